From an optimization exercise on the open Yosys and OpenROAD flow, aimed at small area; shortcuts taken in it are not production practice. Where RTL was checked, it was by simulation tests only, not by an equivalence proof against the original. Runs are listed by start time; runs that overlapped did not see each other's results, and the first one shown may already differ from the original design. Not every run is shown, and edits may drop behaviour that the tests do not exercise. The RTL of run 1 was laid out without a check of its function. Power figures rest on the tool's default switching activity, not on a simulated workload. The clock port is modelled as an ideal driver; clocking choices that lean on that would not hold on a real chip.

==> design.v <==
package uartAxiBridgePkg;
  typedef enum logic [5:0]
  {
    OP_NOP   = 6'd0,
    OP_READ  = 6'd1,
    OP_WRITE = 6'd2
  } cmdOpcodeE;
  typedef enum logic [5:0]
  {
    RSP_NOP        = 6'd0,
    RSP_READ       = 6'd1,
    RSP_WRITE      = 6'd2,
    RSP_INVALID    = 6'd3,
    RSP_BUSY_READ  = 6'd9,
    RSP_BUSY_WRITE = 6'd10
  } respCodeE;
  function automatic logic [15:0] crc16Update(input logic [15:0] crcIn,
                                              input logic [7:0] dataByte);
    logic [15:0] crc;
    crc = crcIn ^ {8'h00, dataByte};
    for (int i = 0; i < 8; i++)
    begin
      if (crc[0])
        crc = (crc >> 1) ^ 16'hA001;
      else
        crc = crc >> 1;
    end
    crc16Update = crc;
  endfunction
endpackage
`timescale 1ns/100ps
module frameReceiver
(
  input  logic        clk,
  input  logic        axi_resetn,
  input  logic [7:0]  rxByte,
  input  logic        rxByteValid,
  output logic        cmdValid,
  output logic [7:0]  cmdByte,
  output logic [7:0]  cmdSeq,
  output logic [63:0] cmdAddr,
  output logic [31:0] cmdData
);
  logic [16*8-1:0] rxWindow;
  logic [16*8-1:0] nextWindow;
  logic [4:0]                byteCount;
  logic [15:0]               calcCrc;
  logic [15:0]               rxCrc;
  logic                      frameMatch;
  assign nextWindow = {rxWindow[16*8-9:0], rxByte};
  assign rxCrc = {nextWindow[7:0], nextWindow[15:8]};
  always_comb
  begin
    calcCrc = 16'hFFFF;
    for (int i = 0; i < 14; i++)
    begin
      calcCrc = uartAxiBridgePkg::crc16Update(calcCrc, nextWindow[16*8-1-8*i -: 8]);
    end
  end
  assign frameMatch = rxByteValid && (byteCount >= 5'(16 - 1)) &&
                      (calcCrc == rxCrc);
  always_ff @(posedge clk)
  begin
    if (!axi_resetn)
    begin
      byteCount <= '0;
      cmdValid  <= 1'b0;
    end
    else
    begin
      cmdValid <= frameMatch;
      if (rxByteValid)
      begin
        if (frameMatch)
          byteCount <= '0;
        else if (byteCount < 5'(16))
          byteCount <= byteCount + 5'd1;
      end
    end
  end
  always_ff @(posedge clk)
  begin
    if (rxByteValid)
      rxWindow <= nextWindow;
    if (frameMatch)
    begin
      cmdByte <= nextWindow[127:120];
      cmdSeq  <= nextWindow[119:112];
      cmdAddr <= nextWindow[111:48];
      cmdData <= nextWindow[47:16];
    end
  end
endmodule
`timescale 1ns/100ps
module commandEngine
(
  input  logic                   clk,
  input  logic                   axi_resetn,
  input  logic                   cmdValid,
  input  logic [7:0]             cmdByte,
  input  logic [7:0]             cmdSeq,
  input  logic [63:0]            cmdAddr,
  input  logic [31:0]            cmdData,
  output logic [31:0]            axi_awaddr,
  output logic                   axi_awvalid,
  input  logic                   axi_awready,
  output logic [31:0]            axi_wdata,
  output logic                   axi_wvalid,
  input  logic                   axi_wready,
  input  logic [1:0]             axi_bresp,
  input  logic                   axi_bvalid,
  output logic                   axi_bready,
  output logic [31:0]            axi_araddr,
  output logic                   axi_arvalid,
  input  logic                   axi_arready,
  input  logic [31:0]            axi_rdata,
  input  logic [1:0]             axi_rresp,
  input  logic                   axi_rvalid,
  output logic                   axi_rready,
  input  logic                   respFull,
  output logic                   respPush,
  output logic [14*8-1:0] respMsg
);
  typedef enum logic [1:0] {RD_IDLE, RD_ADDR, RD_DATA, RD_DONE} readStateE;
  typedef enum logic [1:0] {WR_IDLE, WR_REQ, WR_RESP, WR_DONE} writeStateE;
  readStateE  rdState;
  writeStateE wrState;
  logic [5:0] opcode;
  logic awDone, wDone, awHs, wHs;
  logic immValid, immPush, startRead, startWrite;
  logic rdPushOk, wrPushOk;
  logic [14*8-1:0] immMsg;
  logic [7:0]  rdSeq, wrSeq;
  logic [63:0] rdAddr, wrAddr;
  logic [31:0] rdData, wrData;
  logic [1:0]  rdResp, wrResp;
  assign opcode = cmdByte[5:0];
  always_comb
  begin
    case (opcode)
      uartAxiBridgePkg::OP_NOP:
      begin
        immValid = 1'b1;
        immMsg   = {2'b00, uartAxiBridgePkg::RSP_NOP, cmdSeq, 64'hDEAD_CAFE_1234_5678, 32'h0000_0001};
      end
      uartAxiBridgePkg::OP_READ:
      begin
        immValid = (rdState != RD_IDLE);
        immMsg   = {2'b00, uartAxiBridgePkg::RSP_BUSY_READ, cmdSeq, cmdAddr, 32'h0};
      end
      uartAxiBridgePkg::OP_WRITE:
      begin
        immValid = (wrState != WR_IDLE);
        immMsg   = {2'b00, uartAxiBridgePkg::RSP_BUSY_WRITE, cmdSeq, cmdAddr, cmdData};
      end
      default:
      begin
        immValid = 1'b1;
        immMsg   = {2'b00, uartAxiBridgePkg::RSP_INVALID, cmdSeq, 64'h10BA_D0BA_D00D_AD00, 32'hFFFF_FFFF};
      end
    endcase
  end
  assign immPush    = cmdValid && immValid;
  assign startRead  = cmdValid && (opcode == uartAxiBridgePkg::OP_READ) && (rdState == RD_IDLE);
  assign startWrite = cmdValid && (opcode == uartAxiBridgePkg::OP_WRITE) && (wrState == WR_IDLE);
  assign rdPushOk = (rdState == RD_DONE) && !respFull && !respPush && !immPush;
  assign wrPushOk = (wrState == WR_DONE) && !respFull && !respPush && !immPush && !rdPushOk;
  assign axi_arvalid = (rdState == RD_ADDR);
  assign axi_rready  = (rdState != RD_DONE);
  assign axi_awvalid = (wrState == WR_REQ) && !awDone;
  assign axi_wvalid  = (wrState == WR_REQ) && !wDone;
  assign axi_bready  = (wrState != WR_DONE);
  assign awHs        = axi_awvalid && axi_awready;
  assign wHs         = axi_wvalid && axi_wready;
  assign axi_araddr = rdAddr[31:0];
  assign axi_awaddr = wrAddr[31:0];
  assign axi_wdata  = wrData;
  always_ff @(posedge clk)
  begin
    if (!axi_resetn)
    begin
      rdState  <= RD_IDLE;
      wrState  <= WR_IDLE;
      awDone   <= 1'b0;
      wDone    <= 1'b0;
      respPush <= 1'b0;
    end
    else
    begin
      respPush <= (immPush && !respFull) || rdPushOk || wrPushOk;
      case (rdState)
        RD_IDLE: if (startRead) rdState <= RD_ADDR;
        RD_ADDR: if (axi_arready) rdState <= RD_DATA;
        RD_DATA: if (axi_rvalid) rdState <= RD_DONE;
        RD_DONE: if (rdPushOk) rdState <= RD_IDLE;
      endcase
      case (wrState)
        WR_IDLE:
        begin
          if (startWrite)
          begin
            wrState <= WR_REQ;
            awDone  <= 1'b0;
            wDone   <= 1'b0;
          end
        end
        WR_REQ:
        begin
          awDone <= awDone || awHs;
          wDone  <= wDone || wHs;
          if ((awDone || awHs) && (wDone || wHs))
            wrState <= WR_RESP;
        end
        WR_RESP: if (axi_bvalid) wrState <= WR_DONE;
        WR_DONE: if (wrPushOk) wrState <= WR_IDLE;
      endcase
    end
  end
  always_ff @(posedge clk)
  begin
    if (startRead)
    begin
      rdSeq  <= cmdSeq;
      rdAddr <= cmdAddr;
    end
    if ((rdState == RD_DATA) && axi_rvalid)
    begin
      rdData <= axi_rdata;
      rdResp <= axi_rresp;
    end
    if (startWrite)
    begin
      wrSeq  <= cmdSeq;
      wrAddr <= cmdAddr;
      wrData <= cmdData;
    end
    if ((wrState == WR_RESP) && axi_bvalid)
      wrResp <= axi_bresp;
    if (immPush)
      respMsg <= immMsg;
    else if (rdPushOk)
      respMsg <= {rdResp, uartAxiBridgePkg::RSP_READ, rdSeq, rdAddr, rdData};
    else if (wrPushOk)
      respMsg <= {wrResp, uartAxiBridgePkg::RSP_WRITE, wrSeq, wrAddr, wrData};
  end
endmodule
`timescale 1ns/100ps
module responseQueue #(
  parameter int DEPTH = 4
) (
  input  logic                    clk,
  input  logic                    axi_resetn,
  input  logic                    respPush,
  input  logic [14*8-1:0] respMsg,
  input  logic                    respPop,
  output logic [14*8-1:0] respHead,
  output logic                    respFull,
  output logic                    respEmpty
);
  localparam int PTR_W = (DEPTH > 1) ? $clog2(DEPTH) : 1;
  logic [14*8-1:0] queueMem [DEPTH];
  logic [PTR_W-1:0]        wrPtr;
  logic [PTR_W-1:0]        rdPtr;
  logic [PTR_W:0]          count;
  logic                    doPush;
  logic                    doPop;
  assign doPush = respPush && !respFull;
  assign doPop  = respPop && !respEmpty;
  assign respHead  = queueMem[rdPtr];
  assign respFull  = (count == (PTR_W+1)'(DEPTH));
  assign respEmpty = (count == '0);
  always_ff @(posedge clk)
  begin
    if (!axi_resetn)
    begin
      wrPtr <= '0;
      rdPtr <= '0;
      count <= '0;
    end
    else
    begin
      if (doPush)
        wrPtr <= (wrPtr == PTR_W'(DEPTH - 1)) ? '0 : wrPtr + 1'b1;
      if (doPop)
        rdPtr <= (rdPtr == PTR_W'(DEPTH - 1)) ? '0 : rdPtr + 1'b1;
      case ({doPush, doPop})
        2'b10:   count <= count + 1'b1;
        2'b01:   count <= count - 1'b1;
        default: count <= count;
      endcase
    end
  end
  always_ff @(posedge clk)
  begin
    if (doPush)
      queueMem[wrPtr] <= respMsg;
  end
endmodule
`timescale 1ns/100ps
module frameTransmitter
(
  input  logic                    clk,
  input  logic                    axi_resetn,
  input  logic [14*8-1:0] respHead,
  input  logic                    respEmpty,
  output logic                    respPop,
  input  logic                    txReady,
  output logic [7:0]              txByte,
  output logic                    txByteStrobe
);
  typedef enum logic {TX_IDLE, TX_SEND} txStateE;
  txStateE                 txState;
  logic [14*8-1:0] txShift;
  logic [15:0]             txCrc;
  logic [3:0]              byteIdx;
  logic                    lastStrobe;
  assign respPop = (txState == TX_IDLE) && !respEmpty;
  assign txByteStrobe = (txState == TX_SEND) && txReady && !lastStrobe;
  always_comb
  begin
    if (byteIdx < 4'(14))
      txByte = txShift[14*8-1 -: 8];
    else if (byteIdx == 4'(14))
      txByte = txCrc[7:0];
    else
      txByte = txCrc[15:8];
  end
  always_ff @(posedge clk)
  begin
    if (!axi_resetn)
    begin
      txState    <= TX_IDLE;
      byteIdx    <= '0;
      lastStrobe <= 1'b0;
    end
    else
    begin
      lastStrobe <= txByteStrobe;
      if (respPop)
      begin
        txState <= TX_SEND;
        byteIdx <= '0;
      end
      else if (txByteStrobe)
      begin
        byteIdx <= byteIdx + 4'd1;
        if (byteIdx == 4'(16 - 1))
          txState <= TX_IDLE;
      end
    end
  end
  always_ff @(posedge clk)
  begin
    if (respPop)
    begin
      txShift <= respHead;
      txCrc   <= 16'hFFFF;
    end
    else if (txByteStrobe && (byteIdx < 4'(14)))
    begin
      txShift <= {txShift[14*8-9:0], 8'h00};
      txCrc   <= uartAxiBridgePkg::crc16Update(txCrc, txShift[14*8-1 -: 8]);
    end
  end
endmodule
`timescale 1ns/100ps
module uartAxiBridge (
  input  logic        clk,
  input  logic        axi_resetn,
  input  logic [7:0]  rxByte,
  input  logic        rxByteValid,
  input  logic        txReady,
  output logic [7:0]  txByte,
  output logic        txByteStrobe,
  output logic [31:0] axi_awaddr,
  output logic [2:0]  axi_awprot,
  output logic        axi_awvalid,
  input  logic        axi_awready,
  output logic [31:0] axi_wdata,
  output logic [3:0]  axi_wstrb,
  output logic        axi_wvalid,
  input  logic        axi_wready,
  input  logic [1:0]  axi_bresp,
  input  logic        axi_bvalid,
  output logic        axi_bready,
  output logic [31:0] axi_araddr,
  output logic [2:0]  axi_arprot,
  output logic        axi_arvalid,
  input  logic        axi_arready,
  input  logic [31:0] axi_rdata,
  input  logic [1:0]  axi_rresp,
  input  logic        axi_rvalid,
  output logic        axi_rready
);
  logic                    cmdValid;
  logic [7:0]              cmdByte;
  logic [7:0]              cmdSeq;
  logic [63:0]             cmdAddr;
  logic [31:0]             cmdData;
  logic                    respPush;
  logic [14*8-1:0] respMsg;
  logic                    respPop;
  logic [14*8-1:0] respHead;
  logic                    respFull;
  logic                    respEmpty;
  assign axi_awprot = 3'b001;
  assign axi_arprot = 3'b001;
  assign axi_wstrb  = 4'hF;
  frameReceiver i_frameReceiver (
    .clk(clk), .axi_resetn(axi_resetn),
    .rxByte(rxByte), .rxByteValid(rxByteValid),
    .cmdValid(cmdValid), .cmdByte(cmdByte), .cmdSeq(cmdSeq),
    .cmdAddr(cmdAddr), .cmdData(cmdData)
  );
  commandEngine i_commandEngine (
    .clk(clk), .axi_resetn(axi_resetn),
    .cmdValid(cmdValid), .cmdByte(cmdByte), .cmdSeq(cmdSeq),
    .cmdAddr(cmdAddr), .cmdData(cmdData),
    .axi_awaddr(axi_awaddr), .axi_awvalid(axi_awvalid), .axi_awready(axi_awready),
    .axi_wdata(axi_wdata), .axi_wvalid(axi_wvalid), .axi_wready(axi_wready),
    .axi_bresp(axi_bresp), .axi_bvalid(axi_bvalid), .axi_bready(axi_bready),
    .axi_araddr(axi_araddr), .axi_arvalid(axi_arvalid), .axi_arready(axi_arready),
    .axi_rdata(axi_rdata), .axi_rresp(axi_rresp), .axi_rvalid(axi_rvalid),
    .axi_rready(axi_rready),
    .respFull(respFull), .respPush(respPush), .respMsg(respMsg)
  );
  responseQueue #(.DEPTH(4)) i_responseQueue (
    .clk(clk), .axi_resetn(axi_resetn),
    .respPush(respPush), .respMsg(respMsg), .respPop(respPop),
    .respHead(respHead), .respFull(respFull), .respEmpty(respEmpty)
  );
  frameTransmitter i_frameTransmitter (
    .clk(clk), .axi_resetn(axi_resetn),
    .respHead(respHead), .respEmpty(respEmpty), .respPop(respPop),
    .txReady(txReady), .txByte(txByte), .txByteStrobe(txByteStrobe)
  );
endmodule
==> run.sh <==
#!/bin/bash
# synth_recipe.tcl (not shown) runs the flow's synth.tcl, then flattens the netlist and writes it again
# the make line also repeats each setting of config.mk as NAME=value (left out here)
make -C /OpenROAD-flow-scripts/flow DESIGN_CONFIG=/design/flow/config.mk WORK_HOME=/design/flow/orfs CLKGATE_MAP_FILE= SYNTH_SCRIPT=/design/flow/synth_recipe.tcl finish
==> config.mk <==
export PLATFORM = sky130hd
export DESIGN_NAME = uartAxiBridge
export DESIGN_NICKNAME = uartAxiBridge
export VERILOG_FILES = /design/flow/design.v
export SDC_FILE = /design/flow/constraint.sdc
export NUM_CORES = 4
export LEC_CHECK = 0
export CAP_MARGIN = 20
export CORE_MARGIN = 2
export CORE_UTILIZATION = 40
export SLEW_MARGIN = 20
==> constraint.sdc <==
create_clock -name core_clock -period 5.5 [get_ports {clk}]
set_input_delay 1.1000 -clock core_clock [delete_from_list [all_inputs] [get_ports {clk}]]
set_output_delay 1.1000 -clock core_clock [all_outputs]
set_load 0.01 [all_outputs]
==> impl_results.md, run 1 <==
* R2r setup slk at between 0.8 and 0.9 ns
* Worst setup EP type: register
* Worst-Margin Slew at 0.9975 ns
* Starting Density at 0.4040
* CP max-delay cell: xnor3_1
* Clock root buffer: clkbuf_16
* Max-slew violations at 0
* Hold path depth at 1
* Worst Skew at 0.02266 ns
* Reg2reg end: i_frameReceiver.cmdData[8]$_DFFE_PN_
* Number of detailed-route iterations in the first pass at 5
* CTS tree: done
* Pint at ~17000 uW
* Vias at around 23k
* Number of enable flip-flop cells after synthesis at ~1.1k
* First-pass GRT wire length at 159500 um
* CTS buffer count at 112
* Hold crit path type: register to register
* Post-Syn Instances at 2655
* # clock sinks at 1143
* Yosys warning count at 4
* Max incr delay on CP at 0.58 ns
* Post-Layout Cell Count at 4388
* Final GP Congestion at between 0.8 and 0.9
* Commonest non-fill, non-tap cell in the layout: edfxtp_1
* Full die area at 0.1165 sq mm
* PwrDens at 450.8 mW/mm^2
* Core ar. at 0.1127 sq mm
* Seq/Total Area, Yosys at 0.7444
* Die span in x at 341.3 um
* Placed Area at 0.04857 sq mm
* Cells after DPL at 4178
* Crit path launch type: register
* Total GRT Usage at 0.1853
* Kind of critical path: register to register
* Final Hold Fails at 0
* Clock Power Share at 0.326
* Fmax at roughly 210 MHz
* Longest Clk Path Bufs at 3
* Clock Latency Late Sink at 0.68 ns
* HPWL after DPL at 71280 um
* Sw frac at 0.2626
* Max-Cap Viols at 0
* PostCTS Resize Cnt at 0
* Leakage power at roughly 0.017 uW
* Share of power burned in combinational logic at 0.223
* Reg area at ~0.034 sq mm
* Yosys reg bits at approximately 1.1k
* Vias per cell at 5.239
* Finish-stage setup viols at 0
* Crit path cell chain: xnor3_2 -> xnor3_4 -> xnor2_1 -> xnor3_1 -> xnor3_4 -> or2_2 -> o221ai_1 -> o2111ai_1 -> nor2_4 -> buf_12
* Post-synth cell types at 54
* Worst-case hold path end point: i_frameTransmitter.lastStrobe$_SDFF_PN0_
* Die height at 341.3 um
* Status: no timing/DRC/antenna violations
* Most frequent cells in the layout: edfxtp_1, nand2_1, clkdlybuf4s50_1, xnor2_1, clkbuf_16
* Final worst setup slack at 0.8410 ns
* Total setup buffers inserted after CTS at 0
* Fin crit period at 4.659 ns
* Nets at roughly 2.9k
* # fillers at 9576
* Ant. Diodes at 0
* Worst path bufs/invs at 1
* Share of flip-flops with an asynchronous set or reset at 0
* R2R Path Start: i_frameReceiver.rxWindow[119]$_DFFE_PP_
* Cells on worst reg2reg path at 10
* Largest net degree at the start of global routing at 103
* Routed Antenna Nets at 0
* Final TNS setup at 0 ns
* Sw Pwr at 6192 uW
* Synthesized area per cell at 17.14 sq um
* Gr ovfl total at 0
* Worst-path maximum fanout at 55
* Unrepaired setup endpoints after global routing: no
* CP delay by family, top: XOR/XNOR gates
* Most used cell, CP: xnor3_4
* Ports at 173
* Area of the multi-input gates at 0.01070 sq mm
* Finished layout cell area at ~0.052 sq mm
* Residual DRC at 0
* Clk pin slew, worst setup/hold paths at around 0.060 ns
* Initial DRC Count at 2105
* Hold path startpoint: i_frameTransmitter.lastStrobe$_SDFF_PN0_
* VDD IR max at 0.6428 mV
* Ys flop type: edfxtp_1
* Routed wire length at 108200 um
* Htree depth at 3
* Post-place setup slack at roughly 0.85 ns
* Vias in the first global route at 23.42k
* Post-synthesis cell area at between 0.04 and 0.05 sq mm
* P&R area growth vs syn at 14.89%
* Flop pwr share at 0.452
* Initial antenna violation count at 2
* Worst path required time at about 5.8 ns
* Relative slew slack at 0.3319
* Layout cell share with drive strength beyond 1 at 0.1274
* Row count at 123
* Final Cycle Share at 0.8471
* Worst EP arrival at 4.99 ns
* Port Buf Inserts at around 160
* WL/cell at between 20 and 25 um
* CTS hold repair buffers at 0
[routing by layer]
metal	vias to the layer above	GRT usage	wire length, um
li1	10240	-	-
met1	11860	0.2624	47570
met2	751	0.3007	51890
met3	140	0.02644	6221
met4	0	0.05158	2497
met5	-	0	0
[area by class of cell]
class                      instances  area share
sequential                      1143      0.6481
multi-input combinational       1313      0.2045
clock buffer                     127     0.05549
timing repair buffer             205     0.03919
tap                             1500     0.03589
clock inverter                    82     0.01548
inverter                          18    0.001340
[state kept, by name (all words and copies together), names as in the netlist, 3 cells and up, named ones only]
| register | cells |
|---|---|
| i_responseQueue.queueMem | 436 |
| i_frameReceiver.rxWindow | 120 |
| i_frameTransmitter.txShift | 112 |
| i_commandEngine.respMsg | 109 |
| i_commandEngine.rdAddr | 64 |
| i_commandEngine.wrAddr | 64 |
| i_frameReceiver.cmdAddr | 64 |
| i_commandEngine.rdData | 32 |
| i_commandEngine.wrData | 32 |
| i_frameReceiver.cmdData | 32 |
| i_frameTransmitter.txCrc | 16 |
| i_commandEngine.rdSeq | 8 |
| i_commandEngine.wrSeq | 8 |
| i_frameReceiver.cmdSeq | 8 |
| i_frameReceiver.cmdByte | 6 |
| i_frameReceiver.byteCount | 5 |
| i_frameTransmitter.byteIdx | 4 |
| i_responseQueue.count | 3 |
[synthesized netlist by cell type, types with 20 or more instances]
master	instances	area, sq um
edfxtp_1	1099	33000
nand2_1	522	1959
xnor2_1	134	1174
mux4_2	109	2455
clkbuf_1	97	364.1
a31oi_1	92	575.6
buf_4	74	555.5
a211oi_1	60	450.4
xnor3_1	57	1284
xor2_1	51	446.7
dfxtp_1	44	880.8
nor2_1	34	127.6
a21oi_1	33	165.2
o21ai_0	33	165.2
mux2i_1	24	240.2
nor3_1	20	100.1
[logic make-up (layout without fill, tap and decap cells)]
family / count (synthesis) / in the layout / share of synthesized area
flops: 1143 / 1143 / 0.7444
simple gates: 630 / 630 / 0.05566
xor+xnor: 264 / 264 / 0.07455
compound gates: 255 / 255 / 0.03697
buf+inv: 207 / 432 / 0.02317
mux: 135 / 135 / 0.05970
fa+ha+maj: 19 / 19 / 0.005388
other cells: 2 / 10 / 0.0001650
[worst max-delay path by stage]
| stage | from | cells past startpoint | slack [ns] | to |
|---|---|---|---|---|
| after detailed placement | i_frameReceiver.rxWindow[119]$_DFFE_PP_ | 10 | 0.85 | i_frameReceiver.cmdData[5]$_DFFE_PN_ |
| after global placement | i_frameReceiver.rxWindow[105]$_DFFE_PP_ | 10 | 0.83 | i_frameReceiver.cmdData[5]$_DFFE_PN_ |
| after CTS | i_frameReceiver.rxWindow[119]$_DFFE_PP_ | 10 | 0.83 | i_frameReceiver.cmdAddr[2]$_DFFE_PN_ |
| after global routing | i_frameReceiver.rxWindow[105]$_DFFE_PP_ | 10 | 0.63 | i_frameReceiver.cmdAddr[4]$_DFFE_PN_ |
| after floorplan | i_frameReceiver.cmdByte[3]$_DFFE_PN_ | 10 | 0.10 | i_commandEngine.respPush$_SDFF_PN0_ |
| final | i_frameReceiver.rxWindow[119]$_DFFE_PP_ | 10 | 0.84 | i_frameReceiver.cmdData[8]$_DFFE_PN_ |
[power groups by stage]
stage          sequential, uW  clock (uW)  combinational, uW
6_report                10700        7680               5250
5_1_grt                 10700        8180               5690
3_5_place_dp            10800           0               5310
4_1_cts                 10700        7850               5330
2_1_floorplan           10700           0               4040
3_3_place_gp            10800           0               5310
[per-stage QoR]
stage,power [uW],util,hold WS (ns)
detailed placement,16150,0.4311,0.4111
global route,24580,0.4642,0.4495
floorplan,14740,-,0.3994
global placement,16130,0.4311,0.4111
finish,23580,0.4642,0.4286
CTS,23840,0.4641,0.4256
==> run 2, diff against run 1 <==
==> design.v (replaced) <==
package uartAxiBridgePkg;
  typedef enum logic [5:0]
  {
    OP_NOP   = 6'd0,
    OP_READ  = 6'd1,
    OP_WRITE = 6'd2
  } cmdOpcodeE;
  function automatic logic [15:0] crc16Update(input logic [15:0] crcIn,
                                              input logic [7:0] dataByte);
    logic [15:0] crc;
    crc = crcIn ^ {8'h00, dataByte};
    for (int i = 0; i < 8; i++)
    begin
      if (crc[0])
        crc = (crc >> 1) ^ 16'hA001;
      else
        crc = crc >> 1;
    end
    crc16Update = crc;
  endfunction
  function automatic logic [15:0] crc16Aged(input logic [7:0] dataByte);
    logic [15:0] crc;
    crc = uartAxiBridgePkg::crc16Update(16'h0000, dataByte);
    for (int i = 0; i < 16; i++)
      crc = uartAxiBridgePkg::crc16Update(crc, 8'h00);
    crc16Aged = crc;
  endfunction
endpackage
`timescale 1ns/100ps
module frameReceiver
(
  input  logic                       clk,
  input  logic                       axi_resetn,
  input  logic [7:0]                 rxByte,
  input  logic                       rxByteValid,
  output logic                       cmdValid,
  output logic [16*8-1:0]  rxWindow
);
  logic [4:0]  byteCount;    
  logic [15:0] crcAcc;
  logic [15:0] crcNext;
  logic [7:0]  oldByte;
  logic        frameMatch;
  assign oldByte = byteCount[4] ? rxWindow[16*8-1 -: 8] : 8'h00;
  assign crcNext = uartAxiBridgePkg::crc16Update(crcAcc, rxByte) ^
                   uartAxiBridgePkg::crc16Aged(oldByte);
  assign frameMatch = rxByteValid && (byteCount[4] || (&byteCount[3:0])) &&
                      (crcNext == 16'hF0BE);
  always_ff @(posedge clk)
  begin
    if (!axi_resetn)
    begin
      byteCount <= '0;
      crcAcc    <= '0;
      cmdValid  <= 1'b0;
    end
    else
    begin
      cmdValid <= frameMatch;
      if (rxByteValid)
      begin
        if (frameMatch)
        begin
          byteCount <= '0;
          crcAcc    <= '0;
        end
        else
        begin
          if (!byteCount[4])
            byteCount <= byteCount + 5'd1;
          crcAcc <= crcNext;
        end
      end
    end
  end
  always_ff @(posedge clk)
  begin
    if (rxByteValid)
      rxWindow <= {rxWindow[16*8-9:0], rxByte};
  end
endmodule
`timescale 1ns/100ps
module commandEngine
(
  input  logic                      clk,
  input  logic                      axi_resetn,
  input  logic                      cmdValid,
  input  logic [16*8-1:0] cmdFrame,
  output logic [31:0]               axi_awaddr,
  output logic                      axi_awvalid,
  input  logic                      axi_awready,
  output logic [31:0]               axi_wdata,
  output logic                      axi_wvalid,
  input  logic                      axi_wready,
  input  logic [1:0]                axi_bresp,
  input  logic                      axi_bvalid,
  output logic                      axi_bready,
  output logic [31:0]               axi_araddr,
  output logic                      axi_arvalid,
  input  logic                      axi_arready,
  input  logic [31:0]               axi_rdata,
  input  logic [1:0]                axi_rresp,
  input  logic                      axi_rvalid,
  output logic                      axi_rready,
  input  logic                      respFull,
  input  logic                      respPush,
  output logic                      pushReq,
  output logic [109-1:0]    pushEntry
);
  typedef enum logic [1:0] {RD_IDLE, RD_ADDR, RD_DATA, RD_DONE} readStateE;
  typedef enum logic [1:0] {WR_IDLE, WR_REQ, WR_RESP, WR_DONE} writeStateE;
  readStateE  rdState;
  writeStateE wrState;
  logic [5:0]  opcode;
  logic [7:0]  cmdSeq;
  logic [63:0] cmdAddr;
  logic [31:0] cmdData;
  logic awDone, wDone, awHs, wHs;
  logic immValid, immPush, startRead, startWrite;
  logic rdPushOk, wrPushOk;
  logic [2:0] immCode;
  logic [7:0]  rdSeq, wrSeq;
  logic [63:0] rdAddr, wrAddr;
  logic [31:0] rdData, wrData;
  logic [1:0]  rdResp, wrResp;
  assign opcode  = cmdFrame[125:120];
  assign cmdSeq  = cmdFrame[119:112];
  assign cmdAddr = cmdFrame[111:48];
  assign cmdData = cmdFrame[47:16];
  always_comb
  begin
    case (opcode)
      uartAxiBridgePkg::OP_NOP:
      begin
        immValid = 1'b1;
        immCode  = 3'b000;
      end
      uartAxiBridgePkg::OP_READ:
      begin
        immValid = (rdState != RD_IDLE);
        immCode  = 3'b101;
      end
      uartAxiBridgePkg::OP_WRITE:
      begin
        immValid = (wrState != WR_IDLE);
        immCode  = 3'b110;
      end
      default:
      begin
        immValid = 1'b1;
        immCode  = 3'b011;
      end
    endcase
  end
  assign immPush    = cmdValid && immValid;
  assign startRead  = cmdValid && (opcode == uartAxiBridgePkg::OP_READ) && (rdState == RD_IDLE);
  assign startWrite = cmdValid && (opcode == uartAxiBridgePkg::OP_WRITE) && (wrState == WR_IDLE);
  assign rdPushOk = (rdState == RD_DONE) && !respFull && !respPush && !immPush;
  assign wrPushOk = (wrState == WR_DONE) && !respFull && !respPush && !immPush && !rdPushOk;
  assign pushReq = (immPush && !respFull) || rdPushOk || wrPushOk;
  always_comb
  begin
    if (immPush)
      pushEntry = {2'b00, immCode, cmdSeq, cmdAddr, cmdData};
    else if (rdPushOk)
      pushEntry = {rdResp, 3'b001, rdSeq, rdAddr, rdData};
    else
      pushEntry = {wrResp, 3'b010, wrSeq, wrAddr, wrData};
  end
  assign axi_arvalid = (rdState == RD_ADDR);
  assign axi_rready  = (rdState != RD_DONE);
  assign axi_awvalid = (wrState == WR_REQ) && !awDone;
  assign axi_wvalid  = (wrState == WR_REQ) && !wDone;
  assign axi_bready  = (wrState != WR_DONE);
  assign awHs        = axi_awvalid && axi_awready;
  assign wHs         = axi_wvalid && axi_wready;
  assign axi_araddr = rdAddr[31:0];
  assign axi_awaddr = wrAddr[31:0];
  assign axi_wdata  = wrData;
  always_ff @(posedge clk)
  begin
    if (!axi_resetn)
    begin
      rdState  <= RD_IDLE;
      wrState  <= WR_IDLE;
      awDone   <= 1'b0;
      wDone    <= 1'b0;
    end
    else
    begin
      case (rdState)
        RD_IDLE: if (startRead) rdState <= RD_ADDR;
        RD_ADDR: if (axi_arready) rdState <= RD_DATA;
        RD_DATA: if (axi_rvalid) rdState <= RD_DONE;
        RD_DONE: if (rdPushOk) rdState <= RD_IDLE;
      endcase
      case (wrState)
        WR_IDLE:
        begin
          if (startWrite)
          begin
            wrState <= WR_REQ;
            awDone  <= 1'b0;
            wDone   <= 1'b0;
          end
        end
        WR_REQ:
        begin
          awDone <= awDone || awHs;
          wDone  <= wDone || wHs;
          if ((awDone || awHs) && (wDone || wHs))
            wrState <= WR_RESP;
        end
        WR_RESP: if (axi_bvalid) wrState <= WR_DONE;
        WR_DONE: if (wrPushOk) wrState <= WR_IDLE;
      endcase
    end
  end
  always_ff @(posedge clk)
  begin
    if (startRead)
    begin
      rdSeq  <= cmdSeq;
      rdAddr <= cmdAddr;
    end
    if ((rdState == RD_DATA) && axi_rvalid)
    begin
      rdData <= axi_rdata;
      rdResp <= axi_rresp;
    end
    if (startWrite)
    begin
      wrSeq  <= cmdSeq;
      wrAddr <= cmdAddr;
      wrData <= cmdData;
    end
    if ((wrState == WR_RESP) && axi_bvalid)
      wrResp <= axi_bresp;
  end
endmodule
`timescale 1ns/100ps
module responseQueue
(
  input  logic                    clk,
  input  logic                    axi_resetn,
  input  logic                    pushReq,
  input  logic [109-1:0]  pushEntry,
  input  logic                    respPop,
  output logic                    respPush,
  output logic [109-1:0]  respHead,
  output logic                    respFull,
  output logic                    respEmpty
);
  logic [109-1:0] queueMem [4];
  logic [1:0]             wrPtr;
  logic [1:0]             rdPtr;
  logic [2:0]             count;
  logic [2:0]             countNext;
  logic [1:0]             wrPtrNext;
  logic                   doPush;
  logic                   doPop;
  assign doPush = respPush && !respFull;
  assign doPop  = respPop && !respEmpty;
  assign respHead  = queueMem[rdPtr];
  assign respFull  = (count == 3'(4));
  assign respEmpty = (count == '0);
  assign countNext = count + {2'b00, doPush} - {2'b00, doPop};
  assign wrPtrNext = wrPtr + {1'b0, doPush};
  always_ff @(posedge clk)
  begin
    if (!axi_resetn)
    begin
      wrPtr    <= '0;
      rdPtr    <= '0;
      count    <= '0;
      respPush <= 1'b0;
    end
    else
    begin
      respPush <= pushReq;
      wrPtr    <= wrPtrNext;
      count    <= countNext;
      if (doPop)
        rdPtr <= rdPtr + 2'd1;
    end
  end
  always_ff @(posedge clk)
  begin
    if (pushReq && (countNext != 3'(4)))
      queueMem[wrPtrNext] <= pushEntry;
  end
endmodule
`timescale 1ns/100ps
module frameTransmitter
(
  input  logic                    clk,
  input  logic                    axi_resetn,
  input  logic [109-1:0]  respHead,
  input  logic                    respEmpty,
  output logic                    respPop,
  input  logic                    txReady,
  output logic [7:0]              txByte,
  output logic                    txByteStrobe
);
  typedef enum logic {TX_IDLE, TX_SEND} txStateE;
  txStateE                txState;
  logic [109-1:0] txEntry;
  logic [15:0]            txCrc;
  logic [3:0]             byteIdx;
  logic                   lastStrobe;
  logic [7:0]             msgByte;
  logic [2:0]             code;
  logic [63:0]            addrField;
  logic [31:0]            dataField;
  logic [8*14-1:0] msg;
  assign respPop = (txState == TX_IDLE) && !respEmpty;
  assign txByteStrobe = (txState == TX_SEND) && txReady && !lastStrobe;
  assign code = txEntry[106:104];
  always_comb
  begin
    addrField = txEntry[95:32];
    dataField = txEntry[31:0];
    case (code)
      3'b000:
      begin
        addrField = 64'hDEAD_CAFE_1234_5678;
        dataField = 32'h0000_0001;
      end
      3'b011:
      begin
        addrField = 64'h10BA_D0BA_D00D_AD00;
        dataField = 32'hFFFF_FFFF;
      end
      3'b101:  dataField = 32'h0;
      default: ;
    endcase
  end
  assign msg = {txEntry[108:107], 2'b00, code[2], 1'b0, code[1:0], txEntry[103:96],
                addrField, dataField};
  always_comb
  begin
    msgByte = 8'h00;
    for (int i = 0; i < 14; i++)
      if (byteIdx == 4'(i))
        msgByte = msg[8*14-1-8*i -: 8];
  end
  always_comb
  begin
    if (byteIdx < 4'(14))
      txByte = msgByte;
    else if (byteIdx == 4'(14))
      txByte = txCrc[7:0];
    else
      txByte = txCrc[15:8];
  end
  always_ff @(posedge clk)
  begin
    if (!axi_resetn)
    begin
      txState    <= TX_IDLE;
      byteIdx    <= '0;
      lastStrobe <= 1'b0;
    end
    else
    begin
      lastStrobe <= txByteStrobe;
      if (respPop)
      begin
        txState <= TX_SEND;
        byteIdx <= '0;
      end
      else if (txByteStrobe)
      begin
        byteIdx <= byteIdx + 4'd1;
        if (byteIdx == 4'(16 - 1))
          txState <= TX_IDLE;
      end
    end
  end
  always_ff @(posedge clk)
  begin
    if (respPop)
    begin
      txEntry <= respHead;
      txCrc   <= 16'hFFFF;
    end
    else if (txByteStrobe && (byteIdx < 4'(14)))
      txCrc <= uartAxiBridgePkg::crc16Update(txCrc, msgByte);
  end
endmodule
`timescale 1ns/100ps
module uartAxiBridge (
  input  logic        clk,
  input  logic        axi_resetn,
  input  logic [7:0]  rxByte,
  input  logic        rxByteValid,
  input  logic        txReady,
  output logic [7:0]  txByte,
  output logic        txByteStrobe,
  output logic [31:0] axi_awaddr,
  output logic [2:0]  axi_awprot,
  output logic        axi_awvalid,
  input  logic        axi_awready,
  output logic [31:0] axi_wdata,
  output logic [3:0]  axi_wstrb,
  output logic        axi_wvalid,
  input  logic        axi_wready,
  input  logic [1:0]  axi_bresp,
  input  logic        axi_bvalid,
  output logic        axi_bready,
  output logic [31:0] axi_araddr,
  output logic [2:0]  axi_arprot,
  output logic        axi_arvalid,
  input  logic        axi_arready,
  input  logic [31:0] axi_rdata,
  input  logic [1:0]  axi_rresp,
  input  logic        axi_rvalid,
  output logic        axi_rready
);
  logic                      cmdValid;
  logic [16*8-1:0] rxWindow;
  logic                      pushReq;
  logic [109-1:0]    pushEntry;
  logic                      respPush;
  logic                      respPop;
  logic [109-1:0]    respHead;
  logic                      respFull;
  logic                      respEmpty;
  assign axi_awprot = 3'b001;
  assign axi_arprot = 3'b001;
  assign axi_wstrb  = 4'hF;
  frameReceiver i_frameReceiver (
    .clk(clk), .axi_resetn(axi_resetn),
    .rxByte(rxByte), .rxByteValid(rxByteValid),
    .cmdValid(cmdValid), .rxWindow(rxWindow)
  );
  commandEngine i_commandEngine (
    .clk(clk), .axi_resetn(axi_resetn),
    .cmdValid(cmdValid), .cmdFrame(rxWindow),
    .axi_awaddr(axi_awaddr), .axi_awvalid(axi_awvalid), .axi_awready(axi_awready),
    .axi_wdata(axi_wdata), .axi_wvalid(axi_wvalid), .axi_wready(axi_wready),
    .axi_bresp(axi_bresp), .axi_bvalid(axi_bvalid), .axi_bready(axi_bready),
    .axi_araddr(axi_araddr), .axi_arvalid(axi_arvalid), .axi_arready(axi_arready),
    .axi_rdata(axi_rdata), .axi_rresp(axi_rresp), .axi_rvalid(axi_rvalid),
    .axi_rready(axi_rready),
    .respFull(respFull), .respPush(respPush),
    .pushReq(pushReq), .pushEntry(pushEntry)
  );
  responseQueue i_responseQueue (
    .clk(clk), .axi_resetn(axi_resetn),
    .pushReq(pushReq), .pushEntry(pushEntry), .respPop(respPop),
    .respPush(respPush), .respHead(respHead), .respFull(respFull), .respEmpty(respEmpty)
  );
  frameTransmitter i_frameTransmitter (
    .clk(clk), .axi_resetn(axi_resetn),
    .respHead(respHead), .respEmpty(respEmpty), .respPop(respPop),
    .txReady(txReady), .txByte(txByte), .txByteStrobe(txByteStrobe)
  );
endmodule
--- a/config.mk
+++ b/config.mk
@@ -5,6 +5,7 @@
 export SDC_FILE = /design/flow/constraint.sdc
 export NUM_CORES = 4
 export LEC_CHECK = 0
+export ABC_AREA = 1
 export CAP_MARGIN = 20
 export CORE_MARGIN = 2
 export CORE_UTILIZATION = 40
==> run 2 against run 1 <==
- sequential share of layout area fell by 0.71 points
- critical path type is now register to output pin
- wire length fell by 15%
- highest routed layer unchanged
- worst hold slack worse by 0.010 ns
- worst setup slack worse by 0.54 ns
- sequential power fell by 11%
- utilization grew 0.17 points
- count of clock-buffer cells in the layout fell by 2
- synthesized area is 18% lower
- final cell count increased by 0.96%
==> impl_results.md, run 2 <==
* Area contributors post-synth: edfxtp_1, nand2_1, o21ai_0
* Die span in x at 309.6 um
* Worst-Margin Slew at 1.059 ns
* Post-synthesis simple-gate area fraction at 0.1216
* Worst Skew at about 0.022 ns
* Worst path required time at between 4 and 5 ns
* Compound-gate portion of the synthesized area at 0.07632
* Number of detailed-route iterations in the first pass at 7
* Core ar. at 0.09291 sq mm
* Leakage power at 0.01497 uW
* Vias at 22.92k
* Area leader, netlist: edfxtp_1
* Die height at a little over 300 um
* Worst path bufs/invs at 4
* Post-synthesis cell area at about 0.037 sq mm
* CP delay by family, top: compound AO/OA/AOI/OAI gates
* Full die area at between 0.09 and 0.1 sq mm
* Post-synthesis mux area share at 0
* Initial DRC Count at 2279
* Yosys warning count at 4
* Post-layout util at 0.4659
* HPWL after DPL at 57180 um
* Finish-stage setup viols at 0
* Ant. Diodes at 0
* Clock root buffer: clkbuf_16
* Final GP Congestion at around 0.87
* # clock sinks at 943
* Hold crit path type: register to register
* Nets at approximately 3.2k
* Total setup buffers inserted after CTS at 0
* Synthesized area per cell at 12.52 sq um
* Commonest non-fill, non-tap cell in the layout: edfxtp_1
* Largest register FFs at 436
* Worst EP arrival at 4.10 ns
* Worst setup EP type: output pin
* Vias in the first global route at 21.84k
* Routed Antenna Nets at 0
* Clock Power Share at 0.317
* Largest regs: i_responseQueue.queueMem x436, i_frameReceiver.rxWindow x128, i_frameTransmitter.txEntry x109
* Routed wire length at ~92000 um
* Yosys top cell area share at 0.7112
* Fmax at approximately 190 MHz
* Crit path cell chain: inv_1 -> nand2_1 -> nand2_1 -> inv_1 -> buf_4 -> nand3_1 -> nand3_1 -> o21ai_0 -> a21oi_1 -> o21ai_0 -> nand2_1 -> nand2_1 -> nand2_1 -> a21oi_1 -> a21oi_1 -> nor2_1 -> o21a_1 -> o21ai_2 -> nand2_1 -> o21ai_0 -> clkdlybuf4s50_1
* Most frequent cell after synthesis: edfxtp_1
* Final Cycle Share at 0.9455
* Yosys reg bits at 943
* Row count at 112
* Most used cell, CP: nand2_1
* CTS buffer count at 95
* Max incr delay on CP at approximately 0.6 ns
* Vias per cell at around 5.2
* Placed Area at 0.04017 sq mm
* Clock Latency Late Sink at 0.66 ns
* Adder-cell share of the synthesized area at 0.005894
* Seq/Total Area, Yosys at 0.7423
* Max-Cap Viols at 0
* P&R area growth vs syn at 15.84%
* Relative slew slack at 0.2939
* Initial antenna violation count at 1
* Pint at roughly 14000 uW
* Max-slew violations at 0
* Post-synth cell types at 44
* PwrDens at 466.3 mW/mm^2
* Largest net degree at the start of global routing at 120
* Worst-path maximum fanout at 13
* Finished layout cell area at 0.04328 sq mm
* Main combinational cell family by area after synthesis: simple AND/OR/NAND/NOR gates
* Residual DRC at 0
* Status: no timing/DRC/antenna violations
* Kind of critical path: register to output pin
* Clk pin slew, worst setup/hold paths at 0.06 ns
* CP max-delay cell: clkdlybuf4s50_1
* Total GRT Usage at 0.1915
* Post-synth top cells: edfxtp_1, nand2_1, nor2_1
* WL/cell at 20.84 um
* Ys flop type: edfxtp_1
* Ports at 173
* Layout cell share with drive strength beyond 1 at 0.07053
* Number of enable flip-flop cells after synthesis at between 800 and 900
* Most frequent cells in the layout: edfxtp_1, nand2_1, o21ai_0, nor2_1, clkdlybuf4s50_1
* First-pass GRT wire length at ~140000 um
* Share of flip-flops with an asynchronous set or reset at 0
* Flop pwr share at 0.471
* Share of power burned in combinational logic at 0.212
* Gr ovfl total at 0
* Final TNS setup at 0 ns
* VDD IR max at between 0.4 and 0.5 mV
* Sw frac at 0.3106
* Fin crit period at 5.200 ns
* Hold Slack at 0.4182 ns
* Crit path launch type: register
* CTS tree: done
* Post-Syn Instances at 2984
* Unrepaired setup endpoints after global routing: no
* Xor/xnor share of the synthesized area at 0.01450
* Final Hold Fails at 0
* Port Buf Inserts at 162
* Starting Density at 0.4022
* Htree depth at 3
* Sw Pwr at 6270 uW
* Top reg by flops: i_responseQueue.queueMem
* Longest Clk Path Bufs at 3
## run 2: area by class of cell
type / instances / area, sq um
clock buffers: 125 / 2562
clock inverters: 53 / 524.3
fillers: 8146 / 49630
inverters: 109 / 416.7
multi-input cells: 1736 / 8320
flip-flops and latches: 943 / 27750
well taps: 1254 / 1569
repair buffers: 210 / 2146
## run 2: through the flow
stage | instances | power (uW) | worst slack, ns
floorplan | 2992 | 12210 | 0.01590
global placement | 4252 | 13900 | 0.6939
detailed placement | 4252 | 13910 | 0.7021
CTS | 4430 | 20320 | 0.1075
global route | 4430 | 21150 | 0.0008868
finish | 4430 | 20180 | 0.2995
## run 2: final timing paths
check	end	depth (start not counted)	startpoint	slack, ns
worst max-delay path	txByte[5]	21	i_frameTransmitter.txEntry[104]$_DFFE_PP_	0.30
worst min-delay path	i_frameReceiver.rxWindow[19]$_DFFE_PP_	0	i_frameReceiver.rxWindow[11]$_DFFE_PP_	0.42
worst max register to register	i_frameReceiver.crcAcc[12]$_SDFFE_PN0P_	17	i_frameReceiver.byteCount[4]$_SDFFE_PN0P_	1.63
worst min register to register	i_frameReceiver.rxWindow[19]$_DFFE_PP_	0	i_frameReceiver.rxWindow[11]$_DFFE_PP_	0.42
## run 2: kinds of logic (layout without fill, tap and decap cells)
group,count (synthesis),in the layout
other,2,10
XOR/XNOR,61,61
AND/OR/NAND/NOR,1128,1128
adder cells (fa/ha/maj),17,17
buffers and inverters,313,497
AO/OA/AOI/OAI,520,520
flip-flops,943,943
## run 2: metal layers
metal | wire [um] | track usage | share of wire
met4 | 2247 | 0.05803 | 0.024
met5 | 0 | 0 | 0
met1 | 41270 | 0.2688 | 0.45
met3 | 5198 | 0.02890 | 0.056
met2 | 43610 | 0.3086 | 0.47
## run 2: worst reg2reg max path, stage by stage (launching register included)
cell and delay, ns:
dfxtp_1 0.59, nand2_1 0.24, o21ai_0 0.44, xnor2_1 0.16
xnor2_1 0.23, inv_1 0.09, nand2_1 0.08, nand2_2 0.10
xor2_2 0.20, xor2_1 0.19, xor2_1 0.21, xor2_1 0.20
and3b_1 0.20, nand4_2 0.13, nor4_4 0.32, nor2_2 0.18
nand2_1 0.11, a21oi_1 0.06
## run 2: power groups by stage
stage,sequential (uW),clock (uW),combinational (uW)
global placement,9660,0,4240
floorplan,9350,0,2860
CTS,9510,6500,4300
global route,9570,6800,4790
detailed placement,9630,0,4280
finish,9510,6390,4280
## run 2: repair_timing
action | in CTS | in global routing
hold buffers | 0 | 0
setup endpoints to repair | 1 | 4
resized for setup | 1 | 12
==> run 3, diff against run 2 <==
--- a/config.mk
+++ b/config.mk
@@ -9,4 +9,5 @@
 export CAP_MARGIN = 20
 export CORE_MARGIN = 2
 export CORE_UTILIZATION = 40
+export CTS_BUF_LIST = sky130_fd_sc_hd__clkbuf_4
 export SLEW_MARGIN = 20
==> run 3 against run 2 <==
- utilization about the same
- worst hold slack got worse by 0.0055 ns
- sequential power about the same
- synthesized area unchanged
- final area about the same
- largest cell class unchanged
- critical endpoint is now txByte[2]
- sequential share of layout area increased by 0.064 points
==> impl_results.md, run 3 <==
* Largest regs: i_responseQueue.queueMem x436, i_frameReceiver.rxWindow x128, i_frameTransmitter.txEntry x109
* Max incr delay on CP at 0.59 ns
* Row count at roughly 110
* Worst-path maximum fanout at 10
* Hold crit path type: register to register
* Worst path required time at 4.40 ns
* Core ar. at 0.09291 sq mm
* Crit path cell chain: nand2_1 -> nor2_2 -> buf_6 -> nor2_1 -> o21ai_0 -> nand2_1 -> nand2_1 -> nand3_1 -> nand2_1 -> nand2_1 -> nand2_1 -> nand2_1 -> nand2_1 -> nand2_1 -> nand2_1 -> nand2_1 -> nand2_1 -> nand2_1 -> nand2_1 -> nand2_1 -> nand2_1 -> o21ai_1 -> clkdlybuf4s50_1
* Finish-stage setup viols at 0
* Ys flop type: edfxtp_1
* Full die area at roughly 0.096 sq mm
* Ports at 173
* Yosys reg bits at 943
* Unrepaired setup endpoints after global routing: yes
* First-pass GRT wire length at ~140000 um
* Initial DRC Count at 2052
* Number of detailed-route iterations in the first pass at 5
* # fillers at approximately 8.3k
* Clk pin slew, worst setup/hold paths at 0.07 ns
* CP delay by family, top: simple AND/OR/NAND/NOR gates
* Top reg by flops: i_responseQueue.queueMem
* Die height at 309.6 um
* Worst setup startpoint: i_frameTransmitter.txEntry[104]$_DFFE_PP_
* Yosys warning count at 4
* Synthesized area per cell at 12.52 sq um
* Most frequent cells in the layout: edfxtp_1, nand2_1, clkbuf_4, nor2_1, o21ai_0
* Worst EP arrival at 4.12 ns
* Post-layout util at 0.4654
* Most frequent cell after synthesis: edfxtp_1
* R2r setup slk at 1.63 ns
* Port Buf Inserts at 162
* Post-Syn Instances at 2984
* PwrDens at between 400 and 500 mW/mm^2
* Share of flip-flops with an asynchronous set or reset at 0
* Nets at 3301
* Worst path bufs/invs at 2
* Commonest non-fill, non-tap cell in the layout: edfxtp_1
* Worst Skew at 0.08348 ns
* Area contributors post-synth: edfxtp_1, nand2_1, o21ai_0
* Worst-Margin Slew at 1.041 ns
* CTS tree: done
* Routed Antenna Nets at 0
* Vias in the first global route at 22.99k
* Max-Cap Viols at 0
* Final TNS setup at 0 ns
* Max-slew violations at 0
* # clock sinks at between 900 and 1k
* Initial antenna violation count at 3
* Most used cell, CP: nand2_1
* Layout cell share with drive strength beyond 1 at 0.1334
* Htree depth at 4
* Post-synth top cells: edfxtp_1, nand2_1, nor2_1
* Residual DRC at 0
* Number of enable flip-flop cells after synthesis at 885
* Final Hold Fails at 0
* P&R area growth vs syn at 15.73%
* Area leader, netlist: edfxtp_1
* CTS buffer count at 230
* Post-synthesis cell area at 0.03736 sq mm
* VDD IR max at 0.4553 mV
* Largest net degree at the start of global routing at 120
* Vias at 23.84k
* Yosys top cell area share at 0.7112
* Vias per cell at 5.087
* WL/cell at 19.99 um
* Leakage power at 0.01527 uW
* Total GRT Usage at 0.1955
* Clock Latency Late Sink at 1.12 ns
* Gr ovfl total at 0
* Clock root buffer: clkbuf_4
* HPWL after DPL at roughly 57000 um
* Status: no timing/DRC/antenna violations
* Die span in x at roughly 310 um
* Longest Clk Path Bufs at 3
* Post-synth cell types at 44
* Fin crit period at between 5 and 6 ns
* Hold path startpoint: i_frameReceiver.rxWindow[15]$_DFFE_PP_
* Seq/Total Area, Yosys at 0.7423
* Final Cycle Share at 0.9495
* Crit path launch type: register
* Largest register FFs at roughly 440
* Relative slew slack at 0.3043
* Fmax at 191.5 MHz
* CP max-delay cell: clkdlybuf4s50_1
* Starting Density at 0.4022
* Routed wire length at 93660 um
* Worst setup EP type: output pin
* Final GP Congestion at 0.8668
* R2R Path Start: i_frameReceiver.byteCount[4]$_SDFFE_PN0P_
* Kind of critical path: register to output pin
==> run 3: logic make-up after synthesis <==
logic type | synth area share
flops | 0.7423
compound gates | 0.07632
xor+xnor | 0.01450
simple gates | 0.1216
fa+ha+maj | 0.005894
other cells | 0.0002010
buf+inv | 0.03915
==> run 3: through the flow <==
stage	setup WS (ns)	total power, uW	std cells	hold WS, ns	instance area [sq um]
final	0.2778	19520	4686	0.4127	43240
after global routing	-0.1114	20630	4686	0.3633	43240
after CTS	0.02197	19700	4679	0.3541	43180
after detailed placement	0.7021	13910	4252	0.4045	40170
after global placement	0.6939	13900	4252	0.4001	40170
after floorplan	0.01590	12210	2992	0.4003	37480
==> run 3: final timing paths <==
check	cells after the start	to
max	23	txByte[2]
min	0	i_frameReceiver.rxWindow[23]$_DFFE_PP_
max reg2reg	17	i_frameReceiver.crcAcc[12]$_SDFFE_PN0P_
min reg2reg	0	i_frameReceiver.rxWindow[23]$_DFFE_PP_
==> run 3: where the power goes <==
| part | internal [uW] | total (uW) | switching, uW |
|---|---|---|---|
| sequential | 9020 | 9510 | 488 |
| clock | 2880 | 5720 | 2840 |
| combinational | 1220 | 4300 | 3080 |
==> run 3: area by class of cell <==
| type | count | area [sq um] | area share |
|---|---|---|---|
| flip-flops and latches | 943 | 27750 | 0.6416 |
| inverters | 109 | 421.7 | 0.009751 |
| repair buffers | 211 | 2161 | 0.04997 |
| multi-input cells | 1736 | 8363 | 0.1934 |
| clock buffers | 322 | 2417 | 0.05590 |
| diodes | 6 | 15.01 | 0.0003472 |
| clock inverters | 105 | 549.3 | 0.01270 |
| well taps | 1254 | 1569 | 0.03628 |
==> run 3: routing by layer <==
layer	track usage	up-vias	part of all wire
met1	0.2686	11720	0.44
met3	0.03702	116	0.060
met2	0.3153	787	0.48
met4	0.06074	0	0.017
met5	0	-	0
li1	-	11220	-
==> run 3: timing repair <==
action | CTS | global route
resized for setup | 29 | 16
gates cloned | 0 | 0
hold buffers | 0 | 0
setup endpoints to repair | 8 | 8
setup buffers | 0 | 1
==> run 4, diff against run 3 <==
==> flow/run.sh (new file) <==
#!/bin/bash
# Own layout flow: the standard ORFS flow (standard.sh, unchanged synthesis, floorplan,
# power grid and routing) with a lighter clock tree (no dummy loads, larger sink clusters)
# and the smallest buffer on the ports. Each step's full log stays in orfs/logs/; make's own
# output goes to make.log in this folder.
set -euo pipefail
bash standard.sh finish \
  "CTS_ARGS=-sink_clustering_enable -repair_clock_nets -dont_use_dummy_load -buf_list sky130_fd_sc_hd__clkbuf_16 -sink_clustering_size 30 -sink_clustering_max_diameter 100" \
  "BUFFER_PORTS_ARGS=-buffer_cell sky130_fd_sc_hd__buf_1" > make.log 2>&1
==> standard.sh (new file) <==
#!/bin/bash
# synth_recipe.tcl (not shown) runs the flow's synth.tcl, then flattens the netlist and writes it again
# the make line also repeats each setting of config.mk as NAME=value (left out here)
make -C /OpenROAD-flow-scripts/flow DESIGN_CONFIG=/design/flow/config.mk WORK_HOME=/design/flow/orfs CLKGATE_MAP_FILE= SYNTH_SCRIPT=/design/flow/synth_recipe.tcl "${@:-finish}"
--- a/config.mk
+++ b/config.mk
@@ -9,5 +9,4 @@
 export CAP_MARGIN = 20
 export CORE_MARGIN = 2
 export CORE_UTILIZATION = 40
-export CTS_BUF_LIST = sky130_fd_sc_hd__clkbuf_4
 export SLEW_MARGIN = 20
removed: run.sh
==> run 4 against run 3 <==
- synthesized cell count is the same
- sequential share of layout area grew 5.1 points
- via count shrank 5.7%
- first-iteration DRC count grew 9.9%
- clock power shrank 42%
- final area shrank 7.4%
- largest power group unchanged
- highest routed layer unchanged
==> impl_results.md, run 4 <==
* Hold path startpoint: i_frameReceiver.rxWindow[2]$_DFFE_PP_
* Vias per cell at 5.247
* Yosys top cell area share at 0.7112
* Total GRT Usage at 0.1861
* # fillers at 8476
* Worst-Margin Slew at 0.9894 ns
* R2R Path Start: i_frameTransmitter.txEntry[106]$_DFFE_PP_
* Yosys warning count at 4
* Final Hold Fails at 0
* Final Cycle Share at 0.9351
* Number of enable flip-flop cells after synthesis at around 900
* Number of detailed-route iterations in the first pass at 7
* Post-synth cell types at 44
* Ys flop type: edfxtp_1
* Crit path cell chain: nor2_1 -> nand2_1 -> buf_4 -> nand2_1 -> clkinvlp_4 -> nand3_1 -> nand3_1 -> o21ai_0 -> a21oi_1 -> o21ai_0 -> nand2_1 -> nand2_1 -> nand2_1 -> a21oi_1 -> a21oi_1 -> nor2_1 -> o21a_1 -> o21ai_0 -> nand2_1 -> o21ai_0 -> buf_1
* Worst Skew at between 0.09 and 0.1 ns
* Most frequent cell after synthesis: edfxtp_1
* Cells on worst reg2reg path at 36
* PwrDens at 424.7 mW/mm^2
* Seq/Total Area, Yosys at 0.7423
* Leakage power at 0.01346 uW
* Max-slew violations at 0
* R2r setup slk at 1.51 ns
* WL/cell at 21.04 um
* Kind of critical path: register to output pin
* Status: no timing/DRC/antenna violations
* Post-synth top cells: edfxtp_1, nand2_1, nor2_1
* Largest net degree at the start of global routing at 138
* Post-synthesis cell area at roughly 0.037 sq mm
* Worst path required time at 4.40 ns
* Fmax at 194.4 MHz
* Nets at 3101
* Max-Cap Viols at 0
* Worst EP arrival at 4.04 ns
* VDD IR max at roughly 0.39 mV
* CTS tree: done
* Largest regs: i_responseQueue.queueMem x436, i_frameReceiver.rxWindow x128, i_frameTransmitter.txEntry x109
* Layout cell share with drive strength beyond 1 at 0.03797
* Unrepaired setup endpoints after global routing: no
* P&R area growth vs syn at 7.176%
* Crit path launch type: register
* Hold Slack at 0.4275 ns
* Clock root buffer: clkbuf_16
* Synthesized area per cell at around 13 sq um
* CP max-delay cell: edfxtp_1
* Vias at ~22k
* Worst path bufs/invs at 3
* Full die area at 0.09587 sq mm
* Starting Density at 0.4022
* Commonest non-fill, non-tap cell in the layout: edfxtp_1
* Top reg by flops: i_responseQueue.queueMem
* Largest register FFs at about 440
* Hold crit path type: register to register
* Reg2reg end: i_frameTransmitter.txCrc[0]$_SDFFE_PP1P_
* Final GP Congestion at approximately 0.86
* Yosys reg bits at 943
* Share of flip-flops with an asynchronous set or reset at 0
* # clock sinks at 943
* First-pass GRT wire length at 134600 um
* Clk pin slew, worst setup/hold paths at 0.11 ns
* Post-Syn Instances at 2984
* Worst-case hold path end point: i_frameReceiver.rxWindow[10]$_DFFE_PP_
* Initial antenna violation count at 1
* Fin crit period at 5.143 ns
* Clock Latency Late Sink at 0.61 ns
* Worst-path maximum fanout at 19
* Die span in x at 309.6 um
* Port Buf Inserts at 162
* Routed wire length at 90130 um
* HPWL after DPL at 54620 um
* CTS buffer count at 39
* Most frequent cells in the layout: edfxtp_1, nand2_1, o21ai_0, nor2_1, buf_1
* Relative slew slack at 0.3363
* Row count at 112
* Finish-stage setup viols at 0
* Vias in the first global route at 21.18k
* Core ar. at a little over 0.09 sq mm
* Initial DRC Count at around 2.3k
* Gr ovfl total at 0
* Htree depth at 2
* Worst setup EP type: output pin
* Ant. Diodes at 0
* Final TNS setup at 0 ns
* Longest Clk Path Bufs at 3
* Residual DRC at 0
* Hold path depth at 0
* Routed Antenna Nets at 0
* Max incr delay on CP at 0.44 ns
* Area leader, netlist: edfxtp_1
* Die height at 309.6 um
* Ports at 173
* Most used cell, CP: nand2_1
* Area contributors post-synth: edfxtp_1, nand2_1, o21ai_0
* Post-layout util at 0.4310
* CP delay by family, top: compound AO/OA/AOI/OAI gates
run 4: cell types whose count changed in the layout (fill, tap and decap cells not counted), sizes merged, moves of 4 or more:
cell	before	now
inv	112	104
buf	50	201
clkinv	95	4
diode	6	0
dlygate4sd2	4	0
clkdlybuf4s50	155	0
clkbuf	322	40
run 4: layer usage:
metal  global-route usage  part of all wire  wire, um  vias to the layer above
met3              0.01851             0.047      4234                       72
li1                     -                 -         -                    10530
met2               0.3089              0.48     43380                      572
met4              0.03116             0.014      1232                        0
met5                    0                 0         0                        -
met1               0.2699              0.46     41280                    11300
run 4: area by class of cell:
cell class	instances	area (sq um)	area share
clock buffers	39	975.9	0.02437
inverters	109	420.4	0.01050
multi-input cells	1736	8298	0.2072
flip-flops and latches	943	27750	0.6928
well taps	1254	1569	0.03918
repair buffers	202	1037	0.02590
run 4: worst max-delay path by stage:
stage	slack, ns	cells past startpoint	startpoint	to
2_1_floorplan	0.02	12	i_responseQueue.count[1]$_SDFF_PN0_	i_responseQueue.queueMem[2][0]$_DFFE_PP_
3_3_place_gp	0.93	21	i_frameTransmitter.txEntry[104]$_DFFE_PP_	txByte[5]
3_5_place_dp	0.83	21	i_frameTransmitter.txEntry[105]$_DFFE_PP_	txByte[5]
4_1_cts	0.12	21	i_frameTransmitter.txEntry[105]$_DFFE_PP_	txByte[5]
5_1_grt	0.06	21	i_frameTransmitter.txEntry[105]$_DFFE_PP_	txByte[5]
6_report	0.36	21	i_frameTransmitter.txEntry[105]$_DFFE_PP_	txByte[5]
run 4: repair_timing:
action,in CTS,in global routing
hold buffers,0,0
setup buffers,0,3
gates resized for setup,0,1
setup endpoints to repair,0,1
run 4: report_power, final:
group	total, uW	internal, uW	switching (uW)	leakage, uW
clock	3330	1290	2040	0.000481
sequential	9560	9010	552	0.00860
combinational	4110	1130	2990	0.00438
run 4: cells by family after synthesis:
| family | synth area share |
|---|---|
| simple gates | 0.1216 |
| other cells | 0.0002010 |
| compound gates | 0.07632 |
| flops | 0.7423 |
| buf+inv | 0.03915 |
| fa+ha+maj | 0.005894 |
| xor+xnor | 0.01450 |
run 4: metrics by stage:
step | area [sq um] | total power (uW) | setup WS (ns) | std cells
floorplan | 37480 | 12210 | 0.01590 | 2992
global placement | 39040 | 13790 | 0.9340 | 4241
detailed placement | 39040 | 13830 | 0.8267 | 4241
CTS | 40020 | 17100 | 0.1244 | 4280
global route | 40050 | 17890 | 0.05976 | 4283
finish | 40050 | 17010 | 0.3568 | 4283
==> run 5, diff against run 4 <==
--- a/design.v
+++ b/design.v
@@ -5,6 +5,15 @@
     OP_READ  = 6'd1,
     OP_WRITE = 6'd2
   } cmdOpcodeE;
+  typedef enum logic [5:0]
+  {
+    RSP_NOP        = 6'd0,
+    RSP_READ       = 6'd1,
+    RSP_WRITE      = 6'd2,
+    RSP_INVALID    = 6'd3,
+    RSP_BUSY_READ  = 6'd9,
+    RSP_BUSY_WRITE = 6'd10
+  } respCodeE;
   function automatic logic [15:0] crc16Update(input logic [15:0] crcIn,
                                               input logic [7:0] dataByte);
     logic [15:0] crc;
@@ -21,7 +30,7 @@
   function automatic logic [15:0] crc16Aged(input logic [7:0] dataByte);
     logic [15:0] crc;
     crc = uartAxiBridgePkg::crc16Update(16'h0000, dataByte);
-    for (int i = 0; i < 16; i++)
+    for (int i = 0; i < 16 - 2; i++)
       crc = uartAxiBridgePkg::crc16Update(crc, 8'h00);
     crc16Aged = crc;
   endfunction
@@ -42,10 +51,10 @@
   logic [7:0]  oldByte;
   logic        frameMatch;
   assign oldByte = byteCount[4] ? rxWindow[16*8-1 -: 8] : 8'h00;
-  assign crcNext = uartAxiBridgePkg::crc16Update(crcAcc, rxByte) ^
+  assign crcNext = uartAxiBridgePkg::crc16Update(crcAcc, 8'h00) ^ {rxByte, 8'h00} ^
                    uartAxiBridgePkg::crc16Aged(oldByte);
   assign frameMatch = rxByteValid && (byteCount[4] || (&byteCount[3:0])) &&
-                      (crcNext == 16'hF0BE);
+                      (crcNext == 16'h01AB);
   always_ff @(posedge clk)
   begin
     if (!axi_resetn)
@@ -105,7 +114,7 @@
   input  logic                      respFull,
   input  logic                      respPush,
   output logic                      pushReq,
-  output logic [109-1:0]    pushEntry
+  output logic [108-1:0]    pushEntry
 );
   typedef enum logic [1:0] {RD_IDLE, RD_ADDR, RD_DATA, RD_DONE} readStateE;
   typedef enum logic [1:0] {WR_IDLE, WR_REQ, WR_RESP, WR_DONE} writeStateE;
@@ -118,7 +127,7 @@
   logic awDone, wDone, awHs, wHs;
   logic immValid, immPush, startRead, startWrite;
   logic rdPushOk, wrPushOk;
-  logic [2:0] immCode;
+  logic [1:0] immKind;
   logic [7:0]  rdSeq, wrSeq;
   logic [63:0] rdAddr, wrAddr;
   logic [31:0] rdData, wrData;
@@ -133,22 +142,22 @@
       uartAxiBridgePkg::OP_NOP:
       begin
         immValid = 1'b1;
-        immCode  = 3'b000;
+        immKind  = 2'd0;
       end
       uartAxiBridgePkg::OP_READ:
       begin
         immValid = (rdState != RD_IDLE);
-        immCode  = 3'b101;
+        immKind  = 2'd1;
       end
       uartAxiBridgePkg::OP_WRITE:
       begin
         immValid = (wrState != WR_IDLE);
-        immCode  = 3'b110;
+        immKind  = 2'd2;
       end
       default:
       begin
         immValid = 1'b1;
-        immCode  = 3'b011;
+        immKind  = 2'd3;
       end
     endcase
   end
@@ -161,11 +170,11 @@
   always_comb
   begin
     if (immPush)
-      pushEntry = {2'b00, immCode, cmdSeq, cmdAddr, cmdData};
+      pushEntry = {2'd0, immKind, cmdSeq, cmdAddr, cmdData};
     else if (rdPushOk)
-      pushEntry = {rdResp, 3'b001, rdSeq, rdAddr, rdData};
+      pushEntry = {2'd1, rdResp, rdSeq, rdAddr, rdData};
     else
-      pushEntry = {wrResp, 3'b010, wrSeq, wrAddr, wrData};
+      pushEntry = {2'd2, wrResp, wrSeq, wrAddr, wrData};
   end
   assign axi_arvalid = (rdState == RD_ADDR);
   assign axi_rready  = (rdState != RD_DONE);
@@ -244,14 +253,14 @@
   input  logic                    clk,
   input  logic                    axi_resetn,
   input  logic                    pushReq,
-  input  logic [109-1:0]  pushEntry,
+  input  logic [108-1:0]  pushEntry,
   input  logic                    respPop,
   output logic                    respPush,
-  output logic [109-1:0]  respHead,
+  output logic [108-1:0]  respHead,
   output logic                    respFull,
   output logic                    respEmpty
 );
-  logic [109-1:0] queueMem [4];
+  logic [108-1:0] queueMem [4];
   logic [1:0]             wrPtr;
   logic [1:0]             rdPtr;
   logic [2:0]             count;
@@ -295,7 +304,7 @@
 (
   input  logic                    clk,
   input  logic                    axi_resetn,
-  input  logic [109-1:0]  respHead,
+  input  logic [108-1:0]  respHead,
   input  logic                    respEmpty,
   output logic                    respPop,
   input  logic                    txReady,
@@ -304,45 +313,53 @@
 );
   typedef enum logic {TX_IDLE, TX_SEND} txStateE;
   txStateE                txState;
-  logic [109-1:0] txEntry;
+  logic [108-1:0] txEntry;
   logic [15:0]            txCrc;
   logic [3:0]             byteIdx;
   logic                   lastStrobe;
   logic [7:0]             msgByte;
-  logic [2:0]             code;
-  logic [63:0]            addrField;
-  logic [31:0]            dataField;
+  logic [3:0]             kind;
+  logic [7:0]             respByte;
+  logic [95:0]            fixedFields;
+  logic                   useFixed;
+  logic [7:0]             rawByte;
+  logic [7:0]             fixedByte;
   logic [8*14-1:0] msg;
   assign respPop = (txState == TX_IDLE) && !respEmpty;
   assign txByteStrobe = (txState == TX_SEND) && txReady && !lastStrobe;
-  assign code = txEntry[106:104];
+  assign kind = txEntry[107:104];
   always_comb
   begin
-    addrField = txEntry[95:32];
-    dataField = txEntry[31:0];
-    case (code)
-      3'b000:
-      begin
-        addrField = 64'hDEAD_CAFE_1234_5678;
-        dataField = 32'h0000_0001;
-      end
-      3'b011:
-      begin
-        addrField = 64'h10BA_D0BA_D00D_AD00;
-        dataField = 32'hFFFF_FFFF;
-      end
-      3'b101:  dataField = 32'h0;
-      default: ;
+    case (kind)
+      4'd0:    respByte = {2'b00, uartAxiBridgePkg::RSP_NOP};
+      4'd1:    respByte = {2'b00, uartAxiBridgePkg::RSP_BUSY_READ};
+      4'd2:    respByte = {2'b00, uartAxiBridgePkg::RSP_BUSY_WRITE};
+      4'd3:    respByte = {2'b00, uartAxiBridgePkg::RSP_INVALID};
+      4'd4, 4'd5, 4'd6, 4'd7:
+               respByte = {kind[1:0], uartAxiBridgePkg::RSP_READ};
+      default: respByte = {kind[1:0], uartAxiBridgePkg::RSP_WRITE};
     endcase
   end
-  assign msg = {txEntry[108:107], 2'b00, code[2], 1'b0, code[1:0], txEntry[103:96],
-                addrField, dataField};
+  assign fixedFields = (kind == 4'd3) ? {64'h10BA_D0BA_D00D_AD00, 32'hFFFF_FFFF} :
+                                         {64'hDEAD_CAFE_1234_5678, 32'h0000_0001};
+  assign useFixed    = (kind == 4'd0) || (kind == 4'd3);
+  assign msg         = {respByte, txEntry[103:0]};
   always_comb
   begin
-    msgByte = 8'h00;
+    rawByte   = 8'h00;
+    fixedByte = 8'h00;
     for (int i = 0; i < 14; i++)
       if (byteIdx == 4'(i))
-        msgByte = msg[8*14-1-8*i -: 8];
+        rawByte = msg[8*14-1-8*i -: 8];
+    for (int i = 2; i < 14; i++)
+      if (byteIdx == 4'(i))
+        fixedByte = fixedFields[8*14-17-8*(i-2) -: 8];
+    if (useFixed && (byteIdx >= 4'd2))
+      msgByte = fixedByte;
+    else if ((kind == 4'd1) && (byteIdx >= 4'd10))
+      msgByte = 8'h00;
+    else
+      msgByte = rawByte;
   end
   always_comb
   begin
@@ -420,10 +437,10 @@
   logic                      cmdValid;
   logic [16*8-1:0] rxWindow;
   logic                      pushReq;
-  logic [109-1:0]    pushEntry;
+  logic [108-1:0]    pushEntry;
   logic                      respPush;
   logic                      respPop;
-  logic [109-1:0]    respHead;
+  logic [108-1:0]    respHead;
   logic                      respFull;
   logic                      respEmpty;
   assign axi_awprot = 3'b001;
==> run 5 against run 4 <==
- still clean
- fmax is 9.4% higher
- final area is 1.0% lower
- clock power shrank 4%
- count of clock-buffer cells in the layout decreased by 2
- via count shrank 2.7%
- sequential share of layout area is 0.35 points higher
- clock skew fell by 0.028 ns
- wire length is 2.1% lower
- largest power group unchanged
==> impl_results.md, run 5 <==
* Share of power burned in combinational logic at 0.227
* Fmax at 212.8 MHz
* Flop pwr share at 0.577
* Crit path cell chain: ha_1 -> inv_1 -> nor2_1 -> inv_1 -> or2_2 -> nand2_1 -> nand2_1 -> nand2_1 -> nand2_1 -> nand2_1 -> o21ai_0 -> buf_1
* Post-synth top cells: edfxtp_1, nand2_1, nor2_1
* Unrepaired setup endpoints after global routing: no
* Finish-stage setup viols at 0
* Clk pin slew, worst setup/hold paths at 0.11 ns
* Fin crit period at 4.700 ns
* Vias per cell at 5.189
* Worst setup EP type: output pin
* Final TNS setup at 0 ns
* Commonest non-fill, non-tap cell in the layout: edfxtp_1
* Ant. Diodes at 0
* HPWL after DPL at 57900 um
* Routed Antenna Nets at 0
* Initial antenna violation count at 2
* Vias in the first global route at 20.33k
* Worst-path maximum fanout at 12
* Area leader, netlist: edfxtp_1
* Worst path bufs/invs at 3
* Pint at 11140 uW
* CP delay by family, top: simple AND/OR/NAND/NOR gates
* CP max-delay cell: nor2_1
* Initial DRC Count at 2069
* Largest register FFs at roughly 430
* Gr ovfl total at 0
* Worst Skew at 0.06238 ns
* Nets at between 3k and 4k
* Die span in x at 308.4 um
* Max-Cap Viols at 0
* Sw frac at 0.3188
* Total GRT Usage at 0.1825
* Hold Slack at 0.4234 ns
* Max incr delay on CP at 0.63 ns
* Htree depth at 2
* Routed wire length at between 80000 and 90000 um
* Hold crit path type: register to register
* Leakage power at around 0.013 uW
* Seq/Total Area, Yosys at 0.7441
* Relative slew slack at 0.3111
* Kind of critical path: register to output pin
* First-pass GRT wire length at between 100000 and 150000 um
* Number of detailed-route iterations in the first pass at 5
* Post-synth cell types at 49
* Most frequent cell after synthesis: edfxtp_1
* Ports at 173
* Full die area at 0.09514 sq mm
* PostCTS Resize Cnt at 0
* Vias at between 20k and 25k
* Post-synthesis cell area at 0.03707 sq mm
* Row count at 111
* Max-slew violations at 0
* PwrDens at 412.8 mW/mm^2
* Die height at 308.4 um
* Area contributors post-synth: edfxtp_1, nand2_1, o21ai_0
* Clock Power Share at 0.196
* Number of enable flip-flop cells after synthesis at 880
* Most used cell, CP: nand2_1
* Residual DRC at 0
* Final GP Congestion at 0.8782
* WL/cell at 20.93 um
* Crit path launch type: register
* Core ar. at just over 0.09 sq mm
* Worst-Margin Slew at 1.030 ns
* Yosys top cell area share at 0.7128
* Top reg by flops: i_responseQueue.queueMem
* Starting Density at 0.4039
* Worst path required time at 4.40 ns
* Sw Pwr at 5215 uW
* VDD IR max at 0.3767 mV
* Ys flop type: edfxtp_1
* Final Hold Fails at 0
* CTS tree: done
* Worst EP arrival at 3.60 ns
* # clock sinks at 938
* Status: no timing/DRC/antenna violations
* Largest net degree at the start of global routing at between 150 and 200
* Clock Latency Late Sink at about 0.62 ns
* CTS hold repair buffers at 0
* Post-Syn Instances at a little under 3k
* Yosys reg bits at roughly 940
* Port Buf Inserts at 162
* CTS buffer count at 37
* Synthesized area per cell at 12.67 sq um
* Layout cell share with drive strength beyond 1 at 0.04542
* Share of flip-flops with an asynchronous set or reset at 0
* Most frequent cells in the layout: edfxtp_1, nand2_1, nor2_1, o21ai_0, buf_1
* Final Cycle Share at 0.8545
* Largest regs: i_responseQueue.queueMem x432, i_frameReceiver.rxWindow x128, i_frameTransmitter.txEntry x108
* P&R area growth vs syn at 6.881%
* Yosys warning count at 4
* Clock root buffer: clkbuf_16
* Longest Clk Path Bufs at 3
* Total setup buffers inserted after CTS at 0
==> run 5: cell types whose count changed after synthesis, sizes merged, moves of 6 or more <==
| cell | change |
|---|---|
| nand2 | -78 |
| nor2 | +33 |
| inv | +17 |
| o22ai | +13 |
| nand3 | -12 |
| clkbuf | -11 |
| o21ai | -10 |
| xnor2 | -9 |
| xor2 | -7 |
| a31oi | -6 |
| buf | +6 |
==> run 5: layer usage <==
layer,track usage,up-vias,wire [um]
li1,-,10360,-
met1,0.2667,10830,39840
met2,0.2893,584,41500
met3,0.02302,99,4664
met4,0.04719,2,2226
met5,0,-,4
==> run 5: metrics by stage <==
step | instance area (sq um) | instances | util | setup WS (ns) | total power (uW)
2_1_floorplan | 37200 | 2934 | - | 0.01397 | 11800
3_3_place_gp | 38670 | 4177 | 0.4213 | 1.431 | 13330
3_5_place_dp | 38670 | 4177 | 0.4213 | 1.382 | 13360
4_1_cts | 39600 | 4214 | 0.4313 | 0.7276 | 16490
5_1_grt | 39630 | 4215 | 0.4316 | 0.4194 | 17170
6_report | 39630 | 4215 | 0.4316 | 0.8002 | 16360
==> run 5: cell type report <==
type                    instances  area (sq um)
inverters                     128         495.5
well taps                    1243          1555
flip-flops and latches        938         27590
fillers                      8409         52180
repair buffers                200         992.2
multi-input cells            1669          8063
clock buffers                  37         925.9
==> run 5: cells by family after synthesis <==
family | Yosys count | synth area share
simple gates | 1078 | 0.1199
flops | 938 | 0.7441
compound gates | 519 | 0.07722
buf+inv | 327 | 0.04205
xor+xnor | 45 | 0.01063
fa+ha+maj | 17 | 0.005940
other cells | 2 | 0.0002026
==> run 5: power groups by stage <==
stage          Combinational [uW]  Clock [uW]  Sequential [uW]
2_1_floorplan                2530           0             9280
3_3_place_gp                 3700           0             9630
3_5_place_dp                 3740           0             9620
4_1_cts                      3750        3280             9460
5_1_grt                      4160        3500             9510
6_report                     3710        3200             9450
==> run 5: final timing paths <==
check | startpoint | to | slack, ns | depth (start not counted)
worst max-delay path | i_frameTransmitter.byteIdx[0]$_SDFFE_PP0P_ | txByte[1] | 0.80 | 12
worst min-delay path | i_frameReceiver.rxWindow[11]$_DFFE_PP_ | i_frameReceiver.rxWindow[19]$_DFFE_PP_ | 0.42 | 0
worst max register to register | i_frameReceiver.rxWindow[123]$_DFFE_PP_ | i_responseQueue.queueMem[3][67]$_DFFE_PP_ | 1.65 | 10
worst min register to register | i_frameReceiver.rxWindow[11]$_DFFE_PP_ | i_frameReceiver.rxWindow[19]$_DFFE_PP_ | 0.42 | 0
==> run 6, diff against run 5 <==
==> flow/run.sh (replaced) <==
#!/bin/bash
# Own layout flow: the standard ORFS flow (standard.sh) with three changes to how the layout
# is made:
#  - ABC maps the logic for area with amap (flow/abc_area.script) instead of ORFS's area script,
#    which maps with map -B 0.9 and then buffers and upsizes; flip-flop mapping is unchanged;
#  - a lighter clock tree: no dummy loads, larger sink clusters;
#  - the smallest buffer (buf_1) on the ports.
# Every step's full log stays in orfs/logs/; make's own output goes to make.log in this folder.
set -euo pipefail
here=$(pwd)
rm -rf "$here/scripts_own"
cp -r "$FLOW_HOME/scripts" "$here/scripts_own"
cp "$here/flow/abc_area.script" "$here/scripts_own/abc_area.script"
bash standard.sh finish \
  "SCRIPTS_DIR=$here/scripts_own" \
  "CTS_ARGS=-sink_clustering_enable -repair_clock_nets -dont_use_dummy_load -buf_list sky130_fd_sc_hd__clkbuf_16 -sink_clustering_size 30 -sink_clustering_max_diameter 100" \
  "BUFFER_PORTS_ARGS=-buffer_cell sky130_fd_sc_hd__buf_1" > make.log 2>&1
==> flow/abc_area.script (new file) <==
strash
dch -f
amap
strash
dch -f
amap
topo
==> run 6 against run 5 <==
- sequential cell count unchanged
- worst hold slack improved by 0.0058 ns
- fmax decreased by 9.3%
- synthesized cell count decreased by 24%
- highest routed layer unchanged
==> impl_results.md, run 6 <==
* Status: no timing/DRC/antenna violations
* Die height at 300.2 um
* Finish-stage setup viols at 0
* Post-synth top cells: edfxtp_1, o22ai_1, nor2_1
* Post-synth cell types at 47
* Leakage power at roughly 0.012 uW
* Residual DRC at 0
* Worst-case hold path end point: i_frameReceiver.rxWindow[18]$_DFFE_PP_
* Share of power burned in combinational logic at 0.221
* Routed Antenna Nets at 0
* Nets at 2499
* Yosys top cell area share at 0.7530
* R2R Path Start: i_frameTransmitter.byteIdx[0]$_SDFFE_PP0P_
* Top reg by flops: i_responseQueue.queueMem
* Cells on worst reg2reg path at 32
* Final Cycle Share at 0.9420
* Number of detailed-route iterations in the first pass at 6
* Yosys reg bits at 938
* Post-synthesis mux area share at 0
* Area contributors post-synth: edfxtp_1, o22ai_1, dfxtp_1
* Sw Pwr at about 5000 uW
* Max incr delay on CP at around 0.37 ns
* Worst-Margin Slew at 1.078 ns
* Max-Cap Viols at 0
* Share of flip-flops with an asynchronous set or reset at 0
* WL/cell at between 20 and 25 um
* Top layer in use: met5
* Post-synthesis cell area at approximately 0.035 sq mm
* Port Buf Inserts at about 160
* Initial DRC Count at 2456
* Most frequent cell after synthesis: edfxtp_1
* Htree depth at 2
* Routed wire length at 86270 um
* Largest regs: i_responseQueue.queueMem x432, i_frameReceiver.rxWindow x128, i_frameTransmitter.txEntry x108
* HPWL after DPL at 54500 um
* Fmax at 193.0 MHz
* Ports at 173
* Post-Syn Instances at 2231
* Worst EP arrival at just over 4 ns
* Hold crit path type: register to register
* Clk pin slew, worst setup/hold paths at approximately 0.1 ns
* Synthesized area per cell at 15.73 sq um
* First-pass GRT wire length at 128000 um
* Adder-cell share of the synthesized area at 0.006275
* Pint at 11390 uW
* # clock sinks at between 900 and 1k
* Clock Latency Late Sink at 0.61 ns
* CTS hold repair buffers at 0
* Vias per cell at ~5.7
* PwrDens at around 430 mW/mm^2
* CTS tree: done
* Relative slew slack at 0.2815
* Worst Skew at 0.04662 ns
* Most frequent cells in the layout: edfxtp_1, o22ai_1, nor2_1, clkinv_1, buf_1
* Total GRT Usage at 0.1870
* Starting Density at 0.4039
* CTS buffer count at 38
* Seq/Total Area, Yosys at 0.7861
* Reg2reg end: i_frameTransmitter.txCrc[0]$_SDFFE_PP1P_
* Max-slew violations at 0
* Hold Slack at ~0.43 ns
* R2r setup slk at 0.48 ns
* Layout cell share with drive strength beyond 1 at 0.06469
* Worst setup startpoint: i_frameTransmitter.byteIdx[1]$_SDFFE_PP0P_
* Clock Power Share at 0.197
* Post-place setup slack at 0.1732 ns
* Post-layout util at 0.4425
* Number of enable flip-flop cells after synthesis at 880
* Total power at between 15000 and 20000 uW
* CP max-delay cell: dfxtp_2
* Post-synthesis simple-gate area fraction at 0.03769
* Final Hold Fails at 0
* Finished layout cell area at 0.03845 sq mm
* Initial antenna violation count at 1
* # fillers at 7636
* Core ar. at approximately 0.087 sq mm
* Final GP Congestion at 0.9036
* Vias at 20.57k
* Area leader, netlist: edfxtp_1
* Yosys warning count at 4
* Longest Clk Path Bufs at 3
* Crit path launch type: register
* Most used cell, CP: nor2_1
* Gr ovfl total at 0
* Largest net degree at the start of global routing at 136
* Worst path required time at between 4 and 5 ns
* P&R area growth vs syn at 9.559%
* Hold path depth at 0
* Worst-path maximum fanout at 7
* Largest register FFs at approximately 430
* Routed length on met3 at 4996 um
* Sw frac at 0.3060
* Fin crit period at ~5.2 ns
* Met1 wire length at roughly 39000 um
* Main combinational cell family by area after synthesis: compound AO/OA/AOI/OAI gates
* Compound-gate portion of the synthesized area at 0.1339
* Commonest non-fill, non-tap cell in the layout: edfxtp_1
* Clock root buffer: clkbuf_16
* Xor/xnor share of the synthesized area at 0.0004992
* Crit path cell chain: inv_2 -> ha_1 -> inv_2 -> nor2_4 -> and2_0 -> a221o_1 -> o21ai_0 -> nor3_1 -> a211oi_2 -> nor3_2 -> a211oi_1 -> o31ai_1 -> o22ai_1 -> nand2_1 -> o21a_1 -> nor2_1 -> nor2_1 -> nand2_1 -> nor2_1 -> nor2_1 -> o22ai_2 -> buf_4 -> buf_1
* Kind of critical path: register to output pin
* Die span in x at 300.2 um
* Row count at about 110
* Placed Area at about 0.037 sq mm
* Vias in the first global route at just under 20k
* Ys flop type: edfxtp_1
* Unrepaired setup endpoints after global routing: no
* Flop pwr share at 0.582
* VDD IR max at 0.3433 mV
* Worst setup EP type: output pin
* Met2 routed WL at 40570 um
* Final worst setup slack at 0.3192 ns
* Hold path startpoint: i_frameReceiver.rxWindow[10]$_DFFE_PP_
* Full die area at 0.09012 sq mm
-- run 6: changes by cell type after synthesis, moves of 12 or more --
cell,change
nand2_2,-14
a222oi_1,+83
o221a_1,+12
nor2_1,-89
inv_1,-114
xnor2_1,-21
clkbuf_1,-107
xor2_1,-22
clkinv_1,+177
o21ai_0,-223
nand3_1,-136
nand2_1,-507
o22ai_1,+251
-- run 6: cell type report --
cell class | count | area [sq um] | area share
timing repair buffer | 224 | 1216 | 0.03163
multi-input combinational | 1045 | 6536 | 0.1700
clock buffer | 38 | 950.9 | 0.02473
sequential | 938 | 27600 | 0.7178
tap | 1155 | 1445 | 0.03759
inverter | 182 | 699.4 | 0.01819
antenna | 1 | 2.502 | 0.00006509
-- run 6: worst max-delay path by stage --
stage / endpoint / slack [ns] / cells after the start
floorplan: i_responseQueue.queueMem[0][0]$_DFFE_PP_ / -0.66 / 10
global placement: i_frameTransmitter.txCrc[0]$_SDFFE_PP1P_ / 0.24 / 36
detailed placement: i_frameTransmitter.txCrc[0]$_SDFFE_PP1P_ / 0.17 / 33
CTS: txByte[7] / 0.02 / 20
global route: txByte[7] / 0.004 / 21
finish: txByte[2] / 0.32 / 23
-- run 6: cell families after synthesis --
kind of cell | Yosys count
adder cells (fa/ha/maj) | 17
other | 2
AND/OR/NAND/NOR | 326
AO/OA/AOI/OAI | 690
buffers and inverters | 256
XOR/XNOR | 2
flip-flops | 938
-- run 6: per-stage QoR --
step / cells / setup TNS (ns)
after floorplan: 2239 / -282.98
after global placement: 3538 / 0
after detailed placement: 3538 / 0
after CTS: 3576 / 0
after global routing: 3582 / 0
final: 3583 / 0
-- run 6: what timing repair did --
action	4_1_cts	5_1_grt
endpoints found under the setup margin	6	11
setup buffers	0	6
pin swaps	0	10
resized for setup	6	35
cloned	0	0
-- run 6: routing by layer --
| layer | vias to the layer above | GRT usage |
|---|---|---|
| li1 | 9292 | - |
| met2 | 715 | 0.2969 |
| met3 | 72 | 0.02298 |
| met4 | 2 | 0.03583 |
| met1 | 10490 | 0.2794 |
| met5 | - | 0 |
-- run 6: power by group through the flow --
stage / sequential [uW] / combinational (uW) / clock, uW
floorplan: 9460 / 2270 / 0
global placement: 9720 / 3490 / 0
detailed placement: 9700 / 3560 / 0
CTS: 9550 / 3580 / 3320
global route: 9610 / 3980 / 3540
finish: 9550 / 3620 / 3240
-- run 6: critical path, delay by kind of cell, from the launching register on --
kind,cells,cell delay (ns)
simple gates,10,1.32
buf+inv,4,0.53
flops,1,0.37
compound gates,8,1.05
fa+ha+maj,1,0.22
==> run 7, diff against run 6 <==
--- a/config.mk
+++ b/config.mk
@@ -6,7 +6,7 @@
 export NUM_CORES = 4
 export LEC_CHECK = 0
 export ABC_AREA = 1
-export CAP_MARGIN = 20
+export CAP_MARGIN = 0
 export CORE_MARGIN = 2
 export CORE_UTILIZATION = 40
-export SLEW_MARGIN = 20
+export SLEW_MARGIN = 0
==> run 7 against run 6 <==
- synthesized area unchanged
- first-iteration DRC count is the same
- global-route usage stayed put
- via count stayed put
- sequential share of layout area did not move
- worst setup slack is the same
- final area unchanged
- register-to-register slack about the same
- clock power hardly changed
- critical path type unchanged
- final cell count stayed put
==> impl_results.md, run 7 <==
* Commonest non-fill, non-tap cell in the layout: edfxtp_1
* Htree depth at 2
* Flop pwr share at 0.582
* Longest Clk Path Bufs at 3
* Worst path required time at 4.40 ns
* VDD IR max at 0.3433 mV
* HPWL after DPL at ~55000 um
* Port Buf Inserts at 162
* Ys flop type: edfxtp_1
* # clock sinks at 938
* Hold path startpoint: i_frameReceiver.rxWindow[10]$_DFFE_PP_
* Total power at around 16000 uW
* Hold crit path type: register to register
* Max incr delay on CP at 0.37 ns
* Max-slew violations at 0
* Unrepaired setup endpoints after global routing: no
* CTS buffer count at 38
* Most frequent cells in the layout: edfxtp_1, o22ai_1, nor2_1, clkinv_1, buf_1
* Area leader, netlist: edfxtp_1
* Relative slew slack at 0.2815
* PwrDens at 426.7 mW/mm^2
* Post-place setup slack at 0.1732 ns
* Most used cell, CP: nor2_1
* Sw Pwr at 5020 uW
* Die span in x at 300.2 um
* Fin crit period at 5.181 ns
* CP delay by family, top: simple AND/OR/NAND/NOR gates
* Pint at 11390 uW
* Area contributors post-synth: edfxtp_1, o22ai_1, dfxtp_1
* Worst Skew at 0.04662 ns
* Share of power burned in combinational logic at 0.221
* Routed wire length at 86270 um
* Max-Cap Viols at 0
* Largest regs: i_responseQueue.queueMem x432, i_frameReceiver.rxWindow x128, i_frameTransmitter.txEntry x108
* Yosys reg bits at 938
* Residual DRC at 0
* Post-synth top cells: edfxtp_1, o22ai_1, nor2_1
* Yosys warning count at 4
* Final worst setup slack at roughly 0.32 ns
* Largest register FFs at 432
* Vias at 20.57k
* P&R area growth vs syn at 9.559%
* Number of detailed-route iterations in the first pass at 6
* Yosys top cell area share at 0.7530
* Core ar. at approximately 0.087 sq mm
* Worst-Margin Slew at 1.078 ns
* Final Hold Fails at 0
* Final Cycle Share at 0.9420
* Clock Power Share at 0.197
* Hold Slack at 0.4292 ns
* Layout cell share with drive strength beyond 1 at 0.06469
* Total GRT Usage at 0.1870
* Clock root buffer: clkbuf_16
* # fillers at 7636
* Post-synthesis cell area at ~0.035 sq mm
* First-pass GRT wire length at about 130000 um
* Number of enable flip-flop cells after synthesis at 880
* Crit path launch type: register
* Vias in the first global route at around 20k
* WL/cell at 24.08 um
* Post-Syn Instances at 2231
* Routed Antenna Nets at 0
* Clock Latency Late Sink at 0.61 ns
* Gr ovfl total at 0
* Initial antenna violation count at 1
* Full die area at ~0.09 sq mm
* Worst EP arrival at 4.08 ns
* Kind of critical path: register to output pin
* Worst setup startpoint: i_frameTransmitter.byteIdx[1]$_SDFFE_PP0P_
* Sw frac at 0.3060
* Vias per cell at 5.740
* Row count at roughly 110
* Post-layout util at 0.4425
* Starting Density at 0.4039
* Clk pin slew, worst setup/hold paths at 0.10 ns
* Crit path cell chain: inv_2 -> ha_1 -> inv_2 -> nor2_4 -> and2_0 -> a221o_1 -> o21ai_0 -> nor3_1 -> a211oi_2 -> nor3_2 -> a211oi_1 -> o31ai_1 -> o22ai_1 -> nand2_1 -> o21a_1 -> nor2_1 -> nor2_1 -> nand2_1 -> nor2_1 -> nor2_1 -> o22ai_2 -> buf_4 -> buf_1
* Share of flip-flops with an asynchronous set or reset at 0
* Seq/Total Area, Yosys at 0.7861
* R2R Path Start: i_frameTransmitter.byteIdx[0]$_SDFFE_PP0P_
* Worst-path maximum fanout at 7
* Most frequent cell after synthesis: edfxtp_1
* Final TNS setup at 0 ns
* Top reg by flops: i_responseQueue.queueMem
* Leakage power at 0.01173 uW
* Synthesized area per cell at 15.73 sq um
* Initial DRC Count at 2456
* Post-synth cell types at 47
* CP max-delay cell: dfxtp_2
* Worst setup EP type: output pin
* Ports at 173
* Status: no timing/DRC/antenna violations
* Final GP Congestion at 0.9036
* Worst path bufs/invs at 4
* Die height at 300.2 um
* Fmax at 193.0 MHz
* Finish-stage setup viols at 0
* CTS tree: done
* Nets at between 2k and 2.5k
* Largest net degree at the start of global routing at 136
run 7: path summary, 6_finish.rpt:
check	endpoint	slack [ns]	cells past startpoint
setup / recovery	txByte[2]	0.32	23
hold / removal	i_frameReceiver.rxWindow[18]$_DFFE_PP_	0.43	0
setup reg to reg	i_frameTransmitter.txCrc[0]$_SDFFE_PP1P_	0.48	32
hold reg to reg	i_frameReceiver.rxWindow[18]$_DFFE_PP_	0.43	0
run 7: area by class of cell:
cell class                 count  area, sq um  area share
antenna                        1        2.502  0.00006509
clock buffer                  38        950.9     0.02473
inverter                     182        699.4     0.01819
multi-input combinational   1045         6536      0.1700
sequential                   938        27600      0.7178
tap                         1155         1445     0.03759
timing repair buffer         224         1216     0.03163
run 7: worst register-to-register path, delay by kind of cell (launching register included):
family | cells | cell delay [ns]
simple gates | 11 | 1.04
compound gates | 16 | 2.76
fa+ha+maj | 1 | 0.21
buf+inv | 4 | 0.48
flops | 1 | 0.39
run 7: per-stage QoR:
stage | cells | area [sq um]
after floorplan | 2239 | 35220
after global placement | 3538 | 37300
after detailed placement | 3538 | 37300
after CTS | 3576 | 38280
after global routing | 3582 | 38440
final | 3583 | 38450
run 7: logic make-up (layout without fill, tap and decap cells):
kind of cell | after synthesis | count (layout) | synth area share
flip-flops | 938 | 938 | 0.7861
AO/OA/AOI/OAI | 690 | 690 | 0.1339
AND/OR/NAND/NOR | 326 | 326 | 0.03769
buffers and inverters | 256 | 444 | 0.03530
adder cells (fa/ha/maj) | 17 | 17 | 0.006275
other | 2 | 11 | 0.0002140
XOR/XNOR | 2 | 2 | 0.0004993
run 7: layer usage:
layer	share of wire	vias to the layer above	GRT usage
li1	-	9292	-
met1	0.46	10490	0.2794
met2	0.47	715	0.2969
met3	0.058	72	0.02298
met4	0.016	2	0.03583
met5	0.00021	-	0
run 7: repair_timing:
action	in CTS	in global routing
pin swaps	0	10
setup endpoints to repair	6	11
hold buffers	0	0
gates resized for setup	6	35
setup buffers	0	6
run 7: power groups by stage:
stage	combinational, uW	sequential [uW]	clock, uW
2_1_floorplan	2270	9460	0
3_3_place_gp	3490	9720	0
3_5_place_dp	3560	9700	0
4_1_cts	3580	9550	3320
5_1_grt	3980	9610	3540
6_report	3620	9550	3240
==> run 8, diff against run 7 <==
--- a/design.v
+++ b/design.v
@@ -167,15 +167,9 @@
   assign rdPushOk = (rdState == RD_DONE) && !respFull && !respPush && !immPush;
   assign wrPushOk = (wrState == WR_DONE) && !respFull && !respPush && !immPush && !rdPushOk;
   assign pushReq = (immPush && !respFull) || rdPushOk || wrPushOk;
-  always_comb
-  begin
-    if (immPush)
-      pushEntry = {2'd0, immKind, cmdSeq, cmdAddr, cmdData};
-    else if (rdPushOk)
-      pushEntry = {2'd1, rdResp, rdSeq, rdAddr, rdData};
-    else
-      pushEntry = {2'd2, wrResp, wrSeq, wrAddr, wrData};
-  end
+  assign pushEntry = ({108{immPush}}  & {2'd0, immKind, cmdSeq, cmdAddr, cmdData}) |
+                     ({108{rdPushOk}} & {2'd1, rdResp, rdSeq, rdAddr, rdData}) |
+                     ({108{wrPushOk}} & {2'd2, wrResp, wrSeq, wrAddr, wrData});
   assign axi_arvalid = (rdState == RD_ADDR);
   assign axi_rready  = (rdState != RD_DONE);
   assign axi_awvalid = (wrState == WR_REQ) && !awDone;
@@ -270,7 +264,12 @@
   logic                   doPop;
   assign doPush = respPush && !respFull;
   assign doPop  = respPop && !respEmpty;
-  assign respHead  = queueMem[rdPtr];
+  always_comb
+  begin
+    respHead = '0;
+    for (int i = 0; i < 4; i++)
+      respHead = respHead | ({108{doPop && (rdPtr == 2'(i))}} & queueMem[i]);
+  end
   assign respFull  = (count == 3'(4));
   assign respEmpty = (count == '0);
   assign countNext = count + {2'b00, doPush} - {2'b00, doPop};
@@ -296,7 +295,7 @@
   always_ff @(posedge clk)
   begin
     if (pushReq && (countNext != 3'(4)))
-      queueMem[wrPtrNext] <= pushEntry;
+      queueMem[wrPtrNext] <= ~pushEntry;
   end
 endmodule
 `timescale 1ns/100ps
@@ -313,6 +312,7 @@
 );
   typedef enum logic {TX_IDLE, TX_SEND} txStateE;
   txStateE                txState;
+  logic [108-1:0] txEntryN;   
   logic [108-1:0] txEntry;
   logic [15:0]            txCrc;
   logic [3:0]             byteIdx;
@@ -327,6 +327,7 @@
   logic [8*14-1:0] msg;
   assign respPop = (txState == TX_IDLE) && !respEmpty;
   assign txByteStrobe = (txState == TX_SEND) && txReady && !lastStrobe;
+  assign txEntry = ~txEntryN;
   assign kind = txEntry[107:104];
   always_comb
   begin
@@ -395,12 +396,11 @@
     end
   end
   always_ff @(posedge clk)
+    txEntryN <= respHead | ({108{!respPop}} & txEntryN);
+  always_ff @(posedge clk)
   begin
     if (respPop)
-    begin
-      txEntry <= respHead;
       txCrc   <= 16'hFFFF;
-    end
     else if (txByteStrobe && (byteIdx < 4'(14)))
       txCrc <= uartAxiBridgePkg::crc16Update(txCrc, msgByte);
   end
--- a/config.mk
+++ b/config.mk
@@ -6,7 +6,7 @@
 export NUM_CORES = 4
 export LEC_CHECK = 0
 export ABC_AREA = 1
-export CAP_MARGIN = 0
+export CAP_MARGIN = 20
 export CORE_MARGIN = 2
 export CORE_UTILIZATION = 40
-export SLEW_MARGIN = 0
+export SLEW_MARGIN = 20
==> run 8 against run 7 <==
- critical endpoint is now txByte[7]
- power is 3.9% lower
- sequential power is 5.8% lower
- fmax is 2.6% lower
- die area is 2.7% lower
- still clean on timing, DRC and antenna
- highest routed layer unchanged
- largest cell class unchanged
- utilization hardly changed
- synthesized area is 2.7% lower
- clock skew is 0.012 ns higher
- worst hold slack hardly changed
- wire length is 1.6% higher
==> impl_results.md, run 8 <==
* Worst-Margin Slew at approximately 1.1 ns
* Largest register FFs at around 430
* Clock root buffer: clkbuf_16
* Fmax at approximately 190 MHz
* Leakage power at between 0.01 and 0.015 uW
* Most frequent cell after synthesis: edfxtp_1
* VDD IR max at 0.2139 mV
* Max-Cap Viols at 0
* Fin crit period at 5.319 ns
* Clk pin slew, worst setup/hold paths at 0.11 ns
* Relative slew slack at 0.2605
* Starting Density at 0.4021
* Yosys reg bits at 938
* Post-synth cell types at around 40
* Port Buf Inserts at 162
* Row count at around 110
* Worst path required time at between 4 and 5 ns
* PwrDens at 419.9 mW/mm^2
* Total power at 15760 uW
* Worst-path maximum fanout at 6
* Post-Syn Instances at between 2k and 2.5k
* Die span in x at 296.1 um
* Cells after DPL at 3465
* CTS hold repair buffers at 0
* Longest Clk Path Bufs at 3
* Kind of critical path: register to output pin
* Most frequent cells in the layout: edfxtp_1, a222oi_1, nor2_1, nand2_1, dfxtp_1
* Crit path launch type: register
* Worst setup EP type: output pin
* Core ar. at ~0.085 sq mm
* WL/cell at 24.98 um
* Commonest non-fill, non-tap cell in the layout: edfxtp_1
* Vias at 20.42k
* Number of enable flip-flop cells after synthesis at 772
* Full die area at 0.08768 sq mm
* Die height at 296.1 um
* Largest regs: i_responseQueue.queueMem x432, i_frameReceiver.rxWindow x128, i_frameTransmitter.txEntryN x108
* Gr ovfl total at 0
* Unrepaired setup endpoints after global routing: yes
* Initial DRC Count at 2542
* Area leader, netlist: edfxtp_1
* Post-synth top cells: edfxtp_1, a222oi_1, nor2_1
* Ant. Diodes at 0
* Worst EP arrival at 4.22 ns
* Largest net degree at the start of global routing at 140
* Vias per cell at slightly below 6
* Final TNS setup at 0 ns
* # fillers at 7565
* Vias in the first global route at 19.34k
* Finish-stage setup viols at 0
* Initial antenna violation count at 3
* Routed Antenna Nets at 0
* P&R area growth vs syn at 9.987%
* HPWL after DPL at 52970 um
* Nets at 2441
* Max-slew violations at 0
* Total GRT Usage at 0.1942
* Post-synthesis cell area at 0.03413 sq mm
* CTS buffer count at 37
* CTS tree: done
* Ports at 173
* Final GP Congestion at about 0.88
* Routed wire length at slightly below 90000 um
* Status: no timing/DRC/antenna violations
* Reg area at 0.02651 sq mm
* Seq/Total Area, Yosys at 0.7766
* Clock Latency Late Sink at 0.61 ns
* Post-layout util at 0.4422
* Residual DRC at 0
* Final Hold Fails at 0
* Ys flop type: edfxtp_1
* Top reg by flops: i_responseQueue.queueMem
* Worst Skew at 0.05870 ns
* Synthesized area per cell at approximately 16 sq um
* Area of the multi-input gates at between 0.006 and 0.007 sq mm
* Final Cycle Share at 0.9672
* Post-place setup slack at 0.1506 ns
* Final worst setup slack at 0.1806 ns
* Layout cell share with drive strength beyond 1 at 0.07104
* First-pass GRT wire length at 127100 um
* # clock sinks at 938
* Hold crit path type: register to register
* Post-Layout Cell Count at 3509
* Area contributors post-synth: edfxtp_1, dfxtp_1, a222oi_1
* Number of detailed-route iterations in the first pass at 10
* Htree depth at 2
* Share of flip-flops with an asynchronous set or reset at 0
* Yosys warning count at 4
* Yosys top cell area share at 0.6793
## run 8: power by group
part	internal, uW	leakage (uW)	switching (uW)
combinational	1310	0.00283	2260
clock	1220	0.000456	1980
sequential	8380	0.00847	615
total	10900	0.0118	4850
## run 8: what timing repair did
| item | CTS | global route |
|---|---|---|
| gates resized for setup | 7 | 58 |
| hold endpoints to repair | 0 | 0 |
| pin swaps | 0 | 13 |
| setup endpoints to repair | 6 | 9 |
| setup buffers | 0 | 6 |
## run 8: critical path, cell delays in order (launching register included)
cell      delay (ns)
dfxtp_4         0.39
inv_2           0.06
ha_2            0.21
nor3_2          0.25
o21ai_1         0.13
o221ai_1        0.24
o21ai_1         0.12
o22ai_1         0.19
nor2_1          0.08
a22oi_1         0.18
o221ai_1        0.14
o221ai_1        0.10
o22ai_1         0.11
nor2_1          0.08
o21bai_1        0.12
nor2_1          0.09
a21oi_1         0.12
nor2_1          0.05
a21oi_1         0.11
nor2_1          0.05
o21bai_1        0.17
nor2_1          0.09
nand2_1         0.06
o21a_2          0.17
o22ai_4         0.15
clkbuf_2        0.17
## run 8: area by class of cell
cell class              instances  area share
clock buffers                  37     0.02467
inverters                     132     0.01337
multi-input cells            1030      0.1833
flip-flops and latches        938      0.7063
well taps                    1144     0.03813
repair buffers                228     0.03423
## run 8: final timing paths
kind                                               from                                        to  slack, ns  depth (start not counted)
min               i_frameReceiver.rxWindow[4]$_DFFE_PP_    i_frameReceiver.rxWindow[12]$_DFFE_PP_       0.43                          0
max          i_frameTransmitter.byteIdx[1]$_SDFFE_PP0P_                                 txByte[7]       0.18                         25
max reg2reg  i_frameTransmitter.byteIdx[3]$_SDFFE_PP0P_  i_frameTransmitter.txCrc[0]$_SDFFE_PP1P_       0.35                         32
min reg2reg       i_frameReceiver.rxWindow[4]$_DFFE_PP_    i_frameReceiver.rxWindow[12]$_DFFE_PP_       0.43                          0
## run 8: routing by layer
layer / track usage / wire [um] / vias up
met5: 0 / 27 / -
met4: 0.04250 / 1712 / 4
met3: 0.04219 / 7441 / 91
met2: 0.3047 / 40660 / 818
met1: 0.2780 / 37830 / 10430
li1: - / - / 9077
## run 8: through the flow
stage / instance area (sq um) / hold WS [ns]
after floorplan: 34200 / 0.4003
after global placement: 36350 / 0.4041
after detailed placement: 36350 / 0.4056
after CTS: 37300 / 0.4313
after global routing: 37540 / 0.4420
final: 37540 / 0.4295
## run 8: kinds of logic (layout without fill, tap and decap cells)
logic type,Yosys count,after routing,synth area share
AOI/OAI and AO/OA,575,575,0.1337
other,2,10,0.0002200
buffers and inverters,206,397,0.03080
xor gates and xnor gates,2,2,0.0005133
DFF,938,938,0.7766
and+or+nand+nor,422,422,0.05023
adders and majority gates,21,21,0.007919
==> run 9, diff against run 8 <==
--- a/flow/run.sh
+++ b/flow/run.sh
@@ -1,7 +1,8 @@
 #!/bin/bash
 # Own layout flow: the standard ORFS flow (standard.sh) with three changes to how the layout
 # is made:
-#  - ABC maps the logic for area with amap (flow/abc_area.script) instead of ORFS's area script,
+#  - ABC maps the logic with &nf and area recovery, three rounds (flow/abc_area.script), instead
+#    of ORFS's area script,
 #    which maps with map -B 0.9 and then buffers and upsizes; flip-flop mapping is unchanged;
 #  - a lighter clock tree: no dummy loads, larger sink clusters;
 #  - the smallest buffer (buf_1) on the ports.
==> flow/abc_area.script (replaced) <==
strash
&get -n
&dch -f
&nf -R 1000
&put
strash
&get -n
&dch -f
&nf -R 1000
&put
strash
&get -n
&dch -f
&nf -R 1000
&put
topo
==> run 9 against run 8 <==
- still clean on timing, DRC and antenna
- combinational power down 8.7%
- power down 1.0%
- wire length down 4.1%
- highest routed layer is now met4
==> impl_results.md, run 9 <==
* Worst setup startpoint: i_frameTransmitter.byteIdx[1]$_SDFFE_PP0P_
* Final TNS setup at 0 ns
* Post-Layout Cell Count at 3313
* Die height at 294.8 um
* Reg area at 0.02651 sq mm
* Finish-stage setup viols at 0
* Top reg by flops: i_responseQueue.queueMem
* First-pass GRT wire length at 123700 um
* Cells after DPL at 3275
* Port Buf Inserts at 162
* Routed wire length at 84120 um
* Flop pwr share at 0.584
* Ys flop type: edfxtp_1
* WL/cell at about 25 um
* Clock root buffer: clkbuf_16
* # clock sinks at around 940
* Gr ovfl total at 0
* Vias per cell at about 6
* Routed Antenna Nets at 0
* Layout cell share with drive strength beyond 1 at 0.04406
* Final Hold Fails at 0
* Sw Pwr at 4695 uW
* Total GRT Usage at 0.1888
* HPWL after DPL at a little over 50000 um
* Post-synth top cells: edfxtp_1, a222oi_1, nand2_1
* Largest net degree at the start of global routing at 109
* R2R Path Start: i_frameTransmitter.byteIdx[0]$_SDFFE_PP0P_
* Number of enable flip-flop cells after synthesis at 772
* Largest regs: i_responseQueue.queueMem x432, i_frameReceiver.rxWindow x128, i_frameTransmitter.txEntryN x108
* Worst-Margin Slew at approximately 1.1 ns
* Die span in x at 294.8 um
* Reg2reg end: i_frameTransmitter.txCrc[0]$_SDFFE_PP1P_
* Starting Density at 0.4041
* Number of detailed-route iterations in the first pass at 10
* CTS hold repair buffers at 0
* Full die area at 0.08689 sq mm
* Clock Latency Late Sink at 0.62 ns
* Seq/Total Area, Yosys at 0.7838
* Commonest non-fill, non-tap cell in the layout: edfxtp_1
* Worst Skew at around 0.069 ns
* Max-slew violations at 0
* Final GP Congestion at roughly 0.9
* Share of power burned in combinational logic at 0.209
* Post-Syn Instances at 2016
* Fin crit period at between 5 and 6 ns
* Relative slew slack at 0.2799
* Area contributors post-synth: edfxtp_1, dfxtp_1, a222oi_1
* PwrDens at 424.8 mW/mm^2
* Worst path required time at 4.40 ns
* Area of the multi-input gates at just under 0.007 sq mm
* Worst setup EP type: output pin
* Row count at 106
* Cells on worst reg2reg path at 20
* Crit path launch type: register
* CTS buffer count at 38
* CTS tree: done
* Worst EP arrival at 4.05 ns
* Area leader, netlist: edfxtp_1
* Fmax at 194.1 MHz
* Status: no timing/DRC/antenna violations
* Max-Cap Viols at 0
* Yosys top cell area share at 0.6855
* P&R area growth vs syn at 8.580%
* Final Cycle Share at 0.9366
* Most frequent cells in the layout: edfxtp_1, a222oi_1, nand2_1, dfxtp_1, buf_1
* Synthesized area per cell at roughly 17 sq um
* Kind of critical path: register to output pin
* Initial antenna violation count at 1
* Htree depth at 2
* Critical Path End: txByte[0]
* Longest Clk Path Bufs at 3
* # fillers at 7282
* Initial DRC Count at between 3k and 4k
* Yosys reg bits at 938
* Vias at 19.36k
* Vias in the first global route at 18.75k
* Share of flip-flops with an asynchronous set or reset at 0
* Residual DRC at 0
* Hold crit path type: register to register
* Unrepaired setup endpoints after global routing: no
* Most frequent cell after synthesis: edfxtp_1
* Leakage power at approximately 0.012 uW
* Clock Power Share at 0.208
* Nets at 2255
* Ant. Diodes at 0
* Largest register FFs at ~430
* Clk pin slew, worst setup/hold paths at 0.10 ns
* Post-synth cell types at 48
* Worst-path maximum fanout at 13
* Total setup buffers inserted after CTS at 0
* Yosys warning count at 4
* Sw frac at 0.3010
* VDD IR max at 0.3612 mV
* R2r setup slk at 0.93 ns
* Ports at 173
* Pint at 10900 uW
* Core ar. at 0.08369 sq mm
* Post-synthesis cell area at between 0.03 and 0.04 sq mm
==> run 9: changes by cell type after synthesis, sizes merged, moves of 9 or more <==
cell / change
a22oi: +43
xor2: +29
o22ai: -26
o221a: -10
nor2: -121
a21oi: -18
nand2: +28
o21ai: +33
nor2b: -9
o211ai: -27
clkinv: -108
and2: +18
xnor2: +46
==> run 9: layout make-up <==
| class | instances | share of cell area |
|---|---|---|
| inverters | 24 | 0.002794 |
| multi-input cells | 988 | 0.1855 |
| flip-flops and latches | 938 | 0.7220 |
| repair buffers | 191 | 0.02518 |
| well taps | 1134 | 0.03864 |
| clock buffers | 38 | 0.02590 |
==> run 9: worst max-delay path: stages, from the launching register on <==
cell and delay (ns):
dfxtp_4 0.43, clkinvlp_4 0.15, ha_4 0.23, nand2_1 0.16, and3_1 0.25, nand3_1 0.09, o21ai_0 0.11, nand2_1 0.08
o21ai_0 0.12, nand2_1 0.08, o221ai_1 0.08, a21oi_1 0.10, a211oi_1 0.25, nor2_1 0.10, o22ai_1 0.14, a21oi_1 0.10
a21oi_1 0.14, o21ai_0 0.09, a21oi_1 0.15, a21oi_1 0.10, a22oi_1 0.29, buf_1 0.19
==> run 9: routing by layer <==
metal / wire length, um / vias up / global-route usage
li1: - / 8563 / -
met1: 35680 / 10060 / 0.2617
met2: 41770 / 677 / 0.3195
met3: 5414 / 65 / 0.02587
met4: 1248 / 0 / 0.03571
met5: 0 / - / 0
==> run 9: cell families (layout without fill, tap and decap cells) <==
logic type      count (synthesis)  count (layout)  share of synthesized area
buf+inv                        98             253                    0.01909
compound gates                546             546                     0.1270
fa+ha+maj                      21              21                   0.007992
simple gates                  331             331                    0.04111
flops                         938             938                     0.7838
other cells                     2              10                  0.0002221
mux                             3               3                  0.0008880
xor+xnor                       77              77                    0.01994
==> run 9: worst min path at each step <==
stage	slack (ns)	cells after the start	end	startpoint
floorplan	0.40	0	i_frameReceiver.rxWindow[10]$_DFFE_PP_	i_frameReceiver.rxWindow[2]$_DFFE_PP_
global placement	0.40	0	i_frameReceiver.rxWindow[19]$_DFFE_PP_	i_frameReceiver.rxWindow[11]$_DFFE_PP_
detailed placement	0.40	0	i_frameReceiver.rxWindow[10]$_DFFE_PP_	i_frameReceiver.rxWindow[2]$_DFFE_PP_
CTS	0.42	0	i_frameReceiver.rxWindow[15]$_DFFE_PP_	i_frameReceiver.rxWindow[7]$_DFFE_PP_
global route	0.43	0	i_frameReceiver.rxWindow[15]$_DFFE_PP_	i_frameReceiver.rxWindow[7]$_DFFE_PP_
finish	0.42	0	i_frameReceiver.rxWindow[15]$_DFFE_PP_	i_frameReceiver.rxWindow[7]$_DFFE_PP_
==> run 9: what timing repair did <==
| item | in CTS | in global routing |
|---|---|---|
| gates cloned | 0 | 0 |
| resized for setup | 1 | 10 |
| setup endpoints to repair | 1 | 5 |
==> run 9: power groups by stage <==
stage	sequential, uW	combinational [uW]	clock, uW
final	9100	3250	3240
after global routing	9150	3600	3570
after CTS	9100	3270	3330
after detailed placement	9250	3260	0
after global placement	9260	3150	0
after floorplan	8810	2340	0
==> run 9: through the flow <==
| stage | setup slack (ns) | power [uW] | hold WS, ns | util | cell area [sq um] |
|---|---|---|---|---|---|
| 4_1_cts | 0.07498 | 15700 | 0.4239 | 0.4384 | 36690 |
| 3_5_place_dp | 0.6444 | 12510 | 0.4045 | 0.4270 | 35730 |
| 2_1_floorplan | -0.7010 | 11160 | 0.4003 | - | 33920 |
| 6_report | 0.3485 | 15600 | 0.4180 | 0.4388 | 36720 |
| 5_1_grt | 0.01440 | 16310 | 0.4281 | 0.4388 | 36720 |
| 3_3_place_gp | 0.7212 | 12400 | 0.4043 | 0.4266 | 35700 |
==> run 10, diff against run 9 <==
--- a/design.v
+++ b/design.v
@@ -312,8 +312,9 @@
 );
   typedef enum logic {TX_IDLE, TX_SEND} txStateE;
   txStateE                txState;
-  logic [108-1:0] txEntryN;   
-  logic [108-1:0] txEntry;
+  logic [3:0]             txKindN;
+  logic [108-5:0] txBytesN;
+  logic                   txShift;
   logic [15:0]            txCrc;
   logic [3:0]             byteIdx;
   logic                   lastStrobe;
@@ -322,13 +323,10 @@
   logic [7:0]             respByte;
   logic [95:0]            fixedFields;
   logic                   useFixed;
-  logic [7:0]             rawByte;
   logic [7:0]             fixedByte;
-  logic [8*14-1:0] msg;
   assign respPop = (txState == TX_IDLE) && !respEmpty;
   assign txByteStrobe = (txState == TX_SEND) && txReady && !lastStrobe;
-  assign txEntry = ~txEntryN;
-  assign kind = txEntry[107:104];
+  assign kind = ~txKindN;
   always_comb
   begin
     case (kind)
@@ -344,23 +342,20 @@
   assign fixedFields = (kind == 4'd3) ? {64'h10BA_D0BA_D00D_AD00, 32'hFFFF_FFFF} :
                                          {64'hDEAD_CAFE_1234_5678, 32'h0000_0001};
   assign useFixed    = (kind == 4'd0) || (kind == 4'd3);
-  assign msg         = {respByte, txEntry[103:0]};
   always_comb
   begin
-    rawByte   = 8'h00;
     fixedByte = 8'h00;
-    for (int i = 0; i < 14; i++)
-      if (byteIdx == 4'(i))
-        rawByte = msg[8*14-1-8*i -: 8];
     for (int i = 2; i < 14; i++)
       if (byteIdx == 4'(i))
         fixedByte = fixedFields[8*14-17-8*(i-2) -: 8];
-    if (useFixed && (byteIdx >= 4'd2))
+    if (byteIdx == 4'd0)
+      msgByte = respByte;
+    else if (useFixed && (byteIdx >= 4'd2))
       msgByte = fixedByte;
     else if ((kind == 4'd1) && (byteIdx >= 4'd10))
       msgByte = 8'h00;
     else
-      msgByte = rawByte;
+      msgByte = ~txBytesN[108-5 -: 8];
   end
   always_comb
   begin
@@ -395,8 +390,14 @@
       end
     end
   end
+  assign txShift = txByteStrobe && (byteIdx != 4'd0) && (byteIdx < 4'(14));
   always_ff @(posedge clk)
-    txEntryN <= respHead | ({108{!respPop}} & txEntryN);
+  begin
+    txKindN  <= respHead[108-1 -: 4] | ({4{!respPop}} & txKindN);
+    txBytesN <= respHead[108-5:0] |
+                ({(108-4){txShift}} & {txBytesN[108-13:0], 8'hFF}) |
+                ({(108-4){!respPop && !txShift}} & txBytesN);
+  end
   always_ff @(posedge clk)
   begin
     if (respPop)
==> run 10 against run 9 <==
- clock power about the same
- highest routed layer unchanged
- largest power group unchanged
- final area decreased by 0.72%
- largest cell class unchanged
- critical path type unchanged
- first-iteration DRC count decreased by 4.4%
- wire length decreased by 5.4%
- combinational power decreased by 3%
- clock skew decreased by 0.010 ns
- still clean on timing, DRC and antenna
- sequential power decreased by 2.3%
- sequential cell count unchanged
- register-to-register slack improved by 0.18 ns
==> impl_results.md, run 10 <==
* Hold Slack at 0.4189 ns
* Post-synthesis cell area at 0.03352 sq mm
* Max-slew violations at 0
* Worst Skew at around 0.058 ns
* Worst path bufs/invs at 2
* Finish-stage setup viols at 0
* Vias in the first global route at a little under 20k
* Synthesized area per cell at 17.32 sq um
* CTS buffer count at 38
* Yosys top cell area share at 0.6916
* Crit path launch type: register
* P&R area growth vs syn at 8.761%
* Worst-path maximum fanout at 13
* R2R Path Start: i_frameTransmitter.byteIdx[0]$_SDFFE_PP0P_
* Residual DRC at 0
* PostCTS Resize Cnt at 0
* Leakage power at 0.01153 uW
* Post-layout util at 0.4377
* Met3 usage at 0.01982
* CTS tree: done
* Most frequent cell after synthesis: edfxtp_1
* Clk pin slew, worst setup/hold paths at around 0.11 ns
* Largest regs: i_responseQueue.queueMem x432, i_frameReceiver.rxWindow x128, i_frameTransmitter.txBytesN x104
* Worst-Margin Slew at ~1.1 ns
* Share of flip-flops with an asynchronous set or reset at 0
* PwrDens at 418.7 mW/mm^2
* Largest net degree at the start of global routing at 109
* Initial DRC Count at 2928
* Initial antenna violation count at 0
* Post-synth top cells: edfxtp_1, a222oi_1, nand2_1
* Clock Latency Late Sink at 0.60 ns
* Final GP Congestion at just over 0.8
* Ports at 173
* # fillers at 7287
* Max-Cap Viols at 0
* VDD IR max at 0.2858 mV
* Full die area at 0.08613 sq mm
* Hold crit path type: register to register
* Final Hold Fails at 0
* Routed wire length at 79570 um
* Post-synth cell types at 44
* Seq/Total Area, Yosys at 0.7908
* Number of enable flip-flop cells after synthesis at 772
* Total setup buffers inserted after CTS at 0
* First-pass GRT wire length at about 120000 um
* Longest Clk Path Bufs at 3
* Vias at 18.94k
* Fmax at around 200 MHz
* Die height at 293.5 um
* Total GRT Usage at 0.1820
* Most used routing layer: met2
* HPWL after DPL at 45060 um
* Worst path required time at approximately 4.4 ns
* Reg area at 0.02651 sq mm
* Area of the multi-input gates at 0.006500 sq mm
* Status: no timing/DRC/antenna violations
* Row count at 106
* Post-place setup slack at 1.099 ns
* Htree depth at 2
* Post-Syn Instances at approximately 1.9k
* Yosys reg bits at roughly 940
* Relative slew slack at 0.2869
* Final worst setup slack at 0.6113 ns
* Yosys warning count at 4
* Area contributors post-synth: edfxtp_1, dfxtp_1, a222oi_1
* Fin crit period at around 5 ns
* Vias per cell at 5.949
* Cells after DPL at 3145
* Unrepaired setup endpoints after global routing: no
* Top reg by flops: i_responseQueue.queueMem
* Clock root buffer: clkbuf_16
* CP max-delay cell: dfxtp_1
* GR Layer Usage met2 at 0.3063
* Die span in x at approximately 300 um
* Worst setup EP type: output pin
* Largest register FFs at about 430
* Most frequent cells in the layout: edfxtp_1, a222oi_1, nand2_1, dfxtp_1, buf_1
* Layout cell share with drive strength beyond 1 at 0.04610
* Port Buf Inserts at between 150 and 200
* Commonest non-fill, non-tap cell in the layout: edfxtp_1
* CTS hold repair buffers at 0
* Gr ovfl total at 0
* Kind of critical path: register to output pin
* GR Util met1 at 0.2553
* Crit path cell chain: clkinv_1 -> ha_1 -> nand3_1 -> nand2_1 -> a31o_1 -> a31oi_1 -> o21ai_0 -> nor2_1 -> o22ai_1 -> nand2_1 -> o21ai_0 -> mux2_1 -> buf_1
* Area leader, netlist: edfxtp_1
* Number of detailed-route iterations in the first pass at 10
* Hold path startpoint: i_responseQueue.queueMem[2][65]$_DFFE_PP_
* Worst setup startpoint: i_frameTransmitter.byteIdx[0]$_SDFFE_PP0P_
* Core ar. at 0.08329 sq mm
* Worst EP arrival at approximately 3.8 ns
* # clock sinks at 938
* Ys flop type: edfxtp_1
* Post-Layout Cell Count at 3184
* Routed Antenna Nets at 0
* Final TNS setup at 0 ns
* Max incr delay on CP at around 0.72 ns
* WL/cell at 24.99 um
* Nets at 2180
* Starting Density at 0.4024
* Ant. Diodes at 0
* Final Cycle Share at 0.8889
* CP delay by family, top: compound AO/OA/AOI/OAI gates
run 10: layer usage:
| layer | share of wire | vias up |
|---|---|---|
| li1 | - | 8349 |
| met1 | 0.43 | 9803 |
| met2 | 0.49 | 716 |
| met3 | 0.061 | 74 |
| met4 | 0.019 | 0 |
| met5 | 0 | - |
run 10: worst min-delay path: cells and delay by family (launching register included):
family / cells / cell delay (ns)
flops: 1 / 0.32
simple gates: 2 / 0.11
run 10: worst paths after layout:
kind,end,slack [ns],cells past startpoint
setup / recovery,txByte[6],0.61,13
setup reg to reg,i_frameTransmitter.txCrc[0]$_SDFFE_PP1P_,1.11,17
hold / removal,i_frameTransmitter.txBytesN[65]$_DFF_P_,0.42,2
hold reg to reg,i_frameTransmitter.txBytesN[65]$_DFF_P_,0.42,2
run 10: metrics by stage:
| stage | area, sq um | total power (uW) |
|---|---|---|
| final | 36460 | 15260 |
| after floorplan | 33630 | 11050 |
| after detailed placement | 35480 | 12180 |
| after global routing | 36460 | 16010 |
| after CTS | 36430 | 15380 |
| after global placement | 35480 | 12090 |
run 10: area by class of cell:
type,count,area share
Clock buffer,38,0.02608
Inverter,23,0.002814
Multi-Input combinational cell,908,0.1783
Sequential cell,938,0.7271
Tap cell,1080,0.03707
Timing Repair Buffer,197,0.02866
run 10: cell families (layout without fill, tap and decap cells):
family | after synthesis | in the layout | synth area share
other cells | 2 | 10 | 0.0002241
flops | 938 | 938 | 0.7908
mux | 7 | 7 | 0.002165
compound gates | 473 | 473 | 0.1180
simple gates | 320 | 320 | 0.04147
fa+ha+maj | 21 | 21 | 0.008063
buf+inv | 97 | 258 | 0.01915
xor+xnor | 77 | 77 | 0.02012
run 10: power breakdown:
group / internal (uW) / switching, uW / total (uW)
clock network: 1250 / 1970 / 3220
registers: 8400 / 484 / 8890
logic: 1160 / 1990 / 3150
total: 10800 / 4450 / 15300
==> run 11, diff against run 10 <==
--- a/flow/run.sh
+++ b/flow/run.sh
@@ -14,5 +14,5 @@
 cp "$here/flow/abc_area.script" "$here/scripts_own/abc_area.script"
 bash standard.sh finish \
   "SCRIPTS_DIR=$here/scripts_own" \
-  "CTS_ARGS=-sink_clustering_enable -repair_clock_nets -dont_use_dummy_load -buf_list sky130_fd_sc_hd__clkbuf_16 -sink_clustering_size 30 -sink_clustering_max_diameter 100" \
+  "CTS_ARGS=-sink_clustering_enable -repair_clock_nets -dont_use_dummy_load -buf_list sky130_fd_sc_hd__clkbuf_16 -sink_clustering_size 34 -sink_clustering_max_diameter 90" \
   "BUFFER_PORTS_ARGS=-buffer_cell sky130_fd_sc_hd__buf_1" > make.log 2>&1
--- a/config.mk
+++ b/config.mk
@@ -9,4 +9,5 @@
 export CAP_MARGIN = 20
 export CORE_MARGIN = 2
 export CORE_UTILIZATION = 40
+export PLACE_DENSITY = 0.8
 export SLEW_MARGIN = 20
==> run 11 against run 10 <==
- critical path type unchanged
- clock power shrank 3%
- still clean on timing, DRC and antenna
- worst hold slack gained 0.0036 ns
- final area shrank 0.40%
- wire length shrank 1.6%
- synthesized cell count is the same
- synthesized area is the same
- first-iteration DRC count grew 21%
- utilization shrank 0.17 points
- critical path depth is the same
- sequential cell count is the same
==> impl_results.md, run 11 <==
* Gr ovfl total at 0
* Clock Power Share at 0.205
* PwrDens at 419.0 mW/mm^2
* Longest Clk Path Bufs at 3
* Post-synthesis cell area at 0.03352 sq mm
* Worst path bufs/invs at 2
* Clock Latency Late Sink at 0.64 ns
* Ant. Diodes at 0
* Nets at 2171
* R2r setup slk at 1.07 ns
* P&R area growth vs syn at 8.328%
* Routed Antenna Nets at 0
* Final Hold Fails at 0
* Largest register FFs at 432
* Most frequent cell after synthesis: edfxtp_1
* Area leader, netlist: edfxtp_1
* Most frequent cells in the layout: edfxtp_1, a222oi_1, nand2_1, dfxtp_1, buf_1
* Sw Pwr at 4426 uW
* CP max-delay cell: dfxtp_1
* VDD IR max at 0.2824 mV
* Htree depth at 2
* Cells after DPL at 3139
* Total power at ~15000 uW
* Commonest non-fill, non-tap cell in the layout: edfxtp_1
* Ports at 173
* HPWL after DPL at 45250 um
* Port Buf Inserts at 162
* Worst-case hold path end point: i_frameTransmitter.txBytesN[16]$_DFF_P_
* Yosys warning count at 4
* Status: no timing/DRC/antenna violations
* Clock root buffer: clkbuf_16
* Worst path depth at 13
* Vias in the first global route at 19.33k
* Relative slew slack at 0.2245
* Initial DRC Count at 3536
* Hold path startpoint: i_responseQueue.queueMem[2][16]$_DFFE_PP_
* Yosys reg bits at approximately 940
* Largest net degree at the start of global routing at 90
* Largest regs: i_responseQueue.queueMem x432, i_frameReceiver.rxWindow x128, i_frameTransmitter.txBytesN x104
* PostCTS Resize Cnt at 0
* Starting Density at 0.4024
* Placed Area at approximately 0.035 sq mm
* Worst path required time at between 4 and 5 ns
* Finished layout cell area at between 0.03 and 0.04 sq mm
* Max-Cap Viols at 0
* Share of flip-flops with an asynchronous set or reset at 0
* # clock sinks at between 900 and 1k
* Leakage power at 0.01146 uW
* Number of enable flip-flop cells after synthesis at 772
* Unrepaired setup endpoints after global routing: no
* Worst setup EP type: output pin
* Total setup buffers inserted after CTS at 0
* Hold path depth at 2
* Layout cell share with drive strength beyond 1 at 0.04200
* Kind of critical path: register to output pin
* GR Layer Usage met2 at 0.3012
* CP delay by family, top: compound AO/OA/AOI/OAI gates
* Number of detailed-route iterations in the first pass at 12
* Share of power burned in combinational logic at 0.209
* Vias at 19.34k
* Reg2reg end: i_responseQueue.queueMem[1][0]$_DFFE_PP_
* Full die area at about 0.086 sq mm
* Crit path launch type: register
* Final Cycle Share at 0.9108
* Yosys top cell area share at 0.6916
* Fin crit period at 5.009 ns
* Residual DRC at 0
* Worst Skew at 0.1098 ns
* Vias per cell at 6.092
* Cells on worst reg2reg path at 14
* Flop pwr share at 0.585
* Max-slew violations at 0
* WL/cell at 24.65 um
* Die height at 293.5 um
* Pint at roughly 11000 uW
* Hold crit path type: register to register
* CTS hold repair buffers at 0
* # fillers at 7036
* Final GP Congestion at 0.8650
* Core ar. at ~0.083 sq mm
* Die span in x at 293.5 um
* Seq/Total Area, Yosys at 0.7908
* Ys flop type: edfxtp_1
* Worst-path maximum fanout at 13
* Initial antenna violation count at 0
* Post-Syn Instances at 1935
* GR Util met1 at 0.2324
* CTS buffer count at 36
* Post-synth top cells: edfxtp_1, a222oi_1, nand2_1
* Clk pin slew, worst setup/hold paths at between 0.1 and 0.15 ns
* Total GRT Usage at 0.1764
* First-pass GRT wire length at 117700 um
* Synthesized area per cell at 17.32 sq um
* Routed wire length at slightly below 80000 um
* Post-synth cell types at 44
* Finish-stage setup viols at 0
* Met3 usage at 0.02602
* Max incr delay on CP at ~0.71 ns
* Fmax at 199.6 MHz
* CTS tree: done
* R2R Path Start: i_responseQueue.count[1]$_SDFF_PN0_
* Post-Layout Cell Count at between 3k and 4k
* Crit path cell chain: clkinv_1 -> ha_1 -> nand3_1 -> nand2_1 -> a31o_1 -> a31oi_1 -> o21ai_0 -> nor2_1 -> o22ai_1 -> nand2_1 -> o21ai_0 -> mux2_1 -> buf_1
* Top reg by flops: i_responseQueue.queueMem
* Worst-Margin Slew at 1.163 ns
* Worst EP arrival at about 3.9 ns
* Most used routing layer: met2
* Area contributors post-synth: edfxtp_1, dfxtp_1, a222oi_1
* Row count at approximately 110
* Sw frac at 0.2909
## run 11: cell counts after synthesis
No cell type changed its count.
## run 11: how the worst max path moves through the flow
| stage | startpoint | to | slack [ns] |
|---|---|---|---|
| CTS | i_frameTransmitter.byteIdx[0]$_SDFFE_PP0P_ | txByte[6] | 0.50 |
| floorplan | i_frameReceiver.rxWindow[123]$_DFFE_PP_ | i_responseQueue.queueMem[0][0]$_DFFE_PP_ | -0.09 |
| finish | i_frameTransmitter.byteIdx[0]$_SDFFE_PP0P_ | txByte[6] | 0.49 |
| global route | i_frameTransmitter.byteIdx[0]$_SDFFE_PP0P_ | txByte[6] | 0.26 |
| global placement | i_responseQueue.count[1]$_SDFF_PN0_ | i_responseQueue.queueMem[1][31]$_DFFE_PP_ | 1.29 |
| detailed placement | i_frameTransmitter.byteIdx[0]$_SDFFE_PP0P_ | txByte[6] | 1.15 |
## run 11: routing by layer
layer,share of wire,routed length [um],up-vias
met2,0.50,38830,1176
li1,-,-,8334
met3,0.091,7112,116
met1,0.38,30030,9717
met4,0.029,2306,0
met5,0,0,-
## run 11: through the flow
stage          hold WS (ns)  setup WS, ns  TNS [ns]  utilization
2_1_floorplan        0.4003      -0.08514    -12.06            -
3_3_place_gp         0.4076         1.290         0       0.4245
3_5_place_dp         0.4070         1.147         0       0.4251
4_1_cts              0.4356        0.5044         0       0.4359
5_1_grt              0.4320        0.2580         0       0.4359
6_report             0.4225        0.4906         0       0.4359
## run 11: cells by family (layout without fill, tap and decap cells)
family	after synthesis	count (layout)	share of synthesized area
AO/OA/AOI/OAI	473	473	0.1180
AND/OR/NAND/NOR	320	320	0.04147
buffers and inverters	97	249	0.01915
adder cells (fa/ha/maj)	21	21	0.008063
other	2	10	0.0002241
multiplexers	7	7	0.002165
flip-flops	938	938	0.7908
XOR/XNOR	77	77	0.02012
## run 11: final cells by class
type / count / area, sq um / area share
Multi-Input combinational cell: 908 / 6500 / 0.1790
Timing Repair Buffer: 190 / 949.7 / 0.02615
Clock buffer: 36 / 900.9 / 0.02481
Tap cell: 1080 / 1351 / 0.03722
Sequential cell: 938 / 26510 / 0.7300
Inverter: 23 / 102.6 / 0.002826
## run 11: worst register-to-register path, stage by stage, from the launching register on
cell      delay, ns
dfxtp_1        0.38
nor3_1         0.19
or2_4          0.35
clkinv_2       0.41
ha_1           0.43
clkinv_1       0.05
ha_1           0.14
clkinv_1       0.10
fa_1           0.42
xnor2_1        0.25
nor2_1         0.07
nand2_1        0.11
nand3_1        0.19
nor2_4         0.57
buf_12         0.36
## run 11: power groups by stage
| stage | Sequential (uW) | Clock (uW) | Combinational [uW] |
|---|---|---|---|
| final | 8900 | 3130 | 3180 |
| after floorplan | 8830 | 0 | 2220 |
| after detailed placement | 9040 | 0 | 3160 |
| after global placement | 9020 | 0 | 2940 |
| after global routing | 8960 | 3400 | 3470 |
| after CTS | 8890 | 3180 | 3170 |
==> run 12, diff against run 11 <==
--- a/flow/run.sh
+++ b/flow/run.sh
@@ -1,7 +1,7 @@
 #!/bin/bash
 # Own layout flow: the standard ORFS flow (standard.sh) with three changes to how the layout
 # is made:
-#  - ABC maps the logic with &nf and area recovery, three rounds (flow/abc_area.script), instead
+#  - ABC maps the logic with &nf and area recovery, five rounds (flow/abc_area.script), instead
 #    of ORFS's area script,
 #    which maps with map -B 0.9 and then buffers and upsizes; flip-flop mapping is unchanged;
 #  - a lighter clock tree: no dummy loads, larger sink clusters;
--- a/flow/abc_area.script
+++ b/flow/abc_area.script
@@ -1,3 +1,13 @@
+strash
+&get -n
+&dch -f
+&nf -R 1000
+&put
+strash
+&get -n
+&dch -f
+&nf -R 1000
+&put
 strash
 &get -n
 &dch -f
==> run 12 against run 11 <==
- still clean on timing, DRC and antenna
- sequential power down 11%
- wire length decreased by 0.58%
- final area decreased by 0.28%
- worst setup slack better by 0.14 ns
- clock power about the same
- critical path depth down 3
- first-iteration DRC count down 8.0%
==> impl_results.md, run 12 <==
* Yosys warning count at 4
* Yosys reg bits at 938
* Worst EP arrival at approximately 3.8 ns
* Clock Power Share at 0.247
* Row count at 106
* Hold path startpoint: i_responseQueue.queueMem[1][36]$_DFFE_PP_
* Area contributors post-synth: edfxtp_1, dfxtp_1, a222oi_1
* Total power at around 13000 uW
* Die height at 293.1 um
* Number of enable flip-flop cells after synthesis at slightly below 800
* CTS tree: done
* Largest register FFs at about 430
* Kind of critical path: register to output pin
* Clock Latency Late Sink at ~0.62 ns
* Final Hold Fails at 0
* R2R Path Start: i_frameReceiver.rxWindow[123]$_DFFE_PP_
* Leakage power at 0.01256 uW
* Most frequent cells in the layout: edfxtp_1, a222oi_1, nand2_1, dfxtp_1, buf_1
* Number of detailed-route iterations in the first pass at 12
* Full die area at between 0.08 and 0.09 sq mm
* Largest net degree at the start of global routing at 109
* Finish-stage setup viols at 0
* Reg2reg end: i_responseQueue.queueMem[1][36]$_DFFE_PP_
* Relative slew slack at 0.2251
* Starting Density at 0.4019
* Ys flop type: edfxtp_1
* First-pass GRT wire length at 115900 um
* Worst setup EP type: output pin
* Vias in the first global route at 19.01k
* Core ar. at 0.08316 sq mm
* WL/cell at 24.65 um
* Synthesized area per cell at 17.48 sq um
* Flop pwr share at 0.620
* Sw frac at 0.2626
* Share of flip-flops with an asynchronous set or reset at 0
* Initial DRC Count at roughly 3.3k
* Post-synthesis cell area at 0.03342 sq mm
* Unrepaired setup endpoints after global routing: no
* Max-Cap Viols at 0
* Worst-Margin Slew at 1.162 ns
* Final GP Congestion at around 0.8
* Routed wire length at 77820 um
* Seq/Total Area, Yosys at 0.7931
* Yosys top cell area share at 0.6936
* Pint at approximately 9400 uW
* CTS buffer count at 37
* Htree depth at 2
* Post-synth cell types at 44
* Clk pin slew, worst setup/hold paths at 0.11 ns
* Largest regs: i_responseQueue.queueMem x432, i_frameReceiver.rxWindow x128, i_frameTransmitter.txBytesN x104
* Port Buf Inserts at 162
* Vias at about 19k
* Status: no timing/DRC/antenna violations
* Hold Slack at 0.4135 ns
* Share of power burned in combinational logic at 0.133
* Nets at 2151
* Post-Syn Instances at 1912
* Layout cell share with drive strength beyond 1 at 0.04193
* Clock root buffer: clkbuf_16
* P&R area growth vs syn at 8.345%
* CTS hold repair buffers at 0
* Area leader, netlist: edfxtp_1
* # clock sinks at 938
* HPWL after DPL at 44050 um
* Routed Antenna Nets at 0
* Hold crit path type: register to register
* Initial antenna violation count at 0
* Max-slew violations at 0
* Longest Clk Path Bufs at 3
* Post-layout util at 0.4354
* PwrDens at 353.2 mW/mm^2
* Ports at 173
* Vias per cell at 6.053
* Total GRT Usage at 0.1756
* VDD IR max at 0.6335 mV
* Fin crit period at 4.873 ns
* Crit path launch type: register
* Top reg by flops: i_responseQueue.queueMem
* Commonest non-fill, non-tap cell in the layout: edfxtp_1
* Worst-path maximum fanout at 12
* Cells on worst reg2reg path at 14
* Sw Pwr at between 3000 and 4000 uW
* Worst-case hold path end point: i_frameTransmitter.txBytesN[36]$_DFF_P_
* Die span in x at 293.1 um
* Final Cycle Share at 0.8859
* Post-synth top cells: edfxtp_1, a222oi_1, nand2_1
* Residual DRC at 0
* Gr ovfl total at 0
* PostCTS Resize Cnt at 0
* Worst path required time at 4.40 ns
* Total setup buffers inserted after CTS at 0
* Fmax at 205.2 MHz
* Worst Skew at 0.1092 ns
* Most frequent cell after synthesis: edfxtp_1
* R2r setup slk at 1.08 ns
* Hold path depth at 2
* Final TNS setup at 0 ns
-- run 12: layout make-up --
cell class / instances / area (sq um)
Multi-Input combinational cell: 884 / 6401
Sequential cell: 938 / 26510
Antenna cell: 2 / 5.005
Tap cell: 1080 / 1351
Clock buffer: 37 / 925.9
Fill cell: 7038 / 46950
Inverter: 24 / 96.34
Timing Repair Buffer: 192 / 924.6
-- run 12: worst max-delay path by stage --
stage / from / endpoint / slack, ns
after floorplan: i_responseQueue.count[1]$_SDFF_PN0_ / i_responseQueue.queueMem[0][0]$_DFFE_PP_ / -0.44
after global placement: i_frameReceiver.rxWindow[123]$_DFFE_PP_ / i_responseQueue.queueMem[1][36]$_DFFE_PP_ / 1.19
after detailed placement: i_frameReceiver.rxWindow[123]$_DFFE_PP_ / i_responseQueue.queueMem[1][28]$_DFFE_PP_ / 1.16
after CTS: i_frameTransmitter.byteIdx[0]$_SDFFE_PP0P_ / txByte[3] / 0.63
after global routing: i_frameTransmitter.byteIdx[0]$_SDFFE_PP0P_ / txByte[3] / 0.26
final: i_frameTransmitter.byteIdx[0]$_SDFFE_PP0P_ / txByte[3] / 0.63
-- run 12: power by group through the flow --
stage	Sequential (uW)	Clock (uW)	Combinational, uW
CTS	7930	3240	1680
floorplan	8040	0	1000
detailed placement	8090	0	1680
global placement	8080	0	1660
finish	7930	3160	1700
global route	7950	3440	1840
-- run 12: critical path, stage by stage, from the launching register on --
cell	delay, ns
dfxtp_1	0.61
clkinv_1	0.40
ha_1	0.40
a22o_1	0.27
a21oi_1	0.31
o21ai_0	0.24
o21ai_0	0.20
o21ai_0	0.12
a22oi_1	0.32
a22oi_1	0.17
buf_1	0.17
-- run 12: cell families after synthesis --
logic type | after synthesis | synth area share
buffers and inverters | 98 | 0.01932
multiplexers | 5 | 0.001498
adder cells (fa/ha/maj) | 21 | 0.008087
AND/OR/NAND/NOR | 302 | 0.03886
XOR/XNOR | 75 | 0.01965
AO/OA/AOI/OAI | 471 | 0.1193
flip-flops | 938 | 0.7931
other | 2 | 0.0002247
-- run 12: routing by layer --
metal  up-vias  share of wire  global-route usage
met5         -              0                   0
met4         0          0.025             0.05053
met1      9709           0.39              0.2317
met2      1026           0.50              0.3017
met3        97          0.088             0.02617
li1       8277              -                   -
-- run 12: per-stage QoR --
step | area [sq um] | instances | setup WS, ns
detailed placement | 35260 | 3117 | 1.164
finish | 36210 | 3157 | 0.6274
global placement | 35260 | 3117 | 1.190
floorplan | 33520 | 1920 | -0.4422
global route | 36200 | 3155 | 0.2573
CTS | 36180 | 3154 | 0.6306
==> run 13, diff against run 12 <==
--- a/flow/run.sh
+++ b/flow/run.sh
@@ -1,7 +1,8 @@
 #!/bin/bash
 # Own layout flow: the standard ORFS flow (standard.sh) with three changes to how the layout
 # is made:
-#  - ABC maps the logic with &nf and area recovery, five rounds (flow/abc_area.script), instead
+#  - ABC restructures the logic with &deepsyn (30 s) and maps it with &nf and area recovery,
+#    three rounds (flow/abc_area.script), instead
 #    of ORFS's area script,
 #    which maps with map -B 0.9 and then buffers and upsizes; flip-flop mapping is unchanged;
 #  - a lighter clock tree: no dummy loads, larger sink clusters;
==> flow/abc_area.script (replaced) <==
strash
&get -n
&deepsyn -T 30
&put
strash
&get -n
&dch -f
&nf -R 1000
&put
strash
&get -n
&dch -f
&nf -R 1000
&put
strash
&get -n
&dch -f
&nf -R 1000
&put
topo
==> run 13 against run 12 <==
- clock skew shrank 0.035 ns
- global-route usage shrank 0.18 points
- via count shrank 1.1%
- die area shrank 0.35%
- wire length shrank 1.0%
- synthesized cell count shrank 1.3%
- combinational power shrank 5%
- first-iteration DRC count shrank 5.5%
- fmax grew 0.91%
- sequential share of layout area grew 0.11 points
- largest power group unchanged
==> impl_results.md, run 13 <==
* Status: no timing/DRC/antenna violations
* Die height at ~290 um
* Clk pin slew, worst setup/hold paths at 0.11 ns
* Post-synth cell types at 48
* Fmax at 207.1 MHz
* Final TNS setup at 0 ns
* Final Hold Fails at 0
* Relative slew slack at 0.2331
* Post-synthesis cell area at 0.03330 sq mm
* Fin crit period at 4.829 ns
* Share of flip-flops with an asynchronous set or reset at 0
* HPWL after DPL at ~45000 um
* Clock Latency Late Sink at 0.59 ns
* Area leader, netlist: edfxtp_1
* Port Buf Inserts at about 160
* Routed wire length at approximately 77000 um
* Synthesized area per cell at 17.64 sq um
* Layout cell share with drive strength beyond 1 at 0.04722
* Worst-Margin Slew at 1.150 ns
* Total GRT Usage at 0.1737
* Crit path launch type: register
* Cells on worst reg2reg path at 15
* Kind of critical path: register to output pin
* Row count at 105
* VDD IR max at 0.4271 mV
* Max-slew violations at 0
* Full die area at roughly 0.086 sq mm
* First-pass GRT wire length at 115800 um
* Worst path bufs/invs at 2
* Area contributors post-synth: edfxtp_1, dfxtp_1, a222oi_1
* Vias at 18.90k
* Htree depth at 2
* Hold Slack at 0.3998 ns
* PwrDens at 347.3 mW/mm^2
* Die span in x at 292.5 um
* # fillers at 6984
* Post-layout util at 0.4397
* Yosys warning count at 4
* CTS hold repair buffers at 0
* # clock sinks at approximately 940
* Top reg by flops: i_responseQueue.queueMem
* Worst-path maximum fanout at 8
* Yosys top cell area share at 0.6961
* Final Cycle Share at 0.8779
* CP max-delay cell: dfxtp_1
* Number of enable flip-flop cells after synthesis at 772
* Worst EP arrival at 3.73 ns
* Worst Skew at 0.07450 ns
* Largest register FFs at 432
* Post-Syn Instances at approximately 1.9k
* Vias per cell at 6.047
* Largest net degree at the start of global routing at 108
* Starting Density at 0.4049
* Vias in the first global route at approximately 19k
* Ys flop type: edfxtp_1
* Crit path cell chain: clkinv_1 -> ha_1 -> nor2b_1 -> a21oi_1 -> nor2_1 -> a21oi_1 -> nand2_1 -> nand2_1 -> o21ai_0 -> a21boi_0 -> a211oi_1 -> o21ai_0 -> a22oi_1 -> a21oi_1 -> o21ai_0 -> buf_1
* CP delay by family, top: compound AO/OA/AOI/OAI gates
* Most frequent cells in the layout: edfxtp_1, a222oi_1, dfxtp_1, buf_1, nand2_1
* Routed Antenna Nets at 0
* Largest regs: i_responseQueue.queueMem x432, i_frameReceiver.rxWindow x128, i_frameTransmitter.txBytesN x104
* Total setup buffers inserted after CTS at 0
* Most frequent cell after synthesis: edfxtp_1
* Nets at around 2.1k
* Commonest non-fill, non-tap cell in the layout: edfxtp_1
* Gr ovfl total at 0
* Max-Cap Viols at 0
* Worst path required time at 4.40 ns
* Final GP Congestion at 0.8353
* P&R area growth vs syn at 8.577%
* Worst setup EP type: output pin
* Finish-stage setup viols at 0
* Post-synth top cells: edfxtp_1, a222oi_1, dfxtp_1
* Hold path depth at 0
* Max incr delay on CP at 0.47 ns
* Seq/Total Area, Yosys at 0.7959
* Yosys reg bits at 938
* Leakage power at ~0.012 uW
* Clock root buffer: clkbuf_16
* WL/cell at 24.65 um
* Longest Clk Path Bufs at 3
* Worst path depth at 16
* Unrepaired setup endpoints after global routing: no
* PostCTS Resize Cnt at 0
* Residual DRC at 0
* CTS tree: done
* Initial DRC Count at 3074
* Core ar. at between 0.08 and 0.09 sq mm
* CTS buffer count at 34
* Number of detailed-route iterations in the first pass at 13
* Initial antenna violation count at 4
* Hold crit path type: register to register
* Ports at 173
[run 13: cell count changes after synthesis, sizes merged, moves of 5 or more]
cell	delta
a21oi	-21
o21ai	-5
nand3	+16
nor3	-9
xnor2	-11
a22oi	+47
a222oi	-31
o22a	+13
nand2	-33
clkinv	+10
[run 13: power breakdown]
group          leakage [uW]  switching, uW  total, uW  internal (uW)
clock              0.000419           1900       3030           1130
sequential          0.00962            145       7920           7780
combinational       0.00240           1180       1610            424
total                0.0124           3230      12600           9330
[run 13: cells by family (layout without fill, tap and decap cells)]
family          after synthesis  in the layout  synth area share
other cells                   2             11         0.0002255
compound gates              473            473            0.1204
flops                       938            938            0.7959
mux                           3              3         0.0009392
fa+ha+maj                    21             21          0.008115
simple gates                277            277           0.03656
xor+xnor                     66             66           0.01736
buf+inv                     108            266           0.02051
[run 13: per-stage QoR]
stage	setup WS, ns	std cells	instance area [sq um]	power (uW)
after CTS	0.7354	3124	36160	12590
after global placement	1.401	3090	35310	9614
after global routing	0.4339	3124	36160	12940
after detailed placement	1.207	3090	35310	9660
after floorplan	-7.493	1896	33430	9001
final	0.6713	3125	36160	12560
[run 13: worst paths after layout]
path | from | to | slack (ns)
max reg2reg | i_responseQueue.count[1]$_SDFF_PN0_ | i_responseQueue.queueMem[1][49]$_DFFE_PP_ | 1.26
min | i_frameReceiver.rxWindow[2]$_DFFE_PP_ | i_frameReceiver.rxWindow[10]$_DFFE_PP_ | 0.40
min reg2reg | i_frameReceiver.rxWindow[2]$_DFFE_PP_ | i_frameReceiver.rxWindow[10]$_DFFE_PP_ | 0.40
max | i_frameTransmitter.byteIdx[0]$_SDFFE_PP0P_ | txByte[0] | 0.67
[run 13: metal layers]
metal | share of wire | up-vias | track usage
li1 | - | 8167 | -
met1 | 0.38 | 9601 | 0.2213
met2 | 0.50 | 992 | 0.3028
met3 | 0.091 | 131 | 0.03020
met4 | 0.030 | 6 | 0.05391
met5 | 0.00044 | - | 0
[run 13: area by class of cell]
type	instances	area, sq um	area share
Clock buffer	34	850.8	0.02353
Inverter	34	140.1	0.003875
Tap cell	1070	1339	0.03702
Antenna cell	1	2.502	0.00006920
Timing Repair Buffer	198	1057	0.02924
Multi-Input combinational cell	850	6262	0.1732
Sequential cell	938	26510	0.7331
==> run 14, diff against run 13 <==
==> flow/run.sh (replaced) <==
#!/bin/bash
# Own layout flow: the standard ORFS flow (standard.sh) with four changes to how the layout
# is made:
#  - no half/full-adder extraction before ABC (ADDER_MAP_FILE empty): the design has no wide
#    adders, and extraction turned small decoders into half-adder cells;
#  - ABC maps the logic with &nf and area recovery, five rounds (flow/abc_area.script), instead
#    of ORFS's area script,
#    which maps with map -B 0.9 and then buffers and upsizes; flip-flop mapping is unchanged;
#  - a lighter clock tree: no dummy loads, larger sink clusters;
#  - the smallest buffer (buf_1) on the ports.
# Every step's full log stays in orfs/logs/; make's own output goes to make.log in this folder.
set -euo pipefail
here=$(pwd)
rm -rf "$here/scripts_own"
cp -r "$FLOW_HOME/scripts" "$here/scripts_own"
cp "$here/flow/abc_area.script" "$here/scripts_own/abc_area.script"
bash standard.sh finish \
  "SCRIPTS_DIR=$here/scripts_own" \
  "ADDER_MAP_FILE=" \
  "CTS_ARGS=-sink_clustering_enable -repair_clock_nets -dont_use_dummy_load -buf_list sky130_fd_sc_hd__clkbuf_16 -sink_clustering_size 34 -sink_clustering_max_diameter 90" \
  "BUFFER_PORTS_ARGS=-buffer_cell sky130_fd_sc_hd__buf_1" > make.log 2>&1
--- a/flow/abc_area.script
+++ b/flow/abc_area.script
@@ -1,6 +1,12 @@
 strash
 &get -n
-&deepsyn -T 30
+&dch -f
+&nf -R 1000
+&put
+strash
+&get -n
+&dch -f
+&nf -R 1000
 &put
 strash
 &get -n
==> run 14 against run 13 <==
- via count up 1.4%
- worst hold slack better by 0.033 ns
- synthesized cell count down 1.6%
- fmax up 1.2%
- sequential cell count unchanged
- utilization down 0.18 points
- global-route usage up 0.61 points
- power up 6.8%
- largest power group unchanged
- highest routed layer unchanged
==> impl_results.md, run 14 <==
* Hold crit path type: register to register
* # fillers at 7029
* Post-synth cell types at 43
* Worst Skew at 0.09449 ns
* Worst-path maximum fanout at 22
* Relative slew slack at 0.3006
* Row count at 105
* Fin crit period at 4.771 ns
* Area contributors post-synth: edfxtp_1, dfxtp_1, a222oi_1
* Longest Clk Path Bufs at 3
* Placed Area at 0.03496 sq mm
* Critical Path End: txByte[1]
* Hold path depth at 0
* Most frequent cell after synthesis: edfxtp_1
* WL/cell at 25.42 um
* Final Cycle Share at 0.8674
* Yosys warning count at 4
* Crit path launch type: register
* HPWL after DPL at 44330 um
* Cells on worst reg2reg path at 15
* Largest register FFs at approximately 430
* Worst setup EP type: output pin
* Clk pin slew, worst setup/hold paths at 0.12 ns
* Core ar. at 0.08198 sq mm
* Worst EP arrival at 3.67 ns
* Final GP Congestion at 0.8247
* Reg2reg end: i_frameTransmitter.txCrc[0]$_SDFFE_PP1P_
* Vias at between 15k and 20k
* Total power at 13410 uW
* Clock root buffer: clkbuf_16
* Port Buf Inserts at between 150 and 200
* Number of enable flip-flop cells after synthesis at between 700 and 800
* Vias in the first global route at slightly below 20k
* Commonest non-fill, non-tap cell in the layout: edfxtp_1
* Post-synthesis simple-gate area fraction at 0.04056
* Leakage power at roughly 0.012 uW
* Gr ovfl total at 0
* R2R Path Start: i_frameTransmitter.byteIdx[0]$_SDFFE_PP0P_
* Full die area at 0.08491 sq mm
* Finish-stage setup viols at 0
* Fmax at approximately 210 MHz
* Seq/Total Area, Yosys at 0.8023
* Initial antenna violation count at 3
* Post-synth top cells: edfxtp_1, a222oi_1, nand2_1
* PostCTS Resize Cnt at 0
* Met1 wire length at 29570 um
* Top reg by flops: i_responseQueue.queueMem
* Unrepaired setup endpoints after global routing: no
* # clock sinks at around 940
* Worst-Margin Slew at approximately 1.0 ns
* Share of flip-flops with an asynchronous set or reset at 0
* Routed wire length at 78720 um
* Residual DRC at 0
* Worst path required time at around 4.4 ns
* Ys flop type: edfxtp_1
* Htree depth at 2
* Main combinational cell family by area after synthesis: compound AO/OA/AOI/OAI gates
* Kind of critical path: register to output pin
* Nets at 2080
* VDD IR max at between 0.3 and 0.4 mV
* Adder-cell share of the synthesized area at 0
* CTS tree: done
* Routed Antenna Nets at 0
* Die span in x at 291.4 um
* Post-synthesis mux area share at 0.001515
* First-pass GRT wire length at 118400 um
* P&R area growth vs syn at 8.665%
* Post-Syn Instances at 1858
* Yosys reg bits at approximately 940
* Yosys top cell area share at 0.7017
* Final worst setup slack at 0.7295 ns
* Final Hold Fails at 0
* Total GRT Usage at 0.1798
* Starting Density at 0.4030
* Met2 routed WL at 39260 um
* Ports at 173
* Finished layout cell area at 0.03590 sq mm
* CTS buffer count at 37
* Post-place setup slack at between 1 and 1.5 ns
* R2r setup slk at 1.06 ns
* Largest regs: i_responseQueue.queueMem x432, i_frameReceiver.rxWindow x128, i_frameTransmitter.txBytesN x104
* Worst setup startpoint: i_frameTransmitter.byteIdx[0]$_SDFFE_PP0P_
* Vias per cell at ~6.2
* CTS hold repair buffers at 0
* Area leader, netlist: edfxtp_1
* Most frequent cells in the layout: edfxtp_1, a222oi_1, nand2_1, dfxtp_1, buf_1
* Routed length on met3 at 7373 um
* Synthesized area per cell at 17.78 sq um
* Layout cell share with drive strength beyond 1 at 0.04642
* Total setup buffers inserted after CTS at 0
* Max-slew violations at 0
* Largest net degree at the start of global routing at 105
* Status: no timing/DRC/antenna violations
* Number of detailed-route iterations in the first pass at 10
* Die height at 291.4 um
* Max-Cap Viols at 0
* PwrDens at 373.5 mW/mm^2
* Xor/xnor share of the synthesized area at 0.02068
* Compound-gate portion of the synthesized area at 0.1172
* Initial DRC Count at 3644
* Clock Latency Late Sink at between 0.6 and 0.7 ns
* Top layer in use: met5
* Post-layout util at 0.4379
* Post-synthesis cell area at 0.03304 sq mm
[run 14: area by class of cell]
class,count,area (sq um),area share
Sequential cell,938,26510,0.7383
Multi-Input combinational cell,848,6130,0.1707
Tap cell,1070,1339,0.03729
Timing Repair Buffer,196,974.7,0.02715
Clock buffer,37,925.9,0.02579
Inverter,6,22.52,0.0006274
Antenna cell,1,2.502,0.00006971
[run 14: metal layers]
metal	up-vias	track usage
met5	-	0
met4	2	0.06839
met3	135	0.02397
met2	1192	0.3110
met1	9681	0.2308
li1	8144	-
[run 14: worst max-delay path, stage by stage (launching register included)]
cell	delay [ns]
dfxtp_1	0.94
clkinv_1	0.52
nand3_1	0.21
o22a_1	0.20
a21oi_1	0.07
a211o_1	0.29
a211oi_1	0.27
o221ai_1	0.13
o21ai_0	0.17
o22ai_1	0.14
buf_1	0.14
[run 14: worst min path at each step]
stage	to	startpoint	slack, ns
after floorplan	i_frameReceiver.rxWindow[10]$_DFFE_PP_	i_frameReceiver.rxWindow[2]$_DFFE_PP_	0.40
after global placement	i_frameReceiver.rxWindow[17]$_DFFE_PP_	i_frameReceiver.rxWindow[9]$_DFFE_PP_	0.40
after detailed placement	i_frameReceiver.rxWindow[19]$_DFFE_PP_	i_frameReceiver.rxWindow[11]$_DFFE_PP_	0.41
after CTS	i_frameReceiver.rxWindow[18]$_DFFE_PP_	i_frameReceiver.rxWindow[10]$_DFFE_PP_	0.43
after global routing	i_frameReceiver.rxWindow[23]$_DFFE_PP_	i_frameReceiver.rxWindow[15]$_DFFE_PP_	0.44
final	i_frameReceiver.rxWindow[19]$_DFFE_PP_	i_frameReceiver.rxWindow[11]$_DFFE_PP_	0.43
[run 14: power by group]
group,internal [uW],switching [uW],leakage [uW]
Sequential,8040,351,0.00952
Combinational,648,1180,0.00238
Clock,1220,1970,0.000456
Total,9910,3500,0.0124
[run 14: cells by family (layout without fill, tap and decap cells)]
kind of cell / Yosys count / in the layout
XOR/XNOR: 78 / 78
flip-flops: 938 / 938
buffers and inverters: 80 / 239
other: 2 / 11
AO/OA/AOI/OAI: 443 / 443
AND/OR/NAND/NOR: 312 / 312
multiplexers: 5 / 5
[run 14: metrics by stage]
| stage | TNS (ns) | std cells | hold slack, ns |
|---|---|---|---|
| 2_1_floorplan | -624.54 | 1866 | 0.4003 |
| 3_3_place_gp | 0 | 3057 | 0.4023 |
| 3_5_place_dp | 0 | 3058 | 0.4056 |
| 4_1_cts | 0 | 3095 | 0.4264 |
| 5_1_grt | 0 | 3096 | 0.4388 |
| 6_report | 0 | 3096 | 0.4330 |
==> run 15, diff against run 14 <==
--- a/config.mk
+++ b/config.mk
@@ -9,5 +9,5 @@
 export CAP_MARGIN = 20
 export CORE_MARGIN = 2
 export CORE_UTILIZATION = 40
-export PLACE_DENSITY = 0.8
+export PLACE_DENSITY = 0.9
 export SLEW_MARGIN = 20
==> run 15 against run 14 <==
- still clean on timing, DRC and antenna
- sequential cell count did not move
- sequential share of layout area grew 0.080 points
- die area unchanged
- sequential power hardly changed
- synthesized area unchanged
- critical path depth rose by 1
- fmax up 6.6%
- largest cell class unchanged
- highest routed layer unchanged
- critical endpoint is now i_responseQueue.queueMem[3][63]$_DFFE_PP_
- worst hold slack got worse by 0.087 ns
- wire length down 0.57%
- clock skew rose by 0.012 ns
==> impl_results.md, run 15 <==
* Clock Power Share at 0.228
* Leakage power at 0.01233 uW
* Largest net degree at the start of global routing at 157
* Fmax at 223.5 MHz
* Post-synth cell types at 43
* Post-synthesis simple-gate area fraction at 0.04056
* Final Hold Fails at 0
* Row count at around 110
* Post-synth top cells: edfxtp_1, a222oi_1, nand2_1
* Relative slew slack at 0.2641
* P&R area growth vs syn at 8.548%
* Cells after DPL at 3059
* Number of detailed-route iterations in the first pass at 14
* WL/cell at 25.28 um
* R2r setup slk at 1.03 ns
* Port Buf Inserts at ~160
* # clock sinks at 938
* Finished layout cell area at 0.03586 sq mm
* Routed Antenna Nets at 0
* Nets at 2079
* Full die area at 0.08491 sq mm
* Crit path launch type: register
* Share of flip-flops with an asynchronous set or reset at 0
* Vias in the first global route at 18.42k
* Adder-cell share of the synthesized area at 0
* Max-slew violations at 0
* Largest register FFs at 432
* Die height at 291.4 um
* Final Cycle Share at 0.8134
* Placed Area at 0.03498 sq mm
* Vias at 19.27k
* Hold crit path type: register to register
* CTS tree: done
* Number of enable flip-flop cells after synthesis at 772
* CTS hold repair buffers at 0
* Finish-stage setup viols at 0
* CTS buffer count at 34
* Sw frac at 0.2585
* Post-place setup slack at roughly 1.1 ns
* Gr ovfl total at 0
* Routed wire length at 78260 um
* Top reg by flops: i_responseQueue.queueMem
* Post-layout util at 0.4374
* Synthesized area per cell at ~18 sq um
* Pint at 9846 uW
* Total setup buffers inserted after CTS at 0
* Post-Syn Instances at 1858
* Initial DRC Count at 4255
* Ys flop type: edfxtp_1
* Fin crit period at 4.474 ns
* Layout cell share with drive strength beyond 1 at 0.04545
* Unrepaired setup endpoints after global routing: no
* Status: no timing/DRC/antenna violations
* Worst-Margin Slew at 1.104 ns
* Seq/Total Area, Yosys at 0.8023
* Worst path required time at 5.77 ns
* Max-Cap Viols at 0
* Clk pin slew, worst setup/hold paths at 0.12 ns
* Main combinational cell family by area after synthesis: compound AO/OA/AOI/OAI gates
* Starting Density at 0.4030
* First-pass GRT wire length at 115800 um
* Final worst setup slack at approximately 1.0 ns
* Share of power burned in combinational logic at 0.139
* Yosys top cell area share at 0.7017
* Compound-gate portion of the synthesized area at 0.1172
* Residual DRC at 0
* Final GP Congestion at 0.8217
* Area leader, netlist: edfxtp_1
* Post-Layout Cell Count at 3096
* Core ar. at 0.08198 sq mm
* Xor/xnor share of the synthesized area at 0.02068
* Total GRT Usage at 0.1763
* Die span in x at 291.4 um
* Yosys warning count at 4
* Most frequent cell after synthesis: edfxtp_1
* Commonest non-fill, non-tap cell in the layout: edfxtp_1
* Area contributors post-synth: edfxtp_1, dfxtp_1, a222oi_1
* Clock root buffer: clkbuf_16
* Post-synthesis mux area share at 0.001515
* Initial antenna violation count at 6
* PwrDens at 370.3 mW/mm^2
* Clock Latency Late Sink at 0.62 ns
* Vias per cell at 6.224
* Worst-path maximum fanout at 69
* Worst setup EP type: register
* Kind of critical path: register to register
* Hold Slack at between 0.3 and 0.4 ns
* Ports at about 170
* Htree depth at 2
* Worst Skew at 0.1070 ns
* Post-synthesis cell area at 0.03304 sq mm
* Worst EP arrival at 4.74 ns
* Largest regs: i_responseQueue.queueMem x432, i_frameReceiver.rxWindow x128, i_frameTransmitter.txBytesN x104
* Longest Clk Path Bufs at 3
* Sw Pwr at 3432 uW
* Yosys reg bits at 938
* Flop pwr share at 0.633
* PostCTS Resize Cnt at 0
* HPWL after DPL at 45230 um
* Most frequent cells in the layout: edfxtp_1, a222oi_1, nand2_1, dfxtp_1, buf_1
* VDD IR max at 0.3797 mV
run 15: final timing paths:
| check | start | to | cells after the start |
|---|---|---|---|
| max reg2reg | i_frameReceiver.rxWindow[123]$_DFFE_PP_ | i_responseQueue.queueMem[3][63]$_DFFE_PP_ | 11 |
| max | i_frameReceiver.rxWindow[123]$_DFFE_PP_ | i_responseQueue.queueMem[3][63]$_DFFE_PP_ | 11 |
| min reg2reg | i_frameReceiver.rxWindow[5]$_DFFE_PP_ | i_frameReceiver.rxWindow[13]$_DFFE_PP_ | 0 |
| min | i_frameReceiver.rxWindow[5]$_DFFE_PP_ | i_frameReceiver.rxWindow[13]$_DFFE_PP_ | 0 |
run 15: final cells by class:
class | instances | area, sq um
Fill cell | 6770 | 46120
Sequential cell | 938 | 26510
Multi-Input combinational cell | 848 | 6123
Tap cell | 1070 | 1339
Timing Repair Buffer | 198 | 1015
Clock buffer | 34 | 850.8
Inverter | 6 | 22.52
Antenna cell | 2 | 5.005
run 15: kinds of logic (layout without fill, tap and decap cells):
kind of cell,after synthesis,count (layout)
flip-flops,938,938
buffers and inverters,80,238
AO/OA/AOI/OAI,443,443
AND/OR/NAND/NOR,312,312
other,2,12
XOR/XNOR,78,78
multiplexers,5,5
run 15: per-stage QoR:
| step | total power, uW | TNS, ns |
|---|---|---|
| 4_1_cts | 13220 | 0 |
| 6_report | 13280 | 0 |
| 3_5_place_dp | 10310 | 0 |
| 3_3_place_gp | 10220 | 0 |
| 5_1_grt | 13670 | 0 |
| 2_1_floorplan | 9620 | -624.54 |
run 15: critical path, cell delays in order, from the launching register on:
cell	delay, ns
edfxtp_1	0.42
or4_4	0.58
nor2_2	0.15
nand2_1	0.07
nor3_1	0.22
nand2b_4	0.20
a31oi_4	0.15
nor3b_1	0.43
nor2b_4	0.22
buf_4	0.48
buf_4	0.85
a222oi_1	0.34
run 15: power by group through the flow:
| stage | combinational [uW] | sequential, uW | clock (uW) |
|---|---|---|---|
| after global routing | 1990 | 8430 | 3250 |
| final | 1850 | 8400 | 3030 |
| after detailed placement | 1770 | 8540 | 0 |
| after global placement | 1700 | 8520 | 0 |
| after floorplan | 1220 | 8400 | 0 |
| after CTS | 1790 | 8390 | 3040 |
run 15: routing by layer:
layer / vias to the layer above / routed length [um] / track usage
met5: - / 44 / 0
met4: 8 / 2762 / 0.05997
met3: 172 / 9850 / 0.03749
met2: 1551 / 38620 / 0.3010
met1: 9397 / 26990 / 0.2233
li1: 8143 / - / -

-- re-timing with driven ports --
No port has a modelled driver above. Below, the same layouts with a new extraction and two added sets of constraints.
Step 1, drivers: a clkbuf_16 drives clk and a buf_2 each remaining input, both assumed.
Step 2 adds t to the input delays and takes it off the output delays; t is the mean of the earliest and latest rising clock arrival at the registers after step 1. Input paths then give back, and output paths get back, about the clock's delay inside the block.
a / b / c = no drivers / after step 1 / after step 2; a / b = the first two.
run	shift t [ns]	setup WS [ns]	clock arrival spread, ns	cell pins on the clock port's net
run 1	0.738	0.841 / 0.841 / 0.841	0.024 / 0.023	1
run 2	0.713	0.300 / 0.238 / 0.951	0.024 / 0.024	1
run 3	1.133	0.278 / 0.218 / 1.315	0.085 / 0.085	1
run 4	0.635	0.357 / 0.290 / 0.926	0.090 / 0.091	1
run 5	0.649	0.800 / 0.737 / 1.386	0.064 / 0.064	1
run 6	0.645	0.319 / 0.260 / 0.483	0.050 / 0.049	1
run 7	0.645	0.319 / 0.260 / 0.483	0.050 / 0.049	1
run 8	0.647	0.181 / 0.113 / 0.355	0.061 / 0.061	1
run 9	0.655	0.349 / 0.278 / 0.930	0.069 / 0.069	1
run 10	0.637	0.611 / 0.547 / 1.107	0.060 / 0.061	1
run 11	0.639	0.491 / 0.432 / 1.071	0.111 / 0.111	1
run 12	0.627	0.627 / 0.566 / 1.081	0.116 / 0.116	1
run 13	0.619	0.671 / 0.608 / 1.227	0.075 / 0.075	1
run 14	0.635	0.729 / 0.668 / 1.062	0.101 / 0.101	1
run 15	0.631	1.026 / 1.006 / 1.026	0.113 / 0.113	1
After both steps every run listed still meets setup and hold.
